From an optimization exercise on the open Yosys and OpenROAD flow, aimed at small area, a short achievable clock period and few clock cycles; shortcuts taken in it are not production practice. Where RTL was checked, it was by simulation tests only, not by an equivalence proof against the original. Order is by start time. A run may have started before the one above it ended, and the first run may already hold edits. Not every run is shown, and edits may drop behaviour that the tests do not exercise. For runs 11 and 12, only the layout was checked, not whether the RTL still works. Power and IR drop assume default switching activity.

==> flow/design.v <==
package cache_cmd_pkg;
  localparam logic [3:0] CMD_READ      = 4'd0;
  localparam logic [3:0] CMD_WRITE     = 4'd1;
  localparam logic [3:0] CMD_INVAL     = 4'd3;   
  localparam logic [3:0] CMD_SNOOP_RFO = 4'd4;   
  localparam logic [3:0] CMD_CLEAR     = 4'd8;
  localparam int REQ_BITS = 4 + 32;
endpackage
package cache_line_pkg;
  localparam logic [1:0] MODIFIED  = 2'd0;
  localparam logic [1:0] EXCLUSIVE = 2'd1;
  localparam logic [1:0] SHARED    = 2'd2;
  localparam logic [1:0] INVALID   = 2'd3;
  localparam int EV_RD    = 4;
  localparam int EV_WR    = 3;
  localparam int EV_HIT   = 2;
  localparam int EV_MISS  = 1;
  localparam int EV_WBACK = 0;
endpackage
module cache_top (
  input  logic        Clock,
  input  logic        reset,
  input  logic        psel,
  input  logic        penable,
  input  logic        pwrite,
  input  logic [7:0]  paddr,
  input  logic [31:0] pwdata,
  output logic [31:0] prdata,
  output logic        pready,
  output logic        pslverr
);
  localparam int LINES = 16 * 4;
  logic       access;
  logic       a_addr, a_cmd, rd_ok, cmd_ok;
  logic       wr_addr, do_cmd;
  logic [3:0] c;
  assign access = psel && penable;
  assign c      = pwdata[3:0];
  assign a_addr = (paddr == 8'h00);
  assign a_cmd  = (paddr == 8'h04);
  assign cmd_ok = (c == cache_cmd_pkg::CMD_READ) || (c == cache_cmd_pkg::CMD_WRITE) ||
                  (c == cache_cmd_pkg::CMD_INVAL) || (c == cache_cmd_pkg::CMD_SNOOP_RFO) ||
                  (c == cache_cmd_pkg::CMD_CLEAR);
  assign rd_ok  = (paddr == 8'h00) || (paddr == 8'h08) || (paddr == 8'h10) ||
                  (paddr == 8'h14) || (paddr == 8'h18) || (paddr == 8'h1C) ||
                  (paddr == 8'h20);
  assign pready  = 1'b1;
  assign pslverr = pwrite ? !(a_addr || (a_cmd && cmd_ok)) : !rd_ok;
  assign wr_addr = access && pwrite && a_addr;
  assign do_cmd  = access && pwrite && a_cmd && cmd_ok;
  logic is_rdwr, is_wr, is_inv, is_clr;
  assign is_rdwr = !c[3] && !c[2] && !c[1];
  assign is_wr   = c[0];
  assign is_inv  = c[1];
  assign is_clr  = c[3];
  logic [LINES-1:0][(32 - ($clog2(16)) - ($clog2(64)))-1:0] line_tag;
  logic [LINES-1:0][1:0]                 line_state;
  logic [LINES-1:0][1:0]                 line_rank;    
  logic [32-1:0]           addr_q;
  logic [4:0][16-1:0]       cnt;
  logic [3:0]      lk_match;
  logic [3:0][1:0] lk_state;
  logic [3:0][1:0] lk_rank;
  logic [3:0]                n_set;
  logic [21:0]               n_tag;
  logic [3:0]                n_match;
  logic [3:0][1:0]           n_state;
  logic [3:0][1:0]           n_rank;
  assign n_set = pwdata[9:6];
  assign n_tag = pwdata[31:10];
  always_comb
  begin
    for (int w = 0; w < 4; w++)
    begin
      n_state[w] = line_state[{n_set, w[1:0]}];
      n_rank[w]  = line_rank[{n_set, w[1:0]}];
      n_match[w] = (n_state[w] != cache_line_pkg::INVALID) &&
                   (line_tag[{n_set, w[1:0]}] == n_tag);
    end
  end
  logic       hit;
  logic [1:0] hit_way, free_way, victim, way;
  logic       has_free;
  logic [1:0] cur_state, new_state;
  logic       update;
  logic [3:0] way_oh;
  logic [3:0][1:0] new_rank;
  logic [1:0] old_rank;
  logic [3:0] set_q;
  assign set_q   = addr_q[9:6];
  assign hit     = |lk_match;
  assign hit_way = {lk_match[3] | lk_match[2], lk_match[3] | lk_match[1]};
  always_comb
  begin
    has_free = 1'b0;
    free_way = '0;
    victim   = '0;
    for (int w = 3; w >= 0; w--)
    begin
      if (lk_state[w] == cache_line_pkg::INVALID)
      begin
        has_free = 1'b1;
        free_way = w[1:0];
      end
      if (lk_rank[w] == 2'd0)
        victim = w[1:0];
    end
  end
  assign way       = hit ? hit_way : (has_free ? free_way : victim);
  assign cur_state = lk_state[way];
  assign old_rank  = lk_rank[way];
  always_comb
  begin
    if (is_wr)
      new_state = cache_line_pkg::MODIFIED;
    else if (!hit)
      new_state = cache_line_pkg::EXCLUSIVE;
    else if (cur_state == cache_line_pkg::EXCLUSIVE)
      new_state = cache_line_pkg::SHARED;
    else
      new_state = cur_state;
    if (!is_rdwr)
      new_state = cache_line_pkg::INVALID;
  end
  assign update = is_rdwr || (!is_clr && hit);
  always_comb
  begin
    for (int w = 0; w < 4; w++)
    begin
      way_oh[w] = (way == w[1:0]);
      if (way_oh[w])
        new_rank[w] = 2'd3;
      else if (lk_rank[w] > old_rank)
        new_rank[w] = lk_rank[w] - 2'd1;
      else
        new_rank[w] = lk_rank[w];
    end
  end
  logic [4:0] ev;   
  assign ev[0] = do_cmd && is_rdwr && !is_wr;
  assign ev[1] = do_cmd && is_rdwr && is_wr;
  assign ev[2] = do_cmd && is_rdwr && hit;
  assign ev[3] = do_cmd && is_rdwr && !hit;
  assign ev[4] = do_cmd && cur_state == cache_line_pkg::MODIFIED &&
                 ((is_rdwr && !hit) || (is_inv && hit));
  always_ff @(posedge Clock or posedge reset)
  begin
    if (reset)
      cnt <= '0;
    else
      for (int i = 0; i < 5; i++)
        if (ev[i] && cnt[i] != '1)
          cnt[i] <= cnt[i] + 1'b1;
  end
  always_ff @(posedge Clock or posedge reset)
  begin
    if (reset)
      addr_q <= '0;
    else if (wr_addr)
      addr_q <= pwdata;
  end
  always_ff @(posedge Clock or posedge reset)
  begin
    if (reset)
    begin
      lk_match <= '0;
      for (int w = 0; w < 4; w++)
      begin
        lk_state[w] <= cache_line_pkg::INVALID;
        lk_rank[w]  <= w[1:0];
      end
    end
    else if (wr_addr)
    begin
      lk_match <= n_match;
      lk_state <= n_state;
      lk_rank  <= n_rank;
    end
    else if (do_cmd && is_clr)
    begin
      lk_match <= '0;
      for (int w = 0; w < 4; w++)
      begin
        lk_state[w] <= cache_line_pkg::INVALID;
        lk_rank[w]  <= w[1:0];
      end
    end
    else if (do_cmd && update)
    begin
      lk_match <= is_rdwr ? way_oh : 4'b0;
      for (int w = 0; w < 4; w++)
        if (way_oh[w])
          lk_state[w] <= new_state;
      lk_rank <= new_rank;
    end
  end
  for (genvar e = 0; e < LINES; e++)
  begin : g_line
    localparam logic [1:0] W = e % 4;
    localparam logic [3:0] S = e / 4;
    always_ff @(posedge Clock)
    begin
      if (do_cmd && is_rdwr && set_q == S && way == W)
        line_tag[e] <= addr_q[31:10];
    end
    always_ff @(posedge Clock or posedge reset)
    begin
      if (reset)
      begin
        line_state[e] <= cache_line_pkg::INVALID;
        line_rank[e]  <= W;
      end
      else if (do_cmd && is_clr)
      begin
        line_state[e] <= cache_line_pkg::INVALID;
        line_rank[e]  <= W;
      end
      else if (do_cmd && update && set_q == S)
      begin
        if (way == W)
          line_state[e] <= new_state;
        line_rank[e] <= new_rank[W];
      end
    end
  end
  logic [1:0] probe;
  always_comb
  begin
    probe = hit ? 2'b00 : cache_line_pkg::INVALID;
    for (int w = 0; w < 4; w++)
      if (lk_match[w])
        probe = probe | lk_state[w];
  end
  always_comb
  begin
    if (paddr[5])
      prdata = 32'(cnt[4]);
    else if (paddr[4])
      prdata = 32'(cnt[paddr[3:2]]);
    else if (paddr[3])
      prdata = 32'(probe);
    else
      prdata = addr_q;
  end
endmodule
==> flow/run.sh <==
#!/bin/bash
# synth_recipe.tcl (not shown) runs the flow's synth.tcl, then flattens the netlist and writes it again
# the make line also repeats each setting of config.mk as NAME=value (left out here)
make -C /OpenROAD-flow-scripts/flow DESIGN_CONFIG=/design/flow/config.mk WORK_HOME=/design/flow/orfs CLKGATE_MAP_FILE= SYNTH_SCRIPT=/design/flow/synth_recipe.tcl finish
==> flow/config.mk <==
export PLATFORM = sky130hd
export DESIGN_NAME = cache_top
export DESIGN_NICKNAME = cache_top
export VERILOG_FILES = /design/flow/design.v
export SDC_FILE = /design/flow/constraint.sdc
export NUM_CORES = 4
export LEC_CHECK = 0
export CAP_MARGIN = 20
export CORE_MARGIN = 2
export CORE_UTILIZATION = 40
export SLEW_MARGIN = 20
==> flow/constraint.sdc <==
create_clock -name core_clock -period 9.0 [get_ports {Clock}]
set_input_delay 1.8000 -clock core_clock [delete_from_list [all_inputs] [get_ports {Clock}]]
set_output_delay 1.8000 -clock core_clock [all_outputs]
set_load 0.01 [all_outputs]
==> results of run 1 <==
-- worst paths after layout --
path / start / endpoint / slack (ns) / cells past startpoint
worst max-delay path: paddr[2] / prdata[2] / 3.06 / 6
worst min-delay path: line_state[48] / line_state[48] / 0.46 / 2
worst max register to register: lk_rank[2] / line_rank[60] / 4.21 / 11
worst min register to register: line_state[48] / line_state[48] / 0.46 / 2
max in group asynchronous: reset / addr_q[24] / 6.08 / 4
min in group asynchronous: reset / line_rank[65] / 1.55 / 3
-- layout make-up --
class	instances	area, um2	area share
Tap cell	2480	3100	0.0367
Sequential cell	1796	52300	0.618
Inverter	37	145	0.00172
Clock buffer	250	4960	0.0587
Timing Repair Buffer	234	2050	0.0242
Multi-Input combinational cell	2306	21300	0.251
Antenna cell	2	5.00	0.0000592
Clock inverter	82	769	0.00910
-- through the flow --
stage / area, um2 / power, mW
after floorplan: 74400 / 9.56
after global placement: 78800 / 9.82
after detailed placement: 78800 / 9.83
after CTS: 84500 / 17.1
after global routing: 84600 / 17.5
final: 84600 / 17.0
-- registers in the layout (all words and copies together), names as in the netlist --
register and flops:
line_rank 128, lk_state 8, lk_match 4, lk_rank 8
line_tag 1408, cnt 80, line_state 128, addr_q 32
-- layout by cell type (no fill, tap or decap), types with 53 or more instances in the layout --
master	count
clkdlybuf4s50_1	70
o21ai_0	197
dfrtp_1	162
xor2_1	59
a21oi_1	130
o21ai_1	64
clkbuf_16	182
buf_4	150
dfstp_2	204
xnor2_1	139
clkbuf_1	53
nand3_1	80
nor2_2	66
mux2i_1	162
nor2_1	185
edfxtp_1	1408
nand2_1	395
mux4_2	437
-- metal layers --
| metal | share of wire | wire length, um | GRT usage |
|---|---|---|---|
| met1 | 0.41 | 83100 | 0.290 |
| met2 | 0.49 | 98400 | 0.349 |
| met3 | 0.068 | 13600 | 0.0346 |
| met4 | 0.028 | 5670 | 0.0618 |
| met5 | 0 | 0 | 0 |
-- synthesized netlist by cell type (4+ instances only) --
cell | n | share of area
and3_1 | 16 | 0.0013
and2_1 | 27 | 0.0023
mux4_2 | 437 | 0.13
clkbuf_1 | 93 | 0.0047
or3_1 | 7 | 0.00059
a22o_1 | 9 | 0.0011
or2_2 | 8 | 0.00067
xnor2_1 | 139 | 0.016
a32oi_1 | 4 | 0.00047
and4_1 | 8 | 0.00094
a21o_1 | 5 | 0.00050
nand2_1 | 395 | 0.020
o21ai_0 | 199 | 0.013
nand2b_1 | 7 | 0.00059
nor2b_1 | 11 | 0.00092
nand4_1 | 26 | 0.0022
xor2_1 | 59 | 0.0069
mux2i_1 | 162 | 0.022
clkinv_1 | 4 | 0.00020
inv_1 | 30 | 0.0015
mux2_2 | 11 | 0.0017
buf_1 | 40 | 0.0020
edfxtp_1 | 1408 | 0.57
o21ai_1 | 64 | 0.0043
buf_2 | 85 | 0.0057
a31oi_1 | 11 | 0.00092
nor3b_1 | 18 | 0.0018
a211oi_2 | 9 | 0.0015
nor2_1 | 251 | 0.013
buf_4 | 14 | 0.0014
o2111ai_1 | 8 | 0.00094
dfrtp_1 | 184 | 0.062
nand3_1 | 80 | 0.0054
o31ai_1 | 9 | 0.00091
a211oi_1 | 20 | 0.0020
dfstp_2 | 204 | 0.072
ha_1 | 13 | 0.0022
a221oi_1 | 23 | 0.0027
a22oi_1 | 22 | 0.0022
nor4_1 | 17 | 0.0014
a21oi_1 | 130 | 0.0087
o211ai_1 | 8 | 0.00081
nor3_1 | 26 | 0.0017
o22ai_1 | 9 | 0.00076
a221o_1 | 4 | 0.00054
-- report_power, final --
part / internal [mW] / total, mW / switching (mW)
Sequential: 8.89 / 8.90 / 0.00645
Combinational: 0.274 / 0.758 / 0.484
Clock: 4.17 / 7.35 / 3.18
-- logic make-up after synthesis --
kind of cell / after synthesis / synth area share
buffers and inverters: 269 / 0.0157
XOR/XNOR: 198 / 0.0233
flip-flops: 1796 / 0.702
multiplexers: 610 / 0.156
other: 1 / 0.0000504
adder cells (fa/ha/maj): 13 / 0.00219
AND/OR/NAND/NOR: 912 / 0.0545
AO/OA/AOI/OAI: 572 / 0.0468
-- worst min-delay path, cell delays in order, from the launching register on --
cell,delay [ns]
dfstp_2,0.36
nand2_1,0.04
o21ai_1,0.05
==> results.py, run 1 <==
metrics = {
    "synth": {
        "ys_async_sr_fraction": 0.216,
        "synth_edf_count": 1408,
        "synthesis.nets": 4429,
        "yosys_register_bits": 1796,
        "syn_inst": 4371,
        "netlist_area_um2": 74400,
        "synth_flop_cell": "edfxtp_1",
        "avgSynthCellArea_um2": 17.0,
        "yosysUniqueCellTypes": 82,
        "yosysWarnings": 1,
        "yosysSeqAreaShare": 0.702,
    },
    "clocking": {
        "cts_buffers": 177,
        "postCtsSetupBuffers": 0,
        "htree_levels": 4,
        "path_clk_slew_ns": 0.06,
        "cts_resized": 0,
        "cts-root-buf": "clkbuf_16",
        "cts.sinks": 1796,
        "clock_latency_ns": 0.82,
        "cts_tree": "done",
        "cts_hold_buffers": 0,
        "clock_path_buffers": 3,
    },
    "hold_path": {
        "hold_class": "flop to flop",
    },
    "placement": {
        "dpl.hpwl_um": 115000,
        "place_ws_ns": 2.87,
        "port_buffers": 77,
        "dp_cells": 6853,
        "gp_congestion": 0.826,
    },
    "timing": {
        "rsz0062_at_grt": "false",
        "setup_viol": 0,
        "setup_ws_ns": 3.06,
        "fmax_mhz": 168,
        "worst_pin_slew_ns": 0.994,
        "min_period_over_period": 0.660,
        "fin_setup_tns_ns": 0,
        "period_minus_slack_ns": 5.94,
        "final_max_slew_viol_count": 0,
        "finalHoldViolCount": 0,
        "whs_ns": 0.459,
        "skew_ns": 0.0262,
        "slew-limit-headroom": 0.337,
    },
    "critical_path": {
        "slowest_delay_ns": 0.55,
        "crit_fanout": 20,
        "critPathSlowestCell": "mux4_2",
        "critical_path.top_delay_family": "buffers and inverters",
        "worst-setup-path-type": "input port to primary output",
        "cp-start-kind": "input port",
        "critical_path_required_ns": 7.20,
        "critPathBufInv": 3,
        "crit_chain": "clkdlybuf4s50_1, buf_4, mux4_2, a21oi_1, o21ai_0, clkdlybuf4s50_1",
        "crit_arrival_ns": 4.14,
        "endpoint_kind": "primary output",
        "crit_top_cell": "clkdlybuf4s50_1",
    },
    "floorplanning": {
        "initial_utilization": 0.402,
        "rows": 158,
        "ioPinCount": 79,
        "die_h_um": 435,
        "die_x_um": 435,
        "die-area_um2": 190000,
        "coreArea_um2": 185000,
    },
    "finish": {
        "drive_gt1_frac": 0.256,
        "area_growth_pct": 13.6,
        "fill_cells": 15800,
        "post-route-util": 0.457,
        "fin_cells": 7187,
        "nets": 4610,
    },
    "power": {
        "power_leakage_nw": 30.7,
        "power-per-cell-area_nw_per_um2": 201,
        "peakVddDrop_v": 0.000207,
    },
    "route": {
        "wl_per_cell_um": 27.9,
        "drt_iter0_drc": 4438,
        "vias": 41000,
        "wl_um": 201000,
        "drcViolationCount": 0,
        "first_pass_iters": 6,
        "viasPerCell": 5.70,
        "ant_nets": 0,
    },
    "outcome": {
        "status": "timing/DRC/antenna clean",
    },
    "grt": {
        "grt_pass1_wl_um": 293000,
        "gr-total-overflow": 0,
        "gr-usage-all-layers": 0.211,
        "grt_max_degree": 159,
        "antenna_found_initial": 6,
        "grt_pass1_vias": 41500,
    },
    "job": {
        "drv_cap": 0,
    },
}
Testbench counts, summed over its fixed seeds: cycles 17,704.
==> run 2, diff against run 1 <==
==> flow/design.v (replaced) <==
package cache_cmd_pkg;
  localparam logic [3:0] CMD_READ      = 4'd0;
  localparam logic [3:0] CMD_WRITE     = 4'd1;
  localparam logic [3:0] CMD_INVAL     = 4'd3;   
  localparam logic [3:0] CMD_SNOOP_RFO = 4'd4;   
  localparam logic [3:0] CMD_CLEAR     = 4'd8;
  localparam int REQ_BITS = 4 + 32;
endpackage
package cache_line_pkg;
  localparam logic [1:0] MODIFIED  = 2'd0;
  localparam logic [1:0] EXCLUSIVE = 2'd1;
  localparam logic [1:0] SHARED    = 2'd2;
  localparam logic [1:0] INVALID   = 2'd3;
  localparam int EV_RD    = 4;
  localparam int EV_WR    = 3;
  localparam int EV_HIT   = 2;
  localparam int EV_MISS  = 1;
  localparam int EV_WBACK = 0;
endpackage
module cache_top (
  input  logic        Clock,
  input  logic        reset,
  input  logic        psel,
  input  logic        penable,
  input  logic        pwrite,
  input  logic [7:0]  paddr,
  input  logic [31:0] pwdata,
  output logic [31:0] prdata,
  output logic        pready,
  output logic        pslverr
);
  localparam int LINES = 16 * 4;
  logic       access;
  logic       a_addr, a_cmd, rd_ok, cmd_ok;
  logic       wr_addr, do_cmd;
  logic [3:0] c;
  assign access = psel && penable;
  assign c      = pwdata[3:0];
  assign a_addr = (paddr == 8'h00);
  assign a_cmd  = (paddr == 8'h04);
  assign cmd_ok = (c == cache_cmd_pkg::CMD_READ) || (c == cache_cmd_pkg::CMD_WRITE) ||
                  (c == cache_cmd_pkg::CMD_INVAL) || (c == cache_cmd_pkg::CMD_SNOOP_RFO) ||
                  (c == cache_cmd_pkg::CMD_CLEAR);
  assign rd_ok  = (paddr == 8'h00) || (paddr == 8'h08) || (paddr == 8'h10) ||
                  (paddr == 8'h14) || (paddr == 8'h18) || (paddr == 8'h1C) ||
                  (paddr == 8'h20);
  assign pready  = 1'b1;
  assign pslverr = pwrite ? !(a_addr || (a_cmd && cmd_ok)) : !rd_ok;
  assign wr_addr = access && pwrite && a_addr;
  assign do_cmd  = access && pwrite && a_cmd && cmd_ok;
  logic is_rdwr, is_wr, is_inv, is_clr;
  assign is_rdwr = !c[3] && !c[2] && !c[1];
  assign is_wr   = c[0];
  assign is_inv  = c[1];
  assign is_clr  = c[3];
  logic [LINES-1:0][(32 - ($clog2(16)) - ($clog2(64)))-1:0]  line_tag;
  logic [LINES-1:0][1:0]                  line_st;     
  logic [16-1:0][2:0][1:0]       set_lru;     
  logic [32-1:0]            addr_q;
  logic [4:0][16-1:0]        cnt;
  logic [3:0]      lk_match;
  logic [3:0][1:0] lk_st;
  logic [2:0][1:0] lk_lru;
  logic [3:0]       n_set;
  logic [21:0]      n_tag;
  logic [15:0]      n_sel;
  logic [3:0][21:0] n_tagw;
  logic [3:0][1:0]  n_st;
  logic [2:0][1:0]  n_lru;
  logic [3:0]       n_match;
  assign n_set = pwdata[9:6];
  assign n_tag = pwdata[31:10];
  always_comb
  begin
    for (int s = 0; s < 16; s++)
      n_sel[s] = (n_set == s[3:0]);
    n_tagw = '0;
    n_st   = '0;
    n_lru  = '0;
    for (int s = 0; s < 16; s++)
    begin
      for (int w = 0; w < 4; w++)
      begin
        n_tagw[w] = n_tagw[w] | ({22{n_sel[s]}} & line_tag[s*4 + w]);
        n_st[w]   = n_st[w]   | ({2{n_sel[s]}} & line_st[s*4 + w]);
      end
      n_lru = n_lru | ({6{n_sel[s]}} & set_lru[s]);
    end
    for (int w = 0; w < 4; w++)
      n_match[w] = (n_st[w] != 2'b00) && (n_tagw[w] == n_tag);
  end
  logic       hit;
  logic [1:0] hit_way, free_way, way;
  logic       has_free;
  logic [1:0] cur_st, new_st;    
  logic       update;
  logic [3:0] way_oh;
  logic [3:0] set_q;
  logic [1:0] s0, s1, s2, mru;
  logic [2:0][1:0] new_lru;
  assign set_q   = addr_q[9:6];
  assign hit     = |lk_match;
  assign hit_way = {lk_match[3] | lk_match[2], lk_match[3] | lk_match[1]};
  always_comb
  begin
    has_free = 1'b0;
    free_way = '0;
    for (int w = 3; w >= 0; w--)
    begin
      if (lk_st[w] == 2'b00)
      begin
        has_free = 1'b1;
        free_way = w[1:0];
      end
    end
  end
  assign s0  = lk_lru[0] ^ 2'd0;
  assign s1  = lk_lru[1] ^ 2'd1;
  assign s2  = lk_lru[2] ^ 2'd2;
  assign mru = s0 ^ s1 ^ s2 ^ 2'd0 ^ 2'd1 ^ 2'd2 ^ 2'd3;
  assign way    = hit ? hit_way : (has_free ? free_way : s0);
  assign cur_st = lk_st[way];
  always_comb
  begin
    if (!is_rdwr)
      new_st = 2'b00;
    else if (is_wr)
      new_st = 2'b11;
    else if (!hit)
      new_st = 2'b10;
    else if (cur_st == 2'b10)
      new_st = 2'b01;
    else
      new_st = cur_st;
  end
  assign update = is_rdwr || (!is_clr && hit);
  always_comb
  begin
    for (int w = 0; w < 4; w++)
      way_oh[w] = (way == w[1:0]);
    if (way == s0)
      new_lru = {mru ^ 2'd2, s2 ^ 2'd1, s1 ^ 2'd0};
    else if (way == s1)
      new_lru = {mru ^ 2'd2, s2 ^ 2'd1, s0 ^ 2'd0};
    else if (way == s2)
      new_lru = {mru ^ 2'd2, s1 ^ 2'd1, s0 ^ 2'd0};
    else
      new_lru = lk_lru;
  end
  logic [4:0] ev;   
  assign ev[0] = do_cmd && is_rdwr && !is_wr;
  assign ev[1] = do_cmd && is_rdwr && is_wr;
  assign ev[2] = do_cmd && is_rdwr && hit;
  assign ev[3] = do_cmd && is_rdwr && !hit;
  assign ev[4] = do_cmd && cur_st == 2'b11 && ((is_rdwr && !hit) || (is_inv && hit));
  always_ff @(posedge Clock or posedge reset)
  begin
    if (reset)
      cnt <= '0;
    else
      for (int i = 0; i < 5; i++)
        if (ev[i] && cnt[i] != '1)
          cnt[i] <= cnt[i] + 1'b1;
  end
  always_ff @(posedge Clock or posedge reset)
  begin
    if (reset)
      addr_q <= '0;
    else if (wr_addr)
      addr_q <= pwdata;
  end
  always_ff @(posedge Clock or posedge reset)
  begin
    if (reset)
    begin
      lk_match <= '0;
      lk_st    <= '0;
      lk_lru   <= '0;
    end
    else if (wr_addr)
    begin
      lk_match <= n_match;
      lk_st    <= n_st;
      lk_lru   <= n_lru;
    end
    else if (do_cmd && is_clr)
    begin
      lk_match <= '0;
      lk_st    <= '0;
      lk_lru   <= '0;
    end
    else if (do_cmd && update)
    begin
      lk_match <= is_rdwr ? way_oh : 4'b0;
      for (int w = 0; w < 4; w++)
        if (way_oh[w])
          lk_st[w] <= new_st;
      lk_lru <= new_lru;
    end
  end
  for (genvar e = 0; e < LINES; e++)
  begin : g_line
    localparam logic [1:0] W = e % 4;
    localparam logic [3:0] S = e / 4;
    always_ff @(posedge Clock)
    begin
      if (do_cmd && is_rdwr && set_q == S && way == W)
        line_tag[e] <= addr_q[31:10];
    end
    always_ff @(posedge Clock or posedge reset)
    begin
      if (reset)
        line_st[e] <= 2'b00;
      else if (do_cmd && is_clr)
        line_st[e] <= 2'b00;
      else if (do_cmd && update && set_q == S && way == W)
        line_st[e] <= new_st;
    end
  end
  for (genvar s = 0; s < 16; s++)
  begin : g_set
    always_ff @(posedge Clock or posedge reset)
    begin
      if (reset)
        set_lru[s] <= '0;
      else if (do_cmd && is_clr)
        set_lru[s] <= '0;
      else if (do_cmd && update && set_q == s[3:0])
        set_lru[s] <= new_lru;
    end
  end
  logic [1:0] probe;
  always_comb
  begin
    probe = 2'b00;
    for (int w = 0; w < 4; w++)
      if (lk_match[w])
        probe = probe | lk_st[w];
    probe = ~probe;   
  end
  always_comb
  begin
    if (paddr[5])
      prdata = 32'(cnt[4]);
    else if (paddr[4])
      prdata = 32'(cnt[paddr[3:2]]);
    else if (paddr[3])
      prdata = 32'(probe);
    else
      prdata = addr_q;
  end
endmodule
==> run 2 against run 1 <==
Effect of this change: core utilization grew 0.23 points; wire length up 38%; fmax decreased by 7.8%; critical path depth is 1 lower; count of clock-buffer cells in the layout is 5 lower; hold slack improved by 0.023 ns; still clean; clock skew rose by 0.022 ns; critical path type unchanged; clock power is 0.5% lower.
==> results.py, run 2 <==
metrics = {
    "outcome": {
        "status": "timing/DRC/antenna clean",
    },
    "placement": {
        "dp_cells": 7100,
        "gp_congestion": 0.972,
        "place_ws_ns": 2.65,
        "port_buffers": 77,
        "place_area_um2": 76200,
        "dpl.hpwl_um": 163000,
    },
    "hold_path": {
        "hold_class": "flop to flop",
    },
    "synth": {
        "synth-xor-area-share": 0.0194,
        "synth_common_cells": "1408 x edfxtp_1, 373 x a22oi_1, 354 x dfrtp_1, 273 x nand2_1, 214 x mux2_2",
        "synthesis.nets": 4838,
        "yosysWarnings": 1,
        "netlist_area_um2": 71800,
        "yosysSeqAreaShare": 0.712,
        "ys_async_sr_fraction": 0.201,
        "synth_flop_cell": "edfxtp_1",
        "avgSynthCellArea_um2": 15.0,
        "synth.most_common_cell": "edfxtp_1",
        "synth_edf_count": 1408,
        "yosys-top-cells-area": "edfxtp_1 59%, dfrtp_1 12%, a22oi_1 3.9%",
        "synth_comb_area_leader": "compound AO/OA/AOI/OAI gates",
        "yosysTopAreaCellShare": 0.589,
        "synth.area.mux_share": 0.0575,
        "syn_inst": 4788,
        "yosysUniqueCellTypes": 96,
        "yosys.area.top_type": "edfxtp_1",
        "synth_simple_gate_area_frac": 0.0703,
        "synth_compound_area_frac": 0.117,
        "synth_fa_ha_area_frac": 0.000871,
        "yosys_register_bits": 1762,
    },
    "power": {
        "power_leakage_nw": 30.3,
        "power_mw": 16.9,
        "switching_power_mw": 3.85,
        "switching_share": 0.228,
        "peakVddDrop_v": 0.000191,
        "internal-power_mw": 13.0,
        "p_clk_frac": 0.433,
        "power-per-cell-area_nw_per_um2": 206,
        "power_frac_comb": 0.050,
        "pwr-share-seq": 0.517,
    },
    "grt": {
        "gr-usage-all-layers": 0.299,
        "gr-total-overflow": 0,
        "antenna_found_initial": 25,
        "grt_pass1_wl_um": 378000,
        "grt_max_degree": 159,
        "grt_pass1_vias": 45900,
    },
    "floorplanning": {
        "die_x_um": 428,
        "ioPinCount": 79,
        "coreArea_um2": 178000,
        "initial_utilization": 0.402,
        "rows": 155,
        "die_h_um": 428,
        "die-area_um2": 183000,
    },
    "job": {
        "drv_cap": 0,
    },
    "timing": {
        "min_period_over_period": 0.716,
        "period_minus_slack_ns": 6.44,
        "worst_pin_slew_ns": 1.32,
        "setup_viol": 0,
        "fmax_mhz": 155,
        "skew_ns": 0.0485,
        "slew-limit-headroom": 0.120,
        "rsz0062_at_grt": "false",
        "finalHoldViolCount": 0,
        "fin_setup_tns_ns": 0,
        "setup_ws_ns": 2.56,
        "final_max_slew_viol_count": 0,
    },
    "critical_path": {
        "worst-setup-path-type": "input port to primary output",
        "cp-start-kind": "input port",
        "crit_top_cell": "clkdlybuf4s50_1",
        "critPathSlowestCell": "nor2_1",
        "crit_fanout": 24,
        "crit_chain": "clkdlybuf4s50_1, nor2_1, a22oi_1, o21ai_0, clkdlybuf4s50_1",
        "slowest_delay_ns": 0.93,
        "critical_path_required_ns": 7.20,
        "endpoint_kind": "primary output",
        "crit_arrival_ns": 4.64,
    },
    "finish": {
        "drive_gt1_frac": 0.174,
        "final_common_cell": "edfxtp_1",
        "fin_cells": 7432,
        "area_growth_pct": 14.0,
        "largest_register_ffs": 1408,
        "fin_area_um2": 81900,
        "largestRegisters": "line_tag: 1408 flops, line_st: 128 flops, set_lru: 96 flops",
        "fill_cells": 15500,
        "nets": 4974,
        "regMostFlops": "line_tag",
        "layout_common_cells": "1408 x edfxtp_1, 373 x a22oi_1, 332 x dfrtp_1",
    },
    "clocking": {
        "clock_latency_ns": 0.84,
        "htree_levels": 4,
        "clock_path_buffers": 3,
        "postCtsSetupBuffers": 0,
        "cts.sinks": 1762,
        "cts_buffers": 176,
        "cts_tree": "done",
        "path_clk_slew_ns": 0.06,
        "cts-root-buf": "clkbuf_16",
        "cts_resized": 0,
        "cts_hold_buffers": 0,
    },
    "route": {
        "vias": 48800,
        "wl_per_cell_um": 37.3,
        "wl_um": 278000,
        "first_pass_iters": 6,
        "ant_nets": 0,
        "drt_iter0_drc": 8444,
        "viasPerCell": 6.56,
        "drcViolationCount": 0,
    },
}
[run 2: cell count changes after synthesis, sizes merged, moves of 67 or more]
cell    change
a22o       +67
clkbuf     +98
mux4      -414
nand3      +79
dfrtp     +170
nand2     -122
a22oi     +351
dfstp     -204
mux2      +203
[run 2: layer usage]
metal,share of wire,global-route usage
met1,0.36,0.394
met2,0.43,0.437
met3,0.14,0.0961
met4,0.067,0.171
met5,0.00040,0
[run 2: cell type report]
class / count / area, um2 / area share
Multi-Input combinational cell: 2662 / 19500 / 0.238
Timing Repair Buffer: 297 / 2530 / 0.0310
Inverter: 25 / 97.6 / 0.00119
Clock buffer: 245 / 4880 / 0.0596
Sequential cell: 1762 / 51200 / 0.625
Clock inverter: 76 / 734 / 0.00897
Antenna cell: 10 / 25.0 / 0.000306
Tap cell: 2355 / 2950 / 0.0360
[run 2: worst max-delay path: cells and delay by family]
family                 cells  cell delay (ns)
buffers and inverters      2             1.44
AND/OR/NAND/NOR            1             0.93
AO/OA/AOI/OAI              2             0.46
[run 2: power by group through the flow]
| stage | Clock (mW) | Sequential [mW] | Combinational [mW] |
|---|---|---|---|
| floorplan | 0 | 8.91 | 0.372 |
| global placement | 0 | 8.90 | 0.795 |
| detailed placement | 0 | 8.90 | 0.800 |
| CTS | 7.33 | 8.73 | 0.802 |
| global route | 7.66 | 8.73 | 0.835 |
| finish | 7.31 | 8.73 | 0.839 |
[run 2: cells by family after synthesis]
kind of cell,count (synthesis)
adders and majority gates,5
and+or+nand+nor,986
AOI/OAI and AO/OA,1156
xor gates and xnor gates,157
other,1
DFF,1762
buffers and inverters,364
muxes,357
[run 2: worst paths after layout]
path | startpoint | to | slack (ns) | depth (start not counted)
min reg2reg | addr_q[3] | addr_q[3] | 0.48 | 2
min in group asynchronous | reset | cnt[18] | 1.45 | 2
max reg2reg | lk_match[0] | line_tag[1048] | 4.87 | 8
max | paddr[4] | prdata[6] | 2.56 | 5
min | addr_q[3] | addr_q[3] | 0.48 | 2
max in group asynchronous | reset | addr_q[11] | 5.94 | 3
[run 2: stage by stage]
stage	hold WS, ns	util
2_1_floorplan	0.446	-
3_3_place_gp	0.463	0.427
3_5_place_dp	0.467	0.427
4_1_cts	0.483	0.459
5_1_grt	0.504	0.459
6_report	0.482	0.459
Testbench counts for the RTL of run 2, summed over its fixed seeds: cycles 17,704.
==> run 3, diff against run 2 <==
--- a/flow/config.mk
+++ b/flow/config.mk
@@ -8,4 +8,5 @@
 export CAP_MARGIN = 20
 export CORE_MARGIN = 2
 export CORE_UTILIZATION = 40
+export SETUP_SLACK_MARGIN = 4.5
 export SLEW_MARGIN = 20
==> run 3 against run 2 <==
Effect of this change: sequential power barely moved; fmax rose by 32%; global-route usage rose by 0.78 points; critical path depth rose by 2; critical endpoint is now prdata[9]; non-clock buffer count rose by 94; register-to-register slack got worse by 0.07 ns; still clean.
==> results.py, run 3 <==
metrics = {
    "outcome": {
        "status": "timing/DRC/antenna clean",
    },
    "clocking": {
        "clock_path_buffers": 3,
        "cts_tree": "done",
        "path_clk_slew_ns": 0.06,
        "cts-root-buf": "clkbuf_16",
        "cts_buffers": 174,
        "htree_levels": 4,
        "clock_latency_ns": 0.87,
        "cts.sinks": 1762,
        "cts_hold_buffers": 0,
    },
    "finish": {
        "largestRegisters": "line_tag: 1408 flops, line_st: 128 flops, set_lru: 96 flops",
        "drive_gt1_frac": 0.220,
        "layout_common_cells": "1408 x edfxtp_1, 361 x a22oi_1, 332 x dfrtp_1",
        "nets": 5090,
        "multi_input_area_um2": 20200,
        "final_common_cell": "edfxtp_1",
        "fin_area_um2": 84200,
        "fill_cells": 15400,
        "regMostFlops": "line_tag",
        "area_growth_pct": 17.3,
        "largest_register_ffs": 1408,
        "seqCellArea_um2": 51200,
    },
    "placement": {
        "port_buffers": 77,
        "gp_congestion": 0.934,
        "dpl.hpwl_um": 161000,
        "place_ws_ns": 2.59,
        "place_area_um2": 76200,
    },
    "grt": {
        "grt_pass1_wl_um": 387000,
        "antenna_found_initial": 21,
        "grt_max_degree": 159,
        "gr-usage-all-layers": 0.307,
        "gr-total-overflow": 0,
        "grt_pass1_vias": 46800,
    },
    "timing": {
        "rsz0062_at_grt": "true",
        "min_period_over_period": 0.542,
        "slew-limit-headroom": 0.158,
        "final_max_slew_viol_count": 0,
        "worst_pin_slew_ns": 1.26,
        "setup_viol": 0,
        "whs_ns": 0.485,
        "period_minus_slack_ns": 4.88,
        "setup_ws_ns": 4.12,
        "finalHoldViolCount": 0,
        "fin_setup_tns_ns": 0,
        "fmax_mhz": 205,
        "skew_ns": 0.0583,
    },
    "critical_path": {
        "endpoint_kind": "primary output",
        "cp-start-kind": "input port",
        "cp-startpoint": "paddr[2]",
        "reg2reg_from": "lk_match[0]",
        "crit_end": "prdata[9]",
        "reg2regPathDepth": 10,
        "crit_arrival_ns": 3.08,
        "r2r_end": "lk_st[0]",
        "critical_path_required_ns": 7.20,
        "crit_fanout": 6,
        "r2r_slack_ns": 4.80,
        "worst-setup-path-type": "input port to primary output",
    },
    "synth": {
        "synth_flop_cell": "edfxtp_1",
        "synth.most_common_cell": "edfxtp_1",
        "yosysSeqAreaShare": 0.712,
        "synth_common_cells": "1408 x edfxtp_1, 373 x a22oi_1, 354 x dfrtp_1, 273 x nand2_1, 214 x mux2_2",
        "yosys_register_bits": 1762,
        "synth_edf_count": 1408,
        "avgSynthCellArea_um2": 15.0,
        "synthesis.nets": 4838,
        "yosysWarnings": 1,
        "yosysUniqueCellTypes": 96,
        "yosys.area.top_type": "edfxtp_1",
        "ys_async_sr_fraction": 0.201,
        "yosysTopAreaCellShare": 0.589,
        "netlist_area_um2": 71800,
        "yosys-top-cells-area": "edfxtp_1 59%, dfrtp_1 12%, a22oi_1 3.9%",
        "syn_inst": 4788,
    },
    "floorplanning": {
        "initial_utilization": 0.402,
        "die_x_um": 428,
        "die-area_um2": 183000,
        "coreArea_um2": 178000,
        "rows": 155,
        "ioPinCount": 79,
        "die_h_um": 428,
    },
    "power": {
        "peakVddDrop_v": 0.000166,
        "power_leakage_nw": 31.3,
        "power-per-cell-area_nw_per_um2": 202,
        "power_mw": 17.0,
    },
    "route": {
        "ant_nets": 0,
        "viasPerCell": 6.60,
        "first_pass_iters": 6,
        "drcViolationCount": 0,
        "vias": 49800,
        "wl_per_cell_um": 37.7,
        "wl_um": 284000,
        "drt_iter0_drc": 8337,
    },
    "hold_path": {
        "hold_class": "flop to flop",
    },
    "job": {
        "drv_cap": 0,
    },
}
[run 3: worst min path at each step]
stage	end	start	depth (start not counted)	slack, ns
3_5_place_dp	addr_q[5]	addr_q[5]	2	0.47
3_3_place_gp	addr_q[5]	addr_q[5]	2	0.46
4_1_cts	addr_q[5]	addr_q[5]	2	0.48
6_report	addr_q[0]	addr_q[0]	2	0.49
5_1_grt	cnt[77]	cnt[77]	1	0.51
2_1_floorplan	addr_q[2]	addr_q[2]	2	0.45
[run 3: worst max-delay path: stages]
cell	delay, ns
buf_12	0.10
buf_12	0.13
buf_4	0.11
mux4_2	0.51
a22oi_2	0.15
o21ai_1	0.11
buf_2	0.15
[run 3: final cells by class]
class                   count  share of cell area
diodes                     15            0.000446
multi-input cells        2686               0.240
clock inverters            74              0.0106
clock buffers             242              0.0577
inverters                  25             0.00120
repair buffers            391              0.0473
flip-flops and latches   1762               0.607
well taps                2355              0.0350
[run 3: per-stage QoR]
| step | utilization | instances |
|---|---|---|
| after floorplan | - | 4788 |
| final | 0.472 | 7550 |
| after global routing | 0.472 | 7535 |
| after global placement | 0.427 | 7072 |
| after detailed placement | 0.427 | 7076 |
| after CTS | 0.470 | 7525 |
[run 3: kinds of logic after synthesis]
kind of cell	share of synthesized area
AND/OR/NAND/NOR	0.0703
buffers and inverters	0.0231
multiplexers	0.0575
adder cells (fa/ha/maj)	0.000871
flip-flops	0.712
XOR/XNOR	0.0194
AO/OA/AOI/OAI	0.117
other	0.0000522
[run 3: power breakdown]
part | internal, mW | switching (mW) | total [mW]
Combinational | 0.226 | 0.666 | 0.891
Sequential | 8.73 | 0.00723 | 8.74
Clock | 4.12 | 3.26 | 7.38
[run 3: repair_timing]
item,in CTS,in global routing
resized for setup,348,79
endpoints found under the setup margin,1637,984
pin swaps,81,27
setup buffers,103,9
gates cloned,30,1
[run 3: per-layer routing]
layer  part of all wire  up-vias  track usage
met5            0.00064        -            0
met4              0.073       16        0.184
met3               0.14      967        0.100
met2               0.43     4021        0.451
met1               0.35    25300        0.397
li1                   -    19500            -
==> run 4, diff against run 3 <==
--- a/flow/design.v
+++ b/flow/design.v
@@ -58,9 +58,20 @@
   logic [16-1:0][2:0][1:0]       set_lru;     
   logic [32-1:0]            addr_q;
   logic [4:0][16-1:0]        cnt;
-  logic [3:0]      lk_match;
+  logic [3:0]      lk_match;    
   logic [3:0][1:0] lk_st;
   logic [2:0][1:0] lk_lru;
+  logic [3:0]      lk_fill;     
+  function automatic logic [3:0] fill_way(input logic [3:0][1:0] st, input logic [1:0] lru0);
+    logic [3:0] inv;
+    for (int w = 0; w < 4; w++)
+      inv[w] = (st[w] == 2'b00);
+    if (inv[0])      fill_way = 4'b0001;
+    else if (inv[1]) fill_way = 4'b0010;
+    else if (inv[2]) fill_way = 4'b0100;
+    else if (inv[3]) fill_way = 4'b1000;
+    else             fill_way = 4'b0001 << lru0;
+  endfunction
   logic [3:0]       n_set;
   logic [21:0]      n_tag;
   logic [15:0]      n_sel;
@@ -90,36 +101,27 @@
       n_match[w] = (n_st[w] != 2'b00) && (n_tagw[w] == n_tag);
   end
   logic       hit;
-  logic [1:0] hit_way, free_way, way;
-  logic       has_free;
+  logic [3:0] way_oh;
   logic [1:0] cur_st, new_st;    
   logic       update;
-  logic [3:0] way_oh;
   logic [3:0] set_q;
   logic [1:0] s0, s1, s2, mru;
   logic [2:0][1:0] new_lru;
-  assign set_q   = addr_q[9:6];
-  assign hit     = |lk_match;
-  assign hit_way = {lk_match[3] | lk_match[2], lk_match[3] | lk_match[1]};
-  always_comb
-  begin
-    has_free = 1'b0;
-    free_way = '0;
-    for (int w = 3; w >= 0; w--)
-    begin
-      if (lk_st[w] == 2'b00)
-      begin
-        has_free = 1'b1;
-        free_way = w[1:0];
-      end
-    end
+  logic [3:0][1:0] upd_st;
+  assign set_q  = addr_q[9:6];
+  assign hit    = |lk_match;
+  assign way_oh = hit ? lk_match : lk_fill;
+  always_comb
+  begin
+    cur_st = 2'b00;
+    for (int w = 0; w < 4; w++)
+      if (way_oh[w])
+        cur_st = cur_st | lk_st[w];
   end
   assign s0  = lk_lru[0] ^ 2'd0;
   assign s1  = lk_lru[1] ^ 2'd1;
   assign s2  = lk_lru[2] ^ 2'd2;
-  assign mru = s0 ^ s1 ^ s2 ^ 2'd0 ^ 2'd1 ^ 2'd2 ^ 2'd3;
-  assign way    = hit ? hit_way : (has_free ? free_way : s0);
-  assign cur_st = lk_st[way];
+  assign mru = s0 ^ s1 ^ s2;
   always_comb
   begin
     if (!is_rdwr)
@@ -136,16 +138,19 @@
   assign update = is_rdwr || (!is_clr && hit);
   always_comb
   begin
-    for (int w = 0; w < 4; w++)
-      way_oh[w] = (way == w[1:0]);
-    if (way == s0)
+    if (way_oh[s0])
       new_lru = {mru ^ 2'd2, s2 ^ 2'd1, s1 ^ 2'd0};
-    else if (way == s1)
+    else if (way_oh[s1])
       new_lru = {mru ^ 2'd2, s2 ^ 2'd1, s0 ^ 2'd0};
-    else if (way == s2)
+    else if (way_oh[s2])
       new_lru = {mru ^ 2'd2, s1 ^ 2'd1, s0 ^ 2'd0};
     else
       new_lru = lk_lru;
+  end
+  always_comb
+  begin
+    for (int w = 0; w < 4; w++)
+      upd_st[w] = way_oh[w] ? new_st : lk_st[w];
   end
   logic [4:0] ev;   
   assign ev[0] = do_cmd && is_rdwr && !is_wr;
@@ -176,35 +181,37 @@
       lk_match <= '0;
       lk_st    <= '0;
       lk_lru   <= '0;
+      lk_fill  <= 4'b0001;
     end
     else if (wr_addr)
     begin
       lk_match <= n_match;
       lk_st    <= n_st;
       lk_lru   <= n_lru;
+      lk_fill  <= fill_way(n_st, n_lru[0]);
     end
     else if (do_cmd && is_clr)
     begin
       lk_match <= '0;
       lk_st    <= '0;
       lk_lru   <= '0;
+      lk_fill  <= 4'b0001;
     end
     else if (do_cmd && update)
     begin
       lk_match <= is_rdwr ? way_oh : 4'b0;
-      for (int w = 0; w < 4; w++)
-        if (way_oh[w])
-          lk_st[w] <= new_st;
-      lk_lru <= new_lru;
+      lk_st    <= upd_st;
+      lk_lru   <= new_lru;
+      lk_fill  <= fill_way(upd_st, new_lru[0]);
     end
   end
   for (genvar e = 0; e < LINES; e++)
   begin : g_line
-    localparam logic [1:0] W = e % 4;
+    localparam int W = e % 4;
     localparam logic [3:0] S = e / 4;
     always_ff @(posedge Clock)
     begin
-      if (do_cmd && is_rdwr && set_q == S && way == W)
+      if (do_cmd && is_rdwr && set_q == S && way_oh[W])
         line_tag[e] <= addr_q[31:10];
     end
     always_ff @(posedge Clock or posedge reset)
@@ -213,7 +220,7 @@
         line_st[e] <= 2'b00;
       else if (do_cmd && is_clr)
         line_st[e] <= 2'b00;
-      else if (do_cmd && update && set_q == S && way == W)
+      else if (do_cmd && update && set_q == S && way_oh[W])
         line_st[e] <= new_st;
     end
   end
@@ -238,15 +245,18 @@
         probe = probe | lk_st[w];
     probe = ~probe;   
   end
-  always_comb
-  begin
-    if (paddr[5])
-      prdata = 32'(cnt[4]);
-    else if (paddr[4])
-      prdata = 32'(cnt[paddr[3:2]]);
-    else if (paddr[3])
-      prdata = 32'(probe);
-    else
-      prdata = addr_q;
+  logic r_addr, r_probe, r_cnt4;
+  logic [3:0] r_cnt;
+  assign r_cnt4  = paddr[5];
+  assign r_cnt   = {4{!paddr[5] && paddr[4]}} & (4'b0001 << paddr[3:2]);
+  assign r_probe = !paddr[5] && !paddr[4] && paddr[3];
+  assign r_addr  = !paddr[5] && !paddr[4] && !paddr[3];
+  always_comb
+  begin
+    prdata = {32{r_addr}} & addr_q;
+    prdata[1:0] = prdata[1:0] | ({2{r_probe}} & probe);
+    for (int i = 0; i < 4; i++)
+      prdata[15:0] = prdata[15:0] | ({16{r_cnt[i]}} & cnt[i]);
+    prdata[15:0] = prdata[15:0] | ({16{r_cnt4}} & cnt[4]);
   end
 endmodule
--- a/flow/config.mk
+++ b/flow/config.mk
@@ -7,6 +7,7 @@
 export LEC_CHECK = 0
 export CAP_MARGIN = 20
 export CORE_MARGIN = 2
-export CORE_UTILIZATION = 40
-export SETUP_SLACK_MARGIN = 4.5
+export CORE_UTILIZATION = 55
+export CTS_BUF_LIST = sky130_fd_sc_hd__clkbuf_8
+export SETUP_SLACK_MARGIN = 5
 export SLEW_MARGIN = 20
==> run 4 against run 3 <==
Effect of this change: still clean; sequential power about the same; global-route usage increased by 16 points; hold slack worse by 0.011 ns; worst setup slack lost 0.060 ns; clock skew grew 0.029 ns; count of clock-buffer cells in the layout is 102 higher; fmax decreased by 1.2%; critical endpoint unchanged; largest cell class unchanged; largest power group unchanged.
==> results.py, run 4 <==
metrics = {
    "outcome": {
        "status": "timing/DRC/antenna clean",
    },
    "timing": {
        "finalHoldViolCount": 0,
        "fmax_mhz": 202,
        "skew_ns": 0.0872,
        "period_minus_slack_ns": 4.94,
        "worst_pin_slew_ns": 1.32,
        "final_max_slew_viol_count": 0,
        "rsz0062_at_grt": "true",
        "fin_setup_tns_ns": 0,
        "setup_ws_ns": 4.06,
        "slew-limit-headroom": 0.120,
        "setup_viol": 0,
        "min_period_over_period": 0.549,
    },
    "finish": {
        "area_growth_pct": 18.5,
        "final_common_cell": "edfxtp_1",
        "nets": 5593,
        "regMostFlops": "line_tag",
        "largestRegisters": "line_tag: 1408 flops, line_st: 128 flops, set_lru: 96 flops",
        "drive_gt1_frac": 0.208,
        "layout_common_cells": "1408 x edfxtp_1, 447 x nand2_1, 345 x clkbuf_8",
        "largest_register_ffs": 1408,
    },
    "hold_path": {
        "hold_end": "addr_q[5]",
        "whs_path_depth": 2,
        "hold_start": "addr_q[5]",
        "hold_class": "flop to flop",
    },
    "synth": {
        "synth_common_cells": "1408 x edfxtp_1, 470 x nand2_1, 357 x dfrtp_1, 337 x a22oi_1, 288 x o21ai_0",
        "yosys_register_bits": 1766,
        "synthesis.nets": 5084,
        "yosys.area.top_type": "edfxtp_1",
        "yosysUniqueCellTypes": 86,
        "synth_edf_count": 1408,
        "yosys-top-cells-area": "edfxtp_1 59%, dfrtp_1 12%, a22oi_1 3.5%",
        "yosysTopAreaCellShare": 0.591,
        "yosysWarnings": 1,
        "syn_inst": 5034,
        "synth.most_common_cell": "edfxtp_1",
        "avgSynthCellArea_um2": 14.2,
        "synth_flop_cell": "edfxtp_1",
        "netlist_area_um2": 71600,
        "yosysSeqAreaShare": 0.716,
        "ys_async_sr_fraction": 0.203,
    },
    "critical_path": {
        "reg2reg_from": "addr_q[7]",
        "crit_fanout": 5,
        "endpoint_kind": "primary output",
        "r2r_slack_ns": 5.07,
        "reg2regPathDepth": 4,
        "crit_arrival_ns": 3.14,
        "critical_path_required_ns": 7.20,
        "cp-startpoint": "paddr[4]",
        "worst-setup-path-type": "input port to primary output",
        "r2r_end": "line_tag[882]",
        "cp-start-kind": "input port",
    },
    "placement": {
        "dpl.hpwl_um": 177000,
        "port_buffers": 77,
        "gp_congestion": 0.979,
        "place_ws_ns": 2.45,
    },
    "power": {
        "power-per-cell-area_nw_per_um2": 196,
        "peakVddDrop_v": 0.000216,
        "power_mw": 16.6,
        "power_leakage_nw": 32.2,
    },
    "floorplanning": {
        "die-area_um2": 133000,
        "ioPinCount": 79,
        "die_h_um": 365,
        "initial_utilization": 0.553,
        "coreArea_um2": 129000,
        "rows": 132,
        "die_x_um": 365,
    },
    "clocking": {
        "path_clk_slew_ns": 0.06,
        "cts_hold_buffers": 0,
        "cts_buffers": 307,
        "clock_latency_ns": 1.09,
        "htree_levels": 5,
        "clock_path_buffers": 4,
        "cts_tree": "done",
        "cts.sinks": 1766,
        "cts-root-buf": "clkbuf_8",
    },
    "route": {
        "first_pass_iters": 9,
        "wl_per_cell_um": 41.9,
        "drt_iter0_drc": 10500,
        "ant_nets": 0,
        "drcViolationCount": 0,
        "viasPerCell": 7.28,
        "vias": 54800,
        "wl_um": 315000,
    },
    "grt": {
        "grt_pass1_vias": 49800,
        "antenna_found_initial": 38,
        "grt_max_degree": 164,
        "gr-usage-all-layers": 0.470,
        "gr-total-overflow": 0,
        "grt_pass1_wl_um": 418000,
    },
    "job": {
        "drv_cap": 0,
    },
}
==> run 4: changes by cell type after synthesis, moves of 73 or more <==
| cell | previous run | this run |
|---|---|---|
| nor2_1 | 198 | 277 |
| a21oi_1 | 106 | 179 |
| o21ai_0 | 186 | 288 |
| mux2_2 | 214 | 43 |
| nand2_1 | 273 | 470 |
==> run 4: cells by family (layout without fill, tap and decap cells) <==
group / count (synthesis) / count (layout) / share of synthesized area
flops: 1766 / 1766 / 0.716
compound gates: 1312 / 1312 / 0.127
simple gates: 1208 / 1244 / 0.0798
buf+inv: 362 / 1046 / 0.0236
mux: 219 / 219 / 0.0333
xor+xnor: 161 / 161 / 0.0197
fa+ha+maj: 5 / 5 / 0.000874
other cells: 1 / 34 / 0.0000524
==> run 4: worst max-delay path: stages <==
cell,delay (ns)
buf_12,0.11
clkinvlp_4,0.11
nor2_4,0.07
and3_4,0.18
buf_6,0.12
a222oi_1,0.48
nand2_1,0.09
buf_2,0.17
==> run 4: worst max path at each step <==
stage | endpoint | slack [ns]
after floorplan | addr_q[0] | 2.40
after global placement | lk_lru[4] | 2.51
after detailed placement | lk_lru[4] | 2.45
after CTS | prdata[11] | 4.05
after global routing | prdata[11] | 3.98
final | prdata[9] | 4.06
==> run 4: cell type report <==
| class | instances | area [um2] |
|---|---|---|
| fillers | 9383 | 44500 |
| inverters | 21 | 98.8 |
| well taps | 1742 | 2180 |
| flip-flops and latches | 1766 | 51300 |
| clock inverters | 176 | 793 |
| multi-input cells | 2942 | 20300 |
| clock buffers | 344 | 4730 |
| repair buffers | 505 | 5330 |
| diodes | 33 | 82.6 |
==> run 4: power breakdown <==
group	internal (mW)	total (mW)	switching [mW]	leakage, nW
clock network	3.58	6.87	3.29	3.20
registers	8.75	8.75	0.00450	19.8
logic	0.258	1.01	0.749	9.13
==> run 4: routing by layer <==
metal,track usage,part of all wire,vias to the layer above
met5,0,0.00081,-
met4,0.356,0.093,24
met3,0.196,0.17,1568
met2,0.645,0.41,5660
met1,0.592,0.33,26800
li1,-,-,20800
==> run 4: through the flow <==
| step | area (um2) | utilization | hold slack, ns | cells |
|---|---|---|---|---|
| 2_1_floorplan | 72100 | - | 0.438 | 5034 |
| 3_3_place_gp | 75400 | 0.583 | 0.456 | 6726 |
| 3_5_place_dp | 75400 | 0.583 | 0.460 | 6726 |
| 4_1_cts | 84000 | 0.649 | 0.476 | 7453 |
| 5_1_grt | 84700 | 0.655 | 0.506 | 7498 |
| 6_report | 84800 | 0.656 | 0.474 | 7529 |
==> run 4: timing repair <==
action | CTS | global route
setup buffers | 159 | 36
setup endpoints to repair | 1768 | 649
cloned | 48 | 6
gates resized for setup | 321 | 63
pin swaps | 101 | 28
Testbench counts for the RTL of run 4, summed over its fixed seeds: cycles 17,704.
==> run 5, diff against run 4 <==
--- a/flow/design.v
+++ b/flow/design.v
@@ -62,6 +62,7 @@
   logic [3:0][1:0] lk_st;
   logic [2:0][1:0] lk_lru;
   logic [3:0]      lk_fill;     
+  logic [1:0]      lk_probe;    
   function automatic logic [3:0] fill_way(input logic [3:0][1:0] st, input logic [1:0] lru0);
     logic [3:0] inv;
     for (int w = 0; w < 4; w++)
@@ -182,6 +183,7 @@
       lk_st    <= '0;
       lk_lru   <= '0;
       lk_fill  <= 4'b0001;
+      lk_probe <= cache_line_pkg::INVALID;
     end
     else if (wr_addr)
     begin
@@ -189,6 +191,7 @@
       lk_st    <= n_st;
       lk_lru   <= n_lru;
       lk_fill  <= fill_way(n_st, n_lru[0]);
+      lk_probe <= probe_of(n_match, n_st);
     end
     else if (do_cmd && is_clr)
     begin
@@ -196,6 +199,7 @@
       lk_st    <= '0;
       lk_lru   <= '0;
       lk_fill  <= 4'b0001;
+      lk_probe <= cache_line_pkg::INVALID;
     end
     else if (do_cmd && update)
     begin
@@ -203,6 +207,7 @@
       lk_st    <= upd_st;
       lk_lru   <= new_lru;
       lk_fill  <= fill_way(upd_st, new_lru[0]);
+      lk_probe <= ~new_st;   
     end
   end
   for (genvar e = 0; e < LINES; e++)
@@ -236,25 +241,27 @@
         set_lru[s] <= new_lru;
     end
   end
-  logic [1:0] probe;
-  always_comb
-  begin
-    probe = 2'b00;
-    for (int w = 0; w < 4; w++)
-      if (lk_match[w])
-        probe = probe | lk_st[w];
-    probe = ~probe;   
-  end
+  function automatic logic [1:0] probe_of(input logic [3:0] match, input logic [3:0][1:0] st);
+    logic [1:0] p;
+    p = 2'b00;
+    for (int w = 0; w < 4; w++)
+      if (match[w])
+        p = p | st[w];
+    probe_of = ~p;   
+  endfunction
   logic r_addr, r_probe, r_cnt4;
   logic [3:0] r_cnt;
-  assign r_cnt4  = paddr[5];
-  assign r_cnt   = {4{!paddr[5] && paddr[4]}} & (4'b0001 << paddr[3:2]);
-  assign r_probe = !paddr[5] && !paddr[4] && paddr[3];
-  assign r_addr  = !paddr[5] && !paddr[4] && !paddr[3];
+  assign r_cnt4   = paddr[5];
+  assign r_addr   = !paddr[5] && !paddr[4] && !paddr[3];
+  assign r_probe  = !paddr[4] && paddr[3];
+  assign r_cnt[0] = paddr[4] && !paddr[3] && !paddr[2];
+  assign r_cnt[1] = paddr[4] && !paddr[3] && paddr[2];
+  assign r_cnt[2] = paddr[4] && paddr[3] && !paddr[2];
+  assign r_cnt[3] = paddr[4] && paddr[3] && paddr[2];
   always_comb
   begin
     prdata = {32{r_addr}} & addr_q;
-    prdata[1:0] = prdata[1:0] | ({2{r_probe}} & probe);
+    prdata[1:0] = prdata[1:0] | ({2{r_probe}} & lk_probe);
     for (int i = 0; i < 4; i++)
       prdata[15:0] = prdata[15:0] | ({16{r_cnt[i]}} & cnt[i]);
     prdata[15:0] = prdata[15:0] | ({16{r_cnt4}} & cnt[4]);
--- a/flow/config.mk
+++ b/flow/config.mk
@@ -7,7 +7,8 @@
 export LEC_CHECK = 0
 export CAP_MARGIN = 20
 export CORE_MARGIN = 2
-export CORE_UTILIZATION = 55
-export CTS_BUF_LIST = sky130_fd_sc_hd__clkbuf_8
-export SETUP_SLACK_MARGIN = 5
+export CORE_UTILIZATION = 45
+export CTS_CLUSTER_DIAMETER = 60
+export CTS_CLUSTER_SIZE = 25
+export SETUP_SLACK_MARGIN = 4.5
 export SLEW_MARGIN = 20
==> run 5 against run 4 <==
Effect of this change: synthesized area rose by 1.9%; clock skew shrank 0.041 ns; power is 1.3% lower; core utilization fell by 13 points; fmax decreased by 0.92%; die area up 24%; count of clock-buffer cells in the layout down 198; flip-flop and latch count increased by 2; non-clock buffer count fell by 45; synthesized cell count is 2.6% higher; worst setup slack got worse by 0.046 ns; sequential share of layout area about the same; critical path type unchanged; critical endpoint is now prdata[14].
==> results.py, run 5 <==
metrics = {
    "timing": {
        "period_minus_slack_ns": 4.98,
        "rsz0062_at_grt": "true",
        "slew-limit-headroom": 0.112,
        "skew_ns": 0.0461,
        "fin_setup_tns_ns": 0,
        "worst_pin_slew_ns": 1.33,
        "finalHoldViolCount": 0,
        "fmax_mhz": 201,
        "min_period_over_period": 0.554,
        "final_max_slew_viol_count": 0,
        "setup_viol": 0,
        "whs_ns": 0.478,
    },
    "finish": {
        "drive_gt1_frac": 0.190,
        "largest_register_ffs": 1408,
        "area_growth_pct": 16.4,
        "fin_cells": 7686,
        "layout_common_cells": "1408 x edfxtp_1, 366 x nand2_1, 335 x dfrtp_1",
        "fin_area_um2": 84900,
        "final_common_cell": "edfxtp_1",
        "regMostFlops": "line_tag",
        "largestRegisters": "line_tag: 1408 flops, line_st: 128 flops, set_lru: 96 flops",
        "nets": 5443,
    },
    "placement": {
        "port_buffers": 77,
        "place_area_um2": 77400,
        "gp_congestion": 1.00,
        "dpl.hpwl_um": 189000,
        "dp_cells": 7287,
    },
    "hold_path": {
        "hold_end": "line_st[32]",
        "whs_path_depth": 2,
        "hold_start": "line_st[32]",
        "hold_class": "flop to flop",
    },
    "clocking": {
        "cts-root-buf": "clkbuf_16",
        "path_clk_slew_ns": 0.07,
        "clock_latency_ns": 0.83,
        "htree_levels": 4,
        "cts_buffers": 134,
        "cts_tree": "done",
        "cts.sinks": 1768,
        "clock_path_buffers": 3,
    },
    "critical_path": {
        "path_depth": 6,
        "r2r_slack_ns": 4.99,
        "critical_path.top_delay_family": "multiplexers",
        "critPathSlowestCell": "mux4_2",
        "reg2regPathDepth": 6,
        "crit_arrival_ns": 3.18,
        "worst-setup-path-type": "input port to primary output",
        "critical_path_required_ns": 7.20,
        "crit_fanout": 8,
        "endpoint_kind": "primary output",
        "reg2reg_from": "addr_q[8]",
        "cp-start-kind": "input port",
        "critPathBufInv": 4,
        "crit_chain": "buf_8, buf_12, mux4_2, a222oi_1, inv_1, buf_2",
        "slowest_delay_ns": 0.56,
        "r2r_end": "line_st[62]",
    },
    "floorplanning": {
        "die_h_um": 407,
        "die_x_um": 407,
        "initial_utilization": 0.454,
        "rows": 147,
        "ioPinCount": 79,
        "coreArea_um2": 161000,
        "die-area_um2": 165000,
    },
    "grt": {
        "antenna_found_initial": 29,
        "grt_pass1_wl_um": 424000,
        "gr-usage-all-layers": 0.380,
        "gr-total-overflow": 0,
        "grt_pass1_vias": 48500,
        "grt_max_degree": 182,
    },
    "synth": {
        "synth_common_cells": "1408 x edfxtp_1, 373 x nand2_1, 357 x dfrtp_1, 313 x a22oi_1, 291 x o21ai_0",
        "yosys-top-cells-area": "edfxtp_1 58%, dfrtp_1 12%, a22oi_1 3.2%",
        "ys_async_sr_fraction": 0.204,
        "synthesis.nets": 5214,
        "synth_edf_count": 1408,
        "avgSynthCellArea_um2": 14.1,
        "yosysSeqAreaShare": 0.704,
        "netlist_area_um2": 72900,
        "syn_inst": 5164,
        "yosysWarnings": 1,
        "yosysTopAreaCellShare": 0.580,
        "synth_flop_cell": "edfxtp_1",
        "yosys.area.top_type": "edfxtp_1",
        "synth.most_common_cell": "edfxtp_1",
        "yosysUniqueCellTypes": 89,
        "yosys_register_bits": 1768,
    },
    "route": {
        "first_pass_iters": 9,
        "drt_iter0_drc": 10500,
        "wl_per_cell_um": 42.0,
        "wl_um": 322000,
        "vias": 54200,
        "viasPerCell": 7.06,
        "drcViolationCount": 0,
        "ant_nets": 0,
    },
    "power": {
        "peakVddDrop_v": 0.000179,
        "power_mw": 16.4,
        "power-per-cell-area_nw_per_um2": 193,
        "power_leakage_nw": 31.4,
    },
    "outcome": {
        "status": "timing/DRC/antenna clean",
    },
    "job": {
        "drv_cap": 0,
    },
}
## run 5: per-stage QoR
stage | utilization | setup WS (ns)
CTS | 0.522 | 4.06
floorplan | - | 2.38
global placement | 0.481 | 2.29
finish | 0.528 | 4.02
global route | 0.528 | 3.98
detailed placement | 0.481 | 2.26
## run 5: final cells by class
class	count	area (um2)
multi-input combinational	2998	21100
timing repair buffer	460	4890
sequential	1768	51300
fill	13300	75900
tap	2160	2700
antenna	22	55.1
clock buffer	146	3550
clock inverter	101	1170
inverter	31	129
## run 5: logic make-up (layout without fill, tap and decap cells)
| kind of cell | Yosys count | in the layout | synth area share |
|---|---|---|---|
| flops | 1768 | 1768 | 0.704 |
| compound gates | 1351 | 1351 | 0.128 |
| simple gates | 1226 | 1229 | 0.0854 |
| buf+inv | 401 | 738 | 0.0238 |
| mux | 276 | 276 | 0.0418 |
| xor+xnor | 136 | 136 | 0.0163 |
| fa+ha+maj | 5 | 5 | 0.000858 |
| other cells | 1 | 23 | 0.0000514 |
## run 5: per-layer routing
| layer | routed length (um) | global-route usage |
|---|---|---|
| met5 | 508 | 0.000892 |
| met4 | 24800 | 0.241 |
| met3 | 54000 | 0.160 |
| met2 | 131000 | 0.522 |
| met1 | 112000 | 0.494 |
## run 5: timing repair
item	CTS	global route
setup endpoints to repair	367	743
gates cloned	18	13
endpoints found under the hold margin	0	0
setup buffers	71	28
hold buffers	0	0
resized for setup	363	89
pin swaps	26	21
## run 5: worst max-delay path by stage
stage,endpoint,slack [ns],from
2_1_floorplan,addr_q[0],2.38,reset
3_3_place_gp,lk_probe[1],2.29,pwdata[8]
3_5_place_dp,lk_probe[1],2.26,pwdata[8]
4_1_cts,prdata[14],4.06,paddr[2]
5_1_grt,prdata[14],3.98,paddr[2]
6_report,prdata[14],4.02,paddr[2]
## run 5: where the power goes
part	switching (mW)	total (mW)	internal, mW
combinational	0.826	1.14	0.314
clock	3.37	6.51	3.14
sequential	0.00727	8.75	8.74
total	4.20	16.4	12.2
## run 5: worst register-to-register path: stages (launching register included)
cell and delay, ns:
dfrtp_1 0.62, nor2b_1 0.59, nand3_1 1.09, nor2_1 1.08, a21oi_1 0.27, nand2_1 0.12
o21ai_0 0.09
Testbench counts for the RTL of run 5, summed over its fixed seeds: cycles 17,704.
==> run 6, diff against run 5 <==
--- a/flow/config.mk
+++ b/flow/config.mk
@@ -8,7 +8,5 @@
 export CAP_MARGIN = 20
 export CORE_MARGIN = 2
 export CORE_UTILIZATION = 45
-export CTS_CLUSTER_DIAMETER = 60
-export CTS_CLUSTER_SIZE = 25
 export SETUP_SLACK_MARGIN = 4.5
 export SLEW_MARGIN = 20
==> run 6 against run 5 <==
Effect of this change: highest routed layer unchanged; first-iteration DRC count is 4.3% higher; sequential power hardly changed; wire length hardly changed; largest cell class unchanged; still clean on timing, DRC and antenna; critical path depth stayed put; synthesized area stayed put.
==> results.py, run 6 <==
metrics = {
    "outcome": {
        "status": "timing/DRC/antenna clean",
    },
    "power": {
        "p_clk_frac": 0.435,
        "power_mw": 17.5,
        "switching_share": 0.239,
        "switching_power_mw": 4.18,
        "power_leakage_nw": 31.9,
        "power_frac_comb": 0.064,
        "internal-power_mw": 13.3,
        "peakVddDrop_v": 0.000209,
        "pwr-share-seq": 0.501,
        "power-per-cell-area_nw_per_um2": 204,
    },
    "grt": {
        "use_met3": 0.158,
        "gr-usage-all-layers": 0.380,
        "grt_pass1_wl_um": 424000,
        "grt_busiest_layer": "met2",
        "gr-total-overflow": 0,
        "antenna_found_initial": 30,
        "grt_use_met1": 0.495,
        "grt_max_degree": 182,
        "grt_pass1_vias": 48800,
        "met2_usage": 0.523,
    },
    "floorplanning": {
        "initial_utilization": 0.454,
        "coreArea_um2": 161000,
        "die_h_um": 407,
        "rows": 147,
        "ioPinCount": 79,
        "die-area_um2": 165000,
        "die_x_um": 407,
    },
    "timing": {
        "finalHoldViolCount": 0,
        "setup_viol": 0,
        "skew_ns": 0.0484,
        "final_max_slew_viol_count": 0,
        "period_minus_slack_ns": 4.96,
        "rsz0062_at_grt": "true",
        "min_period_over_period": 0.551,
        "fmax_mhz": 201,
        "slew-limit-headroom": 0.134,
        "worst_pin_slew_ns": 1.29,
        "fin_setup_tns_ns": 0,
        "whs_ns": 0.477,
    },
    "synth": {
        "yosys-top-cells-area": "edfxtp_1 58%, dfrtp_1 12%, a22oi_1 3.2%",
        "syn_inst": 5164,
        "synthesis.nets": 5214,
        "yosys_register_bits": 1768,
        "synth_flop_cell": "edfxtp_1",
        "yosysWarnings": 1,
        "netlist_area_um2": 72900,
        "ys_async_sr_fraction": 0.204,
        "synth_edf_count": 1408,
        "yosysUniqueCellTypes": 89,
        "yosys.area.top_type": "edfxtp_1",
        "synth_common_cells": "1408 x edfxtp_1, 373 x nand2_1, 357 x dfrtp_1, 313 x a22oi_1, 291 x o21ai_0",
        "avgSynthCellArea_um2": 14.1,
        "synth.most_common_cell": "edfxtp_1",
        "yosysTopAreaCellShare": 0.580,
        "yosysSeqAreaShare": 0.704,
    },
    "clocking": {
        "cts_hold_buffers": 0,
        "htree_levels": 4,
        "cts.sinks": 1768,
        "path_clk_slew_ns": 0.06,
        "cts_tree": "done",
        "cts_buffers": 182,
        "clock_latency_ns": 0.86,
        "clock_path_buffers": 3,
        "cts-root-buf": "clkbuf_16",
    },
    "finish": {
        "area_growth_pct": 17.7,
        "largest_register_ffs": 1408,
        "regMostFlops": "line_tag",
        "nets": 5480,
        "layout_common_cells": "1408 x edfxtp_1, 367 x nand2_1, 335 x dfrtp_1",
        "drive_gt1_frac": 0.187,
        "largestRegisters": "line_tag: 1408 flops, line_st: 128 flops, set_lru: 96 flops",
        "final_common_cell": "edfxtp_1",
    },
    "critical_path": {
        "cp-startpoint": "paddr[2]",
        "r2r_slack_ns": 5.02,
        "cp-start-kind": "input port",
        "critical_path_required_ns": 7.20,
        "r2r_end": "lk_fill[1]",
        "crit_arrival_ns": 3.16,
        "crit_end": "prdata[14]",
        "worst-setup-path-type": "input port to primary output",
        "crit_fanout": 8,
        "critPathSlowestCell": "mux4_2",
        "endpoint_kind": "primary output",
        "reg2reg_from": "lk_match[0]",
        "crit_chain": "buf_8, buf_12, mux4_2, a222oi_1, inv_1, buf_2",
        "reg2regPathDepth": 10,
        "slowest_delay_ns": 0.56,
    },
    "route": {
        "drcViolationCount": 0,
        "ant_nets": 0,
        "wl_um": 323000,
        "viasPerCell": 7.01,
        "drt_iter0_drc": 11000,
        "first_pass_iters": 7,
        "wl_per_cell_um": 41.6,
        "vias": 54400,
    },
    "hold_path": {
        "whs_path_depth": 2,
        "hold_class": "flop to flop",
    },
    "job": {
        "drv_cap": 0,
    },
    "placement": {
        "gp_congestion": 1.00,
        "dpl.hpwl_um": 189000,
        "port_buffers": 77,
    },
}
-- run 6: logic make-up after synthesis --
| group | share of synthesized area |
|---|---|
| other | 0.0000514 |
| and+or+nand+nor | 0.0854 |
| xor gates and xnor gates | 0.0163 |
| adders and majority gates | 0.000858 |
| buffers and inverters | 0.0238 |
| DFF | 0.704 |
| muxes | 0.0418 |
| AOI/OAI and AO/OA | 0.128 |
-- run 6: layout make-up --
type                    instances  area (um2)
clock inverters               103        1090
clock buffers                 232        4840
fillers                     13200       74900
repair buffers                448        4710
inverters                      31         129
multi-input cells            2999       21000
diodes                         21        52.6
well taps                    2160        2700
flip-flops and latches       1768       51300
-- run 6: worst min path at each step --
| stage | from | to | slack, ns |
|---|---|---|---|
| 2_1_floorplan | line_st[32] | line_st[32] | 0.44 |
| 3_3_place_gp | line_st[32] | line_st[32] | 0.45 |
| 3_5_place_dp | line_st[32] | line_st[32] | 0.46 |
| 4_1_cts | line_st[32] | line_st[32] | 0.48 |
| 5_1_grt | cnt[9] | cnt[9] | 0.50 |
| 6_report | line_st[86] | line_st[86] | 0.48 |
-- run 6: power groups by stage --
stage	clock (mW)	combinational, mW	sequential, mW
after floorplan	0	0.410	8.94
after global placement	0	0.903	8.93
after detailed placement	0	0.904	8.93
after CTS	7.61	1.00	8.76
after global routing	7.95	1.09	8.76
final	7.61	1.13	8.76
-- run 6: what timing repair did --
action	CTS	global route
pin swaps	24	17
gates cloned	16	15
setup buffers	67	21
setup endpoints to repair	359	760
resized for setup	339	82
-- run 6: per-layer routing --
metal	share of wire	wire length (um)	vias to the layer above
met4	0.077	24700	27
li1	-	-	20800
met1	0.35	112000	27300
met2	0.41	131000	5099
met3	0.17	53900	1192
met5	0.0012	390	-
-- run 6: through the flow --
stage	cells	setup WS (ns)	util	instance area (um2)
global route	7742	4.01	0.534	85800
detailed placement	7287	2.26	0.481	77400
global placement	7286	2.29	0.481	77300
floorplan	5164	2.38	-	73100
finish	7762	4.04	0.534	85800
CTS	7705	4.07	0.528	84900
-- run 6: critical path, delay by kind of cell --
kind / cells / cell delay, ns
buf+inv: 4 / 0.45
compound gates: 1 / 0.35
mux: 1 / 0.56
==> run 7, diff against run 6 <==
==> flow/flow/run.sh (new file) <==
#!/bin/bash
# Standard layout, with two changes: the clock tree is built from larger sink
# clusters without dummy loads, and the slow 4:1 mux and 3x2-input AOI cells
# are added to the platform's don't-use list (synthesis otherwise puts them on
# the bus read-data path). make's output goes to flow_make.log; each step's
# own log is under orfs/logs.
set -euo pipefail
export CTS_ARGS="-sink_clustering_enable -repair_clock_nets -sink_clustering_size 22 -sink_clustering_max_diameter 60 -dont_use_dummy_load"
PLATFORM_DONT_USE=$(make -s -C "$FLOW_HOME" DESIGN_CONFIG="$PWD/config.mk" WORK_HOME="$PWD/orfs" print-DONT_USE_CELLS | sed -n 's/^DONT_USE_CELLS: //p')
EXTRA="sky130_fd_sc_hd__mux4_1 sky130_fd_sc_hd__mux4_2 sky130_fd_sc_hd__mux4_4 sky130_fd_sc_hd__a222oi_1"
echo "DONT_USE_CELLS: $PLATFORM_DONT_USE $EXTRA" > dont_use.log
bash standard.sh "DONT_USE_CELLS=$PLATFORM_DONT_USE $EXTRA" finish > flow_make.log 2>&1
==> flow/standard.sh (new file) <==
#!/bin/bash
# synth_recipe.tcl (not shown) runs the flow's synth.tcl, then flattens the netlist and writes it again
# the make line also repeats each setting of config.mk as NAME=value (left out here)
make -C /OpenROAD-flow-scripts/flow DESIGN_CONFIG=/design/flow/config.mk WORK_HOME=/design/flow/orfs CLKGATE_MAP_FILE= SYNTH_SCRIPT=/design/flow/synth_recipe.tcl "${@:-finish}"
--- a/flow/config.mk
+++ b/flow/config.mk
@@ -7,6 +7,6 @@
 export LEC_CHECK = 0
 export CAP_MARGIN = 20
 export CORE_MARGIN = 2
-export CORE_UTILIZATION = 45
-export SETUP_SLACK_MARGIN = 4.5
+export CORE_UTILIZATION = 50
+export SETUP_SLACK_MARGIN = 4.4
 export SLEW_MARGIN = 20
removed: flow/run.sh
==> run 7 against run 6 <==
Effect of this change: still clean; cell area decreased by 3.4%; synthesized area up 0.68%; first-iteration DRC count down 17%; sequential power about the same; critical path type unchanged.
==> results.py, run 7 <==
metrics = {
    "floorplanning": {
        "coreArea_um2": 146000,
        "die_h_um": 387,
        "die-area_um2": 150000,
        "rows": 140,
        "die_x_um": 387,
        "initial_utilization": 0.504,
        "ioPinCount": 79,
    },
    "synth": {
        "yosysUniqueCellTypes": 95,
        "yosys_register_bits": 1768,
        "synthesis.nets": 5250,
        "ys_async_sr_fraction": 0.204,
        "yosys.area.top_type": "edfxtp_1",
        "avgSynthCellArea_um2": 14.1,
        "synth_simple_gate_area_frac": 0.0843,
        "synth_comb_area_leader": "compound AO/OA/AOI/OAI gates",
        "synth_common_cells": "1408 x edfxtp_1, 357 x dfrtp_1, 353 x nand2_1, 340 x a22oi_1, 303 x o21ai_0",
        "yosysSeqAreaShare": 0.699,
        "synth.area.mux_share": 0.0402,
        "synth_fa_ha_area_frac": 0.000852,
        "yosysTopAreaCellShare": 0.576,
        "synth_compound_area_frac": 0.132,
        "netlist_area_um2": 73400,
        "synth_edf_count": 1408,
        "yosys-top-cells-area": "edfxtp_1 58%, dfrtp_1 12%, a22oi_1 3.5%",
        "yosysWarnings": 1,
        "synth.most_common_cell": "edfxtp_1",
        "synth_flop_cell": "edfxtp_1",
        "synth-xor-area-share": 0.0161,
        "syn_inst": 5200,
    },
    "critical_path": {
        "crit_fanout": 5,
        "worst-setup-path-type": "input port to primary output",
        "cp-start-kind": "input port",
        "r2r_slack_ns": 5.10,
        "reg2regPathDepth": 6,
        "endpoint_kind": "primary output",
        "critical_path_required_ns": 7.20,
        "crit_arrival_ns": 2.97,
        "reg2reg_from": "addr_q[6]",
        "r2r_end": "line_st[101]",
    },
    "finish": {
        "fill_cells": 11700,
        "post-route-util": 0.569,
        "largestRegisters": "line_tag: 1408 flops, line_st: 128 flops, set_lru: 96 flops",
        "area_growth_pct": 13.0,
        "seqCellArea_um2": 51300,
        "multi_input_area_um2": 21100,
        "regMostFlops": "line_tag",
        "drive_gt1_frac": 0.175,
        "largest_register_ffs": 1408,
        "fin_cells": 7348,
        "layout_common_cells": "1408 x edfxtp_1, 345 x nand2_1, 335 x dfrtp_1",
        "nets": 5460,
        "final_common_cell": "edfxtp_1",
    },
    "clocking": {
        "clock_path_buffers": 3,
        "path_clk_slew_ns": 0.06,
        "cts_buffers": 139,
        "cts.sinks": 1768,
        "clock_latency_ns": 0.80,
        "htree_levels": 4,
        "cts-root-buf": "clkbuf_16",
        "cts_hold_buffers": 0,
        "cts_tree": "done",
    },
    "placement": {
        "port_buffers": 77,
        "dp_cells": 7075,
        "place_ws_ns": 2.29,
        "dpl.hpwl_um": 184000,
        "gp_congestion": 0.994,
    },
    "route": {
        "wl_per_cell_um": 42.3,
        "drt_iter0_drc": 9072,
        "ant_nets": 0,
        "vias": 53200,
        "drcViolationCount": 0,
        "wl_um": 311000,
        "first_pass_iters": 8,
        "viasPerCell": 7.24,
    },
    "timing": {
        "worst_pin_slew_ns": 1.23,
        "finalHoldViolCount": 0,
        "slew-limit-headroom": 0.177,
        "min_period_over_period": 0.530,
        "fin_setup_tns_ns": 0,
        "skew_ns": 0.0578,
        "rsz0062_at_grt": "true",
        "period_minus_slack_ns": 4.77,
        "whs_ns": 0.481,
        "fmax_mhz": 210,
        "final_max_slew_viol_count": 0,
        "setup_ws_ns": 4.23,
        "setup_viol": 0,
    },
    "grt": {
        "grt_max_degree": 75,
        "grt_pass1_vias": 48600,
        "gr-total-overflow": 0,
        "antenna_found_initial": 24,
        "gr-usage-all-layers": 0.404,
        "grt_pass1_wl_um": 414000,
    },
    "power": {
        "power_leakage_nw": 30.6,
        "peakVddDrop_v": 0.000206,
        "power-per-cell-area_nw_per_um2": 185,
    },
    "job": {
        "drv_cap": 0,
    },
    "hold_path": {
        "hold_end": "line_st[123]",
        "hold_start": "line_st[123]",
        "whs_path_depth": 2,
        "hold_class": "flop to flop",
    },
    "outcome": {
        "status": "timing/DRC/antenna clean",
    },
}
==> run 7: changes by cell type in the layout (fill, tap and decap cells not counted), moves of 17 or more <==
cell       change
clkbuf_16     -48
mux2_2        +19
a211oi_1      +21
clkbuf_1      -41
nand2_1       -22
clkinv_2      -34
buf_6         +21
clkinv_1      -34
a222oi_1      -17
a22oi_1       +21
a22o_1        -19
==> run 7: worst max-delay path, stage by stage <==
cell and delay [ns]:
buf_12 0.11, buf_12 0.13, buf_12 0.13, nor3_4 0.26, buf_4 0.16, a22oi_2 0.04
o211ai_1 0.14, buf_2 0.19
==> run 7: where the power goes <==
part	internal (mW)	switching [mW]
Clock	2.72	2.77
Sequential	8.75	0.00955
Combinational	0.290	0.796
Total	11.8	3.57
==> run 7: final cells by class <==
| class | instances | share of cell area |
|---|---|---|
| well taps | 1917 | 0.0289 |
| flip-flops and latches | 1768 | 0.619 |
| multi-input cells | 3028 | 0.254 |
| clock buffers | 139 | 0.0419 |
| diodes | 23 | 0.000694 |
| repair buffers | 444 | 0.0542 |
| inverters | 29 | 0.00140 |
==> run 7: timing repair <==
action,4_1_cts,5_1_grt
pin swaps,30,22
setup endpoints to repair,1543,632
resized for setup,343,106
setup buffers,61,25
gates cloned,17,7
==> run 7: how the worst max path moves through the flow <==
stage	start	endpoint	cells after the start
2_1_floorplan	reset	addr_q[0]	1
3_5_place_dp	pwdata[9]	lk_probe[1]	11
6_report	paddr[3]	prdata[2]	8
5_1_grt	paddr[3]	prdata[0]	8
4_1_cts	paddr[5]	prdata[9]	6
3_3_place_gp	pwdata[9]	lk_probe[1]	11
==> run 7: cell families after synthesis <==
group	Yosys count
other cells	1
buf+inv	409
mux	283
xor+xnor	135
compound gates	1397
fa+ha+maj	5
simple gates	1202
flops	1768
==> run 7: layer usage <==
layer,share of wire,up-vias,track usage
li1,-,20700,-
met3,0.15,1248,0.152
met1,0.35,26500,0.519
met2,0.41,4764,0.567
met5,0.00036,-,0
met4,0.087,20,0.277
==> run 7: per-stage QoR <==
step	instance area (um2)	total power, mW
3_3_place_gp	77200	9.84
3_5_place_dp	77200	9.84
4_1_cts	82200	15.2
5_1_grt	82900	15.6
6_report	83000	15.3
2_1_floorplan	73600	9.38
==> run 8, diff against run 7 <==
--- a/flow/flow/run.sh
+++ b/flow/flow/run.sh
@@ -5,7 +5,7 @@
 # the bus read-data path). make's output goes to flow_make.log; each step's
 # own log is under orfs/logs.
 set -euo pipefail
-export CTS_ARGS="-sink_clustering_enable -repair_clock_nets -sink_clustering_size 22 -sink_clustering_max_diameter 60 -dont_use_dummy_load"
+export CTS_ARGS="-sink_clustering_enable -repair_clock_nets -sink_clustering_size 30 -sink_clustering_max_diameter 80 -dont_use_dummy_load"
 PLATFORM_DONT_USE=$(make -s -C "$FLOW_HOME" DESIGN_CONFIG="$PWD/config.mk" WORK_HOME="$PWD/orfs" print-DONT_USE_CELLS | sed -n 's/^DONT_USE_CELLS: //p')
 EXTRA="sky130_fd_sc_hd__mux4_1 sky130_fd_sc_hd__mux4_2 sky130_fd_sc_hd__mux4_4 sky130_fd_sc_hd__a222oi_1"
 echo "DONT_USE_CELLS: $PLATFORM_DONT_USE $EXTRA" > dont_use.log
==> run 8 against run 7 <==
Effect of this change: largest cell class unchanged; combinational power hardly changed; fmax decreased by 0.16%; synthesized cell count did not move; count of clock-buffer cells in the layout shrank 46; critical endpoint is now prdata[11]; power fell by 7.0%.
==> results.py, run 8 <==
metrics = {
    "outcome": {
        "status": "timing/DRC/antenna clean",
    },
    "power": {
        "switching_share": 0.238,
        "power_frac_comb": 0.076,
        "power_leakage_nw": 30.0,
        "peakVddDrop_v": 0.000147,
        "power-per-cell-area_nw_per_um2": 174,
        "p_clk_frac": 0.310,
        "internal-power_mw": 10.9,
        "switching_power_mw": 3.39,
        "pwr-share-seq": 0.614,
    },
    "clocking": {
        "cts_buffers": 93,
        "cts-root-buf": "clkbuf_16",
        "path_clk_slew_ns": 0.08,
        "htree_levels": 3,
        "cts.sinks": 1768,
        "clock_path_buffers": 3,
        "cts_hold_buffers": 0,
        "cts_tree": "done",
        "clock_latency_ns": 0.78,
    },
    "synth": {
        "synthesis.nets": 5250,
        "yosys_register_bits": 1768,
        "syn_inst": 5200,
        "yosysSeqAreaShare": 0.699,
        "yosys.area.top_type": "edfxtp_1",
        "synth_edf_count": 1408,
        "synth.most_common_cell": "edfxtp_1",
        "ys_async_sr_fraction": 0.204,
        "netlist_area_um2": 73400,
        "yosysUniqueCellTypes": 95,
        "synth_flop_cell": "edfxtp_1",
        "yosys-top-cells-area": "edfxtp_1 58%, dfrtp_1 12%, a22oi_1 3.5%",
        "yosysTopAreaCellShare": 0.576,
        "avgSynthCellArea_um2": 14.1,
        "yosysWarnings": 1,
        "synth_common_cells": "1408 x edfxtp_1, 357 x dfrtp_1, 353 x nand2_1, 340 x a22oi_1, 303 x o21ai_0",
    },
    "route": {
        "wl_um": 309000,
        "wl_per_cell_um": 42.4,
        "vias": 53000,
        "drcViolationCount": 0,
        "drt_iter0_drc": 9346,
        "ant_nets": 0,
        "first_pass_iters": 6,
        "viasPerCell": 7.26,
    },
    "timing": {
        "finalHoldViolCount": 0,
        "fin_setup_tns_ns": 0,
        "setup_viol": 0,
        "skew_ns": 0.0728,
        "worst_pin_slew_ns": 1.28,
        "slew-limit-headroom": 0.144,
        "min_period_over_period": 0.531,
        "fmax_mhz": 209,
        "final_max_slew_viol_count": 0,
        "period_minus_slack_ns": 4.78,
        "rsz0062_at_grt": "true",
    },
    "critical_path": {
        "r2r_slack_ns": 5.11,
        "slowest_delay_ns": 0.28,
        "critPathSlowestCell": "a221o_1",
        "cp-start-kind": "input port",
        "r2r_end": "line_st[101]",
        "crit_chain": "buf_12, buf_12, nor2b_4, buf_6, a32o_1, a221o_1, buf_2",
        "reg2reg_from": "addr_q[6]",
        "crit_fanout": 4,
        "crit_top_cell": "buf_12",
        "endpoint_kind": "primary output",
        "worst-setup-path-type": "input port to primary output",
        "critical_path_required_ns": 7.20,
        "crit_arrival_ns": 2.98,
        "cp-startpoint": "paddr[3]",
        "reg2regPathDepth": 6,
        "crit_end": "prdata[11]",
    },
    "finish": {
        "seqCellArea_um2": 51300,
        "drive_gt1_frac": 0.168,
        "post-route-util": 0.561,
        "largest_register_ffs": 1408,
        "fin_area_um2": 81800,
        "multi_input_area_um2": 21200,
        "final_common_cell": "edfxtp_1",
        "regMostFlops": "line_tag",
        "fill_cells": 11800,
        "layout_common_cells": "1408 x edfxtp_1, 345 x nand2_1, 335 x dfrtp_1",
        "nets": 5412,
        "area_growth_pct": 11.4,
        "largestRegisters": "line_tag: 1408 flops, line_st: 128 flops, set_lru: 96 flops",
    },
    "hold_path": {
        "hold_start": "addr_q[5]",
        "hold_class": "flop to flop",
    },
    "grt": {
        "gr-total-overflow": 0,
        "grt_pass1_vias": 48100,
        "gr-usage-all-layers": 0.403,
        "antenna_found_initial": 29,
        "grt_max_degree": 75,
        "grt_pass1_wl_um": 413000,
    },
    "floorplanning": {
        "die-area_um2": 150000,
        "rows": 140,
        "die_h_um": 387,
        "coreArea_um2": 146000,
        "initial_utilization": 0.504,
        "ioPinCount": 79,
        "die_x_um": 387,
    },
    "placement": {
        "place_area_um2": 77200,
        "gp_congestion": 0.994,
        "dpl.hpwl_um": 184000,
        "port_buffers": 77,
    },
    "job": {
        "drv_cap": 0,
    },
}
## run 8: cell counts after synthesis
No cell type changed its count.
## run 8: area by class of cell
type                            instances  share of cell area
Tap cell                             1917              0.0293
Sequential cell                      1768               0.628
Clock buffer                           93              0.0285
Multi-Input combinational cell       3028               0.259
Inverter                               29             0.00142
Timing Repair Buffer                  442              0.0537
Antenna cell                           27            0.000826
## run 8: what timing repair did
item | in CTS | in global routing
setup endpoints to repair | 1560 | 735
pin swaps | 36 | 31
setup buffers | 49 | 37
gates resized for setup | 365 | 79
endpoints found under the hold margin | 0 | 0
cloned | 18 | 4
## run 8: worst min-delay path by stage
stage | endpoint | slack [ns] | depth (start not counted)
6_report | addr_q[5] | 0.49 | 2
3_3_place_gp | line_st[31] | 0.46 | 2
3_5_place_dp | addr_q[5] | 0.47 | 2
2_1_floorplan | line_st[65] | 0.44 | 2
4_1_cts | line_st[21] | 0.48 | 2
5_1_grt | line_st[123] | 0.50 | 2
## run 8: worst max-delay path: cells and delay by family
kind,cells,cell delay (ns)
AOI/OAI and AO/OA,2,0.51
buffers and inverters,4,0.51
and+or+nand+nor,1,0.15
## run 8: stage by stage
stage / hold slack, ns / setup slack [ns] / power (mW) / std cells
3_5_place_dp: 0.468 / 2.29 / 9.84 / 7075
2_1_floorplan: 0.442 / 2.38 / 9.38 / 5200
6_report: 0.486 / 4.22 / 14.3 / 7304
3_3_place_gp: 0.458 / 2.30 / 9.84 / 7075
5_1_grt: 0.504 / 4.20 / 14.5 / 7278
4_1_cts: 0.485 / 4.25 / 14.2 / 7235
## run 8: power groups by stage
stage | logic (mW) | clock network, mW | registers [mW]
3_3_place_gp | 0.905 | 0 | 8.93
6_report | 1.09 | 4.43 | 8.75
3_5_place_dp | 0.907 | 0 | 8.93
4_1_cts | 0.994 | 4.42 | 8.75
5_1_grt | 1.06 | 4.69 | 8.75
2_1_floorplan | 0.434 | 0 | 8.94
## run 8: per-layer routing
metal | GRT usage | part of all wire | vias up
li1 | - | - | 20600
met1 | 0.519 | 0.35 | 26600
met2 | 0.570 | 0.42 | 4620
met3 | 0.148 | 0.15 | 1196
met4 | 0.269 | 0.086 | 18
met5 | 0 | 0.00034 | -
## run 8: cell families (layout without fill, tap and decap cells)
kind of cell,count (synthesis),count (layout),synth area share
adders and majority gates,5,5,0.000852
other,1,28,0.0000511
buffers and inverters,409,564,0.0280
DFF,1768,1768,0.699
muxes,283,283,0.0402
xor gates and xnor gates,135,135,0.0161
and+or+nand+nor,1202,1207,0.0843
AOI/OAI and AO/OA,1397,1397,0.132
==> run 9, diff against run 8 <==
--- a/flow/config.mk
+++ b/flow/config.mk
@@ -7,6 +7,6 @@
 export LEC_CHECK = 0
 export CAP_MARGIN = 20
 export CORE_MARGIN = 2
-export CORE_UTILIZATION = 50
+export CORE_UTILIZATION = 60
 export SETUP_SLACK_MARGIN = 4.4
 export SLEW_MARGIN = 20
==> run 9 against run 8 <==
Effect of this change: first-iteration DRC count increased by 25%; global-route usage increased by 8.6 points; die area decreased by 17%; register-to-register slack about the same; largest power group unchanged; sequential share of layout area increased by 0.49 points.
==> results.py, run 9 <==
metrics = {
    "route": {
        "vias": 54100,
        "drt_iter0_drc": 11700,
        "viasPerCell": 7.74,
        "ant_nets": 0,
        "drcViolationCount": 0,
        "wl_um": 311000,
        "wl_per_cell_um": 44.5,
        "first_pass_iters": 8,
    },
    "synth": {
        "synth_fa_ha_area_frac": 0.000852,
        "yosysUniqueCellTypes": 95,
        "yosys-top-cells-area": "edfxtp_1 58%, dfrtp_1 12%, a22oi_1 3.5%",
        "avgSynthCellArea_um2": 14.1,
        "yosysWarnings": 1,
        "yosys.area.top_type": "edfxtp_1",
        "ys_async_sr_fraction": 0.204,
        "synth_common_cells": "1408 x edfxtp_1, 357 x dfrtp_1, 353 x nand2_1, 340 x a22oi_1, 303 x o21ai_0",
        "yosysTopAreaCellShare": 0.576,
        "synth-xor-area-share": 0.0161,
        "yosysSeqAreaShare": 0.699,
        "synthesis.nets": 5250,
        "synth_compound_area_frac": 0.132,
        "synth_edf_count": 1408,
        "synth.area.mux_share": 0.0402,
        "synth_comb_area_leader": "compound AO/OA/AOI/OAI gates",
        "syn_inst": 5200,
        "netlist_area_um2": 73400,
        "synth.most_common_cell": "edfxtp_1",
        "yosys_register_bits": 1768,
        "synth_flop_cell": "edfxtp_1",
        "synth_simple_gate_area_frac": 0.0843,
    },
    "critical_path": {
        "critical_path_required_ns": 9.62,
        "crit_arrival_ns": 5.59,
        "worst-setup-path-type": "input port to flop",
        "endpoint_kind": "flop",
        "cp-start-kind": "input port",
        "crit_fanout": 33,
    },
    "placement": {
        "gp_congestion": 1.04,
        "dp_cells": 6758,
        "dpl.hpwl_um": 188000,
        "port_buffers": 77,
    },
    "floorplanning": {
        "die_x_um": 354,
        "die-area_um2": 125000,
        "die_h_um": 354,
        "rows": 128,
        "initial_utilization": 0.604,
        "coreArea_um2": 122000,
        "ioPinCount": 79,
    },
    "finish": {
        "largestRegisters": "line_tag: 1408 flops, line_st: 128 flops, set_lru: 96 flops",
        "area_growth_pct": 10.6,
        "layout_common_cells": "1408 x edfxtp_1, 346 x nand2_1, 335 x dfrtp_1",
        "post-route-util": 0.668,
        "largest_register_ffs": 1408,
        "regMostFlops": "line_tag",
        "drive_gt1_frac": 0.169,
        "nets": 5384,
        "final_common_cell": "edfxtp_1",
        "fin_cells": 6989,
    },
    "clocking": {
        "path_clk_slew_ns": 0.08,
        "htree_levels": 3,
        "cts_buffers": 78,
        "clock_path_buffers": 3,
        "cts.sinks": 1768,
        "clock_latency_ns": 0.76,
        "cts-root-buf": "clkbuf_16",
        "cts_tree": "done",
    },
    "power": {
        "switching_share": 0.239,
        "power_leakage_nw": 29.8,
        "power_frac_comb": 0.079,
        "p_clk_frac": 0.293,
        "power_mw": 13.9,
        "switching_power_mw": 3.33,
        "peakVddDrop_v": 0.000169,
        "pwr-share-seq": 0.628,
        "power-per-cell-area_nw_per_um2": 172,
        "internal-power_mw": 10.6,
    },
    "outcome": {
        "status": "timing/DRC/antenna clean",
    },
    "timing": {
        "fmax_mhz": 201,
        "period_minus_slack_ns": 4.97,
        "finalHoldViolCount": 0,
        "slew-limit-headroom": 0.133,
        "worst_pin_slew_ns": 1.30,
        "final_max_slew_viol_count": 0,
        "setup_viol": 0,
        "skew_ns": 0.0817,
        "rsz0062_at_grt": "true",
        "fin_setup_tns_ns": 0,
        "min_period_over_period": 0.552,
    },
    "grt": {
        "gr-usage-all-layers": 0.489,
        "antenna_found_initial": 38,
        "grt_max_degree": 164,
        "grt_pass1_vias": 48400,
        "gr-total-overflow": 0,
        "grt_pass1_wl_um": 414000,
    },
    "job": {
        "drv_cap": 0,
    },
    "hold_path": {
        "hold_class": "flop to flop",
    },
}
-- run 9: cell types whose count changed in the layout (fill, tap and decap cells not counted), sizes merged, moves of 2 or more --
cell	change
buf	-14
clkbuf	-14
clkdlybuf4s50	-2
diode	+5
dlymetal6s2s	-2
nor2b	+4
-- run 9: area by class of cell --
cell class / count / area (um2)
sequential: 1768 / 51300
fill: 8727 / 40400
multi-input combinational: 3032 / 21300
timing repair buffer: 425 / 4300
tap: 1625 / 2030
clock buffer: 78 / 1950
inverter: 29 / 119
antenna: 32 / 80.1
-- run 9: metal layers --
layer / share of wire / global-route usage
met3: 0.17 / 0.212
met5: 0.00096 / 0.0106
met1: 0.33 / 0.626
met2: 0.41 / 0.664
met4: 0.092 / 0.350
-- run 9: logic make-up (layout without fill, tap and decap cells) --
logic type,count (synthesis),count (layout)
AO/OA/AOI/OAI,1397,1397
AND/OR/NAND/NOR,1202,1211
buffers and inverters,409,532
adder cells (fa/ha/maj),5,5
multiplexers,283,283
other,1,33
XOR/XNOR,135,135
flip-flops,1768,1768
-- run 9: power groups by stage --
stage	Sequential [mW]	Clock (mW)	Combinational (mW)
after floorplan	8.94	0	0.434
after global placement	8.93	0	0.878
after detailed placement	8.93	0	0.881
after CTS	8.75	4.04	0.975
after global routing	8.75	4.27	1.06
final	8.75	4.08	1.10
-- run 9: path summary, 6_finish.rpt --
path	startpoint	to	slack (ns)	cells past startpoint
worst max-delay path	pwdata[8]	lk_probe[1]	4.03	12
worst min-delay path	cnt[13]	cnt[13]	0.49	1
worst max register to register	addr_q[6]	line_st[104]	5.12	6
worst min register to register	cnt[13]	cnt[13]	0.49	1
max in group asynchronous	reset	addr_q[17]	5.62	4
min in group asynchronous	reset	addr_q[14]	1.49	2
-- run 9: critical path: stages --
cell and delay [ns]:
buf_16 0.31, nor2b_4 0.78, buf_4 0.47, a22oi_1 0.16, o22ai_1 0.26, a2111oi_4 0.12, xnor2_1 0.19, nor4_1 0.56
nand4_1 0.15, buf_4 0.23, nor3_4 0.33, a211oi_1 0.12
-- run 9: through the flow --
step | setup WS (ns) | cell area [um2] | hold slack (ns)
floorplan | 2.38 | 73600 | 0.442
global placement | 2.25 | 76600 | 0.457
detailed placement | 2.13 | 76700 | 0.468
CTS | 4.17 | 80300 | 0.486
global route | 4.17 | 81100 | 0.519
finish | 4.03 | 81100 | 0.488
-- run 9: what timing repair did --
item	CTS	global route
hold buffers	0	0
resized for setup	383	91
pin swaps	35	28
hold endpoints to repair	0	0
gates cloned	20	5
setup buffers	62	34
endpoints found under the setup margin	1265	571
==> run 10, diff against run 9 <==
--- a/flow/config.mk
+++ b/flow/config.mk
@@ -7,6 +7,6 @@
 export LEC_CHECK = 0
 export CAP_MARGIN = 20
 export CORE_MARGIN = 2
-export CORE_UTILIZATION = 60
-export SETUP_SLACK_MARGIN = 4.4
+export CORE_UTILIZATION = 50
+export SETUP_SLACK_MARGIN = 4.7
 export SLEW_MARGIN = 20
==> run 10 against run 9 <==
Effect of this change: still clean; worst setup slack better by 0.21 ns; flip-flop and latch count did not move; critical path depth down 4; core utilization down 8.7 points; clock power up 6.1%; clock skew increased by 0.037 ns; sequential power hardly changed; synthesized area stayed put; largest power group unchanged; highest routed layer unchanged.
==> results.py, run 10 <==
metrics = {
    "outcome": {
        "status": "timing/DRC/antenna clean",
    },
    "power": {
        "peakVddDrop_v": 0.000171,
        "power_mw": 14.3,
        "power-per-cell-area_nw_per_um2": 169,
        "p_clk_frac": 0.303,
        "power_leakage_nw": 30.9,
        "power_frac_comb": 0.084,
        "switching_power_mw": 3.45,
        "internal-power_mw": 10.8,
        "switching_share": 0.241,
        "pwr-share-seq": 0.613,
    },
    "route": {
        "wl_per_cell_um": 44.3,
        "drcViolationCount": 0,
        "viasPerCell": 7.48,
        "ant_nets": 0,
        "wl_um": 328000,
        "drt_iter0_drc": 10000,
        "first_pass_iters": 9,
        "vias": 55400,
    },
    "grt": {
        "grt_pass1_wl_um": 432000,
        "grt_pass1_vias": 49300,
        "gr-usage-all-layers": 0.425,
        "antenna_found_initial": 31,
        "gr-total-overflow": 0,
        "grt_max_degree": 163,
    },
    "synth": {
        "avgSynthCellArea_um2": 14.1,
        "yosys_register_bits": 1768,
        "synthesis.nets": 5250,
        "yosysTopAreaCellShare": 0.576,
        "yosysUniqueCellTypes": 95,
        "synth_flop_cell": "edfxtp_1",
        "synth.most_common_cell": "edfxtp_1",
        "yosysSeqAreaShare": 0.699,
        "netlist_area_um2": 73400,
        "syn_inst": 5200,
        "ys_async_sr_fraction": 0.204,
        "yosysWarnings": 1,
        "yosys.area.top_type": "edfxtp_1",
        "synth_edf_count": 1408,
        "synth_common_cells": "1408 x edfxtp_1, 357 x dfrtp_1, 353 x nand2_1, 340 x a22oi_1, 303 x o21ai_0",
        "yosys-top-cells-area": "edfxtp_1 58%, dfrtp_1 12%, a22oi_1 3.5%",
    },
    "floorplanning": {
        "rows": 140,
        "die-area_um2": 150000,
        "coreArea_um2": 146000,
        "ioPinCount": 79,
        "die_x_um": 387,
        "initial_utilization": 0.504,
        "die_h_um": 387,
    },
    "placement": {
        "dpl.hpwl_um": 185000,
        "gp_congestion": 0.981,
        "port_buffers": 77,
        "place_area_um2": 77100,
    },
    "finish": {
        "nets": 5515,
        "largestRegisters": "line_tag: 1408 flops, line_st: 128 flops, set_lru: 96 flops",
        "fin_area_um2": 84600,
        "fill_cells": 11400,
        "regMostFlops": "line_tag",
        "largest_register_ffs": 1408,
        "area_growth_pct": 15.3,
        "drive_gt1_frac": 0.202,
        "layout_common_cells": "1408 x edfxtp_1, 336 x nand2_1, 335 x dfrtp_1",
        "final_common_cell": "edfxtp_1",
    },
    "clocking": {
        "clock_latency_ns": 0.80,
        "cts.sinks": 1768,
        "path_clk_slew_ns": 0.05,
        "cts_tree": "done",
        "cts_buffers": 88,
        "cts-root-buf": "clkbuf_16",
        "clock_path_buffers": 3,
        "htree_levels": 3,
    },
    "timing": {
        "setup_viol": 0,
        "worst_pin_slew_ns": 1.37,
        "min_period_over_period": 0.529,
        "skew_ns": 0.118,
        "fin_setup_tns_ns": 0,
        "fmax_mhz": 210,
        "whs_ns": 0.480,
        "slew-limit-headroom": 0.0853,
        "rsz0062_at_grt": "true",
        "final_max_slew_viol_count": 0,
        "finalHoldViolCount": 0,
        "period_minus_slack_ns": 4.76,
    },
    "critical_path": {
        "worst-setup-path-type": "input port to primary output",
        "r2r_slack_ns": 5.08,
        "endpoint_kind": "primary output",
        "cp-start-kind": "input port",
        "critical_path_required_ns": 7.20,
        "crit_fanout": 6,
        "crit_arrival_ns": 2.96,
    },
    "job": {
        "drv_cap": 0,
    },
    "hold_path": {
        "hold_class": "flop to flop",
    },
}
run 10: cell counts after synthesis:
Identical to the previous run, type by type.
run 10: kinds of logic after synthesis:
kind of cell / after synthesis / synth area share
buffers and inverters: 409 / 0.0280
other: 1 / 0.0000511
flip-flops: 1768 / 0.699
adder cells (fa/ha/maj): 5 / 0.000852
multiplexers: 283 / 0.0402
XOR/XNOR: 135 / 0.0161
AO/OA/AOI/OAI: 1397 / 0.132
AND/OR/NAND/NOR: 1202 / 0.0843
run 10: path summary, 6_finish.rpt:
check	startpoint	endpoint	cells past startpoint
worst max register to register	lk_match[0]	set_lru[70]	8
worst max-delay path	paddr[3]	prdata[9]	8
worst min-delay path	line_st[91]	line_st[91]	2
worst min register to register	line_st[91]	line_st[91]	2
max in group asynchronous	reset	addr_q[31]	4
min in group asynchronous	reset	set_lru[86]	3
run 10: timing repair:
action / 4_1_cts / 5_1_grt
gates cloned: 62 / 7
hold buffers: 0 / 0
setup endpoints to repair: 1568 / 1180
pin swaps: 86 / 43
gates resized for setup: 515 / 108
setup buffers: 137 / 52
run 10: critical path, stage by stage:
cell and delay, ns:
buf_12 0.10, buf_12 0.12, nor3_4 0.05, buf_6 0.13, buf_16 0.12, a32o_1 0.21, a221o_1 0.28, buf_2 0.15
run 10: final cells by class:
class | instances | area, um2 | share of cell area
inverter | 29 | 131 | 0.00155
multi-input combinational | 3059 | 22200 | 0.262
sequential | 1768 | 51300 | 0.607
tap | 1917 | 2400 | 0.0284
timing repair buffer | 519 | 6300 | 0.0745
clock buffer | 88 | 2200 | 0.0260
antenna | 31 | 77.6 | 0.000917
run 10: power by group through the flow:
| stage | combinational (mW) | sequential, mW | clock (mW) |
|---|---|---|---|
| after floorplan | 0.439 | 8.94 | 0 |
| after global placement | 0.897 | 8.93 | 0 |
| after detailed placement | 0.900 | 8.93 | 0 |
| after CTS | 1.06 | 8.75 | 4.29 |
| after global routing | 1.16 | 8.75 | 4.54 |
| final | 1.21 | 8.75 | 4.33 |
run 10: per-layer routing:
layer	routed length, um	vias up	global-route usage
met5	424	-	0.00893
met2	132000	5483	0.582
met3	54100	1544	0.186
li1	-	20800	-
met4	30500	28	0.308
met1	111000	27500	0.534
run 10: per-stage QoR:
stage,setup slack (ns),utilization,std cells
floorplan,2.38,-,5200
global placement,2.40,0.529,7023
detailed placement,2.46,0.529,7025
CTS,4.27,0.570,7312
global route,4.21,0.580,7381
finish,4.24,0.580,7411
==> run 11, diff against run 10 <==
--- a/flow/design.v
+++ b/flow/design.v
@@ -61,7 +61,6 @@
   logic [3:0]      lk_match;    
   logic [3:0][1:0] lk_st;
   logic [2:0][1:0] lk_lru;
-  logic [3:0]      lk_fill;     
   logic [1:0]      lk_probe;    
   function automatic logic [3:0] fill_way(input logic [3:0][1:0] st, input logic [1:0] lru0);
     logic [3:0] inv;
@@ -80,6 +79,8 @@
   logic [3:0][1:0]  n_st;
   logic [2:0][1:0]  n_lru;
   logic [3:0]       n_match;
+  logic [3:0]       n_eq;
+  logic [1:0]       n_probe;
   assign n_set = pwdata[9:6];
   assign n_tag = pwdata[31:10];
   always_comb
@@ -98,8 +99,14 @@
       end
       n_lru = n_lru | ({6{n_sel[s]}} & set_lru[s]);
     end
-    for (int w = 0; w < 4; w++)
-      n_match[w] = (n_st[w] != 2'b00) && (n_tagw[w] == n_tag);
+    n_probe = 2'b00;
+    for (int w = 0; w < 4; w++)
+    begin
+      n_eq[w]    = (n_tagw[w] == n_tag);
+      n_match[w] = (n_st[w] != 2'b00) && n_eq[w];
+      n_probe    = n_probe | ({2{n_eq[w]}} & n_st[w]);
+    end
+    n_probe = ~n_probe;   
   end
   logic       hit;
   logic [3:0] way_oh;
@@ -111,7 +118,7 @@
   logic [3:0][1:0] upd_st;
   assign set_q  = addr_q[9:6];
   assign hit    = |lk_match;
-  assign way_oh = hit ? lk_match : lk_fill;
+  assign way_oh = hit ? lk_match : fill_way(lk_st, s0);
   always_comb
   begin
     cur_st = 2'b00;
@@ -182,7 +189,6 @@
       lk_match <= '0;
       lk_st    <= '0;
       lk_lru   <= '0;
-      lk_fill  <= 4'b0001;
       lk_probe <= cache_line_pkg::INVALID;
     end
     else if (wr_addr)
@@ -190,15 +196,13 @@
       lk_match <= n_match;
       lk_st    <= n_st;
       lk_lru   <= n_lru;
-      lk_fill  <= fill_way(n_st, n_lru[0]);
-      lk_probe <= probe_of(n_match, n_st);
+      lk_probe <= n_probe;
     end
     else if (do_cmd && is_clr)
     begin
       lk_match <= '0;
       lk_st    <= '0;
       lk_lru   <= '0;
-      lk_fill  <= 4'b0001;
       lk_probe <= cache_line_pkg::INVALID;
     end
     else if (do_cmd && update)
@@ -206,7 +210,6 @@
       lk_match <= is_rdwr ? way_oh : 4'b0;
       lk_st    <= upd_st;
       lk_lru   <= new_lru;
-      lk_fill  <= fill_way(upd_st, new_lru[0]);
       lk_probe <= ~new_st;   
     end
   end
@@ -241,14 +244,6 @@
         set_lru[s] <= new_lru;
     end
   end
-  function automatic logic [1:0] probe_of(input logic [3:0] match, input logic [3:0][1:0] st);
-    logic [1:0] p;
-    p = 2'b00;
-    for (int w = 0; w < 4; w++)
-      if (match[w])
-        p = p | st[w];
-    probe_of = ~p;   
-  endfunction
   logic r_addr, r_probe, r_cnt4;
   logic [3:0] r_cnt;
   assign r_cnt4   = paddr[5];
--- a/flow/config.mk
+++ b/flow/config.mk
@@ -8,5 +8,6 @@
 export CAP_MARGIN = 20
 export CORE_MARGIN = 2
 export CORE_UTILIZATION = 50
-export SETUP_SLACK_MARGIN = 4.7
+export SETUP_SLACK_MARGIN = 4.4
 export SLEW_MARGIN = 20
+export TNS_END_PERCENT = 5
==> run 11 against run 10 <==
Effect of this change: first-iteration DRC count fell by 15%; sequential power barely moved; hold slack got worse by 0.0080 ns; cell area fell by 4.0%; core utilization fell by 1.6 points; power fell by 1.2%; worst setup slack got worse by 0.13 ns; global-route usage fell by 4.5 points; cell count fell by 2.9%; sequential share of layout area rose by 2.4 points; combinational power fell by 9%; critical path type unchanged; critical endpoint is now prdata[0]; largest cell class unchanged; largest power group unchanged.
==> results.py, run 11 <==
metrics = {
    "synth": {
        "syn_inst": 5115,
        "yosysWarnings": 1,
        "netlist_area_um2": 72500,
        "ys_async_sr_fraction": 0.202,
        "synthesis.nets": 5165,
        "yosysUniqueCellTypes": 89,
        "synth_edf_count": 1408,
        "yosys.area.top_type": "edfxtp_1",
        "yosys-top-cells-area": "edfxtp_1 58%, dfrtp_1 12%, mux2i_1 3.4%",
        "synth.most_common_cell": "edfxtp_1",
        "synth_common_cells": "1408 x edfxtp_1, 399 x nand2_1, 354 x dfrtp_1, 323 x a22oi_1, 319 x o21ai_0",
        "yosys_register_bits": 1764,
        "yosysSeqAreaShare": 0.706,
        "avgSynthCellArea_um2": 14.2,
        "synth_flop_cell": "edfxtp_1",
        "yosysTopAreaCellShare": 0.583,
    },
    "placement": {
        "place_ws_ns": 2.42,
        "gp_congestion": 0.956,
        "dp_cells": 6960,
        "place_area_um2": 76200,
        "dpl.hpwl_um": 166000,
        "port_buffers": 77,
    },
    "finish": {
        "regMostFlops": "line_tag",
        "largestRegisters": "line_tag: 1408 flops, line_st: 128 flops, set_lru: 96 flops",
        "seqCellArea_um2": 51200,
        "nets": 5335,
        "area_growth_pct": 12.0,
        "layout_common_cells": "1408 x edfxtp_1, 394 x nand2_1, 332 x dfrtp_1",
        "fill_cells": 11500,
        "largest_register_ffs": 1408,
        "final_common_cell": "edfxtp_1",
        "multi_input_area_um2": 20500,
        "fin_area_um2": 81200,
        "drive_gt1_frac": 0.156,
        "fin_cells": 7196,
    },
    "clocking": {
        "cts_buffers": 87,
        "clock_latency_ns": 0.75,
        "cts_tree": "done",
        "htree_levels": 3,
        "cts_hold_buffers": 0,
        "cts.sinks": 1764,
        "path_clk_slew_ns": 0.07,
        "clock_path_buffers": 3,
        "cts-root-buf": "clkbuf_16",
    },
    "route": {
        "drt_iter0_drc": 8539,
        "drcViolationCount": 0,
        "viasPerCell": 7.10,
        "wl_um": 287000,
        "vias": 51100,
        "ant_nets": 0,
        "first_pass_iters": 7,
        "wl_per_cell_um": 39.8,
    },
    "grt": {
        "gr-total-overflow": 0,
        "grt_max_degree": 147,
        "use_met3": 0.117,
        "grt_busiest_layer": "met2",
        "met2_usage": 0.555,
        "gr-usage-all-layers": 0.380,
        "grt_use_met1": 0.492,
        "grt_pass1_vias": 47300,
        "grt_pass1_wl_um": 387000,
        "antenna_found_initial": 16,
    },
    "critical_path": {
        "critPathSlowestCell": "a221o_1",
        "crit_fanout": 5,
        "slowest_delay_ns": 0.31,
        "critical_path.top_delay_family": "compound AO/OA/AOI/OAI gates",
        "endpoint_kind": "primary output",
        "reg2regPathDepth": 9,
        "critPathBufInv": 3,
        "crit_chain": "buf_12, buf_12, mux2i_4, nor2_2, a31oi_2, a21oi_2, a221o_1, buf_2",
        "crit_top_cell": "buf_12",
        "crit_arrival_ns": 3.08,
        "critical_path_required_ns": 7.20,
        "path_depth": 8,
        "cp-start-kind": "input port",
        "worst-setup-path-type": "input port to primary output",
    },
    "power": {
        "internal-power_mw": 10.8,
        "switching_share": 0.236,
        "peakVddDrop_v": 0.000165,
        "power-per-cell-area_nw_per_um2": 174,
        "power_frac_comb": 0.078,
        "switching_power_mw": 3.34,
        "p_clk_frac": 0.304,
        "pwr-share-seq": 0.618,
        "power_leakage_nw": 30.1,
    },
    "timing": {
        "finalHoldViolCount": 0,
        "setup_viol": 0,
        "final_max_slew_viol_count": 0,
        "worst_pin_slew_ns": 1.20,
        "fmax_mhz": 205,
        "period_minus_slack_ns": 4.88,
        "fin_setup_tns_ns": 0,
        "setup_ws_ns": 4.12,
        "rsz0062_at_grt": "true",
        "skew_ns": 0.0904,
        "slew-limit-headroom": 0.198,
        "min_period_over_period": 0.543,
    },
    "floorplanning": {
        "initial_utilization": 0.504,
        "ioPinCount": 79,
        "rows": 139,
        "coreArea_um2": 144000,
        "die_x_um": 385,
        "die-area_um2": 148000,
        "die_h_um": 385,
    },
    "hold_path": {
        "hold_class": "flop to flop",
        "whs_path_depth": 2,
    },
    "outcome": {
        "status": "timing/DRC/antenna clean",
    },
    "job": {
        "drv_cap": 0,
    },
}
## run 11: changes by cell type in the layout (fill, tap and decap cells not counted), moves of 29 or more
cell     previous run  this run
mux2_2             88        44
mux2i_1           181       241
nor2_1            169       124
nor2_4             76        10
a21oi_1           188       115
nand3_1           145       183
buf_6              74        29
o22ai_1            98       127
nand2_1           336       394
buf_12             67        35
## run 11: path summary, 6_finish.rpt
kind | from | to | slack [ns]
max | paddr[2] | prdata[0] | 4.12
min | addr_q[1] | addr_q[1] | 0.47
max reg2reg | lk_match[3] | cnt[76] | 4.92
min reg2reg | addr_q[1] | addr_q[1] | 0.47
max in group asynchronous | reset | set_lru[66] | 5.36
min in group asynchronous | reset | cnt[6] | 1.43
## run 11: area by class of cell
class / count / area share
Sequential cell: 1764 / 0.631
Multi-Input combinational cell: 2959 / 0.253
Timing Repair Buffer: 444 / 0.0587
Tap cell: 1903 / 0.0293
Clock buffer: 87 / 0.0268
Inverter: 29 / 0.00149
Antenna cell: 10 / 0.000308
## run 11: stage by stage
stage | hold WS, ns | utilization | power, mW
final | 0.472 | 0.565 | 14.1
after global routing | 0.488 | 0.564 | 14.3
after CTS | 0.473 | 0.558 | 14.0
after detailed placement | 0.457 | 0.530 | 9.78
after global placement | 0.451 | 0.530 | 9.78
after floorplan | 0.439 | - | 9.35
## run 11: timing repair
| action | in CTS | in global routing |
|---|---|---|
| setup endpoints to repair | 1707 | 223 |
| gates cloned | 25 | 8 |
| pin swaps | 41 | 30 |
| gates resized for setup | 389 | 78 |
| setup buffers | 62 | 44 |
## run 11: tightest hold or removal path, cell delays in order, from the launching register on
cell	delay [ns]
dfrtp_1	0.35
nand2_1	0.05
nand2_1	0.05
## run 11: kinds of logic after synthesis
group | after synthesis | synth area share
adder cells (fa/ha/maj) | 5 | 0.000863
buffers and inverters | 397 | 0.0258
other | 1 | 0.0000517
AND/OR/NAND/NOR | 1172 | 0.0805
AO/OA/AOI/OAI | 1332 | 0.127
XOR/XNOR | 147 | 0.0178
flip-flops | 1764 | 0.706
multiplexers | 297 | 0.0420
## run 11: per-layer routing
metal	wire length (um)	share of wire	vias to the layer above
met5	75	0.00026	-
met2	124000	0.43	4178
met3	38900	0.14	1082
met1	101000	0.35	25600
li1	-	-	20200
met4	23400	0.082	12
## run 11: power by group through the flow
stage          clock, mW  combinational [mW]  sequential, mW
6_report            4.29                1.10            8.73
5_1_grt             4.53                1.08            8.73
4_1_cts             4.27               0.990            8.73
3_5_place_dp           0               0.871            8.91
3_3_place_gp           0               0.868            8.91
2_1_floorplan          0               0.429            8.92
==> run 12, diff against run 11 <==
--- a/flow/config.mk
+++ b/flow/config.mk
@@ -8,6 +8,6 @@
 export CAP_MARGIN = 20
 export CORE_MARGIN = 2
 export CORE_UTILIZATION = 50
-export SETUP_SLACK_MARGIN = 4.4
+export SETUP_SLACK_MARGIN = 4.6
 export SLEW_MARGIN = 20
 export TNS_END_PERCENT = 5
==> run 12 against run 11 <==
Effect of this change: still clean; flip-flop and latch count did not move; first-iteration DRC count is 1.5% higher; worst setup slack worse by 0.0050 ns; cell area grew 1.4%; die area is the same; largest power group unchanged.
==> results.py, run 12 <==
metrics = {
    "floorplanning": {
        "initial_utilization": 0.504,
        "die-area_um2": 148000,
        "die_x_um": 385,
        "die_h_um": 385,
        "rows": 139,
        "coreArea_um2": 144000,
        "ioPinCount": 79,
    },
    "power": {
        "peakVddDrop_v": 0.000164,
        "switching_power_mw": 3.35,
        "power-per-cell-area_nw_per_um2": 172,
        "pwr-share-seq": 0.616,
        "switching_share": 0.236,
        "power_frac_comb": 0.082,
        "p_clk_frac": 0.302,
        "internal-power_mw": 10.8,
        "power_leakage_nw": 30.7,
    },
    "grt": {
        "grt_pass1_wl_um": 396000,
        "antenna_found_initial": 19,
        "grt_max_degree": 147,
        "grt_pass1_vias": 48200,
        "gr-total-overflow": 0,
        "gr-usage-all-layers": 0.390,
    },
    "timing": {
        "fin_setup_tns_ns": 0,
        "finalHoldViolCount": 0,
        "period_minus_slack_ns": 4.89,
        "fmax_mhz": 205,
        "whs_ns": 0.472,
        "rsz0062_at_grt": "true",
        "final_max_slew_viol_count": 0,
        "setup_viol": 0,
        "slew-limit-headroom": 0.164,
        "setup_ws_ns": 4.11,
        "min_period_over_period": 0.543,
        "worst_pin_slew_ns": 1.25,
        "skew_ns": 0.0870,
    },
    "critical_path": {
        "cp-start-kind": "input port",
        "crit_arrival_ns": 3.09,
        "critical_path_required_ns": 7.20,
        "reg2reg_from": "lk_match[3]",
        "reg2regPathDepth": 9,
        "worst-setup-path-type": "input port to primary output",
        "crit_end": "prdata[0]",
        "crit_fanout": 5,
        "r2r_end": "cnt[76]",
        "r2r_slack_ns": 4.93,
        "endpoint_kind": "primary output",
        "cp-startpoint": "paddr[2]",
    },
    "synth": {
        "yosys-top-cells-area": "edfxtp_1 58%, dfrtp_1 12%, mux2i_1 3.4%",
        "yosys_register_bits": 1764,
        "synthesis.nets": 5165,
        "yosysWarnings": 1,
        "synth.most_common_cell": "edfxtp_1",
        "yosys.area.top_type": "edfxtp_1",
        "avgSynthCellArea_um2": 14.2,
        "synth_flop_cell": "edfxtp_1",
        "yosysUniqueCellTypes": 89,
        "synth_edf_count": 1408,
        "ys_async_sr_fraction": 0.202,
        "yosysTopAreaCellShare": 0.583,
        "syn_inst": 5115,
        "yosysSeqAreaShare": 0.706,
        "netlist_area_um2": 72500,
        "synth_common_cells": "1408 x edfxtp_1, 399 x nand2_1, 354 x dfrtp_1, 323 x a22oi_1, 319 x o21ai_0",
    },
    "finish": {
        "area_growth_pct": 13.6,
        "post-route-util": 0.573,
        "largestRegisters": "line_tag: 1408 flops, line_st: 128 flops, set_lru: 96 flops",
        "layout_common_cells": "1408 x edfxtp_1, 389 x nand2_1, 332 x dfrtp_1",
        "seqCellArea_um2": 51200,
        "regMostFlops": "line_tag",
        "fill_cells": 11300,
        "drive_gt1_frac": 0.170,
        "nets": 5386,
        "largest_register_ffs": 1408,
        "final_common_cell": "edfxtp_1",
        "multi_input_area_um2": 20700,
        "fin_cells": 7243,
    },
    "route": {
        "ant_nets": 0,
        "drt_iter0_drc": 8664,
        "viasPerCell": 7.10,
        "wl_per_cell_um": 40.2,
        "first_pass_iters": 6,
        "drcViolationCount": 0,
        "vias": 51400,
        "wl_um": 291000,
    },
    "clocking": {
        "cts_hold_buffers": 0,
        "htree_levels": 3,
        "cts-root-buf": "clkbuf_16",
        "cts_tree": "done",
        "clock_path_buffers": 3,
        "cts_buffers": 87,
        "path_clk_slew_ns": 0.07,
        "cts.sinks": 1764,
        "clock_latency_ns": 0.75,
    },
    "hold_path": {
        "hold_class": "flop to flop",
    },
    "placement": {
        "port_buffers": 77,
        "dp_cells": 6960,
        "gp_congestion": 0.956,
        "place_ws_ns": 2.42,
        "dpl.hpwl_um": 166000,
    },
    "outcome": {
        "status": "timing/DRC/antenna clean",
    },
    "job": {
        "drv_cap": 0,
    },
}
-- run 12: worst min-delay path by stage --
stage / startpoint / end / slack (ns) / depth (start not counted)
final: addr_q[1] / addr_q[1] / 0.47 / 2
after global routing: addr_q[4] / addr_q[4] / 0.49 / 2
after CTS: addr_q[1] / addr_q[1] / 0.47 / 2
after detailed placement: addr_q[4] / addr_q[4] / 0.46 / 2
after global placement: addr_q[2] / addr_q[2] / 0.45 / 2
after floorplan: addr_q[2] / addr_q[2] / 0.44 / 2
-- run 12: power groups by stage --
stage	logic [mW]	clock network [mW]	registers, mW
2_1_floorplan	0.429	0	8.92
3_3_place_gp	0.868	0	8.91
3_5_place_dp	0.871	0	8.91
4_1_cts	1.09	4.27	8.73
5_1_grt	1.15	4.52	8.73
6_report	1.16	4.28	8.73
-- run 12: layout make-up --
cell class                 count  share of cell area
sequential                  1764               0.622
multi-input combinational   2960               0.251
timing repair buffer         494              0.0701
tap                         1903              0.0289
clock buffer                  87              0.0264
inverter                      29             0.00153
antenna                        6            0.000182
-- run 12: what timing repair did --
item / in CTS / in global routing
setup buffers: 140 / 6
endpoints found under the hold margin: 0 / 0
resized for setup: 537 / 40
gates cloned: 42 / 2
pin swaps: 86 / 21
setup endpoints to repair: 1754 / 428
-- run 12: per-layer routing --
metal / GRT usage / wire (um) / up-vias
li1: - / - / 20300
met1: 0.496 / 101000 / 25800
met2: 0.563 / 124000 / 4199
met3: 0.132 / 41000 / 1130
met4: 0.271 / 25500 / 18
met5: 0.00357 / 188 / -
-- run 12: critical path, cell delays in order --
cell	delay [ns]
buf_12	0.11
buf_12	0.13
mux2i_4	0.23
nor2_2	0.06
a31oi_2	0.20
a21oi_2	0.10
a221o_1	0.31
buf_2	0.15
-- run 12: cells by family (layout without fill, tap and decap cells) --
logic type                 after synthesis  count (layout)  synth area share
adders and majority gates                5               5          0.000863
DFF                                   1764            1764             0.706
muxes                                  297             297            0.0420
and+or+nand+nor                       1172            1178            0.0805
AOI/OAI and AO/OA                     1332            1332             0.127
buffers and inverters                  397             610            0.0258
other                                    1               7         0.0000517
xor gates and xnor gates               147             147            0.0178
-- run 12: metrics by stage --
| stage | instance area [um2] | power, mW |
|---|---|---|
| detailed placement | 76200 | 9.78 |
| global placement | 76200 | 9.78 |
| CTS | 82100 | 14.1 |
| finish | 82400 | 14.2 |
| floorplan | 72500 | 9.35 |
| global route | 82400 | 14.4 |
==> run 13, diff against run 12 <==
==> flow/design.v: back to that of run 5 <==
--- a/flow/config.mk
+++ b/flow/config.mk
@@ -8,6 +8,6 @@
 export CAP_MARGIN = 20
 export CORE_MARGIN = 2
 export CORE_UTILIZATION = 50
-export SETUP_SLACK_MARGIN = 4.6
+export SETUP_SLACK_MARGIN = 4.4
 export SLEW_MARGIN = 20
 export TNS_END_PERCENT = 5
==> run 13 against run 12 <==
Effect of this change: sequential power barely moved; non-clock buffer count fell by 69; clock skew fell by 0.0095 ns; register-to-register slack improved by 0.26 ns; critical path depth rose by 1; critical endpoint is now prdata[5]; largest power group unchanged; highest routed layer unchanged.
==> results.py, run 13 <==
metrics = {
    "outcome": {
        "status": "timing/DRC/antenna clean",
    },
    "timing": {
        "period_minus_slack_ns": 4.82,
        "setup_viol": 0,
        "finalHoldViolCount": 0,
        "final_max_slew_viol_count": 0,
        "worst_pin_slew_ns": 1.13,
        "fin_setup_tns_ns": 0,
        "rsz0062_at_grt": "true",
        "slew-limit-headroom": 0.247,
        "skew_ns": 0.0775,
        "fmax_mhz": 207,
        "min_period_over_period": 0.536,
    },
    "clocking": {
        "cts_tree": "done",
        "path_clk_slew_ns": 0.07,
        "cts.sinks": 1768,
        "cts-root-buf": "clkbuf_16",
        "clock_latency_ns": 0.80,
        "cts_buffers": 91,
        "clock_path_buffers": 3,
        "cts_hold_buffers": 0,
        "htree_levels": 3,
    },
    "synth": {
        "synth_common_cells": "1408 x edfxtp_1, 357 x dfrtp_1, 353 x nand2_1, 340 x a22oi_1, 303 x o21ai_0",
        "ys_async_sr_fraction": 0.204,
        "netlist_area_um2": 73400,
        "yosysWarnings": 1,
        "synth.most_common_cell": "edfxtp_1",
        "yosys-top-cells-area": "edfxtp_1 58%, dfrtp_1 12%, a22oi_1 3.5%",
        "synth_flop_cell": "edfxtp_1",
        "yosys_register_bits": 1768,
        "syn_inst": 5200,
        "yosysUniqueCellTypes": 95,
        "yosysTopAreaCellShare": 0.576,
        "synth_edf_count": 1408,
        "yosysSeqAreaShare": 0.699,
        "yosys.area.top_type": "edfxtp_1",
        "synthesis.nets": 5250,
        "avgSynthCellArea_um2": 14.1,
    },
    "hold_path": {
        "hold_class": "flop to flop",
        "hold_end": "line_st[31]",
        "hold_start": "line_st[31]",
        "whs_path_depth": 2,
    },
    "grt": {
        "met2_usage": 0.561,
        "gr-total-overflow": 0,
        "grt_max_degree": 147,
        "grt_pass1_vias": 47600,
        "grt_pass1_wl_um": 410000,
        "grt_use_met1": 0.530,
        "antenna_found_initial": 32,
        "gr-usage-all-layers": 0.399,
        "use_met3": 0.129,
        "grt_busiest_layer": "met2",
    },
    "finish": {
        "fill_cells": 11800,
        "nets": 5389,
        "area_growth_pct": 10.6,
        "final_common_cell": "edfxtp_1",
        "fin_area_um2": 81200,
        "regMostFlops": "line_tag",
        "drive_gt1_frac": 0.162,
        "largestRegisters": "line_tag: 1408 flops, line_st: 128 flops, set_lru: 96 flops",
        "layout_common_cells": "1408 x edfxtp_1, 348 x nand2_1, 335 x dfrtp_1",
        "largest_register_ffs": 1408,
        "post-route-util": 0.557,
    },
    "critical_path": {
        "crit_chain": "buf_16, buf_12, nor3_4, buf_6, buf_6, buf_6, a22oi_2, o211ai_1, buf_2",
        "reg2regPathDepth": 9,
        "cp-startpoint": "paddr[3]",
        "slowest_delay_ns": 0.27,
        "crit_fanout": 4,
        "critPathSlowestCell": "nor3_4",
        "crit_arrival_ns": 3.02,
        "reg2reg_from": "lk_match[0]",
        "endpoint_kind": "primary output",
        "critical_path_required_ns": 7.20,
        "critical_path.top_delay_family": "buffers and inverters",
        "r2r_slack_ns": 5.19,
        "cp-start-kind": "input port",
        "crit_top_cell": "buf_6",
        "critPathBufInv": 6,
        "worst-setup-path-type": "input port to primary output",
        "r2r_end": "set_lru[10]",
    },
    "floorplanning": {
        "die_h_um": 387,
        "coreArea_um2": 146000,
        "ioPinCount": 79,
        "die_x_um": 387,
        "rows": 140,
        "initial_utilization": 0.504,
        "die-area_um2": 150000,
    },
    "route": {
        "wl_per_cell_um": 41.9,
        "drt_iter0_drc": 8990,
        "viasPerCell": 7.22,
        "drcViolationCount": 0,
        "first_pass_iters": 6,
        "ant_nets": 0,
        "vias": 52600,
        "wl_um": 305000,
    },
    "placement": {
        "gp_congestion": 0.995,
        "place_area_um2": 77300,
        "port_buffers": 77,
        "dpl.hpwl_um": 182000,
    },
    "power": {
        "peakVddDrop_v": 0.000156,
        "power-per-cell-area_nw_per_um2": 175,
        "power_leakage_nw": 29.8,
    },
    "job": {
        "drv_cap": 0,
    },
}
run 13: cell types whose count changed after synthesis, moves of 16 or more:
cell / change
a21oi_1: +74
and3b_1: +16
nor2_1: +59
o21ai_0: -16
mux2i_1: -56
mux2_2: +41
xor2_1: -19
nand3_1: -29
a22oi_1: +17
o22ai_1: -33
nand2_1: -46
clkbuf_1: -28
buf_2: +27
run 13: worst max-delay path by stage:
stage                            end  slack (ns)  depth (start not counted)
after floorplan            addr_q[0]        2.38                          1
after global placement     prdata[0]        2.06                          6
after detailed placement   prdata[2]        2.04                          6
after CTS                  prdata[2]        4.19                          7
after global routing      prdata[13]        4.13                          8
final                      prdata[5]        4.18                          9
run 13: logic make-up (layout without fill, tap and decap cells):
family | after synthesis | count (layout) | share of synthesized area
adder cells (fa/ha/maj) | 5 | 5 | 0.000852
AND/OR/NAND/NOR | 1202 | 1203 | 0.0843
AO/OA/AOI/OAI | 1397 | 1397 | 0.132
other | 1 | 27 | 0.0000511
XOR/XNOR | 135 | 135 | 0.0161
flip-flops | 1768 | 1768 | 0.699
buffers and inverters | 409 | 545 | 0.0280
multiplexers | 283 | 283 | 0.0402
run 13: final cells by class:
cell class	count	area (um2)	area share
timing repair buffer	425	4000	0.0493
inverter	29	116	0.00143
antenna	26	65.1	0.000801
multi-input combinational	3024	21000	0.259
sequential	1768	51300	0.632
clock buffer	91	2280	0.0280
tap	1917	2400	0.0295
run 13: worst min-delay path: cells and delay by family (launching register included):
family / cells / cell delay [ns]
flops: 1 / 0.34
simple gates: 1 / 0.04
compound gates: 1 / 0.06
run 13: where the power goes:
group	switching [mW]	total, mW	leakage (nW)	internal (mW)
sequential	0.00633	8.75	19.8	8.74
combinational	0.791	1.07	8.80	0.283
clock	2.59	4.40	1.12	1.80
run 13: metrics by stage:
stage / power (mW) / hold WS (ns) / instances / setup WS [ns]
global placement: 9.85 / 0.458 / 7080 / 2.06
floorplan: 9.37 / 0.442 / 5200 / 2.38
CTS: 14.1 / 0.483 / 7237 / 4.19
global route: 14.4 / 0.506 / 7257 / 4.13
detailed placement: 9.85 / 0.466 / 7084 / 2.04
finish: 14.2 / 0.483 / 7280 / 4.18
run 13: repair_timing:
action | CTS | global route
gates cloned | 12 | 3
pin swaps | 29 | 6
setup endpoints to repair | 1572 | 177
setup buffers | 50 | 13
resized for setup | 356 | 42
run 13: per-layer routing:
metal | share of wire | routed length (um)
met1 | 0.35 | 108000
met2 | 0.41 | 126000
met3 | 0.15 | 45500
met4 | 0.082 | 25000
met5 | 0.00023 | 69
Testbench counts for the RTL of run 13, summed over its fixed seeds: cycles 17,704.
==> run 14, diff against run 13 <==
--- a/flow/flow/run.sh
+++ b/flow/flow/run.sh
@@ -5,7 +5,7 @@
 # the bus read-data path). make's output goes to flow_make.log; each step's
 # own log is under orfs/logs.
 set -euo pipefail
-export CTS_ARGS="-sink_clustering_enable -repair_clock_nets -sink_clustering_size 30 -sink_clustering_max_diameter 80 -dont_use_dummy_load"
+export CTS_ARGS="-sink_clustering_enable -repair_clock_nets -sink_clustering_size 25 -sink_clustering_max_diameter 70 -dont_use_dummy_load"
 PLATFORM_DONT_USE=$(make -s -C "$FLOW_HOME" DESIGN_CONFIG="$PWD/config.mk" WORK_HOME="$PWD/orfs" print-DONT_USE_CELLS | sed -n 's/^DONT_USE_CELLS: //p')
 EXTRA="sky130_fd_sc_hd__mux4_1 sky130_fd_sc_hd__mux4_2 sky130_fd_sc_hd__mux4_4 sky130_fd_sc_hd__a222oi_1"
 echo "DONT_USE_CELLS: $PLATFORM_DONT_USE $EXTRA" > dont_use.log
--- a/flow/config.mk
+++ b/flow/config.mk
@@ -7,7 +7,7 @@
 export LEC_CHECK = 0
 export CAP_MARGIN = 20
 export CORE_MARGIN = 2
-export CORE_UTILIZATION = 50
+export CORE_UTILIZATION = 45
 export SETUP_SLACK_MARGIN = 4.4
 export SLEW_MARGIN = 20
 export TNS_END_PERCENT = 5
==> run 14 against run 13 <==
Effect of this change: still clean; power grew 4.4%; wire length grew 6.1%; synthesized cell count is the same; register-to-register slack lost 0.09 ns; synthesized area is the same; fmax shrank 4.2%.
==> results.py, run 14 <==
metrics = {
    "critical_path": {
        "crit_chain": "buf_16, buf_12, or3b_4, o32ai_4, a221oi_4, nand4_1, o211ai_1, nor4_1, nand4_1, buf_6, o32ai_1, a211oi_1",
        "critPathSlowestCell": "o211ai_1",
        "crit_fanout": 8,
        "slowest_delay_ns": 0.90,
        "critical_path_required_ns": 9.68,
        "endpoint_kind": "flop",
        "reg2regPathDepth": 9,
        "worst-setup-path-type": "input port to flop",
        "crit_arrival_ns": 5.71,
        "crit_top_cell": "nand4_1",
        "cp-start-kind": "input port",
    },
    "synth": {
        "synthesis.nets": 5250,
        "synth.most_common_cell": "edfxtp_1",
        "netlist_area_um2": 73400,
        "yosysUniqueCellTypes": 95,
        "yosys-top-cells-area": "edfxtp_1 58%, dfrtp_1 12%, a22oi_1 3.5%",
        "yosysSeqAreaShare": 0.699,
        "ys_async_sr_fraction": 0.204,
        "syn_inst": 5200,
        "yosysTopAreaCellShare": 0.576,
        "synth_common_cells": "1408 x edfxtp_1, 357 x dfrtp_1, 353 x nand2_1, 340 x a22oi_1, 303 x o21ai_0",
        "synth_flop_cell": "edfxtp_1",
        "synth_edf_count": 1408,
        "yosys_register_bits": 1768,
        "yosys.area.top_type": "edfxtp_1",
        "yosysWarnings": 1,
        "avgSynthCellArea_um2": 14.1,
    },
    "clocking": {
        "clock_path_buffers": 3,
        "path_clk_slew_ns": 0.10,
        "cts-root-buf": "clkbuf_16",
        "cts.sinks": 1768,
        "clock_latency_ns": 0.83,
        "htree_levels": 3,
        "cts_tree": "done",
        "cts_buffers": 114,
    },
    "finish": {
        "layout_common_cells": "1408 x edfxtp_1, 344 x nand2_1, 335 x dfrtp_1",
        "largest_register_ffs": 1408,
        "final_common_cell": "edfxtp_1",
        "largestRegisters": "line_tag: 1408 flops, line_st: 128 flops, set_lru: 96 flops",
        "area_growth_pct": 13.2,
        "post-route-util": 0.512,
        "regMostFlops": "line_tag",
        "nets": 5462,
        "drive_gt1_frac": 0.172,
    },
    "timing": {
        "setup_viol": 0,
        "setup_ws_ns": 3.97,
        "whs_ns": 0.482,
        "worst_pin_slew_ns": 1.29,
        "finalHoldViolCount": 0,
        "rsz0062_at_grt": "true",
        "final_max_slew_viol_count": 0,
        "fmax_mhz": 199,
        "fin_setup_tns_ns": 0,
        "slew-limit-headroom": 0.135,
        "period_minus_slack_ns": 5.03,
        "min_period_over_period": 0.559,
        "skew_ns": 0.103,
    },
    "grt": {
        "grt_pass1_vias": 49300,
        "antenna_found_initial": 41,
        "grt_max_degree": 168,
        "gr-usage-all-layers": 0.371,
        "grt_pass1_wl_um": 425000,
        "gr-total-overflow": 0,
    },
    "hold_path": {
        "hold_class": "flop to flop",
        "whs_path_depth": 2,
    },
    "floorplanning": {
        "rows": 148,
        "coreArea_um2": 162000,
        "ioPinCount": 79,
        "initial_utilization": 0.452,
        "die_x_um": 408,
        "die-area_um2": 166000,
        "die_h_um": 408,
    },
    "route": {
        "first_pass_iters": 9,
        "wl_per_cell_um": 42.5,
        "drcViolationCount": 0,
        "vias": 54500,
        "drt_iter0_drc": 11200,
        "viasPerCell": 7.15,
        "ant_nets": 0,
        "wl_um": 324000,
    },
    "placement": {
        "port_buffers": 77,
        "gp_congestion": 1.00,
        "dpl.hpwl_um": 188000,
        "place_ws_ns": 2.38,
    },
    "power": {
        "pwr-share-seq": 0.590,
        "power_mw": 14.8,
        "power_frac_comb": 0.078,
        "switching_share": 0.240,
        "peakVddDrop_v": 0.000160,
        "internal-power_mw": 11.3,
        "switching_power_mw": 3.56,
        "power-per-cell-area_nw_per_um2": 179,
        "power_leakage_nw": 30.5,
        "p_clk_frac": 0.332,
    },
    "outcome": {
        "status": "timing/DRC/antenna clean",
    },
    "job": {
        "drv_cap": 0,
    },
}
## run 14: metal layers
layer / wire (um) / vias up / global-route usage
li1: - / 20600 / -
met1: 109000 / 27000 / 0.467
met2: 133000 / 5303 / 0.523
met3: 51400 / 1467 / 0.144
met4: 30300 / 30 / 0.265
met5: 218 / - / 0
## run 14: cell type report
| type | instances | area (um2) |
|---|---|---|
| Clock buffer | 114 | 2850 |
| Tap cell | 2175 | 2720 |
| Sequential cell | 1768 | 51300 |
| Multi-Input combinational cell | 3031 | 21100 |
| Inverter | 29 | 119 |
| Fill cell | 13600 | 79300 |
| Timing Repair Buffer | 468 | 4870 |
| Antenna cell | 31 | 77.6 |
## run 14: worst paths after layout
path | from | slack, ns | endpoint
max | pwdata[8] | 3.97 | lk_probe[0]
min | line_st[11] | 0.48 | line_st[11]
max reg2reg | lk_match[0] | 5.10 | set_lru[52]
min reg2reg | line_st[11] | 0.48 | line_st[11]
max in group asynchronous | reset | 5.48 | addr_q[11]
min in group asynchronous | reset | 1.49 | addr_q[27]
## run 14: through the flow
step                instances  instance area (um2)
detailed placement       7318                77400
finish                   7616                83100
floorplan                5200                73400
global route             7586                83000
CTS                      7510                81800
global placement         7317                77400
## run 14: critical path: cells and delay by family
family / cells / cell delay (ns)
compound gates: 5 / 1.70
simple gates: 4 / 1.65
buf+inv: 3 / 0.51
## run 14: power groups by stage
stage / clock network [mW] / registers [mW] / logic (mW)
final: 4.93 / 8.75 / 1.15
after floorplan: 0 / 8.94 / 0.431
after CTS: 4.89 / 8.75 / 0.992
after global routing: 5.16 / 8.75 / 1.12
after global placement: 0 / 8.93 / 0.907
after detailed placement: 0 / 8.93 / 0.909
## run 14: repair_timing
action                     4_1_cts  5_1_grt
setup buffers                   56       54
cloned                          22       19
hold buffers                     0        0
pin swaps                       40       13
setup endpoints to repair     1638      186
gates resized for setup        363       59
## run 14: cells by family after synthesis
kind of cell	after synthesis	share of synthesized area
AOI/OAI and AO/OA	1397	0.132
xor gates and xnor gates	135	0.0161
adders and majority gates	5	0.000852
buffers and inverters	409	0.0280
DFF	1768	0.699
muxes	283	0.0402
other	1	0.0000511
and+or+nand+nor	1202	0.0843
==> run 15, diff against run 14 <==
--- a/flow/design.v
+++ b/flow/design.v
@@ -61,7 +61,6 @@
   logic [3:0]      lk_match;    
   logic [3:0][1:0] lk_st;
   logic [2:0][1:0] lk_lru;
-  logic [3:0]      lk_fill;     
   logic [1:0]      lk_probe;    
   function automatic logic [3:0] fill_way(input logic [3:0][1:0] st, input logic [1:0] lru0);
     logic [3:0] inv;
@@ -80,6 +79,8 @@
   logic [3:0][1:0]  n_st;
   logic [2:0][1:0]  n_lru;
   logic [3:0]       n_match;
+  logic [3:0]       n_eq;
+  logic [1:0]       n_probe;
   assign n_set = pwdata[9:6];
   assign n_tag = pwdata[31:10];
   always_comb
@@ -98,8 +99,14 @@
       end
       n_lru = n_lru | ({6{n_sel[s]}} & set_lru[s]);
     end
-    for (int w = 0; w < 4; w++)
-      n_match[w] = (n_st[w] != 2'b00) && (n_tagw[w] == n_tag);
+    n_probe = 2'b00;
+    for (int w = 0; w < 4; w++)
+    begin
+      n_eq[w]    = (n_tagw[w] == n_tag);
+      n_match[w] = (n_st[w] != 2'b00) && n_eq[w];
+      n_probe    = n_probe | ({2{n_eq[w]}} & n_st[w]);
+    end
+    n_probe = ~n_probe;   
   end
   logic       hit;
   logic [3:0] way_oh;
@@ -111,7 +118,7 @@
   logic [3:0][1:0] upd_st;
   assign set_q  = addr_q[9:6];
   assign hit    = |lk_match;
-  assign way_oh = hit ? lk_match : lk_fill;
+  assign way_oh = hit ? lk_match : fill_way(lk_st, s0);
   always_comb
   begin
     cur_st = 2'b00;
@@ -182,7 +189,6 @@
       lk_match <= '0;
       lk_st    <= '0;
       lk_lru   <= '0;
-      lk_fill  <= 4'b0001;
       lk_probe <= cache_line_pkg::INVALID;
     end
     else if (wr_addr)
@@ -190,15 +196,13 @@
       lk_match <= n_match;
       lk_st    <= n_st;
       lk_lru   <= n_lru;
-      lk_fill  <= fill_way(n_st, n_lru[0]);
-      lk_probe <= probe_of(n_match, n_st);
+      lk_probe <= n_probe;
     end
     else if (do_cmd && is_clr)
     begin
       lk_match <= '0;
       lk_st    <= '0;
       lk_lru   <= '0;
-      lk_fill  <= 4'b0001;
       lk_probe <= cache_line_pkg::INVALID;
     end
     else if (do_cmd && update)
@@ -206,7 +210,6 @@
       lk_match <= is_rdwr ? way_oh : 4'b0;
       lk_st    <= upd_st;
       lk_lru   <= new_lru;
-      lk_fill  <= fill_way(upd_st, new_lru[0]);
       lk_probe <= ~new_st;   
     end
   end
@@ -241,14 +244,6 @@
         set_lru[s] <= new_lru;
     end
   end
-  function automatic logic [1:0] probe_of(input logic [3:0] match, input logic [3:0][1:0] st);
-    logic [1:0] p;
-    p = 2'b00;
-    for (int w = 0; w < 4; w++)
-      if (match[w])
-        p = p | st[w];
-    probe_of = ~p;   
-  endfunction
   logic r_addr, r_probe, r_cnt4;
   logic [3:0] r_cnt;
   assign r_cnt4   = paddr[5];
@@ -258,12 +253,19 @@
   assign r_cnt[1] = paddr[4] && !paddr[3] && paddr[2];
   assign r_cnt[2] = paddr[4] && paddr[3] && !paddr[2];
   assign r_cnt[3] = paddr[4] && paddr[3] && paddr[2];
-  always_comb
-  begin
-    prdata = {32{r_addr}} & addr_q;
-    prdata[1:0] = prdata[1:0] | ({2{r_probe}} & lk_probe);
-    for (int i = 0; i < 4; i++)
-      prdata[15:0] = prdata[15:0] | ({16{r_cnt[i]}} & cnt[i]);
-    prdata[15:0] = prdata[15:0] | ({16{r_cnt4}} & cnt[4]);
+  logic p5, p4, p3, p2;
+  assign {p5, p4, p3, p2} = paddr[5:2];
+  always_comb
+  begin
+    prdata = '0;
+    for (int b = 0; b < 32; b++)
+      prdata[b] = addr_q[b] & !p5 & !p4 & !p3;
+    for (int b = 0; b < 16; b++)
+      prdata[b] = prdata[b] |
+                  (cnt[0][b] & p4 & !p3 & !p2) | (cnt[1][b] & p4 & !p3 & p2) |
+                  (cnt[2][b] & p4 & p3 & !p2) | (cnt[3][b] & p4 & p3 & p2) |
+                  (cnt[4][b] & p5);
+    for (int b = 0; b < 2; b++)
+      prdata[b] = prdata[b] | (lk_probe[b] & !p4 & p3);
   end
 endmodule
--- a/flow/flow/run.sh
+++ b/flow/flow/run.sh
@@ -5,7 +5,7 @@
 # the bus read-data path). make's output goes to flow_make.log; each step's
 # own log is under orfs/logs.
 set -euo pipefail
-export CTS_ARGS="-sink_clustering_enable -repair_clock_nets -sink_clustering_size 25 -sink_clustering_max_diameter 70 -dont_use_dummy_load"
+export CTS_ARGS="-sink_clustering_enable -repair_clock_nets -sink_clustering_size 30 -sink_clustering_max_diameter 80 -dont_use_dummy_load"
 PLATFORM_DONT_USE=$(make -s -C "$FLOW_HOME" DESIGN_CONFIG="$PWD/config.mk" WORK_HOME="$PWD/orfs" print-DONT_USE_CELLS | sed -n 's/^DONT_USE_CELLS: //p')
 EXTRA="sky130_fd_sc_hd__mux4_1 sky130_fd_sc_hd__mux4_2 sky130_fd_sc_hd__mux4_4 sky130_fd_sc_hd__a222oi_1"
 echo "DONT_USE_CELLS: $PLATFORM_DONT_USE $EXTRA" > dont_use.log
--- a/flow/config.mk
+++ b/flow/config.mk
@@ -7,7 +7,7 @@
 export LEC_CHECK = 0
 export CAP_MARGIN = 20
 export CORE_MARGIN = 2
-export CORE_UTILIZATION = 45
+export CORE_UTILIZATION = 50
 export SETUP_SLACK_MARGIN = 4.4
 export SLEW_MARGIN = 20
 export TNS_END_PERCENT = 5
==> run 15 against run 14 <==
Effect of this change: die area down 11%; still clean; hold slack got worse by 0.0019 ns; cell count shrank 7.0%; cell area is 3.9% lower; via count decreased by 7.1%; non-clock buffer count is 121 lower; wire length down 12%; largest cell class unchanged; clock power is 12% lower; power shrank 5.5%.
==> results.py, run 15 <==
metrics = {
    "outcome": {
        "status": "timing/DRC/antenna clean",
    },
    "job": {
        "drv_cap": 0,
    },
    "power": {
        "internal-power_mw": 10.8,
        "power-per-cell-area_nw_per_um2": 176,
        "pwr-share-seq": 0.623,
        "power_frac_comb": 0.070,
        "p_clk_frac": 0.308,
        "switching_share": 0.234,
        "power_leakage_nw": 29.5,
        "switching_power_mw": 3.28,
        "power_mw": 14.0,
        "peakVddDrop_v": 0.000140,
    },
    "finish": {
        "nets": 5217,
        "regMostFlops": "line_tag",
        "drive_gt1_frac": 0.145,
        "fill_cells": 11500,
        "layout_common_cells": "1408 x edfxtp_1, 390 x nand2_1, 335 x a22oi_1",
        "seqCellArea_um2": 51200,
        "area_growth_pct": 10.2,
        "multi_input_area_um2": 20400,
        "largest_register_ffs": 1408,
        "largestRegisters": "line_tag: 1408 flops, line_st: 128 flops, set_lru: 96 flops",
        "final_common_cell": "edfxtp_1",
    },
    "route": {
        "first_pass_iters": 6,
        "viasPerCell": 7.15,
        "wl_um": 286000,
        "wl_per_cell_um": 40.3,
        "drcViolationCount": 0,
        "drt_iter0_drc": 8620,
        "vias": 50600,
        "ant_nets": 0,
    },
    "synth": {
        "yosys.area.top_type": "edfxtp_1",
        "yosysTopAreaCellShare": 0.583,
        "avgSynthCellArea_um2": 14.3,
        "synthesis.nets": 5136,
        "synth.most_common_cell": "edfxtp_1",
        "yosysSeqAreaShare": 0.706,
        "syn_inst": 5086,
        "synth_edf_count": 1408,
        "yosys-top-cells-area": "edfxtp_1 58%, dfrtp_1 12%, a22oi_1 3.6%",
        "ys_async_sr_fraction": 0.202,
        "synth_flop_cell": "edfxtp_1",
        "yosysUniqueCellTypes": 97,
        "netlist_area_um2": 72500,
        "yosys_register_bits": 1764,
        "yosysWarnings": 1,
        "synth_common_cells": "1408 x edfxtp_1, 395 x nand2_1, 354 x dfrtp_1, 345 x a22oi_1, 299 x o21ai_0",
    },
    "grt": {
        "grt_pass1_vias": 46600,
        "grt_max_degree": 148,
        "gr-usage-all-layers": 0.381,
        "antenna_found_initial": 15,
        "grt_pass1_wl_um": 387000,
        "gr-total-overflow": 0,
    },
    "placement": {
        "gp_congestion": 0.984,
        "place_ws_ns": 2.39,
        "port_buffers": 77,
        "dpl.hpwl_um": 168000,
    },
    "timing": {
        "setup_ws_ns": 4.21,
        "fin_setup_tns_ns": 0,
        "min_period_over_period": 0.533,
        "finalHoldViolCount": 0,
        "slew-limit-headroom": 0.109,
        "worst_pin_slew_ns": 1.33,
        "setup_viol": 0,
        "rsz0062_at_grt": "true",
        "skew_ns": 0.0828,
        "final_max_slew_viol_count": 0,
        "whs_ns": 0.480,
        "fmax_mhz": 209,
        "period_minus_slack_ns": 4.79,
    },
    "floorplanning": {
        "die-area_um2": 148000,
        "die_h_um": 385,
        "initial_utilization": 0.504,
        "ioPinCount": 79,
        "die_x_um": 385,
        "rows": 139,
        "coreArea_um2": 144000,
    },
    "critical_path": {
        "crit_top_cell": "and3_1",
        "endpoint_kind": "flop",
        "slowest_delay_ns": 1.01,
        "worst-setup-path-type": "input port to flop",
        "crit_chain": "dlygate4sd2_1, or4_4, buf_4, nor3_1, and3_1, and3_1, nand2_1, nor2_4",
        "reg2reg_from": "lk_match[0]",
        "critPathSlowestCell": "nor2_4",
        "cp-start-kind": "input port",
        "crit_arrival_ns": 5.15,
        "reg2regPathDepth": 11,
        "crit_fanout": 22,
        "r2r_end": "lk_probe[0]",
        "r2r_slack_ns": 5.13,
        "critical_path_required_ns": 9.35,
    },
    "clocking": {
        "clock_latency_ns": 0.79,
        "cts.sinks": 1764,
        "path_clk_slew_ns": 0.08,
        "cts-root-buf": "clkbuf_16",
        "cts_tree": "done",
        "clock_path_buffers": 3,
        "cts_hold_buffers": 0,
        "cts_buffers": 89,
        "htree_levels": 3,
    },
    "hold_path": {
        "whs_path_depth": 2,
        "hold_start": "addr_q[1]",
        "hold_end": "addr_q[1]",
        "hold_class": "flop to flop",
    },
}
-- run 15: per-layer routing --
layer  wire [um]  track usage  up-vias
met1      103000        0.512    25300
met5         123            0        -
met2      121000        0.548     4468
met3       40800        0.109      960
li1            -            -    19900
met4       20700        0.232       10
-- run 15: worst max-delay path by stage --
stage / start / endpoint / slack [ns] / depth (start not counted)
after floorplan: reset / addr_q[0] / 2.43 / 1
after global placement: pwdata[9] / lk_match[0] / 2.29 / 13
after CTS: paddr[3] / prdata[14] / 4.18 / 8
final: paddr[7] / line_tag[426] / 4.21 / 8
after global routing: paddr[7] / line_tag[426] / 4.17 / 8
after detailed placement: pwdata[9] / lk_match[0] / 2.39 / 13
-- run 15: power groups by stage --
stage / clock network (mW) / registers (mW) / logic (mW)
after global routing: 4.56 / 8.74 / 0.961
after detailed placement: 0 / 8.92 / 0.830
after CTS: 4.32 / 8.74 / 0.903
final: 4.32 / 8.74 / 0.976
after global placement: 0 / 8.92 / 0.830
after floorplan: 0 / 8.93 / 0.413
-- run 15: final cells by class --
type | count | area share
diodes | 12 | 0.000376
repair buffers | 347 | 0.0433
clock buffers | 89 | 0.0279
well taps | 1903 | 0.0298
flip-flops and latches | 1764 | 0.641
inverters | 38 | 0.00191
multi-input cells | 2927 | 0.255
-- run 15: cell families (layout without fill, tap and decap cells) --
group,Yosys count,after routing,synth area share
DFF,1764,1764,0.706
AOI/OAI and AO/OA,1334,1334,0.127
and+or+nand+nor,1147,1149,0.0792
buffers and inverters,397,474,0.0270
muxes,289,289,0.0412
xor gates and xnor gates,149,149,0.0180
adders and majority gates,5,5,0.000863
other,1,13,0.0000517
-- run 15: what timing repair did --
| item | CTS | global route |
|---|---|---|
| setup buffers | 32 | 12 |
| endpoints found under the setup margin | 1674 | 442 |
| pin swaps | 14 | 5 |
| resized for setup | 338 | 51 |
| endpoints found under the hold margin | 0 | 0 |
| gates cloned | 17 | 3 |
-- run 15: worst max-delay path, delay by kind of cell --
kind	cells	cell delay, ns
buffers and inverters	2	0.41
AND/OR/NAND/NOR	6	2.90
-- run 15: stage by stage --
step                      area (um2)   util  cells
after detailed placement       76100  0.529   6915
final                          79800  0.555   7080
after floorplan                72500      -   5086
after global routing           79800  0.555   7070
after global placement         76100  0.529   6915
after CTS                      79400  0.552   7053
Testbench counts for the RTL of run 15, summed over its fixed seeds: cycles 17,704.
==> run 16, diff against run 15 <==
--- a/flow/config.mk
+++ b/flow/config.mk
@@ -8,6 +8,6 @@
 export CAP_MARGIN = 20
 export CORE_MARGIN = 2
 export CORE_UTILIZATION = 50
-export SETUP_SLACK_MARGIN = 4.4
+export SETUP_SLACK_MARGIN = 4.6
 export SLEW_MARGIN = 20
 export TNS_END_PERCENT = 5
==> run 16 against run 15 <==
Effect of this change: highest routed layer unchanged; synthesized area is the same; cell area rose by 0.54%; hold slack better by 0.0011 ns; wire length up 1.5%; critical path depth increased by 1.
==> results.py, run 16 <==
metrics = {
    "finish": {
        "area_growth_pct": 10.8,
        "post-route-util": 0.558,
        "fin_area_um2": 80300,
        "largest_register_ffs": 1408,
        "layout_common_cells": "1408 x edfxtp_1, 389 x nand2_1, 338 x a22oi_1",
        "fill_cells": 11400,
        "regMostFlops": "line_tag",
        "final_common_cell": "edfxtp_1",
        "drive_gt1_frac": 0.150,
        "nets": 5248,
        "largestRegisters": "line_tag: 1408 flops, line_st: 128 flops, set_lru: 96 flops",
    },
    "clocking": {
        "clock_path_buffers": 3,
        "htree_levels": 3,
        "cts_tree": "done",
        "path_clk_slew_ns": 0.08,
        "cts_buffers": 89,
        "cts_hold_buffers": 0,
        "cts.sinks": 1764,
        "clock_latency_ns": 0.79,
        "cts-root-buf": "clkbuf_16",
    },
    "synth": {
        "yosysSeqAreaShare": 0.706,
        "synth_flop_cell": "edfxtp_1",
        "yosysUniqueCellTypes": 97,
        "synth_common_cells": "1408 x edfxtp_1, 395 x nand2_1, 354 x dfrtp_1, 345 x a22oi_1, 299 x o21ai_0",
        "syn_inst": 5086,
        "yosysWarnings": 1,
        "yosys.area.top_type": "edfxtp_1",
        "ys_async_sr_fraction": 0.202,
        "netlist_area_um2": 72500,
        "synthesis.nets": 5136,
        "yosys-top-cells-area": "edfxtp_1 58%, dfrtp_1 12%, a22oi_1 3.6%",
        "yosysTopAreaCellShare": 0.583,
        "yosys_register_bits": 1764,
        "avgSynthCellArea_um2": 14.3,
        "synth.most_common_cell": "edfxtp_1",
        "synth_edf_count": 1408,
    },
    "job": {
        "drv_cap": 0,
    },
    "route": {
        "ant_nets": 0,
        "wl_per_cell_um": 40.7,
        "drt_iter0_drc": 8557,
        "first_pass_iters": 6,
        "vias": 51200,
        "viasPerCell": 7.20,
        "wl_um": 290000,
        "drcViolationCount": 0,
    },
    "grt": {
        "gr-usage-all-layers": 0.386,
        "grt_pass1_vias": 47100,
        "grt_pass1_wl_um": 392000,
        "gr-total-overflow": 0,
        "antenna_found_initial": 20,
        "grt_max_degree": 148,
    },
    "floorplanning": {
        "die_h_um": 385,
        "ioPinCount": 79,
        "coreArea_um2": 144000,
        "rows": 139,
        "die_x_um": 385,
        "initial_utilization": 0.504,
        "die-area_um2": 148000,
    },
    "power": {
        "peakVddDrop_v": 0.000139,
        "power-per-cell-area_nw_per_um2": 175,
        "power_leakage_nw": 29.7,
        "power_mw": 14.0,
    },
    "timing": {
        "fmax_mhz": 211,
        "finalHoldViolCount": 0,
        "setup_viol": 0,
        "final_max_slew_viol_count": 0,
        "skew_ns": 0.0826,
        "period_minus_slack_ns": 4.74,
        "worst_pin_slew_ns": 1.23,
        "fin_setup_tns_ns": 0,
        "slew-limit-headroom": 0.176,
        "rsz0062_at_grt": "true",
        "setup_ws_ns": 4.26,
        "min_period_over_period": 0.527,
    },
    "critical_path": {
        "critical_path_required_ns": 7.20,
        "cp-start-kind": "input port",
        "r2r_slack_ns": 5.15,
        "reg2reg_from": "lk_match[0]",
        "r2r_end": "lk_probe[0]",
        "crit_arrival_ns": 2.94,
        "crit_end": "prdata[8]",
        "reg2regPathDepth": 11,
        "worst-setup-path-type": "input port to primary output",
        "crit_fanout": 7,
        "cp-startpoint": "paddr[3]",
        "endpoint_kind": "primary output",
    },
    "placement": {
        "port_buffers": 77,
        "gp_congestion": 0.984,
        "dpl.hpwl_um": 168000,
        "place_area_um2": 76100,
        "place_ws_ns": 2.39,
    },
    "hold_path": {
        "hold_class": "flop to flop",
        "hold_start": "addr_q[4]",
    },
    "outcome": {
        "status": "timing/DRC/antenna clean",
    },
}
-- run 16: logic make-up (layout without fill, tap and decap cells) --
group	count (synthesis)	count (layout)	share of synthesized area
DFF	1764	1764	0.706
AOI/OAI and AO/OA	1334	1334	0.127
and+or+nand+nor	1147	1154	0.0792
buffers and inverters	397	500	0.0270
muxes	289	289	0.0412
xor gates and xnor gates	149	149	0.0180
adders and majority gates	5	5	0.000863
other	1	15	0.0000517
-- run 16: worst min path at each step --
stage / endpoint / slack, ns / cells past startpoint
after global placement: addr_q[1] / 0.45 / 2
after detailed placement: addr_q[4] / 0.46 / 2
final: addr_q[4] / 0.48 / 2
after CTS: addr_q[4] / 0.48 / 2
after floorplan: addr_q[0] / 0.44 / 2
after global routing: line_st[120] / 0.50 / 2
-- run 16: area by class of cell --
type,instances,area (um2),share of cell area
inverters,38,153,0.00190
diodes,14,35.0,0.000436
clock buffers,89,2230,0.0277
multi-input cells,2932,20400,0.254
flip-flops and latches,1764,51200,0.638
repair buffers,373,3850,0.0479
well taps,1903,2380,0.0297
-- run 16: worst max-delay path, cell delays in order --
cell,delay [ns]
buf_12,0.11
buf_12,0.13
nor3_4,0.13
buf_6,0.20
buf_12,0.12
buf_16,0.13
a22oi_2,0.06
o21ai_1,0.11
buf_2,0.15
-- run 16: metal layers --
layer	routed length, um	GRT usage
met4	22800	0.240
met1	103000	0.514
met5	92	0
met2	122000	0.555
met3	41600	0.116
-- run 16: power by group --
group / total, mW / internal [mW] / leakage, nW / switching (mW)
clock network: 4.32 / 1.77 / 1.10 / 2.55
logic: 0.990 / 0.269 / 8.85 / 0.721
registers: 8.74 / 8.73 / 19.7 / 0.00863
total: 14.0 / 10.8 / 29.7 / 3.28
-- run 16: what timing repair did --
item                       4_1_cts  5_1_grt
setup endpoints to repair     1749     1350
setup buffers                   47       20
cloned                          25        3
pin swaps                       29        6
resized for setup              395       10
-- run 16: stage by stage --
step / std cells / hold WS [ns]
2_1_floorplan: 5086 / 0.440
3_3_place_gp: 6915 / 0.450
3_5_place_dp: 6915 / 0.461
4_1_cts: 7076 / 0.479
5_1_grt: 7099 / 0.504
6_report: 7113 / 0.481
==> run 17, diff against run 16 <==
--- a/flow/config.mk
+++ b/flow/config.mk
@@ -8,6 +8,6 @@
 export CAP_MARGIN = 20
 export CORE_MARGIN = 2
 export CORE_UTILIZATION = 50
-export SETUP_SLACK_MARGIN = 4.6
+export SETUP_SLACK_MARGIN = 4.8
 export SLEW_MARGIN = 20
 export TNS_END_PERCENT = 5
==> run 17 against run 16 <==
Effect of this change: still clean; flip-flop and latch count is the same; sequential share of layout area shrank 0.88 points; register-to-register slack lost 0.04 ns; clock skew grew 0.00085 ns; synthesized area is the same; first-iteration DRC count grew 3.3%; critical path type unchanged; critical endpoint is now prdata[0]; highest routed layer unchanged.
==> results.py, run 17 <==
metrics = {
    "synth": {
        "yosysSeqAreaShare": 0.706,
        "yosysUniqueCellTypes": 97,
        "synth.most_common_cell": "edfxtp_1",
        "synth_simple_gate_area_frac": 0.0792,
        "syn_inst": 5086,
        "yosys_register_bits": 1764,
        "synth.area.mux_share": 0.0412,
        "netlist_area_um2": 72500,
        "yosysTopAreaCellShare": 0.583,
        "synthesis.nets": 5136,
        "synth_comb_area_leader": "compound AO/OA/AOI/OAI gates",
        "ys_async_sr_fraction": 0.202,
        "yosys-top-cells-area": "edfxtp_1 58%, dfrtp_1 12%, a22oi_1 3.6%",
        "synth_edf_count": 1408,
        "yosys.area.top_type": "edfxtp_1",
        "synth_compound_area_frac": 0.127,
        "synth-xor-area-share": 0.0180,
        "yosysWarnings": 1,
        "synth_fa_ha_area_frac": 0.000863,
        "synth_flop_cell": "edfxtp_1",
        "synth_common_cells": "1408 x edfxtp_1, 395 x nand2_1, 354 x dfrtp_1, 345 x a22oi_1, 299 x o21ai_0",
        "avgSynthCellArea_um2": 14.3,
    },
    "grt": {
        "grt_max_degree": 148,
        "gr-total-overflow": 0,
        "antenna_found_initial": 18,
        "grt_pass1_vias": 47500,
        "gr-usage-all-layers": 0.393,
        "grt_pass1_wl_um": 397000,
    },
    "floorplanning": {
        "die-area_um2": 148000,
        "coreArea_um2": 144000,
        "rows": 139,
        "ioPinCount": 79,
        "die_x_um": 385,
        "initial_utilization": 0.504,
        "die_h_um": 385,
    },
    "timing": {
        "skew_ns": 0.0834,
        "min_period_over_period": 0.528,
        "period_minus_slack_ns": 4.75,
        "setup_viol": 0,
        "worst_pin_slew_ns": 1.20,
        "final_max_slew_viol_count": 0,
        "rsz0062_at_grt": "true",
        "fmax_mhz": 211,
        "slew-limit-headroom": 0.195,
        "finalHoldViolCount": 0,
        "fin_setup_tns_ns": 0,
    },
    "critical_path": {
        "crit_chain": "buf_12, buf_12, buf_16, a211oi_4, a21oi_2, a221o_1, buf_6",
        "endpoint_kind": "primary output",
        "critical_path_required_ns": 7.20,
        "crit_fanout": 3,
        "worst-setup-path-type": "input port to primary output",
        "critPathBufInv": 4,
        "crit_top_cell": "buf_12",
        "critPathSlowestCell": "a221o_1",
        "cp-start-kind": "input port",
        "crit_arrival_ns": 2.95,
        "slowest_delay_ns": 0.37,
        "critical_path.top_delay_family": "compound AO/OA/AOI/OAI gates",
    },
    "finish": {
        "fin_cells": 7175,
        "nets": 5306,
        "regMostFlops": "line_tag",
        "largestRegisters": "line_tag: 1408 flops, line_st: 128 flops, set_lru: 96 flops",
        "largest_register_ffs": 1408,
        "area_growth_pct": 12.3,
        "final_common_cell": "edfxtp_1",
        "layout_common_cells": "1408 x edfxtp_1, 387 x nand2_1, 332 x dfrtp_1",
        "fill_cells": 11300,
        "drive_gt1_frac": 0.168,
    },
    "route": {
        "wl_per_cell_um": 41.1,
        "ant_nets": 0,
        "met3WireLength_um": 42200,
        "viasPerCell": 7.22,
        "routed.top_layer": "met5",
        "first_pass_iters": 9,
        "vias": 51800,
        "drt_iter0_drc": 8842,
        "met1Wirelength_um": 104000,
        "wl_met2_um": 124000,
        "drcViolationCount": 0,
        "wl_um": 295000,
    },
    "clocking": {
        "clock_latency_ns": 0.79,
        "cts_hold_buffers": 0,
        "clock_path_buffers": 3,
        "path_clk_slew_ns": 0.08,
        "cts_buffers": 89,
        "cts.sinks": 1764,
        "htree_levels": 3,
        "cts_tree": "done",
        "cts-root-buf": "clkbuf_16",
    },
    "placement": {
        "gp_congestion": 0.984,
        "dpl.hpwl_um": 168000,
        "dp_cells": 6915,
        "port_buffers": 77,
    },
    "power": {
        "peakVddDrop_v": 0.000140,
        "power_leakage_nw": 30.2,
        "power-per-cell-area_nw_per_um2": 173,
    },
    "job": {
        "drv_cap": 0,
    },
    "hold_path": {
        "hold_class": "flop to flop",
    },
    "outcome": {
        "status": "timing/DRC/antenna clean",
    },
}
==> run 17: stage by stage <==
step / instance area, um2 / utilization / setup WS (ns) / hold WS (ns) / power, mW
floorplan: 72500 / - / 2.43 / 0.440 / 9.34
global placement: 76100 / 0.529 / 2.29 / 0.450 / 9.75
detailed placement: 76100 / 0.529 / 2.39 / 0.461 / 9.75
CTS: 80900 / 0.562 / 4.28 / 0.479 / 14.0
global route: 81400 / 0.566 / 4.21 / 0.504 / 14.3
finish: 81400 / 0.566 / 4.25 / 0.483 / 14.1
==> run 17: routing by layer <==
metal  track usage  up-vias
li1              -    20100
met1         0.519    25900
met2         0.558     4633
met3         0.126     1154
met4         0.258        8
met5       0.00227        -
==> run 17: final cells by class <==
class	count	area [um2]	share of cell area
timing repair buffer	429	4680	0.0575
multi-input combinational	2934	20700	0.254
inverter	38	156	0.00192
sequential	1764	51200	0.629
antenna	18	45.0	0.000553
tap	1903	2380	0.0292
clock buffer	89	2230	0.0274
==> run 17: worst register-to-register path, stage by stage (launching register included) <==
cell,delay [ns]
dfrtp_1,0.49
nor4_4,0.61
o21ai_1,0.34
o22ai_2,0.18
buf_4,0.47
o211ai_1,0.19
nor2_1,0.13
nor2_1,0.07
o21ai_4,0.14
buf_4,0.57
o22ai_1,0.20
a21o_1,0.20
a211oi_1,0.20
==> run 17: kinds of logic after synthesis <==
kind of cell,count (synthesis)
adders and majority gates,5
DFF,1764
xor gates and xnor gates,149
muxes,289
buffers and inverters,397
and+or+nand+nor,1147
AOI/OAI and AO/OA,1334
other,1
==> run 17: timing repair <==
item	in CTS	in global routing
pin swaps	41	14
cloned	33	5
endpoints found under the setup margin	1760	1500
setup buffers	85	30
resized for setup	470	31
==> run 17: report_power, final <==
part,internal (mW),switching (mW)
clock,1.77,2.55
combinational,0.305,0.751
sequential,8.73,0.00857
==> run 17: final timing paths <==
path                              from           to  slack, ns  depth (start not counted)
max                           paddr[3]    prdata[0]       4.25                          7
min                          addr_q[2]    addr_q[2]       0.48                          2
max reg2reg                lk_match[0]  lk_probe[0]       5.11                         12
min reg2reg                  addr_q[2]    addr_q[2]       0.48                          2
max in group asynchronous        reset   addr_q[10]       5.72                          4
min in group asynchronous        reset   line_st[4]       1.48                          2
==> run 18, diff against run 17 <==
--- a/flow/config.mk
+++ b/flow/config.mk
@@ -8,6 +8,7 @@
 export CAP_MARGIN = 20
 export CORE_MARGIN = 2
 export CORE_UTILIZATION = 50
-export SETUP_SLACK_MARGIN = 4.8
+export GPL_TIMING_DRIVEN = 0
+export SETUP_SLACK_MARGIN = 4.6
 export SLEW_MARGIN = 20
 export TNS_END_PERCENT = 5
==> run 18 against run 17 <==
Effect of this change: still clean on timing, DRC and antenna; sequential share of layout area shrank 4.3 points; power grew 3.9%; synthesized area is the same; wire length grew 22%; combinational power grew 33%; die area is the same; clock skew grew 0.0064 ns; fmax shrank 2.4%; via count grew 7.4%; first-iteration DRC count grew 23%; clock power grew 4.6%; critical path type unchanged; critical endpoint unchanged.
==> results.py, run 18 <==
metrics = {
    "timing": {
        "slew-limit-headroom": 0.150,
        "whs_ns": 0.488,
        "setup_viol": 0,
        "skew_ns": 0.0899,
        "min_period_over_period": 0.540,
        "fmax_mhz": 206,
        "finalHoldViolCount": 0,
        "period_minus_slack_ns": 4.86,
        "final_max_slew_viol_count": 0,
        "rsz0062_at_grt": "true",
        "worst_pin_slew_ns": 1.27,
    },
    "clocking": {
        "cts_buffers": 93,
        "clock_latency_ns": 0.81,
        "cts.sinks": 1764,
        "cts-root-buf": "clkbuf_16",
        "path_clk_slew_ns": 0.06,
        "cts_tree": "done",
        "cts_hold_buffers": 0,
        "clock_path_buffers": 3,
        "htree_levels": 3,
    },
    "grt": {
        "antenna_found_initial": 38,
        "grt_pass1_vias": 49400,
        "grt_pass1_wl_um": 466000,
        "grt_max_degree": 67,
        "gr-usage-all-layers": 0.482,
        "gr-total-overflow": 0,
    },
    "floorplanning": {
        "die_x_um": 385,
        "ioPinCount": 79,
        "initial_utilization": 0.504,
        "rows": 139,
        "die-area_um2": 148000,
        "coreArea_um2": 144000,
        "die_h_um": 385,
    },
    "finish": {
        "area_growth_pct": 20.7,
        "largest_register_ffs": 1408,
        "fill_cells": 11000,
        "post-route-util": 0.608,
        "drive_gt1_frac": 0.213,
        "final_common_cell": "edfxtp_1",
        "layout_common_cells": "1408 x edfxtp_1, 382 x nand2_1, 332 x dfrtp_1",
        "nets": 5630,
        "largestRegisters": "line_tag: 1408 flops, line_st: 128 flops, set_lru: 96 flops",
        "regMostFlops": "line_tag",
    },
    "critical_path": {
        "critical_path_required_ns": 7.20,
        "crit_arrival_ns": 3.06,
        "cp-start-kind": "input port",
        "critPathBufInv": 4,
        "endpoint_kind": "primary output",
        "crit_top_cell": "clkbuf_16",
        "critical_path.top_delay_family": "buffers and inverters",
        "crit_fanout": 6,
        "reg2regPathDepth": 11,
        "crit_chain": "clkbuf_16, clkbuf_16, buf_4, nor2b_1, a211oi_2, a21oi_2, a221o_1, buf_2",
        "path_depth": 8,
        "slowest_delay_ns": 0.25,
        "critPathSlowestCell": "a21oi_2",
        "worst-setup-path-type": "input port to primary output",
    },
    "synth": {
        "synth_common_cells": "1408 x edfxtp_1, 395 x nand2_1, 354 x dfrtp_1, 345 x a22oi_1, 299 x o21ai_0",
        "yosys.area.top_type": "edfxtp_1",
        "synth_flop_cell": "edfxtp_1",
        "synth.most_common_cell": "edfxtp_1",
        "yosysUniqueCellTypes": 97,
        "yosysTopAreaCellShare": 0.583,
        "synth_edf_count": 1408,
        "yosys_register_bits": 1764,
        "yosys-top-cells-area": "edfxtp_1 58%, dfrtp_1 12%, a22oi_1 3.6%",
        "avgSynthCellArea_um2": 14.3,
        "ys_async_sr_fraction": 0.202,
        "yosysWarnings": 1,
        "syn_inst": 5086,
        "netlist_area_um2": 72500,
        "synthesis.nets": 5136,
        "yosysSeqAreaShare": 0.706,
    },
    "placement": {
        "gp_congestion": 1.03,
        "port_buffers": 59,
        "dpl.hpwl_um": 238000,
    },
    "route": {
        "viasPerCell": 7.40,
        "drt_iter0_drc": 10900,
        "vias": 55600,
        "wl_per_cell_um": 47.7,
        "drcViolationCount": 0,
        "wl_um": 359000,
        "first_pass_iters": 7,
        "ant_nets": 0,
    },
    "job": {
        "drv_cap": 0,
    },
    "power": {
        "power-per-cell-area_nw_per_um2": 168,
        "peakVddDrop_v": 0.000160,
        "power_leakage_nw": 32.5,
        "power_mw": 14.7,
    },
    "hold_path": {
        "whs_path_depth": 2,
        "hold_class": "flop to flop",
    },
    "outcome": {
        "status": "timing/DRC/antenna clean",
    },
}
-- run 18: report_power, final --
group,leakage [nW],switching [mW],total [mW],internal (mW)
registers,19.7,0.0174,8.74,8.73
logic,11.6,0.985,1.41,0.422
clock network,1.15,2.67,4.51,1.84
total,32.5,3.67,14.7,11.0
-- run 18: timing repair --
item | in CTS | in global routing
gates cloned | 11 | 0
setup buffers | 156 | 28
pin swaps | 83 | 18
resized for setup | 1007 | 22
endpoints found under the setup margin | 1046 | 1366
-- run 18: tightest hold or removal path, stage by stage (launching register included) --
cell,delay [ns]
dfrtp_1,0.35
nand2_1,0.05
o21ai_0,0.06
-- run 18: per-layer routing --
metal | wire [um] | GRT usage
met1 | 121000 | 0.597
met2 | 144000 | 0.658
met3 | 58200 | 0.219
met4 | 34500 | 0.361
met5 | 549 | 0.00812
-- run 18: metrics by stage --
stage	cell area, um2	cells	setup TNS (ns)	setup slack, ns
after global placement	75500	7048	-124.52	-0.441
final	87500	7520	0	4.14
after detailed placement	79500	7192	0	0.929
after global routing	87400	7483	0	4.13
after CTS	86900	7452	0	4.16
after floorplan	72500	5086	0	2.43
-- run 18: cells by family after synthesis --
logic type | share of synthesized area
other cells | 0.0000517
buf+inv | 0.0270
simple gates | 0.0792
fa+ha+maj | 0.000863
compound gates | 0.127
flops | 0.706
xor+xnor | 0.0180
mux | 0.0412
-- run 18: path summary, 6_finish.rpt --
check | start | endpoint | slack (ns)
worst max register to register | lk_match[0] | set_lru[34] | 4.87
min in group asynchronous | reset | set_lru[71] | 1.46
worst min-delay path | line_st[0] | line_st[0] | 0.49
max in group asynchronous | reset | cnt[63] | 6.16
worst max-delay path | paddr[2] | prdata[0] | 4.14
worst min register to register | line_st[0] | line_st[0] | 0.49
-- run 18: final cells by class --
cell class	count	area (um2)	area share
inverter	38	160	0.00183
timing repair buffer	399	5920	0.0676
antenna	39	97.6	0.00112
sequential	1764	51300	0.586
buffer	359	3940	0.0450
clock buffer	93	2330	0.0266
tap	1903	2380	0.0272
multi-input combinational	2925	21400	0.245
==> run 19, diff against run 18 <==
--- a/flow/config.mk
+++ b/flow/config.mk
@@ -8,7 +8,6 @@
 export CAP_MARGIN = 20
 export CORE_MARGIN = 2
 export CORE_UTILIZATION = 50
-export GPL_TIMING_DRIVEN = 0
 export SETUP_SLACK_MARGIN = 4.6
 export SLEW_MARGIN = 20
-export TNS_END_PERCENT = 5
+export TNS_END_PERCENT = 2
==> run 19 against run 18 <==
Effect of this change: hold slack worse by 0.0084 ns; global-route usage down 10 points; synthesized area unchanged; critical endpoint is now prdata[8]; still clean on timing, DRC and antenna; sequential share of layout area up 4.8 points; largest cell class unchanged; core utilization down 4.7 points; cell area down 7.7%; synthesized cell count unchanged; combinational power down 28%; first-iteration DRC count down 18%.
==> results.py, run 19 <==
metrics = {
    "outcome": {
        "status": "timing/DRC/antenna clean",
    },
    "synth": {
        "syn_inst": 5086,
        "synthesis.nets": 5136,
        "yosys.area.top_type": "edfxtp_1",
        "synth-xor-area-share": 0.0180,
        "yosysTopAreaCellShare": 0.583,
        "synth_common_cells": "1408 x edfxtp_1, 395 x nand2_1, 354 x dfrtp_1, 345 x a22oi_1, 299 x o21ai_0",
        "netlist_area_um2": 72500,
        "synth_flop_cell": "edfxtp_1",
        "yosysSeqAreaShare": 0.706,
        "synth_simple_gate_area_frac": 0.0792,
        "avgSynthCellArea_um2": 14.3,
        "yosys-top-cells-area": "edfxtp_1 58%, dfrtp_1 12%, a22oi_1 3.6%",
        "synth_fa_ha_area_frac": 0.000863,
        "synth.most_common_cell": "edfxtp_1",
        "synth_edf_count": 1408,
        "yosys_register_bits": 1764,
        "yosysWarnings": 1,
        "synth_comb_area_leader": "compound AO/OA/AOI/OAI gates",
        "yosysUniqueCellTypes": 97,
        "synth.area.mux_share": 0.0412,
        "ys_async_sr_fraction": 0.202,
        "synth_compound_area_frac": 0.127,
    },
    "finish": {
        "largestRegisters": "line_tag: 1408 flops, line_st: 128 flops, set_lru: 96 flops",
        "nets": 5281,
        "layout_common_cells": "1408 x edfxtp_1, 389 x nand2_1, 337 x a22oi_1",
        "post-route-util": 0.561,
        "regMostFlops": "line_tag",
        "fill_cells": 11400,
        "final_common_cell": "edfxtp_1",
        "area_growth_pct": 11.4,
        "drive_gt1_frac": 0.158,
        "seqCellArea_um2": 51200,
        "largest_register_ffs": 1408,
        "fin_area_um2": 80700,
        "fin_cells": 7147,
        "multi_input_area_um2": 20500,
    },
    "critical_path": {
        "crit_arrival_ns": 2.95,
        "crit_fanout": 7,
        "reg2reg_from": "lk_match[0]",
        "worst-setup-path-type": "input port to primary output",
        "endpoint_kind": "primary output",
        "critical_path_required_ns": 7.20,
        "cp-startpoint": "paddr[3]",
        "cp-start-kind": "input port",
    },
    "route": {
        "ant_nets": 0,
        "first_pass_iters": 6,
        "wl_per_cell_um": 40.7,
        "vias": 51400,
        "wl_um": 291000,
        "viasPerCell": 7.19,
        "drt_iter0_drc": 8943,
        "drcViolationCount": 0,
    },
    "placement": {
        "port_buffers": 77,
        "gp_congestion": 0.984,
        "place_area_um2": 76100,
        "dpl.hpwl_um": 168000,
        "dp_cells": 6915,
    },
    "grt": {
        "use_met3": 0.109,
        "antenna_found_initial": 19,
        "grt_max_degree": 148,
        "grt_pass1_vias": 46800,
        "grt_pass1_wl_um": 388000,
        "grt_use_met1": 0.513,
        "met2_usage": 0.549,
        "gr-usage-all-layers": 0.382,
        "gr-total-overflow": 0,
        "grt_busiest_layer": "met2",
    },
    "timing": {
        "fmax_mhz": 211,
        "fin_setup_tns_ns": 0,
        "worst_pin_slew_ns": 1.20,
        "period_minus_slack_ns": 4.75,
        "rsz0062_at_grt": "true",
        "skew_ns": 0.0846,
        "slew-limit-headroom": 0.197,
        "min_period_over_period": 0.528,
        "setup_viol": 0,
        "finalHoldViolCount": 0,
        "final_max_slew_viol_count": 0,
    },
    "clocking": {
        "cts_hold_buffers": 0,
        "path_clk_slew_ns": 0.08,
        "cts.sinks": 1764,
        "clock_latency_ns": 0.76,
        "cts-root-buf": "clkbuf_16",
        "cts_tree": "done",
        "htree_levels": 3,
        "clock_path_buffers": 3,
        "cts_buffers": 89,
    },
    "power": {
        "peakVddDrop_v": 0.000140,
        "power_leakage_nw": 29.9,
        "power_mw": 14.1,
        "power-per-cell-area_nw_per_um2": 174,
    },
    "floorplanning": {
        "coreArea_um2": 144000,
        "initial_utilization": 0.504,
        "die_x_um": 385,
        "die_h_um": 385,
        "rows": 139,
        "die-area_um2": 148000,
        "ioPinCount": 79,
    },
    "job": {
        "drv_cap": 0,
    },
    "hold_path": {
        "hold_start": "addr_q[4]",
        "hold_class": "flop to flop",
    },
}
-- run 19: cell counts after synthesis --
No cell type changed its count.
-- run 19: final cells by class --
type	count	area share
Antenna cell	15	0.000465
Clock buffer	89	0.0276
Inverter	38	0.00194
Multi-Input combinational cell	2931	0.254
Sequential cell	1764	0.634
Tap cell	1903	0.0295
Timing Repair Buffer	407	0.0522
-- run 19: final timing paths --
kind | to | slack [ns] | cells after the start
max in group asynchronous | addr_q[10] | 5.70 | 4
hold / removal | addr_q[4] | 0.48 | 2
setup / recovery | prdata[8] | 4.25 | 9
hold reg to reg | addr_q[4] | 0.48 | 2
setup reg to reg | lk_probe[0] | 5.10 | 12
min in group asynchronous | line_st[4] | 1.48 | 2
-- run 19: what timing repair did --
item / 4_1_cts / 5_1_grt
gates resized for setup: 366 / 82
endpoints found under the setup margin: 1749 / 1316
pin swaps: 25 / 21
setup buffers: 38 / 57
cloned: 19 / 13
-- run 19: cell families after synthesis --
| family | after synthesis |
|---|---|
| muxes | 289 |
| DFF | 1764 |
| AOI/OAI and AO/OA | 1334 |
| xor gates and xnor gates | 149 |
| adders and majority gates | 5 |
| buffers and inverters | 397 |
| other | 1 |
| and+or+nand+nor | 1147 |
-- run 19: through the flow --
| step | hold WS (ns) | worst slack [ns] |
|---|---|---|
| 5_1_grt | 0.504 | 4.20 |
| 2_1_floorplan | 0.440 | 2.43 |
| 3_5_place_dp | 0.461 | 2.39 |
| 3_3_place_gp | 0.450 | 2.29 |
| 6_report | 0.480 | 4.25 |
| 4_1_cts | 0.479 | 4.28 |
-- run 19: worst max-delay path, cell delays in order --
cell	delay, ns
buf_12	0.11
buf_12	0.13
nor3_4	0.13
buf_6	0.20
buf_12	0.12
buf_16	0.13
a22oi_2	0.06
o21ai_1	0.11
buf_2	0.15
-- run 19: power by group --
part | internal (mW) | leakage (nW) | switching (mW)
sequential | 8.73 | 19.7 | 0.00863
combinational | 0.282 | 9.06 | 0.731
clock | 1.77 | 1.10 | 2.56
-- run 19: routing by layer --
metal / wire [um] / part of all wire / up-vias
li1: - / - / 20000
met1: 103000 / 0.36 / 25700
met2: 123000 / 0.42 / 4536
met3: 41000 / 0.14 / 1091
met4: 23000 / 0.079 / 4
met5: 27 / 0.000093 / -
==> run 20, diff against run 19 <==
==> flow/config.mk (replaced) <==
export PLATFORM = sky130hd
export DESIGN_NAME = cache_top
export DESIGN_NICKNAME = cache_top
export VERILOG_FILES = /design/flow/design.v
export SDC_FILE = /design/flow/constraint.sdc
export NUM_CORES = 4
export LEC_CHECK = 0
export CAP_MARGIN = 0
export CORE_MARGIN = 2
export CORE_UTILIZATION = 50
export SETUP_SLACK_MARGIN = 4.6
export SLEW_MARGIN = 0
export TNS_END_PERCENT = 5
==> run 20 against run 19 <==
Effect of this change: still clean on timing, DRC and antenna; flip-flop and latch count is the same; power is 0.39% lower; cell count decreased by 0.45%; critical path depth rose by 1; cell area down 0.52%; die area unchanged; clock skew rose by 0.0052 ns; first-iteration DRC count decreased by 1.5%; critical path type is now input port to flop; critical endpoint is now line_tag[1280]; largest cell class unchanged.
==> results.py, run 20 <==
metrics = {
    "outcome": {
        "status": "timing/DRC/antenna clean",
    },
    "clocking": {
        "cts-root-buf": "clkbuf_16",
        "clock_path_buffers": 3,
        "clock_latency_ns": 0.76,
        "cts_buffers": 88,
        "cts_tree": "done",
        "cts.sinks": 1764,
        "path_clk_slew_ns": 0.11,
        "htree_levels": 3,
        "cts_hold_buffers": 0,
    },
    "synth": {
        "syn_inst": 5086,
        "netlist_area_um2": 72500,
        "avgSynthCellArea_um2": 14.3,
        "synth_edf_count": 1408,
        "synthesis.nets": 5136,
        "yosysTopAreaCellShare": 0.583,
        "yosys.area.top_type": "edfxtp_1",
        "yosys-top-cells-area": "edfxtp_1 58%, dfrtp_1 12%, a22oi_1 3.6%",
        "synth_common_cells": "1408 x edfxtp_1, 395 x nand2_1, 354 x dfrtp_1, 345 x a22oi_1, 299 x o21ai_0",
        "yosysSeqAreaShare": 0.706,
        "ys_async_sr_fraction": 0.202,
        "yosys_register_bits": 1764,
        "synth_flop_cell": "edfxtp_1",
        "yosysUniqueCellTypes": 97,
        "synth.most_common_cell": "edfxtp_1",
        "yosysWarnings": 1,
    },
    "grt": {
        "gr-usage-all-layers": 0.386,
        "antenna_found_initial": 17,
        "gr-total-overflow": 0,
        "grt_pass1_vias": 46800,
        "grt_max_degree": 148,
        "grt_pass1_wl_um": 392000,
    },
    "timing": {
        "rsz0062_at_grt": "true",
        "finalHoldViolCount": 0,
        "slew-limit-headroom": 0.132,
        "setup_ws_ns": 4.21,
        "worst_pin_slew_ns": 1.30,
        "whs_ns": 0.484,
        "min_period_over_period": 0.533,
        "skew_ns": 0.0898,
        "fmax_mhz": 209,
        "fin_setup_tns_ns": 0,
        "setup_viol": 0,
        "final_max_slew_viol_count": 0,
        "period_minus_slack_ns": 4.79,
    },
    "power": {
        "power_mw": 14.0,
        "peakVddDrop_v": 0.000137,
        "power_leakage_nw": 29.7,
        "power-per-cell-area_nw_per_um2": 175,
    },
    "placement": {
        "dpl.hpwl_um": 168000,
        "port_buffers": 77,
        "place_area_um2": 76100,
        "gp_congestion": 0.984,
        "place_ws_ns": 2.36,
    },
    "finish": {
        "fill_cells": 11500,
        "final_common_cell": "edfxtp_1",
        "area_growth_pct": 10.8,
        "largestRegisters": "line_tag: 1408 flops, line_st: 128 flops, set_lru: 96 flops",
        "largest_register_ffs": 1408,
        "regMostFlops": "line_tag",
        "drive_gt1_frac": 0.151,
        "layout_common_cells": "1408 x edfxtp_1, 388 x nand2_1, 335 x a22oi_1",
        "nets": 5248,
        "fin_area_um2": 80300,
    },
    "critical_path": {
        "r2r_slack_ns": 4.99,
        "crit_end": "line_tag[1280]",
        "cp-startpoint": "paddr[3]",
        "cp-start-kind": "input port",
        "reg2reg_from": "lk_match[0]",
        "crit_arrival_ns": 5.15,
        "worst-setup-path-type": "input port to flop",
        "critical_path_required_ns": 9.36,
        "endpoint_kind": "flop",
        "reg2regPathDepth": 9,
        "crit_fanout": 11,
        "r2r_end": "lk_lru[1]",
    },
    "route": {
        "wl_um": 290000,
        "wl_per_cell_um": 40.7,
        "drt_iter0_drc": 8811,
        "viasPerCell": 7.19,
        "first_pass_iters": 7,
        "drcViolationCount": 0,
        "vias": 51100,
        "ant_nets": 0,
    },
    "hold_path": {
        "hold_class": "flop to flop",
    },
    "floorplanning": {
        "die_h_um": 385,
        "rows": 139,
        "die-area_um2": 148000,
        "initial_utilization": 0.504,
        "die_x_um": 385,
        "ioPinCount": 79,
        "coreArea_um2": 144000,
    },
    "job": {
        "drv_cap": 0,
    },
}
## run 20: metrics by stage
step                std cells   util
finish                   7115  0.559
detailed placement       6915  0.529
CTS                      7079  0.557
global placement         6915  0.529
global route             7099  0.558
floorplan                5086      -
## run 20: how the worst min path moves through the flow
| stage | start | end | cells after the start |
|---|---|---|---|
| 3_5_place_dp | addr_q[4] | addr_q[4] | 2 |
| 3_3_place_gp | addr_q[1] | addr_q[1] | 2 |
| 2_1_floorplan | addr_q[0] | addr_q[0] | 2 |
| 6_report | line_st[89] | line_st[89] | 2 |
| 5_1_grt | cnt[31] | cnt[31] | 1 |
| 4_1_cts | line_st[9] | line_st[9] | 2 |
## run 20: final cells by class
class                      instances  area (um2)  area share
inverter                          38         153     0.00190
timing repair buffer             375        3940      0.0490
antenna                           16        40.0    0.000498
multi-input combinational       2931       20400       0.254
tap                             1903        2380      0.0296
sequential                      1764       51200       0.638
clock buffer                      88        2200      0.0274
## run 20: what timing repair did
action	CTS	global route
setup buffers	50	18
endpoints found under the setup margin	1747	995
pin swaps	30	7
resized for setup	399	12
gates cloned	26	2
## run 20: metal layers
| layer | vias up | track usage | wire length, um |
|---|---|---|---|
| met5 | - | 0 | 172 |
| met1 | 25700 | 0.511 | 104000 |
| met4 | 12 | 0.245 | 22700 |
| met3 | 1058 | 0.121 | 40400 |
| li1 | 20000 | - | - |
| met2 | 4390 | 0.553 | 123000 |
## run 20: kinds of logic after synthesis
kind of cell / count (synthesis) / synth area share
AO/OA/AOI/OAI: 1334 / 0.127
flip-flops: 1764 / 0.706
multiplexers: 289 / 0.0412
other: 1 / 0.0000517
adder cells (fa/ha/maj): 5 / 0.000863
XOR/XNOR: 149 / 0.0180
AND/OR/NAND/NOR: 1147 / 0.0792
buffers and inverters: 397 / 0.0270
## run 20: worst max-delay path, cell delays in order
cell     delay (ns)
buf_12         0.10
buf_8          0.12
buf_16         0.14
or3_1          0.44
nor3_1         0.25
and3_2         0.37
nand2_1        0.10
nor2_1         0.27
nand2_1        0.43
nor2_2         1.10
## run 20: where the power goes
part | internal [mW] | switching (mW)
clock network | 1.75 | 2.54
logic | 0.274 | 0.721
registers | 8.73 | 0.00869

## separate check: timing with driven ports
No port has a modelled driver above. Below, the same layouts with a new extraction and two added sets of constraints.
Step 1: set_driving_cell puts a clkbuf_16 on Clock and a buf_2 on each other input, an assumption about the parent block.
Step 2 times the ports against the registers' clock, not the clock port: input delays grow and output delays shrink by t, the midpoint of the rising clock arrivals with the driver on.
Slacks: ideal / step 1 / step 2; pairs: ideal / step 1.
run	shift t [ns]	slack for setup (ns)	worst setup path after step 2	clock arrival spread, ns	slew at the worst register clock pin (ns)
run 1	0.894	3.059 / 3.032 / 3.032	input to output	0.030 / 0.030	0.07 / 0.07
run 2	0.899	2.558 / 2.529 / 2.529	input to output	0.051 / 0.051	0.07 / 0.07
run 3	0.926	4.121 / 4.048 / 3.545	input to register	0.060 / 0.060	0.07 / 0.07
run 4	1.111	4.061 / 4.012 / 3.434	input to register	0.096 / 0.096	0.07 / 0.07
run 5	0.897	4.016 / 3.952 / 3.225	input to register	0.046 / 0.047	0.10 / 0.10
run 6	0.913	4.037 / 3.980 / 3.174	input to register	0.058 / 0.058	0.07 / 0.07
run 7	0.861	4.232 / 4.029 / 3.167	input to register	0.085 / 0.085	0.09 / 0.09
run 8	0.810	4.225 / 4.010 / 3.199	input to register	0.099 / 0.099	0.12 / 0.12
run 9	0.803	4.032 / 3.887 / 3.084	input to register	0.083 / 0.083	0.12 / 0.12
run 10	0.833	4.241 / 4.061 / 3.403	input to register	0.120 / 0.121	0.12 / 0.12
run 11	0.797	4.115 / 3.874 / 3.076	input to register	0.114 / 0.115	0.12 / 0.12
run 12	0.804	4.110 / 4.046 / 3.242	input to register	0.119 / 0.119	0.12 / 0.12
run 13	0.835	4.177 / 4.112 / 3.370	input to register	0.084 / 0.084	0.12 / 0.12
run 14	0.843	3.967 / 3.726 / 2.883	input to register	0.128 / 0.128	0.10 / 0.10
run 15	0.817	4.206 / 4.060 / 3.243	input to register	0.109 / 0.109	0.12 / 0.12
run 16	0.816	4.255 / 4.048 / 3.339	input to register	0.112 / 0.112	0.12 / 0.12
run 17	0.824	4.251 / 4.064 / 3.482	input to register	0.111 / 0.111	0.12 / 0.12
run 18	0.850	4.136 / 4.076 / 3.374	input to register	0.106 / 0.105	0.12 / 0.12
run 19	0.820	4.251 / 4.040 / 3.528	input to register	0.111 / 0.111	0.12 / 0.12
run 20	0.811	4.206 / 4.071 / 3.266	input to register	0.116 / 0.117	0.12 / 0.12
After both steps setup and hold are still met in every run listed. For run 14, which loses most, drivers alone change the setup slack by -0.241 ns; drivers and shift together by -1.084 ns.
